This is an optimization exercise on Yosys and OpenROAD, whose aim is small area, a short achievable clock period and few clock cycles per item, not a production implementation.
Where RTL was checked, it was by simulation tests only, not by an equivalence proof against the original.
Order is by start time. A run may have started before the one above it ended, and the first run may already hold edits.
Not every run is shown, and edits may drop behaviour that the tests do not exercise.
Function not checked in run 3: the RTL went through the layout flow alone.
Power figures rest on the tool's default switching activity, not on a simulated workload.

==> flow/config.mk <==
export PLATFORM = sky130hd
export DESIGN_NAME = sliding_window_median_filter_top
export DESIGN_NICKNAME = sliding_window_median_filter_top
export VERILOG_FILES = /design/flow/design.v
export SDC_FILE = /design/flow/constraint.sdc
export NUM_CORES = 4
export LEC_CHECK = 0
export CAP_MARGIN = 20
export CORE_MARGIN = 2
export CORE_UTILIZATION = 40
export SLEW_MARGIN = 20
==> flow/constraint.sdc <==
create_clock -name core_clock -period 5.5 [get_ports {clk_i}]
set_input_delay 1.1000 -clock core_clock [delete_from_list [all_inputs] [get_ports {clk_i}]]
set_output_delay 1.1000 -clock core_clock [all_outputs]
set_load 0.01 [all_outputs]
==> flow/design.v <==
package smf_pkg;
  localparam int WINDOW       = 16;
  localparam int SAMPLE_WIDTH = 16;
  localparam int DATA_W       = 16;
  localparam int EXT_W        = (SAMPLE_WIDTH > DATA_W) ? SAMPLE_WIDTH : DATA_W;
  localparam int IDX_W        = (WINDOW > 1) ? $clog2(WINDOW) : 1;
  localparam int CNT_W        = $clog2(WINDOW + 1);
  typedef logic [SAMPLE_WIDTH-1:0] sample_t;
  typedef struct packed {
    sample_t value;
    sample_t hist;
    logic    valid;
    logic    gt;
    logic    ge;
  } cell_t;
endpackage
module smf_cell (
  input  logic             clk_i,
  input  logic             rst_ni,
  input  logic             en_i,
  input  logic             full_i,
  input  smf_pkg::sample_t x_i,
  input  smf_pkg::sample_t r_i,
  input  smf_pkg::cell_t   lo_i,
  input  smf_pkg::cell_t   hi_i,
  output smf_pkg::cell_t   cell_o
);
  smf_pkg::sample_t value_q, value_d;
  smf_pkg::sample_t hist_q;
  logic             valid_q;
  logic             gt, ge;
  logic             b_self, b_lo;
  smf_pkg::sample_t w_self, w_lo;
  assign gt = !valid_q || (value_q > x_i);
  assign ge = full_i && (value_q >= r_i);
  assign w_self = ge ? hi_i.value : value_q;
  assign b_self = ge ? hi_i.gt : gt;
  assign w_lo   = lo_i.ge ? value_q : lo_i.value;
  assign b_lo   = lo_i.ge ? gt : lo_i.gt;
  always_comb begin
    priority if (!b_self) begin
      value_d = w_self;
    end else if (!b_lo) begin
      value_d = x_i;
    end else begin
      value_d = w_lo;
    end
  end
  always_ff @(posedge clk_i or negedge rst_ni) begin
    if (!rst_ni) begin
      valid_q <= 1'b0;
    end else if (en_i) begin
      valid_q <= valid_q | lo_i.valid;
    end
  end
  always_ff @(posedge clk_i) begin
    if (en_i) begin
      value_q <= value_d;
      hist_q  <= lo_i.hist;
    end
  end
  assign cell_o = {value_q, hist_q, valid_q, gt, ge};
endmodule
module smf_median (
  input  smf_pkg::sample_t [smf_pkg::WINDOW-1:0] values_i,
  input  logic [smf_pkg::CNT_W-1:0]              count_i,
  output logic [smf_pkg::DATA_W-1:0]             median_o
);
  logic [smf_pkg::CNT_W-1:0]      mid, lo_full;
  logic [smf_pkg::IDX_W-1:0]      hi_idx, lo_idx;
  logic [smf_pkg::SAMPLE_WIDTH:0] sum;
  smf_pkg::sample_t               med;
  logic [smf_pkg::EXT_W-1:0]      med_ext;
  assign mid     = count_i >> 1;
  assign lo_full = mid - smf_pkg::CNT_W'(!count_i[0]);
  assign hi_idx  = mid[smf_pkg::IDX_W-1:0];
  assign lo_idx  = lo_full[smf_pkg::IDX_W-1:0];
  assign sum      = {1'b0, values_i[lo_idx]} + {1'b0, values_i[hi_idx]};
  assign med      = sum[smf_pkg::SAMPLE_WIDTH:1];
  assign med_ext  = smf_pkg::EXT_W'(med);
  assign median_o = med_ext[smf_pkg::DATA_W-1:0];
endmodule
module sliding_window_median_filter_top (
  input  logic        clk_i,
  input  logic        rst_ni,
  input  logic        s_axis_tvalid,
  output logic        s_axis_tready,
  input  logic [15:0] s_axis_tdata,    
  output logic        m_axis_tvalid,
  input  logic        m_axis_tready,
  output logic [15:0] m_axis_tdata,    
  output logic        m_axis_tuser     
);
  localparam int W = smf_pkg::WINDOW;
  smf_pkg::sample_t [W-1:0]       c_value, c_hist;
  logic [W-1:0]                   c_valid, c_gt, c_ge;
  smf_pkg::sample_t [W-1:0]       values;
  logic [smf_pkg::EXT_W-1:0]      in_ext;
  smf_pkg::sample_t               x;
  logic                           full;
  logic                           accept, out_free, load;
  logic                           pend_q, m_valid_q, m_full_q;
  logic [smf_pkg::CNT_W-1:0]      cnt_q;
  logic [smf_pkg::DATA_W-1:0]     median, m_data_q;
  smf_pkg::cell_t                 edge_lo, edge_hi;
  assign in_ext = smf_pkg::EXT_W'(s_axis_tdata);
  assign x      = in_ext[smf_pkg::SAMPLE_WIDTH-1:0];
  assign full   = c_valid[W-1];
  assign out_free      = !m_valid_q || m_axis_tready;
  assign load          = pend_q && out_free;
  assign s_axis_tready = !pend_q || out_free;
  assign accept        = s_axis_tvalid && s_axis_tready;
  assign edge_lo = {smf_pkg::SAMPLE_WIDTH'(0), x, 1'b1, 1'b0, 1'b0};
  assign edge_hi = {smf_pkg::SAMPLE_WIDTH'(0), smf_pkg::SAMPLE_WIDTH'(0), 1'b0, 1'b1, 1'b1};
  for (genvar i = 0; i < W; i++) begin : g_cell
    smf_pkg::cell_t lo_w, hi_w, cell_w;
    if (i == 0) begin : g_lo_edge
      assign lo_w = edge_lo;
    end else begin : g_lo_cell
      assign lo_w = {c_value[i-1], c_hist[i-1], c_valid[i-1], c_gt[i-1], c_ge[i-1]};
    end
    if (i == W - 1) begin : g_hi_edge
      assign hi_w = edge_hi;
    end else begin : g_hi_cell
      assign hi_w = {c_value[i+1], c_hist[i+1], c_valid[i+1], c_gt[i+1], c_ge[i+1]};
    end
    smf_cell u_cell (
      .clk_i  (clk_i),
      .rst_ni (rst_ni),
      .en_i   (accept),
      .full_i (full),
      .x_i    (x),
      .r_i    (c_hist[W-1]),
      .lo_i   (lo_w),
      .hi_i   (hi_w),
      .cell_o (cell_w)
    );
    assign {c_value[i], c_hist[i], c_valid[i], c_gt[i], c_ge[i]} = cell_w;
    assign values[i] = c_value[i];
  end
  smf_median u_median (
    .values_i (values),
    .count_i  (cnt_q),
    .median_o (median)
  );
  always_ff @(posedge clk_i or negedge rst_ni) begin
    if (!rst_ni) begin
      pend_q    <= 1'b0;
      m_valid_q <= 1'b0;
      cnt_q     <= '0;
    end else begin
      if (accept) begin
        pend_q <= 1'b1;
      end else if (out_free) begin
        pend_q <= 1'b0;
      end
      if (load) begin
        m_valid_q <= 1'b1;
      end else if (m_axis_tready) begin
        m_valid_q <= 1'b0;
      end
      if (accept && (cnt_q != smf_pkg::CNT_W'(W))) begin
        cnt_q <= cnt_q + smf_pkg::CNT_W'(1);
      end
    end
  end
  always_ff @(posedge clk_i) begin
    if (load) begin
      m_data_q <= median;
      m_full_q <= (cnt_q == smf_pkg::CNT_W'(W));
    end
  end
  assign m_axis_tvalid = m_valid_q;
  assign m_axis_tdata  = m_data_q;
  assign m_axis_tuser  = m_full_q;
endmodule
==> flow/run.sh <==
#!/bin/bash
# synth_recipe.tcl (not shown) runs the flow's synth.tcl, then flattens the netlist and writes it again
# the make line also repeats each setting of config.mk as NAME=value (left out here)
make -C /OpenROAD-flow-scripts/flow DESIGN_CONFIG=/design/flow/config.mk WORK_HOME=/design/flow/orfs CLKGATE_MAP_FILE= SYNTH_SCRIPT=/design/flow/synth_recipe.tcl finish
==> out/metrics.yaml, run 1 <==
floorplanning:
  die_w_um: 334
  std_cell_rows: 121
  start_util_pct: 40.2
  dieHeight_um: 334
  ios: 39
  die-area_mm2: 0.112
  core_area_mm2: 0.109
sta:
  relSlewSlack_pct: 27.7
  setup_viol: 0
  rsz0062_at_grt: "false"
  setup_tns_ns: 0
  finalWorstSetupSlack_ns: 0.393
  post-route-min-period_ns: 5.11
  layout_worst_path_cycle_share_pct: 92.9
  holdWs_ns: 0.398
  max_slew.worst_pin.slew_ns: 1.08
  fin_worst_skew_ns: 0.0409
  drv_slew: 0
  fmax_mhz: 196
  hold_violations: 0
finish:
  drive_above_1_share_pct: 16.7
  area_growth_pct: 12.1
  fin_cells: 5183
  layout.nets: 4263
yosys:
  ys_ff_latch: 552
  synthCells: 3643
  ys_types: 84
  synth_common_cells: "ha_1, edfxtp_1, mux2i_1, a21o_1, mux4_2"
  ys_seq_area_share_pct: 37.7
  syn_area_mm2: 0.0436
  avgSynthCellArea_um2: 12.0
  syn_nets: 4194
  async_reset_ff_share_pct: 4.17
  synthTopCellsByArea: "edfxtp_1, ha_1, mux2i_1"
  yosys_warnings: 2
  ys.flop_type: "edfxtp_1"
  synth_top_area_cell: "edfxtp_1"
  synth_edf_count: 529
  synth_top_area_share_pct: 36.4
  yosysMostFrequentCell: "ha_1"
critical_path:
  cp_max_fo: 24
  crit_required_ns: 5.85
  arrival_ns: 5.45
  crit_buf_inv: 2
  path_common_cell: "o21ai_0"
  endpoint_kind: "flop"
  crit_chain: "inv_1, ha_4, ha_2, buf_12, mux4_2, mux4_2, nand2_1, fa_1, nor2b_1, o21ai_0, a21boi_0, o21ai_0, a21oi_1, o21ai_0, a21oi_1, o41ai_1, o21ai_0"
  critical-path-top-delay-family: "compound AO/OA/AOI/OAI gates"
  setup.worst_path.start_class: "flop"
  reg2reg_slack_ns: 0.39
  critPathKind: "flop to flop"
  cp_slowest_cell: "ha_2"
  cpPeakStageDelay_ns: 0.68
placement:
  dp_slack_ns: 0.339
  place_hpwl_um: 121000
  numPortBuffers: 38
  place.gp.congestion: 1.00
  placedCellCount: 5054
grt:
  grt_pass1_wl_um: 248000
  grt_usage_pct: 30.7
  first_global_vias: 33200
  antenna_found_initial: 7
  grt_max_degree: 132
  gr-total-overflow: 0
drt:
  via_per_inst: 6.83
  met3_wirelength_um: 20900
  met2_length_um: 72800
  drt_iter0_drc: 5136
  totalWireLength_um: 174000
  drc: 0
  dr.pass1.iters: 7
  antenna_left: 0
  vias: 35400
  wl_per_cell_um: 33.6
  top_layer: "met5"
  wl_met1_um: 70800
clock_network:
  htree_levels: 3
  cts-root-buf: "clkbuf_16"
  cts_tree: "built"
  cts_setup_buffers: 0
  post_cts_resized: 0
  clockBufferDepth: 3
  holdBufCountCts: 0
  clock_latency_ns: 0.67
  cts.sinks: 552
  cts_buffers: 68
  clk_pin_slew_ns: 0.06
outcome:
  status: "finished clean"
job:
  maxCapViolCount: 0
hold_path:
  hp-class: "flop to flop"
-- registers in the layout, summed over array words and instances, names as in the netlist --
name                   flops
g_cell.u_cell.value_q    256
g_cell.u_cell.valid_q     16
pend_q                     1
cnt_q                      5
m_data_q                  16
m_valid_q                  1
g_cell.u_cell.hist_q     256
m_full_q                   1
-- worst paths after layout --
path | start | end | cells after the start
max | cnt_q[0]$_DFFE_PN0P_ | m_data_q[15]$_DFFE_PP_ | 17
min in group asynchronous | rst_ni | g_cell[2].u_cell.valid_q$_DFFE_PN0P_ | 1
max in group asynchronous | rst_ni | cnt_q[2]$_DFFE_PN0P_ | 1
min | g_cell[2].u_cell.hist_q[13]$_DFFE_PP_ | g_cell[3].u_cell.hist_q[13]$_DFFE_PP_ | 0
max reg2reg | cnt_q[0]$_DFFE_PN0P_ | m_data_q[15]$_DFFE_PP_ | 17
min reg2reg | g_cell[2].u_cell.hist_q[13]$_DFFE_PP_ | g_cell[3].u_cell.hist_q[13]$_DFFE_PP_ | 0
-- cell families (layout without fill, tap and decap cells) --
logic type | after synthesis | in the layout | synth area share, %
buffers and inverters | 348 | 470 | 3.23
adders and majority gates | 531 | 531 | 15.2
and+or+nand+nor | 581 | 581 | 7.37
muxes | 712 | 712 | 21.3
other | 0 | 4 | 0
xor gates and xnor gates | 19 | 19 | 0.399
DFF | 552 | 552 | 37.7
AOI/OAI and AO/OA | 900 | 900 | 14.7
-- per-layer routing --
layer,vias to the layer above,global-route usage [%]
met4,8,14.7
li1,15000,-
met3,521,7.75
met5,-,0
met1,17500,43.0
met2,2370,44.0
-- stage by stage --
step | util (%) | instance area, um2
2_1_floorplan | - | 43600
3_3_place_gp | 42.9 | 46600
3_5_place_dp | 42.9 | 46600
4_1_cts | 45.0 | 48900
5_1_grt | 45.1 | 48900
6_report | 45.1 | 48900
-- cell usage in the layout, fill, tap and decap left out, types with 78 or more instances in the layout --
| cell | instances |
|---|---|
| edfxtp_1 | 529 |
| nor3_1 | 88 |
| ha_1 | 528 |
| a21oi_1 | 149 |
| mux4_2 | 159 |
| inv_1 | 106 |
| mux2_2 | 105 |
| buf_4 | 177 |
| mux2i_1 | 437 |
| a21o_1 | 177 |
| o21ai_0 | 78 |
-- area by class of cell --
type,instances,area (um2)
Antenna cell,4,10.0
Clock buffer,81,1790
Clock inverter,42,494
Fill cell,9875,59600
Inverter,114,428
Multi-Input combinational cell,2743,25900
Sequential cell,552,16500
Tap cell,1414,1770
Timing Repair Buffer,233,2050
-- worst register-to-register path: stages, from the launching register on --
cell and delay (ns):
dfrtp_1 0.41, inv_1 0.10, ha_4 0.17, ha_2 0.68
buf_12 0.27, mux4_2 0.32, mux4_2 0.52, nand2_1 0.12
fa_1 0.21, nor2b_1 0.05, o21ai_0 0.32, a21boi_0 0.19
o21ai_0 0.26, a21oi_1 0.10, o21ai_0 0.28, a21oi_1 0.15
o41ai_1 0.39, o21ai_0 0.28
Testbench counts, summed over its fixed seeds: cycles 16,016, items 16,000.
Power of run 1 is not shown: the default activity estimate is doubtful for this run.
==> inputs of run 2 (changes only) <==
==> flow/design.v (replaced) <==
package smf_pkg;
  localparam int WINDOW       = 16;
  localparam int SAMPLE_WIDTH = 16;
  localparam int DATA_W       = 16;
  localparam int IDX_W        = (WINDOW > 1) ? $clog2(WINDOW) : 1;
  localparam int CNT_W        = $clog2(WINDOW + 1);
  typedef logic [SAMPLE_WIDTH-1:0] sample_t;
  typedef logic [IDX_W-1:0]        rank_t;
endpackage
module smf_cell (
  input  logic             clk_i,
  input  logic             en_i,       
  input  logic             full_i,     
  input  logic             valid_i,    
  input  smf_pkg::sample_t x_i,        
  input  smf_pkg::rank_t   r_old_i,    
  input  smf_pkg::sample_t value_i,    
  input  smf_pkg::rank_t   rank_i,     
  output smf_pkg::sample_t value_o,
  output smf_pkg::rank_t   rank_o,
  output smf_pkg::rank_t   rank_next_o,  
  output logic             le_o          
);
  smf_pkg::sample_t value_q;
  smf_pkg::rank_t   rank_q;
  logic             gt, dn;
  assign gt = value_q > x_i;
  assign dn = full_i && (rank_q > r_old_i);
  assign rank_next_o = rank_q + smf_pkg::rank_t'(gt) - smf_pkg::rank_t'(dn);
  assign le_o        = valid_i && !gt;
  always_ff @(posedge clk_i) begin
    if (en_i) begin
      value_q <= value_i;
      rank_q  <= rank_i;
    end
  end
  assign value_o = value_q;
  assign rank_o  = rank_q;
endmodule
module smf_median (
  input  smf_pkg::sample_t [smf_pkg::WINDOW-1:0] values_i,
  input  smf_pkg::rank_t   [smf_pkg::WINDOW-1:0] ranks_i,
  input  logic             [smf_pkg::WINDOW-1:0] valid_i,
  input  logic [smf_pkg::CNT_W-1:0]              count_i,
  output logic [smf_pkg::DATA_W-1:0]             median_o
);
  logic [smf_pkg::CNT_W-1:0]      lo_full;
  smf_pkg::rank_t                 hi_idx, lo_idx;
  smf_pkg::sample_t               a, b;
  logic [smf_pkg::SAMPLE_WIDTH:0] sum;
  assign lo_full = count_i - smf_pkg::CNT_W'(1);
  assign hi_idx  = smf_pkg::IDX_W'(count_i >> 1);
  assign lo_idx  = smf_pkg::IDX_W'(lo_full >> 1);
  always_comb begin
    a = '0;
    b = '0;
    for (int j = 0; j < smf_pkg::WINDOW; j++) begin
      a |= {smf_pkg::SAMPLE_WIDTH{valid_i[j] && (ranks_i[j] == lo_idx)}} & values_i[j];
      b |= {smf_pkg::SAMPLE_WIDTH{valid_i[j] && (ranks_i[j] == hi_idx)}} & values_i[j];
    end
  end
  assign sum      = {1'b0, a} + {1'b0, b};
  assign median_o = sum[smf_pkg::SAMPLE_WIDTH:1];
endmodule
module sliding_window_median_filter_top (
  input  logic        clk_i,
  input  logic        rst_ni,
  input  logic        s_axis_tvalid,
  output logic        s_axis_tready,
  input  logic [15:0] s_axis_tdata,    
  output logic        m_axis_tvalid,
  input  logic        m_axis_tready,
  output logic [15:0] m_axis_tdata,    
  output logic        m_axis_tuser     
);
  localparam int W = smf_pkg::WINDOW;
  smf_pkg::sample_t [W-1:0]       c_value;
  smf_pkg::rank_t   [W-1:0]       c_rank, c_rank_next;
  logic             [W-1:0]       c_valid, c_le;
  smf_pkg::sample_t               x_q;
  smf_pkg::rank_t                 x_rank;
  logic                           full;
  logic                           a_valid_q, b_valid_q, m_valid_q, m_full_q;
  logic                           c_free, b_free, a_free, load, insert, accept;
  logic [smf_pkg::CNT_W-1:0]      cnt_q;
  logic [smf_pkg::DATA_W-1:0]     median, m_data_q;
  assign full = cnt_q[smf_pkg::CNT_W-1];
  assign c_free        = !m_valid_q || m_axis_tready;
  assign load          = b_valid_q && c_free;
  assign b_free        = !b_valid_q || c_free;
  assign insert        = a_valid_q && b_free;
  assign a_free        = !a_valid_q || b_free;
  assign s_axis_tready = a_free;
  assign accept        = s_axis_tvalid && a_free;
  always_comb begin
    x_rank = '0;
    for (int j = 0; j < W - 1; j++) begin
      x_rank = x_rank + smf_pkg::rank_t'(c_le[j]);
    end
  end
  for (genvar i = 0; i < W; i++) begin : g_cell
    assign c_valid[i] = cnt_q > smf_pkg::CNT_W'(i);
    smf_cell u_cell (
      .clk_i       (clk_i),
      .en_i        (insert),
      .full_i      (full),
      .valid_i     (c_valid[i]),
      .x_i         (x_q),
      .r_old_i     (c_rank[W-1]),
      .value_i     ((i == 0) ? x_q : c_value[(i == 0) ? 0 : i-1]),
      .rank_i      ((i == 0) ? x_rank : c_rank_next[(i == 0) ? 0 : i-1]),
      .value_o     (c_value[i]),
      .rank_o      (c_rank[i]),
      .rank_next_o (c_rank_next[i]),
      .le_o        (c_le[i])
    );
  end
  smf_median u_median (
    .values_i (c_value),
    .ranks_i  (c_rank),
    .valid_i  (c_valid),
    .count_i  (cnt_q),
    .median_o (median)
  );
  always_ff @(posedge clk_i or negedge rst_ni) begin
    if (!rst_ni) begin
      a_valid_q <= 1'b0;
      b_valid_q <= 1'b0;
      m_valid_q <= 1'b0;
      cnt_q     <= '0;
    end else begin
      if (accept) begin
        a_valid_q <= 1'b1;
      end else if (b_free) begin
        a_valid_q <= 1'b0;
      end
      if (insert) begin
        b_valid_q <= 1'b1;
      end else if (c_free) begin
        b_valid_q <= 1'b0;
      end
      if (load) begin
        m_valid_q <= 1'b1;
      end else if (m_axis_tready) begin
        m_valid_q <= 1'b0;
      end
      if (insert && !full) begin
        cnt_q <= cnt_q + smf_pkg::CNT_W'(1);
      end
    end
  end
  always_ff @(posedge clk_i) begin
    if (accept) begin
      x_q <= s_axis_tdata;
    end
    if (load) begin
      m_data_q <= median;
      m_full_q <= full;
    end
  end
  assign m_axis_tvalid = m_valid_q;
  assign m_axis_tdata  = m_data_q;
  assign m_axis_tuser  = m_full_q;
endmodule
==> run 2 against run 1 <==
Against the previous run: now fails the layout checks on setup timing; register-to-register slack got worse by 0.68 ns; critical path depth grew 7; count of clock-buffer cells in the layout decreased by 31; routed wire length is 39% lower; maximum frequency decreased by 12%; sequential share of layout area about the same; non-clock buffer count rose by 239; clock skew fell by 0.014 ns; synthesized cell count shrank 39%; flip-flop and latch count is 191 lower; first-iteration DRC count down 39%; highest routed layer is now met4.
==> out/metrics.yaml, run 2 <==
drt:
  wl_per_cell_um: 29.6  # -12%
  antenna_left: 0  # unchanged
  drc: 0  # unchanged
  drt_iter0_drc: 3129  # -39%
  via_per_inst: 6.20  # -9.2%
  totalWireLength_um: 105000  # -39%
  dr.pass1.iters: 9  # +2
  vias: 22100  # -38%
floorplanning:
  die_w_um: 257  # -23%
  start_util_pct: 40.6  # +0.43 points
  std_cell_rows: 92  # -24%
  ios: 39  # unchanged
  die-area_mm2: 0.0662  # -41%
  dieHeight_um: 257  # -23%
  core_area_mm2: 0.0632  # -42%
critical_path:
  critPathKind: "flop to flop"
  cp_max_fo: 6  # -75%
  reg2reg_slack_ns: -0.29  # -0.68 ns
  critical-path-top-delay-family: "adder cells"
  cp_slowest_cell: "fa_1"
  setup.worst_path.start_class: "flop"
  crit_chain: "inv_4, buf_12, ha_4, nor2b_4, o21a_1, o21a_1, o21a_1, o21a_1, o21a_1, o21a_1, o21ai_2, a21boi_1, o211ai_1, nand3b_1, fa_1, inv_2, fa_1, fa_1, inv_1, fa_1, inv_1, fa_2, fa_2, xor2_1"
  cpPeakStageDelay_ns: 0.54  # -0.14 ns
  endpoint_kind: "flop"
  crit_buf_inv: 5  # +3
  arrival_ns: 6.14  # +0.69 ns
  regToRegEndpoint: "g_cell[0].u_cell.rank_q[2]$_DFFE_PP_"
  r2r_cells: 24  # +7
  r2r_start: "x_q[1]$_DFFE_PP_"
  crit_required_ns: 5.85  # about the same
  path_common_cell: "o21a_1"
pwr:
  p_int_mw: 11.1
  pwr-share-seq_pct: 25.8
  vdd_drop_max_uv: 376
  power_mw: 19.1
  powerDensity_mw_per_mm2: 596
  leakagePower_nw: 13.8
  power_switching_mw: 8.00
  sw_frac_of_total_pct: 41.8
  power.share.clock_pct: 16.9
  comb_power_share_pct: 57.4
finish:
  layout.nets: 3114  # -27%
  fillerInstances: 5584  # -43%
  area_growth_pct: 25.2
  largest_reg_flops: 256
  reg_top3: "g_cell.u_cell.value_q x256, g_cell.u_cell.rank_q x64"
  drive_above_1_share_pct: 22.1  # +5.5 points
  layout_common_cells: "buf_4, ha_1, edfxtp_1"
  regMostFlops: "g_cell.u_cell.value_q"
  final_common_cell: "buf_4"
  final_core_util_pct: 50.8  # +5.8 points
sta:
  hold_violations: 0  # unchanged
  max_slew.worst_pin.slew_ns: 1.01  # -0.0706 ns
  layout_worst_path_cycle_share_pct: 105  # +12 points
  finalWorstSetupSlack_ns: -0.286  # -0.679 ns
  post-route-min-period_ns: 5.79  # +0.679 ns
  drv_slew: 0  # unchanged
  setup_tns_ns: -0.760  # -0.760 ns
  rsz0062_at_grt: "true"
  fin_worst_skew_ns: 0.0265  # -0.0144 ns
  relSlewSlack_pct: 32.7  # +4.9 points
  setup_viol: 3  # +3
  fmax_mhz: 173  # -12%
grt:
  grt_max_degree: 150  # +14%
  first_global_vias: 22400  # -32%
  antenna_found_initial: 1  # -6
  gr-total-overflow: 0  # unchanged
  grt_usage_pct: 31.5  # +0.86 points
  grt_pass1_wl_um: 152000  # -39%
yosys:
  syn_nets: 2660  # -37%
  synth_common_cells: "ha_1, edfxtp_1, inv_1, nand2_1, xnor2_1"
  synth_top_area_cell: "edfxtp_1"
  synth_edf_count: 353  # -33%
  synth_top_area_share_pct: 41.3  # +4.9 points
  ys_ff_latch: 361  # -35%
  synthCells: 2231  # -39%
  synthTopCellsByArea: "edfxtp_1, ha_1, xnor2_1"
  ys_seq_area_share_pct: 42.1  # +4.3 points
  yosys_warnings: 3  # +1
  async_reset_ff_share_pct: 2.22  # -2.0 points
  yosysMostFrequentCell: "ha_1"
  ys_types: 79  # -6.0%
  ys.flop_type: "edfxtp_1"
  syn_area_mm2: 0.0257  # -41%
  avgSynthCellArea_um2: 11.5  # -3.9%
clock_network:
  cts_buffers: 44  # -35%
  clockBufferDepth: 3  # unchanged
  cts_tree: "built"
  htree_levels: 2  # -1
  clk_pin_slew_ns: 0.06  # about the same
  holdBufCountCts: 0  # unchanged
  cts.sinks: 361  # -35%
  cts-root-buf: "clkbuf_16"
  clock_latency_ns: 0.60  # -0.07 ns
outcome:
  status: "complete, but fails checks"
  so_faults: "setup timing"
placement:
  place_hpwl_um: 79600  # -34%
  dp_slack_ns: -0.541  # -0.880 ns
  numPortBuffers: 38  # unchanged
  place.gp.congestion: 1.03  # +2.5%
hold_path:
  hp-class: "flop to flop"
  min_to: "g_cell[0].u_cell.value_q[8]$_DFFE_PP_"
  min_path_cells: 0  # unchanged
  hp-start: "x_q[8]$_DFFE_PP_"
job:
  maxCapViolCount: 0  # unchanged
-- run 2: cell types whose count changed after synthesis, moves of 100 or more --
cell and delta:
ha_1 -147, mux2_2 -105, xnor2_1 +100, edfxtp_1 -176, mux2i_1 -436, mux4_2 -159
a21o_1 -128, clkbuf_1 -117
-- run 2: cell families (layout without fill, tap and decap cells) --
family	after synthesis	count (layout)	synth area share, %
compound gates	588	588	17.3
fa+ha+maj	409	409	20.7
flops	361	361	42.1
simple gates	457	457	9.48
mux	4	4	0.156
other cells	0	1	0
buf+inv	246	734	4.03
xor+xnor	166	166	6.26
-- run 2: routing by layer --
metal | wire length (um) | share of wire, % | global-route usage [%] | up-vias
met5 | 0 | 0 | 0 | -
met4 | 5580 | 5.3 | 13.8 | 0
met3 | 11500 | 11 | 7.88 | 358
met2 | 46100 | 44 | 48.8 | 1371
met1 | 42300 | 40 | 41.7 | 10800
li1 | - | - | - | 9616
-- run 2: stage by stage --
stage                     cells  instance area (um2)  hold WS (ns)
after floorplan            2231                25700         0.426
after global placement     3477                30400         0.438
after detailed placement   3477                30400         0.436
after CTS                  3563                32100         0.451
after global routing       3565                32100         0.471
final                      3566                32100         0.449
-- run 2: layout make-up --
class	count	area, um2	share of cell area [%]
multi-input combinational	1624	14200	44.1
tap	846	1060	3.30
antenna	1	2.50	0.00779
clock inverter	30	405	1.26
sequential	361	10800	33.6
clock buffer	50	1180	3.66
timing repair buffer	472	3820	11.9
inverter	182	689	2.15
-- run 2: worst max-delay path by stage --
stage	start	end	cells after the start
6_report	x_q[1]$_DFFE_PP_	g_cell[0].u_cell.rank_q[2]$_DFFE_PP_	24
5_1_grt	x_q[1]$_DFFE_PP_	g_cell[0].u_cell.rank_q[2]$_DFFE_PP_	24
4_1_cts	x_q[1]$_DFFE_PP_	g_cell[0].u_cell.rank_q[2]$_DFFE_PP_	24
3_5_place_dp	cnt_q[3]$_DFFE_PN0P_	m_data_q[13]$_DFFE_PP_	23
3_3_place_gp	x_q[1]$_DFFE_PP_	g_cell[0].u_cell.rank_q[2]$_DFFE_PP_	24
2_1_floorplan	m_axis_tready	g_cell[0].u_cell.rank_q[0]$_DFFE_PP_	4
-- run 2: power by group through the flow --
stage | clock network [mW] | registers, mW | logic, mW
2_1_floorplan | 0 | 4.83 | 6.45
3_3_place_gp | 0 | 4.95 | 10.2
3_5_place_dp | 0 | 4.95 | 10.5
4_1_cts | 3.27 | 4.91 | 10.7
5_1_grt | 3.38 | 4.97 | 12.0
6_report | 3.23 | 4.93 | 11.0
-- run 2: repair_timing --
item / in CTS / in global routing
gates cloned: 0 / 0
endpoints found under the setup margin: 8 / 8
pin swaps: 12 / 2
resized for setup: 26 / 20
setup buffers: 6 / 2
Testbench counts for the RTL of run 2, summed over its fixed seeds: cycles 16,024, items 16,000.
==> inputs of run 3 (changes only) <==
--- a/flow/design.v
+++ b/flow/design.v
@@ -8,2 +8,58 @@
   typedef logic [IDX_W-1:0]        rank_t;
+  function automatic logic gt16(input sample_t a, input sample_t b);
+    logic [15:0] g1, l1;
+    logic [7:0]  g2, l2;
+    logic [3:0]  g3, l3;
+    logic [1:0]  g4, l4;
+    g1 = a & ~b;
+    l1 = ~a & b;
+    for (int k = 0; k < 8; k++) begin
+      g2[k] = g1[2*k+1] | (~l1[2*k+1] & g1[2*k]);
+      l2[k] = l1[2*k+1] | (~g1[2*k+1] & l1[2*k]);
+    end
+    for (int k = 0; k < 4; k++) begin
+      g3[k] = g2[2*k+1] | (~l2[2*k+1] & g2[2*k]);
+      l3[k] = l2[2*k+1] | (~g2[2*k+1] & l2[2*k]);
+    end
+    for (int k = 0; k < 2; k++) begin
+      g4[k] = g3[2*k+1] | (~l3[2*k+1] & g3[2*k]);
+      l4[k] = l3[2*k+1] | (~g3[2*k+1] & l3[2*k]);
+    end
+    gt16 = g4[1] | (~l4[1] & g4[0]);
+  endfunction
+  function automatic logic gt4(input rank_t a, input rank_t b);
+    logic [3:0] g1, l1;
+    g1 = a & ~b;
+    l1 = ~a & b;
+    gt4 = g1[3] | (~l1[3] & (g1[2] | (~l1[2] & (g1[1] | (~l1[1] & g1[0])))));
+  endfunction
+  function automatic rank_t step4(input rank_t r, input logic inc, input logic dec);
+    rank_t t;
+    t[0] = inc | dec;
+    t[1] = (inc & r[0]) | (dec & ~r[0]);
+    t[2] = (inc & r[0] & r[1]) | (dec & ~r[0] & ~r[1]);
+    t[3] = (inc & r[0] & r[1] & r[2]) | (dec & ~r[0] & ~r[1] & ~r[2]);
+    step4 = r ^ t;
+  endfunction
+  function automatic rank_t popcount15(input logic [14:0] b);
+    logic [4:0] s1, c1;
+    logic       s6, c6, s7, c7, d1, e1, d2, e2, d3, e3, d4, e4;
+    for (int k = 0; k < 5; k++) begin
+      s1[k] = b[3*k] ^ b[3*k+1] ^ b[3*k+2];
+      c1[k] = (b[3*k] & b[3*k+1]) | (b[3*k+2] & (b[3*k] ^ b[3*k+1]));
+    end
+    s6 = s1[0] ^ s1[1] ^ s1[2];
+    c6 = (s1[0] & s1[1]) | (s1[2] & (s1[0] ^ s1[1]));
+    s7 = s1[3] ^ s1[4] ^ s6;
+    c7 = (s1[3] & s1[4]) | (s6 & (s1[3] ^ s1[4]));
+    d1 = c1[0] ^ c1[1] ^ c1[2];
+    e1 = (c1[0] & c1[1]) | (c1[2] & (c1[0] ^ c1[1]));
+    d2 = c1[3] ^ c1[4] ^ c6;
+    e2 = (c1[3] & c1[4]) | (c6 & (c1[3] ^ c1[4]));
+    d3 = d1 ^ d2 ^ c7;
+    e3 = (d1 & d2) | (c7 & (d1 ^ d2));
+    d4 = e1 ^ e2 ^ e3;
+    e4 = (e1 & e2) | (e3 & (e1 ^ e2));
+    popcount15 = {e4, d4, d3, s7};
+  endfunction
 endpackage
@@ -26,5 +82,5 @@
   logic             gt, dn;
-  assign gt = value_q > x_i;
-  assign dn = full_i && (rank_q > r_old_i);
-  assign rank_next_o = rank_q + smf_pkg::rank_t'(gt) - smf_pkg::rank_t'(dn);
+  assign gt = smf_pkg::gt16(value_q, x_i);
+  assign dn = full_i && smf_pkg::gt4(rank_q, r_old_i);
+  assign rank_next_o = smf_pkg::step4(rank_q, gt && !dn, dn && !gt);
   assign le_o        = valid_i && !gt;
@@ -79,23 +135,16 @@
   logic             [W-1:0]       c_valid, c_le;
-  smf_pkg::sample_t               x_q;
+  smf_pkg::sample_t               x;
   smf_pkg::rank_t                 x_rank;
   logic                           full;
-  logic                           a_valid_q, b_valid_q, m_valid_q, m_full_q;
-  logic                           c_free, b_free, a_free, load, insert, accept;
+  logic                           pend_q, m_valid_q, m_full_q;
+  logic                           out_free, load, accept;
   logic [smf_pkg::CNT_W-1:0]      cnt_q;
   logic [smf_pkg::DATA_W-1:0]     median, m_data_q;
+  assign x    = s_axis_tdata;
   assign full = cnt_q[smf_pkg::CNT_W-1];
-  assign c_free        = !m_valid_q || m_axis_tready;
-  assign load          = b_valid_q && c_free;
-  assign b_free        = !b_valid_q || c_free;
-  assign insert        = a_valid_q && b_free;
-  assign a_free        = !a_valid_q || b_free;
-  assign s_axis_tready = a_free;
-  assign accept        = s_axis_tvalid && a_free;
-  always_comb begin
-    x_rank = '0;
-    for (int j = 0; j < W - 1; j++) begin
-      x_rank = x_rank + smf_pkg::rank_t'(c_le[j]);
-    end
-  end
+  assign out_free      = !m_valid_q || m_axis_tready;
+  assign load          = pend_q && out_free;
+  assign s_axis_tready = !pend_q || out_free;
+  assign accept        = s_axis_tvalid && s_axis_tready;
+  assign x_rank = smf_pkg::popcount15(c_le[W-2:0]);
   for (genvar i = 0; i < W; i++) begin : g_cell
@@ -104,8 +153,8 @@
       .clk_i       (clk_i),
-      .en_i        (insert),
+      .en_i        (accept),
       .full_i      (full),
       .valid_i     (c_valid[i]),
-      .x_i         (x_q),
+      .x_i         (x),
       .r_old_i     (c_rank[W-1]),
-      .value_i     ((i == 0) ? x_q : c_value[(i == 0) ? 0 : i-1]),
+      .value_i     ((i == 0) ? x : c_value[(i == 0) ? 0 : i-1]),
       .rank_i      ((i == 0) ? x_rank : c_rank_next[(i == 0) ? 0 : i-1]),
@@ -126,4 +175,3 @@
     if (!rst_ni) begin
-      a_valid_q <= 1'b0;
-      b_valid_q <= 1'b0;
+      pend_q    <= 1'b0;
       m_valid_q <= 1'b0;
@@ -132,10 +180,5 @@
       if (accept) begin
-        a_valid_q <= 1'b1;
-      end else if (b_free) begin
-        a_valid_q <= 1'b0;
-      end
-      if (insert) begin
-        b_valid_q <= 1'b1;
-      end else if (c_free) begin
-        b_valid_q <= 1'b0;
+        pend_q <= 1'b1;
+      end else if (out_free) begin
+        pend_q <= 1'b0;
       end
@@ -146,3 +189,3 @@
       end
-      if (insert && !full) begin
+      if (accept && !full) begin
         cnt_q <= cnt_q + smf_pkg::CNT_W'(1);
@@ -152,5 +195,2 @@
   always_ff @(posedge clk_i) begin
-    if (accept) begin
-      x_q <= s_axis_tdata;
-    end
     if (load) begin
--- a/flow/config.mk
+++ b/flow/config.mk
@@ -7,2 +7,3 @@
 export LEC_CHECK = 0
+export ABC_CLOCK_PERIOD_IN_PS = 3000
 export CAP_MARGIN = 20
==> run 3 against run 2 <==
Against the previous run: the layout still fails its checks (setup timing); clock skew down 0.0048 ns; global-route usage down 0.90 points; die area down 12%; clock power down about 10%; area after synthesis down 12%; sequential share of layout area up 4.1 points; non-clock buffer count down 147; design area down 15%; maximum frequency down 0.34%; critical endpoint unchanged; largest cell class unchanged.
==> out/metrics.yaml, run 3 <==
grt:
  met1_usage_pct: 41.1  # -0.62 points
  grt_max_degree: 177  # +18%
  grt_util_met3_pct: 7.42  # -0.46 points
  grt_usage_pct: 30.6  # -0.90 points
  antenna_found_initial: 0  # -1
  grt_pass1_wl_um: 130000  # -14%
  first_global_vias: 19200  # -14%
  met2_usage_pct: 45.7  # -3.2 points
  gr-total-overflow: 0  # unchanged
  grt.busiest_layer: "met2"
finish:
  reg_top3: "g_cell.u_cell.value_q x256, g_cell.u_cell.rank_q x64, m_data_q x16"
  area_growth_pct: 21.3
  final_core_util_pct: 49.3  # -1.5 points
  ff_latch_area_mm2: 0.0103  # -4.7%
  final_common_cell: "edfxtp_1"
  layout_common_cells: "edfxtp_1, buf_4, xnor2_1"
  fillerInstances: 4983  # -11%
  multi_input_area_mm2: 0.0116  # -18%
  layout.nets: 2349  # -25%
  regMostFlops: "g_cell.u_cell.value_q"
  final_area_mm2: 0.0273  # -15%
  largest_reg_flops: 256  # unchanged
  drive_above_1_share_pct: 21.3  # -0.87 points
pwr:
  powerDensity_mw_per_mm2: 487  # -18%
  leakagePower_nw: 9.90  # -28%
  vdd_drop_max_uv: 336  # -10%
critical_path:
  critPathKind: "input pin to flop"
  startpoint: "s_axis_tdata[1]"
  arrival_ns: 6.13  # about the same
  cp_max_fo: 10  # +4
  endpoint_kind: "flop"
  reg2reg_slack_ns: -0.22  # +0.07 ns
  regToRegEndpoint: "g_cell[0].u_cell.rank_q[2]$_DFFE_PP_"
  crit_end: "g_cell[0].u_cell.rank_q[2]$_DFFE_PP_"
  setup.worst_path.start_class: "input pin"
  crit_required_ns: 5.83  # -0.02 ns
  r2r_start: "g_cell[6].u_cell.value_q[0]$_DFFE_PP_"
  r2r_cells: 18  # -25%
yosys:
  ys_types: 90  # +14%
  syn_nets: 2128  # -20%
  yosysMostFrequentCell: "edfxtp_1"
  ys.flop_type: "edfxtp_1"
  synth_common_cells: "edfxtp_1, xnor2_1, maj3_1, clkbuf_1, nand2_1"
  ys_seq_area_share_pct: 45.8  # +3.7 points
  syn_area_mm2: 0.0225  # -12%
  yosys_warnings: 3  # unchanged
  synthCells: 2045  # -8.3%
  synth_top_area_cell: "edfxtp_1"
  synth_top_area_share_pct: 45.0  # +3.7 points
  avgSynthCellArea_um2: 11.0  # -4.4%
  async_reset_ff_share_pct: 2.03  # -0.18 points
  synthTopCellsByArea: "edfxtp_1, maj3_1, xnor2_1"
  ys_ff_latch: 344  # -4.7%
  synth_edf_count: 337  # -4.5%
clock_network:
  clockBufferDepth: 3  # unchanged
  clk_pin_slew_ns: 0.06  # about the same
  cts.sinks: 344  # -4.7%
  cts-root-buf: "clkbuf_16"
  cts_tree: "built"
  clock_latency_ns: 0.59  # about the same
  htree_levels: 2  # unchanged
  holdBufCountCts: 0  # unchanged
  cts_buffers: 42  # -4.5%
floorplanning:
  dieHeight_um: 241  # -6.3%
  die-area_mm2: 0.0581  # -12%
  core_area_mm2: 0.0553  # -12%
  die_w_um: 241  # -6.3%
  start_util_pct: 40.7  # +0.043 points
  ios: 39  # unchanged
  std_cell_rows: 86  # -6.5%
drt:
  drc: 0  # unchanged
  totalWireLength_um: 89000  # -16%
  via_per_inst: 6.53  # +5.3%
  drt_iter0_drc: 3487  # +11%
  vias: 19900  # -10%
  antenna_left: 0  # unchanged
  dr.pass1.iters: 9  # unchanged
  wl_per_cell_um: 29.2  # -1.2%
sta:
  setup_viol: 3  # unchanged
  layout_worst_path_cycle_share_pct: 106  # +0.36 points
  relSlewSlack_pct: 27.5  # -5.1 points
  rsz0062_at_grt: "true"
  fmax_mhz: 172  # -0.34%
  finalWorstSetupSlack_ns: -0.306  # -0.0200 ns
  post-route-min-period_ns: 5.81  # +0.0200 ns
  fin_worst_skew_ns: 0.0218  # -0.00475 ns
  drv_slew: 0  # unchanged
  setup_tns_ns: -0.633  # +0.127 ns
  max_slew.worst_pin.slew_ns: 1.09  # +0.0771 ns
  hold_violations: 0  # unchanged
outcome:
  so_faults: "setup timing"
  status: "complete, but fails checks"
placement:
  place_area_mm2: 0.0256  # -16%
  dp_slack_ns: -1.49  # -0.945 ns
  place_hpwl_um: 64200  # -19%
  numPortBuffers: 38  # unchanged
  place.gp.congestion: 0.996  # -3.0%
hold_path:
  hp-class: "flop to flop"
job:
  maxCapViolCount: 0  # unchanged
[run 3: changes by cell type after synthesis, sizes merged, moves of 34 or more]
cell | previous run | this run
a21o | 49 | 6
nand2 | 128 | 94
ha | 383 | 51
nor2b | 40 | 74
clkbuf | 40 | 113
inv | 182 | 78
nand4 | 71 | 19
nand2b | 29 | 70
a21oi | 111 | 63
a22oi | 25 | 65
maj3 | 0 | 151
o21a | 83 | 15
[run 3: cell type report]
type                       instances  area share (%)
clock buffer                      48            4.01
tap                              748            3.43
clock inverter                    29            1.08
multi-input combinational       1468            42.7
inverter                          85            1.22
sequential                       344            37.8
timing repair buffer             325            9.79
antenna                            2          0.0184
[run 3: repair_timing]
action	in CTS	in global routing
setup buffers	3	2
setup endpoints to repair	7	7
gates resized for setup	42	37
pin swaps	21	28
[run 3: kinds of logic after synthesis]
| kind of cell | synth area share (%) |
|---|---|
| AO/OA/AOI/OAI | 18.3 |
| AND/OR/NAND/NOR | 12.7 |
| flip-flops | 45.8 |
| buffers and inverters | 4.13 |
| adder cells (fa/ha/maj) | 10.8 |
| XOR/XNOR | 7.38 |
| multiplexers | 0.890 |
[run 3: power by group]
group	switching [mW]	internal, mW
sequential	0.610	3.57
clock	1.19	1.71
combinational	3.40	2.82
[run 3: critical path: stages]
cell	delay, ns
buf_12	0.09
inv_8	0.05
maj3_2	0.30
maj3_2	0.31
maj3_2	0.32
maj3_2	0.31
maj3_2	0.30
o211ai_1	0.34
a21boi_1	0.13
maj3_2	0.32
maj3_2	0.35
a21oi_4	0.14
fa_1	0.46
fa_2	0.56
inv_2	0.04
fa_2	0.33
inv_2	0.07
fa_2	0.19
fa_2	0.42
[run 3: routing by layer]
metal	wire length, um	part of all wire (%)
met5	0	0
met4	5590	6.3
met3	10200	11
met2	38200	43
met1	35000	39
[run 3: worst min path at each step]
stage	from	to	slack, ns	cells past startpoint
CTS	pend_q$_DFFE_PN0P_	m_valid_q$_DFFE_PN0P_	0.51	1
detailed placement	pend_q$_DFFE_PN0P_	m_valid_q$_DFFE_PN0P_	0.49	1
floorplan	pend_q$_DFFE_PN0P_	m_valid_q$_DFFE_PN0P_	0.45	1
global placement	pend_q$_DFFE_PN0P_	m_valid_q$_DFFE_PN0P_	0.47	1
finish	pend_q$_DFFE_PN0P_	m_valid_q$_DFFE_PN0P_	0.50	1
global route	pend_q$_DFFE_PN0P_	m_valid_q$_DFFE_PN0P_	0.54	1
[run 3: stage by stage]
step	hold WS [ns]	instances	power [mW]
6_report	0.498	3049	13.3
5_1_grt	0.536	3047	13.9
4_1_cts	0.509	3046	13.1
3_5_place_dp	0.489	2966	10.1
3_3_place_gp	0.467	2966	9.99
2_1_floorplan	0.449	2045	7.70
==> inputs of run 4 (changes only) <==
==> flow/design.v (replaced) <==
package smf_pkg;
  localparam int WINDOW       = 16;
  localparam int SAMPLE_WIDTH = 16;
  localparam int DATA_W       = 16;
  localparam int IDX_W        = (WINDOW > 1) ? $clog2(WINDOW) : 1;
  localparam int CNT_W        = $clog2(WINDOW + 1);
  typedef logic [SAMPLE_WIDTH-1:0] sample_t;
  typedef logic [IDX_W-1:0]        rank_t;
  function automatic logic gt16(input sample_t a, input sample_t b);
    logic [15:0] g1, l1;
    logic [7:0]  g2, l2;
    logic [3:0]  g3, l3;
    logic [1:0]  g4, l4;
    g1 = a & ~b;
    l1 = ~a & b;
    for (int k = 0; k < 8; k++) begin
      g2[k] = g1[2*k+1] | (~l1[2*k+1] & g1[2*k]);
      l2[k] = l1[2*k+1] | (~g1[2*k+1] & l1[2*k]);
    end
    for (int k = 0; k < 4; k++) begin
      g3[k] = g2[2*k+1] | (~l2[2*k+1] & g2[2*k]);
      l3[k] = l2[2*k+1] | (~g2[2*k+1] & l2[2*k]);
    end
    for (int k = 0; k < 2; k++) begin
      g4[k] = g3[2*k+1] | (~l3[2*k+1] & g3[2*k]);
      l4[k] = l3[2*k+1] | (~g3[2*k+1] & l3[2*k]);
    end
    gt16 = g4[1] | (~l4[1] & g4[0]);
  endfunction
  function automatic logic gt4(input rank_t a, input rank_t b);
    logic [3:0] g1, l1;
    g1 = a & ~b;
    l1 = ~a & b;
    gt4 = g1[3] | (~l1[3] & (g1[2] | (~l1[2] & (g1[1] | (~l1[1] & g1[0])))));
  endfunction
  function automatic rank_t inc4(input rank_t r);
    inc4 = {r[3] ^ (r[2] & r[1] & r[0]), r[2] ^ (r[1] & r[0]), r[1] ^ r[0], ~r[0]};
  endfunction
  function automatic rank_t dec4(input rank_t r);
    dec4 = {r[3] ^ ~(r[2] | r[1] | r[0]), r[2] ^ ~(r[1] | r[0]), r[1] ^ ~r[0], ~r[0]};
  endfunction
endpackage
module smf_cell #(
  parameter int POS = 0
) (
  input  logic             clk_i,
  input  logic             rst_ni,
  input  logic             en_i,       
  input  logic             odd_i,      
  input  smf_pkg::sample_t x_i,        
  input  smf_pkg::rank_t   r_old_i,    
  input  logic             valid_i,    
  input  smf_pkg::sample_t value_i,    
  input  smf_pkg::rank_t   rank_i,     
  output logic             valid_o,
  output smf_pkg::sample_t value_o,
  output smf_pkg::rank_t   rank_o,
  output smf_pkg::rank_t   rank_next_o,  
  output logic             le_o,         
  output logic [6:0]       tap_o         
);
  localparam logic           FILL_HI  = (POS % 2) == 0;
  localparam smf_pkg::rank_t RANK_RST = FILL_HI ? smf_pkg::rank_t'(8 + POS / 2)
                                                : smf_pkg::rank_t'(POS / 2);
  smf_pkg::sample_t value_q;
  smf_pkg::rank_t   rank_q, rank_c;
  logic             valid_q;
  logic             gt;
  assign rank_c = smf_pkg::gt4(rank_q, r_old_i) ? smf_pkg::dec4(rank_q) : rank_q;
  assign gt = valid_q ? smf_pkg::gt16(value_q, x_i) : (FILL_HI ^ odd_i);
  assign rank_next_o = gt ? smf_pkg::inc4(rank_c) : rank_c;
  assign le_o        = !gt;
  for (genvar k = 0; k < 7; k++) begin : g_tap
    assign tap_o[k] = le_o && (rank_c == smf_pkg::rank_t'(2 * k + 1));
  end
  always_ff @(posedge clk_i or negedge rst_ni) begin
    if (!rst_ni) begin
      valid_q <= 1'b0;
      rank_q  <= RANK_RST;
    end else if (en_i) begin
      valid_q <= valid_i;
      rank_q  <= rank_i;
    end
  end
  always_ff @(posedge clk_i) begin
    if (en_i) begin
      value_q <= value_i;
    end
  end
  assign valid_o = valid_q;
  assign value_o = value_q;
  assign rank_o  = rank_q;
endmodule
module smf_median (
  input  smf_pkg::sample_t [smf_pkg::WINDOW-1:0] values_i,
  input  smf_pkg::rank_t   [smf_pkg::WINDOW-1:0] ranks_i,
  input  logic                                   odd_i,
  output logic [smf_pkg::DATA_W-1:0]             median_o
);
  localparam smf_pkg::rank_t LO = smf_pkg::rank_t'(smf_pkg::WINDOW / 2 - 1);
  localparam smf_pkg::rank_t HI = smf_pkg::rank_t'(smf_pkg::WINDOW / 2);
  smf_pkg::sample_t               a, b;
  logic [smf_pkg::SAMPLE_WIDTH:0] sum;
  always_comb begin
    a = '0;
    b = '0;
    for (int j = 0; j < smf_pkg::WINDOW; j++) begin
      a |= {smf_pkg::SAMPLE_WIDTH{ranks_i[j] == LO}} & values_i[j];
      b |= {smf_pkg::SAMPLE_WIDTH{odd_i ? (ranks_i[j] == LO) : (ranks_i[j] == HI)}} & values_i[j];
    end
  end
  assign sum      = {1'b0, a} + {1'b0, b};
  assign median_o = sum[smf_pkg::SAMPLE_WIDTH:1];
endmodule
module sliding_window_median_filter_top (
  input  logic        clk_i,
  input  logic        rst_ni,
  input  logic        s_axis_tvalid,
  output logic        s_axis_tready,
  input  logic [15:0] s_axis_tdata,    
  output logic        m_axis_tvalid,
  input  logic        m_axis_tready,
  output logic [15:0] m_axis_tdata,    
  output logic        m_axis_tuser     
);
  localparam int W = smf_pkg::WINDOW;
  smf_pkg::sample_t [W-1:0]       c_value;
  smf_pkg::rank_t   [W-1:0]       c_rank, c_rank_next;
  logic             [W-1:0]       c_valid, c_le;
  logic             [6:0]         c_tap [W];
  logic             [6:0]         tap;
  smf_pkg::sample_t               x;
  smf_pkg::rank_t                 x_rank;
  logic                           full;
  logic                           accept, out_free, load;
  logic                           pend_q, m_valid_q, m_full_q, odd_q;
  logic [smf_pkg::DATA_W-1:0]     median, m_data_q;
  assign x    = s_axis_tdata;
  assign full = c_valid[W-1];
  assign out_free      = !m_valid_q || m_axis_tready;
  assign load          = pend_q && out_free;
  assign s_axis_tready = !pend_q || out_free;
  assign accept        = s_axis_tvalid && s_axis_tready;
  always_comb begin
    tap = '0;
    for (int j = 0; j < W - 1; j++) begin
      tap |= c_tap[j];
    end
  end
  assign x_rank[3] = tap[3];
  assign x_rank[2] = (tap[1] & ~tap[3]) | tap[5];
  assign x_rank[1] = (tap[0] & ~tap[1]) | (tap[2] & ~tap[3]) | (tap[4] & ~tap[5]) | tap[6];
  assign x_rank[0] = ^c_le[W-2:0];
  for (genvar i = 0; i < W; i++) begin : g_cell
    smf_cell #(.POS(i)) u_cell (
      .clk_i       (clk_i),
      .rst_ni      (rst_ni),
      .en_i        (accept),
      .odd_i       (odd_q),
      .x_i         (x),
      .r_old_i     (c_rank[W-1]),
      .valid_i     ((i == 0) ? 1'b1 : c_valid[(i == 0) ? 0 : i-1]),
      .value_i     ((i == 0) ? x : c_value[(i == 0) ? 0 : i-1]),
      .rank_i      ((i == 0) ? x_rank : c_rank_next[(i == 0) ? 0 : i-1]),
      .valid_o     (c_valid[i]),
      .value_o     (c_value[i]),
      .rank_o      (c_rank[i]),
      .rank_next_o (c_rank_next[i]),
      .le_o        (c_le[i]),
      .tap_o       (c_tap[i])
    );
  end
  smf_median u_median (
    .values_i (c_value),
    .ranks_i  (c_rank),
    .odd_i    (odd_q),
    .median_o (median)
  );
  always_ff @(posedge clk_i or negedge rst_ni) begin
    if (!rst_ni) begin
      pend_q    <= 1'b0;
      m_valid_q <= 1'b0;
      odd_q     <= 1'b0;
    end else begin
      if (accept) begin
        pend_q <= 1'b1;
      end else if (out_free) begin
        pend_q <= 1'b0;
      end
      if (load) begin
        m_valid_q <= 1'b1;
      end else if (m_axis_tready) begin
        m_valid_q <= 1'b0;
      end
      if (accept && !full) begin
        odd_q <= !odd_q;
      end
    end
  end
  always_ff @(posedge clk_i) begin
    if (load) begin
      m_data_q <= median;
      m_full_q <= full;
    end
  end
  assign m_axis_tvalid = m_valid_q;
  assign m_axis_tdata  = m_data_q;
  assign m_axis_tuser  = m_full_q;
endmodule
--- a/flow/config.mk
+++ b/flow/config.mk
@@ -7,3 +7,2 @@
 export LEC_CHECK = 0
-export ABC_CLOCK_PERIOD_IN_PS = 3000
 export CAP_MARGIN = 20
@@ -11,2 +10,3 @@
 export CORE_UTILIZATION = 40
+export SETUP_SLACK_MARGIN = 2.0
 export SLEW_MARGIN = 20
==> run 4 against run 3 <==
Against the previous run: now clean on timing, DRC and antenna; routed wire length up 20%; count of clock-buffer cells in the layout up 1; highest routed layer is now met5; clock skew rose by 0.0070 ns; first-iteration DRC count shrank 1.2%.
==> out/metrics.yaml, run 4 <==
critical_path:
  startpoint: "odd_q$_DFFE_PN0P_"
  crit_required_ns: 5.83  # about the same
  reg2reg_slack_ns: 0.93  # +1.15 ns
  cp_max_fo: 5  # -5
  regToRegEndpoint: "m_data_q[14]$_DFFE_PP_"
  setup.worst_path.start_class: "flop"
  crit_end: "m_data_q[14]$_DFFE_PP_"
  critPathKind: "flop to flop"
  arrival_ns: 4.90  # -1.23 ns
  endpoint_kind: "flop"
  r2r_cells: 21  # +3
  r2r_start: "odd_q$_DFFE_PN0P_"
sta:
  hold_violations: 0  # unchanged
  setup_tns_ns: 0  # +0.633 ns
  fin_worst_skew_ns: 0.0288  # +0.00703 ns
  setup_viol: 0  # -3
  fmax_mhz: 219  # +27%
  rsz0062_at_grt: "true"
  drv_slew: 0  # unchanged
  post-route-min-period_ns: 4.57  # -1.24 ns
  layout_worst_path_cycle_share_pct: 83.1  # -22 points
  max_slew.worst_pin.slew_ns: 1.09  # +0.00640 ns
  relSlewSlack_pct: 26.2  # -1.4 points
  finalWorstSetupSlack_ns: 0.929  # +1.24 ns
hold_path:
  hp-class: "flop to flop"
floorplanning:
  die-area_mm2: 0.0628  # +8.1%
  dieHeight_um: 251  # +4.0%
  ios: 39  # unchanged
  core_area_mm2: 0.0602  # +8.9%
  die_w_um: 251  # +4.0%
  start_util_pct: 40.4  # -0.26 points
  std_cell_rows: 90  # +4.7%
yosys:
  syn_nets: 2584  # +21%
  synth_edf_count: 273  # -19%
  ys_types: 99  # +10%
  ys_ff_latch: 356  # +3.5%
  ys_seq_area_share_pct: 42.4  # -3.4 points
  synth_top_area_cell: "edfxtp_1"
  yosysMostFrequentCell: "edfxtp_1"
  synthTopCellsByArea: "edfxtp_1, maj3_1, dfrtp_1"
  avgSynthCellArea_um2: 9.77  # -11%
  ys.flop_type: "edfxtp_1"
  async_reset_ff_share_pct: 23.3  # +21 points
  synthCells: 2491  # +22%
  synth_top_area_share_pct: 33.7  # -11 points
  yosys_warnings: 19  # +16
  synth_common_cells: "edfxtp_1, nand2_1, o21ai_0, inv_1, maj3_1"
  syn_area_mm2: 0.0243  # +8.2%
clock_network:
  clk_pin_slew_ns: 0.06  # about the same
  cts_tree: "built"
  clock_latency_ns: 0.61  # +0.02 ns
  cts.sinks: 356  # +3.5%
  holdBufCountCts: 0  # unchanged
  cts-root-buf: "clkbuf_16"
  clockBufferDepth: 3  # unchanged
  htree_levels: 2  # unchanged
  cts_buffers: 43  # +2.4%
drt:
  via_per_inst: 6.70  # +2.6%
  vias: 23400  # +18%
  wl_per_cell_um: 30.7  # +5.0%
  totalWireLength_um: 107000  # +20%
  dr.pass1.iters: 10  # +1
  drt_iter0_drc: 3444  # -1.2%
  drc: 0  # unchanged
  antenna_left: 0  # unchanged
finish:
  regMostFlops: "g_cell.u_cell.value_q"
  final_common_cell: "edfxtp_1"
  final_area_mm2: 0.0301  # +10%
  largest_reg_flops: 256  # unchanged
  fillerInstances: 5425  # +8.9%
  area_growth_pct: 23.6
  diodes: 0  # -2
  reg_top3: "g_cell.u_cell.value_q x256, g_cell.u_cell.rank_q x64"
  layout.nets: 2771  # +18%
  drive_above_1_share_pct: 22.2  # +0.97 points
  layout_common_cells: "edfxtp_1, nand2_1, buf_4"
placement:
  place.gp.congestion: 1.03  # +3.5%
  place_area_mm2: 0.0263  # +2.7%
  numPortBuffers: 38  # unchanged
  dp_slack_ns: 0.0630  # +1.55 ns
  place_hpwl_um: 73700  # +15%
outcome:
  status: "finished clean"
grt:
  gr-total-overflow: 0  # unchanged
  grt_pass1_wl_um: 155000  # +19%
  grt_usage_pct: 33.4  # +2.8 points
  first_global_vias: 22500  # +17%
  antenna_found_initial: 3  # +3
  grt_max_degree: 128  # -28%
pwr:
  powerDensity_mw_per_mm2: 660  # +35%
  vdd_drop_max_uv: 457  # +36%
  leakagePower_nw: 11.1  # +12%
job:
  maxCapViolCount: 0  # unchanged
## run 4: area by class of cell
type / count / area, um2 / area share, %
Multi-Input combinational cell: 1844 / 14100 / 46.7
Timing Repair Buffer: 275 / 2520 / 8.38
Inverter: 155 / 642 / 2.13
Timing Repair inverter: 3 / 21.3 / 0.0707
Clock buffer: 49 / 1100 / 3.65
Tap cell: 782 / 978 / 3.25
Clock inverter: 29 / 428 / 1.42
Sequential cell: 356 / 10300 / 34.3
## run 4: power by group
group          total, mW  leakage [nW]  internal [mW]  switching (mW)
logic               12.3          6.74           5.35            6.99
clock network       3.19         0.733           1.91            1.27
registers           4.32          3.59           3.64           0.681
## run 4: what timing repair did
action	in CTS	in global routing
gates cloned	5	0
pin swaps	89	75
setup buffers	76	40
resized for setup	250	94
endpoints found under the setup margin	54	18
## run 4: cell families after synthesis
| family | Yosys count | share of synthesized area (%) |
|---|---|---|
| AOI/OAI and AO/OA | 768 | 23.1 |
| and+or+nand+nor | 753 | 16.0 |
| DFF | 356 | 42.4 |
| buffers and inverters | 291 | 4.79 |
| adders and majority gates | 221 | 9.92 |
| xor gates and xnor gates | 86 | 3.15 |
| muxes | 16 | 0.658 |
## run 4: metal layers
metal  up-vias  routed length (um)  share of wire, %  track usage [%]
met3       483               12900                12             10.4
li1       9942                   -                 -                -
met5         -                  25             0.023                0
met4         4                7950               7.4             20.7
met1     11300               41400                39             42.9
met2      1624               44900                42             48.9
## run 4: metrics by stage
stage / instances / hold WS [ns] / total power [mW] / util, %
detailed placement: 3294 / 0.472 / 14.1 / 43.7
floorplan: 2491 / 0.447 / 10.8 / -
finish: 3493 / 0.492 / 19.8 / 49.9
global route: 3493 / 0.524 / 20.9 / 49.9
CTS: 3453 / 0.488 / 18.6 / 48.7
global placement: 3294 / 0.457 / 13.9 / 43.7
## run 4: worst min-delay path by stage
stage                                     startpoint                     to  slack [ns]  cells after the start
5_1_grt        g_cell[15].u_cell.valid_q$_DFFE_PN0P_     m_full_q$_DFFE_PP_        0.52                      0
3_5_place_dp   g_cell[15].u_cell.valid_q$_DFFE_PN0P_     m_full_q$_DFFE_PP_        0.47                      0
2_1_floorplan  g_cell[15].u_cell.valid_q$_DFFE_PN0P_     m_full_q$_DFFE_PP_        0.45                      0
4_1_cts        g_cell[15].u_cell.valid_q$_DFFE_PN0P_     m_full_q$_DFFE_PP_        0.49                      0
6_report       g_cell[15].u_cell.valid_q$_DFFE_PN0P_     m_full_q$_DFFE_PP_        0.49                      0
3_3_place_gp                      pend_q$_DFFE_PN0P_  m_valid_q$_DFFE_PN0P_        0.46                      1
## run 4: critical path, stage by stage, from the launching register on
cell       delay (ns)
dfrtp_4          0.49
buf_12           0.16
buf_12           0.13
buf_6            0.12
a32o_2           0.26
buf_6            0.13
buf_12           0.12
buf_4            0.14
a22o_1           0.21
a221oi_2         0.18
nand4_1          0.22
ha_4             0.33
a21oi_2          0.13
nor2_1           0.06
a311oi_2         0.25
buf_4            0.20
o2111ai_4        0.14
a21o_1           0.25
a21o_4           0.24
a41oi_4          0.28
a21oi_2          0.09
xor2_1           0.16
Testbench counts for the RTL of run 4, summed over its fixed seeds: cycles 16,016, items 16,000.
==> inputs of run 5 (changes only) <==
--- a/flow/design.v
+++ b/flow/design.v
@@ -41,2 +41,40 @@
   endfunction
+  function automatic sample_t avg16(input sample_t a, input sample_t b);
+    logic [15:0] g, p, g1, p1, g2, p2, g3, p3, g4;
+    g = a & b;
+    p = a | b;
+    for (int i = 0; i < 16; i++) begin
+      g1[i] = (i >= 1) ? (g[i] | (p[i] & g[i-1])) : g[i];
+      p1[i] = (i >= 1) ? (p[i] & p[i-1]) : p[i];
+    end
+    for (int i = 0; i < 16; i++) begin
+      g2[i] = (i >= 2) ? (g1[i] | (p1[i] & g1[i-2])) : g1[i];
+      p2[i] = (i >= 2) ? (p1[i] & p1[i-2]) : p1[i];
+    end
+    for (int i = 0; i < 16; i++) begin
+      g3[i] = (i >= 4) ? (g2[i] | (p2[i] & g2[i-4])) : g2[i];
+      p3[i] = (i >= 4) ? (p2[i] & p2[i-4]) : p2[i];
+    end
+    for (int i = 0; i < 16; i++) begin
+      g4[i] = (i >= 8) ? (g3[i] | (p3[i] & g3[i-8])) : g3[i];
+    end
+    for (int i = 1; i < 16; i++) begin
+      avg16[i-1] = a[i] ^ (b[i] ^ g4[i-1]);
+    end
+    avg16[15] = g4[15];
+  endfunction
+  function automatic logic [7:0] rank_code(input rank_t c);
+    for (int k = 0; k < 7; k++) begin
+      rank_code[k+1] = c > rank_t'(2 * k + 1);
+    end
+    rank_code[0] = c[0];
+  endfunction
+  function automatic rank_t code_rank(input logic [7:0] code);
+    logic [6:0] t;
+    t = code[7:1];
+    code_rank[3] = t[3];
+    code_rank[2] = (t[1] & ~t[3]) | t[5];
+    code_rank[1] = (t[0] & ~t[1]) | (t[2] & ~t[3]) | (t[4] & ~t[5]) | t[6];
+    code_rank[0] = code[0];
+  endfunction
 endpackage
@@ -54,2 +92,3 @@
   input  smf_pkg::rank_t   rank_i,     
+  input  logic [7:0]       code_i,     
   output logic             valid_o,
@@ -67,5 +106,10 @@
   logic             valid_q;
-  logic             gt;
+  logic             gt, gt_v;
   assign rank_c = smf_pkg::gt4(rank_q, r_old_i) ? smf_pkg::dec4(rank_q) : rank_q;
-  assign gt = valid_q ? smf_pkg::gt16(value_q, x_i) : (FILL_HI ^ odd_i);
+  smf_gt u_gt (
+    .a_i  (value_q),
+    .b_i  (x_i),
+    .gt_o (gt_v)
+  );
+  assign gt = valid_q ? gt_v : (FILL_HI ^ odd_i);
   assign rank_next_o = gt ? smf_pkg::inc4(rank_c) : rank_c;
@@ -78,6 +122,23 @@
       valid_q <= 1'b0;
-      rank_q  <= RANK_RST;
     end else if (en_i) begin
       valid_q <= valid_i;
-      rank_q  <= rank_i;
+    end
+  end
+  if (POS == 0) begin : g_code
+    logic [7:0] code_q;
+    always_ff @(posedge clk_i or negedge rst_ni) begin
+      if (!rst_ni) begin
+        code_q <= smf_pkg::rank_code(RANK_RST);
+      end else if (en_i) begin
+        code_q <= code_i;
+      end
+    end
+    assign rank_q = smf_pkg::code_rank(code_q);
+  end else begin : g_rank
+    always_ff @(posedge clk_i or negedge rst_ni) begin
+      if (!rst_ni) begin
+        rank_q <= RANK_RST;
+      end else if (en_i) begin
+        rank_q <= rank_i;
+      end
     end
@@ -93,7 +154,14 @@
 endmodule
-module smf_median (
+module smf_gt (
+  input  smf_pkg::sample_t a_i,
+  input  smf_pkg::sample_t b_i,
+  output logic             gt_o
+);
+  assign gt_o = smf_pkg::gt16(a_i, b_i);
+endmodule
+module smf_median_sel (
   input  smf_pkg::sample_t [smf_pkg::WINDOW-1:0] values_i,
   input  smf_pkg::rank_t   [smf_pkg::WINDOW-1:0] ranks_i,
-  input  logic                                   odd_i,
-  output logic [smf_pkg::DATA_W-1:0]             median_o
+  output smf_pkg::sample_t                       lo_o,    
+  output smf_pkg::sample_t                       hi_o     
 );
@@ -101,14 +169,18 @@
   localparam smf_pkg::rank_t HI = smf_pkg::rank_t'(smf_pkg::WINDOW / 2);
-  smf_pkg::sample_t               a, b;
-  logic [smf_pkg::SAMPLE_WIDTH:0] sum;
   always_comb begin
-    a = '0;
-    b = '0;
+    lo_o = '0;
+    hi_o = '0;
     for (int j = 0; j < smf_pkg::WINDOW; j++) begin
-      a |= {smf_pkg::SAMPLE_WIDTH{ranks_i[j] == LO}} & values_i[j];
-      b |= {smf_pkg::SAMPLE_WIDTH{odd_i ? (ranks_i[j] == LO) : (ranks_i[j] == HI)}} & values_i[j];
-    end
-  end
-  assign sum      = {1'b0, a} + {1'b0, b};
-  assign median_o = sum[smf_pkg::SAMPLE_WIDTH:1];
+      lo_o |= {smf_pkg::SAMPLE_WIDTH{ranks_i[j] == LO}} & values_i[j];
+      hi_o |= {smf_pkg::SAMPLE_WIDTH{ranks_i[j] == HI}} & values_i[j];
+    end
+  end
+endmodule
+module smf_median_avg (
+  input  smf_pkg::sample_t           lo_i,
+  input  smf_pkg::sample_t           hi_i,
+  input  logic                       odd_i,
+  output logic [smf_pkg::DATA_W-1:0] median_o
+);
+  assign median_o = odd_i ? lo_i : smf_pkg::avg16(lo_i, hi_i);
 endmodule
@@ -132,6 +204,8 @@
   smf_pkg::sample_t               x;
-  smf_pkg::rank_t                 x_rank;
+  logic [7:0]                     x_code;
   logic                           full;
-  logic                           accept, out_free, load;
-  logic                           pend_q, m_valid_q, m_full_q, odd_q;
+  logic                           accept, m_free, p_free;
+  logic                           pend_q, p_valid_q, m_valid_q, m_full_q, odd_q;
+  logic                           p_odd_q, p_full_q;
+  smf_pkg::sample_t               sel_lo, sel_hi, p_lo_q, p_hi_q;
   logic [smf_pkg::DATA_W-1:0]     median, m_data_q;
@@ -139,5 +213,5 @@
   assign full = c_valid[W-1];
-  assign out_free      = !m_valid_q || m_axis_tready;
-  assign load          = pend_q && out_free;
-  assign s_axis_tready = !pend_q || out_free;
+  assign m_free        = !m_valid_q || m_axis_tready;
+  assign p_free        = !p_valid_q || m_free;
+  assign s_axis_tready = !pend_q || p_free;
   assign accept        = s_axis_tvalid && s_axis_tready;
@@ -149,6 +223,3 @@
   end
-  assign x_rank[3] = tap[3];
-  assign x_rank[2] = (tap[1] & ~tap[3]) | tap[5];
-  assign x_rank[1] = (tap[0] & ~tap[1]) | (tap[2] & ~tap[3]) | (tap[4] & ~tap[5]) | tap[6];
-  assign x_rank[0] = ^c_le[W-2:0];
+  assign x_code = {tap, ^c_le[W-2:0]};
   for (genvar i = 0; i < W; i++) begin : g_cell
@@ -163,3 +234,4 @@
       .value_i     ((i == 0) ? x : c_value[(i == 0) ? 0 : i-1]),
-      .rank_i      ((i == 0) ? x_rank : c_rank_next[(i == 0) ? 0 : i-1]),
+      .rank_i      ((i == 0) ? '0 : c_rank_next[(i == 0) ? 0 : i-1]),
+      .code_i      (x_code),
       .valid_o     (c_valid[i]),
@@ -172,6 +244,12 @@
   end
-  smf_median u_median (
+  smf_median_sel u_median_sel (
     .values_i (c_value),
     .ranks_i  (c_rank),
-    .odd_i    (odd_q),
+    .lo_o     (sel_lo),
+    .hi_o     (sel_hi)
+  );
+  smf_median_avg u_median_avg (
+    .lo_i     (p_lo_q),
+    .hi_i     (p_hi_q),
+    .odd_i    (p_odd_q),
     .median_o (median)
@@ -181,2 +259,3 @@
       pend_q    <= 1'b0;
+      p_valid_q <= 1'b0;
       m_valid_q <= 1'b0;
@@ -186,9 +265,10 @@
         pend_q <= 1'b1;
-      end else if (out_free) begin
+      end else if (p_free) begin
         pend_q <= 1'b0;
       end
-      if (load) begin
-        m_valid_q <= 1'b1;
-      end else if (m_axis_tready) begin
-        m_valid_q <= 1'b0;
+      if (p_free) begin
+        p_valid_q <= pend_q;
+      end
+      if (m_free) begin
+        m_valid_q <= p_valid_q;
       end
@@ -200,5 +280,11 @@
   always_ff @(posedge clk_i) begin
-    if (load) begin
+    if (p_free) begin
+      p_lo_q   <= sel_lo;
+      p_hi_q   <= sel_hi;
+      p_odd_q  <= odd_q;
+      p_full_q <= full;
+    end
+    if (m_free) begin
       m_data_q <= median;
-      m_full_q <= full;
+      m_full_q <= p_full_q;
     end
==> run 5 against run 4 <==
Against the previous run: clock power increased by 4%; routed wire length fell by 4.2%; critical path depth is 8 lower; largest cell class unchanged; die area is 3.6% higher; register-to-register slack improved by 0.94 ns.
==> out/metrics.yaml, run 5 <==
sta:
  drv_slew: 0  # unchanged
  relSlewSlack_pct: 20.7  # -5.4 points
  layout_worst_path_cycle_share_pct: 66.0  # -17 points
  post-route-min-period_ns: 3.63  # -0.940 ns
  hold_violations: 0  # unchanged
  rsz0062_at_grt: "true"
  fmax_mhz: 275  # +26%
  fin_worst_skew_ns: 0.0226  # -0.00618 ns
  setup_tns_ns: 0  # unchanged
  max_slew.worst_pin.slew_ns: 1.19  # +0.0959 ns
  setup_viol: 0  # unchanged
floorplanning:
  start_util_pct: 40.2  # -0.20 points
  die_w_um: 255  # +1.8%
  die-area_mm2: 0.0651  # +3.6%
  core_area_mm2: 0.0627  # +4.1%
  ios: 39  # unchanged
  std_cell_rows: 92  # +2.2%
  dieHeight_um: 255  # +1.8%
yosys:
  synth_top_area_share_pct: 36.6  # +2.9 points
  yosysMostFrequentCell: "edfxtp_1"
  synthTopCellsByArea: "edfxtp_1, dfrtp_1, a221oi_1"
  ys_seq_area_share_pct: 45.5  # +3.1 points
  avgSynthCellArea_um2: 10.2  # +4.1%
  syn_nets: 2560  # -0.93%
  synth_common_cells: "edfxtp_1, nand2_1, o21ai_0, a221oi_1, a22o_1"
  synth_top_area_cell: "edfxtp_1"
  ys.flop_type: "edfxtp_1"
  ys_types: 99  # unchanged
  synth_edf_count: 307  # +12%
  synthCells: 2480  # -0.44%
  yosys_warnings: 21  # +2
  async_reset_ff_share_pct: 22.3  # -1.0 points
  ys_ff_latch: 395  # +11%
  syn_area_mm2: 0.0252  # +3.6%
finish:
  ff_latch_area_mm2: 0.0115  # +11%
  fillerInstances: 5740  # +5.8%
  reg_top3: "g_cell.u_cell.value_q x256, g_cell.u_cell.rank_q x60"
  regMostFlops: "g_cell.u_cell.value_q"
  drive_above_1_share_pct: 18.2  # -4.1 points
  largest_reg_flops: 256  # unchanged
  layout_common_cells: "edfxtp_1, nand2_1, a22o_1"
  multi_input_area_mm2: 0.0135  # -4.1%
  final_common_cell: "edfxtp_1"
  final_area_mm2: 0.0298  # -1.1%
  area_growth_pct: 18.0
  layout.nets: 2650  # -4.4%
  final_core_util_pct: 47.4  # -2.5 points
grt:
  gr-total-overflow: 0  # unchanged
  grt_max_degree: 177  # +38%
  grt_pass1_wl_um: 147000  # -4.9%
  antenna_found_initial: 2  # -1
  first_global_vias: 21500  # -4.5%
  grt_usage_pct: 31.1  # -2.3 points
critical_path:
  critPathKind: "flop to flop"
  cp_max_fo: 5  # unchanged
  r2r_start: "g_cell[15].u_cell.rank_q[0]$_DFFE_PN1P_"
  setup.worst_path.start_class: "flop"
  arrival_ns: 4.15  # -0.75 ns
  startpoint: "g_cell[15].u_cell.rank_q[0]$_DFFE_PN1P_"
  crit_required_ns: 6.02  # +0.19 ns
  endpoint_kind: "flop"
pwr:
  powerDensity_mw_per_mm2: 611  # -7.4%
  leakagePower_nw: 10.9  # -1.6%
  power.share.clock_pct: 18.2  # +2.1 points
  vdd_drop_max_uv: 380  # -17%
  comb_power_share_pct: 53.8  # -8.4 points
  pwr-share-seq_pct: 28.1  # +6.3 points
  power_switching_mw: 8.04  # -10%
  sw_frac_of_total_pct: 44.2  # -0.87 points
  power_mw: 18.2  # -8.4%
  p_int_mw: 10.1  # -6.9%
drt:
  vias: 22700  # -2.9%
  totalWireLength_um: 103000  # -4.2%
  wl_per_cell_um: 29.7  # -3.1%
  dr.pass1.iters: 7  # -3
  drc: 0  # unchanged
  antenna_left: 0  # unchanged
  drt_iter0_drc: 3345  # -2.9%
  via_per_inst: 6.57  # -1.8%
clock_network:
  clockBufferDepth: 3  # unchanged
  cts-root-buf: "clkbuf_16"
  cts_tree: "built"
  htree_levels: 2  # unchanged
  cts.sinks: 395  # +11%
  clk_pin_slew_ns: 0.06  # about the same
  clock_latency_ns: 0.59  # -0.02 ns
  cts_buffers: 46  # +7.0%
placement:
  place.gp.congestion: 1.04  # +0.91%
  place_area_mm2: 0.0268  # +1.9%
  place_hpwl_um: 69200  # -6.1%
  numPortBuffers: 38  # unchanged
hold_path:
  hp-start: "p_full_q$_DFFE_PP_"
  hp-class: "flop to flop"
outcome:
  status: "finished clean"
job:
  maxCapViolCount: 0  # unchanged
run 5: cell count changes in the layout (fill, tap and decap cells not counted), moves of 21 or more:
| cell | previous run | this run |
|---|---|---|
| a22oi_1 | 96 | 14 |
| buf_4 | 188 | 125 |
| buf_6 | 35 | 13 |
| a22o_1 | 74 | 135 |
| edfxtp_1 | 273 | 307 |
| inv_1 | 132 | 111 |
| a221oi_1 | 74 | 134 |
| a21oi_1 | 66 | 91 |
| nand2_1 | 217 | 239 |
run 5: power groups by stage:
| stage | logic (mW) | registers (mW) | clock network [mW] |
|---|---|---|---|
| 6_report | 9.78 | 5.10 | 3.31 |
| 5_1_grt | 10.4 | 5.19 | 3.45 |
| 4_1_cts | 9.22 | 5.06 | 3.33 |
| 3_5_place_dp | 8.28 | 5.12 | 0 |
| 3_3_place_gp | 8.11 | 5.09 | 0 |
| 2_1_floorplan | 5.86 | 4.65 | 0 |
run 5: per-stage QoR:
stage / instances / setup slack [ns] / hold WS (ns)
floorplan: 2480 / 1.75 / 0.400
global placement: 3307 / 0.332 / 0.410
detailed placement: 3307 / 0.346 / 0.406
CTS: 3445 / 1.91 / 0.419
global route: 3453 / 1.74 / 0.439
finish: 3455 / 1.87 / 0.417
run 5: what timing repair did:
item                                    CTS  global route
pin swaps                                65            31
endpoints found under the hold margin     0             0
setup buffers                            52             7
resized for setup                       217            50
hold buffers                              0             0
gates cloned                              1             1
endpoints found under the setup margin   53            18
run 5: area by class of cell:
cell class / instances / share of cell area (%)
multi-input cells: 1813 / 45.3
flip-flops and latches: 395 / 38.5
repair buffers: 183 / 5.39
clock buffers: 56 / 4.28
well taps: 846 / 3.56
inverters: 130 / 1.82
clock inverters: 29 / 1.08
diodes: 2 / 0.0168
repair inverters: 1 / 0.0126
run 5: kinds of logic after synthesis:
| kind of cell | share of synthesized area, % |
|---|---|
| fa+ha+maj | 8.61 |
| simple gates | 14.9 |
| buf+inv | 4.16 |
| compound gates | 21.8 |
| mux | 1.02 |
| xor+xnor | 4.04 |
| flops | 45.5 |
run 5: final timing paths:
path	end	slack (ns)	cells past startpoint
worst max-delay path	g_cell[0].u_cell.g_code.code_q[3]$_DFFE_PN1P_	1.87	13
worst min-delay path	m_full_q$_DFFE_PP_	0.42	0
worst max register to register	g_cell[0].u_cell.g_code.code_q[3]$_DFFE_PN1P_	1.87	13
worst min register to register	m_full_q$_DFFE_PP_	0.42	0
max in group asynchronous	g_cell[0].u_cell.valid_q$_DFFE_PN0P_	3.91	2
min in group asynchronous	g_cell[15].u_cell.rank_q[3]$_DFFE_PN0P_	0.49	1
run 5: worst max-delay path: stages (launching register included):
cell,delay (ns)
dfstp_4,0.64
buf_8,0.15
buf_4,0.12
nor2b_1,0.04
maj3_2,0.30
maj3_2,0.32
maj3_2,0.37
nand2_1,0.13
xor2_2,0.33
a21oi_2,0.09
nand3_1,0.16
nand2_1,0.08
or4_1,0.53
o32a_1,0.29
run 5: metal layers:
| layer | GRT usage [%] | vias up | share of wire [%] |
|---|---|---|---|
| li1 | - | 9673 | - |
| met1 | 40.5 | 11100 | 39 |
| met2 | 47.7 | 1565 | 44 |
| met3 | 8.15 | 405 | 11 |
| met4 | 15.6 | 2 | 5.9 |
| met5 | 0 | - | 0.013 |
Testbench counts for the RTL of run 5, summed over its fixed seeds: cycles 16,024, items 16,000.
==> inputs of run 6 (changes only) <==
==> flow/design.v (replaced) <==
package smf_pkg;
  localparam int WINDOW       = 16;
  localparam int SAMPLE_WIDTH = 16;
  localparam int DATA_W       = 16;
  localparam int IDX_W        = (WINDOW > 1) ? $clog2(WINDOW) : 1;
  localparam int CNT_W        = $clog2(WINDOW + 1);
  typedef logic [SAMPLE_WIDTH-1:0] sample_t;
  typedef logic [IDX_W-1:0]        rank_t;
  function automatic logic gt16(input sample_t a, input sample_t b);
    logic [15:0] g1, l1;
    logic [7:0]  g2, l2;
    logic [3:0]  g3, l3;
    logic [1:0]  g4, l4;
    g1 = a & ~b;
    l1 = ~a & b;
    for (int k = 0; k < 8; k++) begin
      g2[k] = g1[2*k+1] | (~l1[2*k+1] & g1[2*k]);
      l2[k] = l1[2*k+1] | (~g1[2*k+1] & l1[2*k]);
    end
    for (int k = 0; k < 4; k++) begin
      g3[k] = g2[2*k+1] | (~l2[2*k+1] & g2[2*k]);
      l3[k] = l2[2*k+1] | (~g2[2*k+1] & l2[2*k]);
    end
    for (int k = 0; k < 2; k++) begin
      g4[k] = g3[2*k+1] | (~l3[2*k+1] & g3[2*k]);
      l4[k] = l3[2*k+1] | (~g3[2*k+1] & l3[2*k]);
    end
    gt16 = g4[1] | (~l4[1] & g4[0]);
  endfunction
  function automatic logic gt4(input rank_t a, input rank_t b);
    logic [3:0] g1, l1;
    g1 = a & ~b;
    l1 = ~a & b;
    gt4 = g1[3] | (~l1[3] & (g1[2] | (~l1[2] & (g1[1] | (~l1[1] & g1[0])))));
  endfunction
  function automatic rank_t inc4(input rank_t r);
    inc4 = {r[3] ^ (r[2] & r[1] & r[0]), r[2] ^ (r[1] & r[0]), r[1] ^ r[0], ~r[0]};
  endfunction
  function automatic rank_t dec4(input rank_t r);
    dec4 = {r[3] ^ ~(r[2] | r[1] | r[0]), r[2] ^ ~(r[1] | r[0]), r[1] ^ ~r[0], ~r[0]};
  endfunction
  function automatic sample_t avg16(input sample_t a, input sample_t b);
    logic [15:0] g, p, g1, p1, g2, p2, g3, p3, g4;
    g = a & b;
    p = a | b;
    for (int i = 0; i < 16; i++) begin
      g1[i] = (i >= 1) ? (g[i] | (p[i] & g[i-1])) : g[i];
      p1[i] = (i >= 1) ? (p[i] & p[i-1]) : p[i];
    end
    for (int i = 0; i < 16; i++) begin
      g2[i] = (i >= 2) ? (g1[i] | (p1[i] & g1[i-2])) : g1[i];
      p2[i] = (i >= 2) ? (p1[i] & p1[i-2]) : p1[i];
    end
    for (int i = 0; i < 16; i++) begin
      g3[i] = (i >= 4) ? (g2[i] | (p2[i] & g2[i-4])) : g2[i];
      p3[i] = (i >= 4) ? (p2[i] & p2[i-4]) : p2[i];
    end
    for (int i = 0; i < 16; i++) begin
      g4[i] = (i >= 8) ? (g3[i] | (p3[i] & g3[i-8])) : g3[i];
    end
    for (int i = 1; i < 16; i++) begin
      avg16[i-1] = a[i] ^ (b[i] ^ g4[i-1]);
    end
    avg16[15] = g4[15];
  endfunction
  function automatic logic [11:0] rank_code(input rank_t c);
    for (int k = 0; k < 7; k++) begin
      rank_code[k+5] = c > rank_t'(2 * k + 1);
    end
    rank_code[4:0] = {4'b0000, c[0]};
  endfunction
  function automatic rank_t code_rank(input logic [11:0] code);
    logic [6:0] t;
    t = code[11:5];
    code_rank[3] = t[3];
    code_rank[2] = (t[1] & ~t[3]) | t[5];
    code_rank[1] = (t[0] & ~t[1]) | (t[2] & ~t[3]) | (t[4] & ~t[5]) | t[6];
    code_rank[0] = ^code[4:0];
  endfunction
endpackage
module smf_cell (
  input  smf_pkg::sample_t word_i,
  input  smf_pkg::sample_t x_i,
  output logic             gt_o
);
  assign gt_o = smf_pkg::gt16(word_i, x_i);
endmodule
module smf_median (
  input  smf_pkg::sample_t           lo_i,    
  input  smf_pkg::sample_t           hi_i,    
  input  logic                       odd_i,
  output logic [smf_pkg::DATA_W-1:0] median_o
);
  assign median_o = odd_i ? lo_i : smf_pkg::avg16(lo_i, hi_i);
endmodule
module sliding_window_median_filter_top (
  input  logic        clk_i,
  input  logic        rst_ni,
  input  logic        s_axis_tvalid,
  output logic        s_axis_tready,
  input  logic [15:0] s_axis_tdata,    
  output logic        m_axis_tvalid,
  input  logic        m_axis_tready,
  output logic [15:0] m_axis_tdata,    
  output logic        m_axis_tuser     
);
  localparam int W = smf_pkg::WINDOW;
  localparam smf_pkg::rank_t LO = smf_pkg::rank_t'(W / 2 - 1);
  localparam smf_pkg::rank_t HI = smf_pkg::rank_t'(W / 2);
  smf_pkg::sample_t [W-1:0]       value_q;
  smf_pkg::rank_t   [W-1:0]       rank, rank_next;
  logic             [W-1:0]       valid_q, cmp, cmp_q, gt, dn, le;
  logic             [6:0]         c_tap [W];
  logic             [6:0]         tap;
  logic             [13:0]        below;
  smf_pkg::rank_t                 r_old;
  smf_pkg::sample_t               x;
  logic [11:0]                    x_code, code_q;
  logic                           full;
  logic                           accept, enter, m_free, p_free, w_free;
  logic                           a_valid_q, pend_q, p_valid_q, m_valid_q, m_full_q, odd_q;
  smf_pkg::sample_t               x_q;
  logic                           gt_xq, gt_xq_q, shifted_q;
  logic                           p_odd_q, p_full_q;
  smf_pkg::sample_t               sel_lo, sel_hi, p_lo_q, p_hi_q;
  logic [smf_pkg::DATA_W-1:0]     median, m_data_q;
  assign x     = s_axis_tdata;
  assign full  = valid_q[W-1];
  assign r_old = rank[W-1];
  assign m_free        = !m_valid_q || m_axis_tready;
  assign p_free        = !p_valid_q || m_free;
  assign w_free        = !pend_q || p_free;
  assign enter         = a_valid_q && w_free;
  assign s_axis_tready = !a_valid_q || w_free;
  assign accept        = s_axis_tvalid && s_axis_tready;
  smf_cell u_cmp_x (
    .word_i (x_q),
    .x_i    (x),
    .gt_o   (gt_xq)
  );
  for (genvar m = 0; m < 14; m++) begin : g_below
    assign below[m] = smf_pkg::rank_t'(m + 1) < r_old;
  end
  for (genvar i = 0; i < W; i++) begin : g_pos
    localparam logic           FILL_HI  = (i % 2) == 0;
    localparam smf_pkg::rank_t RANK_RST = FILL_HI ? smf_pkg::rank_t'(8 + i / 2)
                                                  : smf_pkg::rank_t'(i / 2);
    smf_cell u_cmp (
      .word_i (value_q[i]),
      .x_i    (x),
      .gt_o   (cmp[i])
    );
    assign gt[i] = valid_q[i] ? (shifted_q ? ((i == 0) ? gt_xq_q : cmp_q[(i == 0) ? 0 : i-1])
                                           : cmp_q[i])
                              : (FILL_HI ^ odd_q);
    assign le[i] = !gt[i];
    assign dn[i] = smf_pkg::gt4(rank[i], r_old);
    assign rank_next[i] = (gt[i] && !dn[i]) ? smf_pkg::inc4(rank[i])
                        : (dn[i] && !gt[i]) ? smf_pkg::dec4(rank[i])
                        : rank[i];
    for (genvar k = 0; k < 7; k++) begin : g_tap
      assign c_tap[i][k] = le[i] && (((rank[i] == smf_pkg::rank_t'(2 * k + 1)) && below[2*k])
                                  || ((rank[i] == smf_pkg::rank_t'(2 * k + 2)) && !below[2*k+1]));
    end
    always_ff @(posedge clk_i) begin
      if (accept) begin
        cmp_q[i] <= cmp[i];
      end
      if (enter) begin
        value_q[i] <= (i == 0) ? x_q : value_q[(i == 0) ? 0 : i-1];
      end
    end
    always_ff @(posedge clk_i or negedge rst_ni) begin
      if (!rst_ni) begin
        valid_q[i] <= 1'b0;
      end else if (enter) begin
        valid_q[i] <= (i == 0) ? 1'b1 : valid_q[(i == 0) ? 0 : i-1];
      end
    end
    if (i == 0) begin : g_code
      always_ff @(posedge clk_i or negedge rst_ni) begin
        if (!rst_ni) begin
          code_q <= smf_pkg::rank_code(RANK_RST);
        end else if (enter) begin
          code_q <= x_code;
        end
      end
      assign rank[i] = smf_pkg::code_rank(code_q);
    end else begin : g_rank
      smf_pkg::rank_t rank_q;
      always_ff @(posedge clk_i or negedge rst_ni) begin
        if (!rst_ni) begin
          rank_q <= RANK_RST;
        end else if (enter) begin
          rank_q <= rank_next[i-1];
        end
      end
      assign rank[i] = rank_q;
    end
  end
  always_comb begin
    tap = '0;
    for (int j = 0; j < W - 1; j++) begin
      tap |= c_tap[j];
    end
  end
  for (genvar g = 0; g < 5; g++) begin : g_par
    assign x_code[g] = ^le[3*g +: 3];
  end
  assign x_code[11:5] = tap;
  always_comb begin
    sel_lo = '0;
    sel_hi = '0;
    for (int j = 0; j < W; j++) begin
      sel_lo |= {smf_pkg::SAMPLE_WIDTH{rank[j] == LO}} & value_q[j];
      sel_hi |= {smf_pkg::SAMPLE_WIDTH{rank[j] == HI}} & value_q[j];
    end
  end
  smf_median u_median (
    .lo_i     (p_lo_q),
    .hi_i     (p_hi_q),
    .odd_i    (p_odd_q),
    .median_o (median)
  );
  always_ff @(posedge clk_i or negedge rst_ni) begin
    if (!rst_ni) begin
      a_valid_q <= 1'b0;
      pend_q    <= 1'b0;
      p_valid_q <= 1'b0;
      m_valid_q <= 1'b0;
      odd_q     <= 1'b0;
    end else begin
      if (accept) begin
        a_valid_q <= 1'b1;
      end else if (w_free) begin
        a_valid_q <= 1'b0;
      end
      if (enter) begin
        pend_q <= 1'b1;
      end else if (p_free) begin
        pend_q <= 1'b0;
      end
      if (p_free) begin
        p_valid_q <= pend_q;
      end
      if (m_free) begin
        m_valid_q <= p_valid_q;
      end
      if (enter && !full) begin
        odd_q <= !odd_q;
      end
    end
  end
  always_ff @(posedge clk_i) begin
    if (accept) begin
      x_q       <= x;
      gt_xq_q   <= gt_xq;
      shifted_q <= enter;
    end
    if (p_free) begin
      p_lo_q   <= sel_lo;
      p_hi_q   <= sel_hi;
      p_odd_q  <= odd_q;
      p_full_q <= full;
    end
    if (m_free) begin
      m_data_q <= median;
      m_full_q <= p_full_q;
    end
  end
  assign m_axis_tvalid = m_valid_q;
  assign m_axis_tdata  = m_data_q;
  assign m_axis_tuser  = m_full_q;
endmodule
--- a/flow/config.mk
+++ b/flow/config.mk
@@ -10,3 +10,4 @@
 export CORE_UTILIZATION = 40
-export SETUP_SLACK_MARGIN = 2.0
+export SETUP_SLACK_MARGIN = 2.5
 export SLEW_MARGIN = 20
+export SYNTH_HIERARCHICAL = 1
==> run 6 against run 5 <==
Against the previous run: non-clock buffer count is 53 lower; total power is 5.9% higher; flip-flop and latch count is 38 higher; critical path type unchanged; largest power group unchanged; highest routed layer unchanged.
==> out/metrics.yaml, run 6 <==
outcome:
  status: "finished clean"
finish:
  reg_top3: "value_q x256, g_pos.g_rank.rank_q x60"
  drive_above_1_share_pct: 12.9  # -5.3 points
  final_core_util_pct: 45.3  # -2.1 points
  area_growth_pct: 12.7
  final_common_cell: "edfxtp_1"
  final_area_mm2: 0.0322  # +8.3%
  largest_reg_flops: 256  # unchanged
  layout.nets: 2912  # +9.9%
  layout_common_cells: "edfxtp_1, nand2_1, inv_1"
  regMostFlops: "value_q"
  fillerInstances: 6618  # +15%
placement:
  place_hpwl_um: 81500  # +18%
  place.gp.congestion: 1.04  # about the same
  dp_slack_ns: 1.38  # +1.04 ns
  numPortBuffers: 38  # unchanged
  place_area_mm2: 0.0301  # +12%
floorplanning:
  die_w_um: 271  # +6.4%
  dieHeight_um: 271  # +6.4%
  std_cell_rows: 98  # +6.5%
  start_util_pct: 40.2  # about the same
  die-area_mm2: 0.0737  # +13%
  core_area_mm2: 0.0711  # +13%
  ios: 39  # unchanged
clock_network:
  cts_buffers: 50  # +8.7%
  cts.sinks: 433  # +9.6%
  cts_tree: "built"
  clockBufferDepth: 3  # unchanged
  clock_latency_ns: 0.62  # +0.03 ns
  htree_levels: 2  # unchanged
  cts-root-buf: "clkbuf_16"
  clk_pin_slew_ns: 0.06  # about the same
critical_path:
  startpoint: "g_pos[15].g_rank.rank_q[0]$_DFFE_PN1P_"
  cp_num_cells: 8  # -5
  crit_chain: "a211oi_4, buf_4, a22oi_1, nor4_1, nor4_2, nand3_1, nor4_2, o21ai_1"
  critPathKind: "flop to flop"
  cpPeakStageDelay_ns: 0.93  # +0.29 ns
  crit_required_ns: 6.01  # about the same
  reg2reg_slack_ns: 2.49  # +0.62 ns
  setup.worst_path.start_class: "flop"
  path_common_cell: "nor4_2"
  crit_buf_inv: 1  # -1
  r2r_start: "g_pos[15].g_rank.rank_q[0]$_DFFE_PN1P_"
  endpoint_kind: "flop"
  regToRegEndpoint: "code_q[5]$_DFFE_PN1P_"
  cp_max_fo: 32  # +27
  arrival_ns: 3.52  # -0.63 ns
  critical-path-top-delay-family: "simple AND/OR/NAND/NOR gates"
  cp_slowest_cell: "dfstp_4"
  r2r_cells: 8  # -5
  crit_end: "code_q[5]$_DFFE_PN1P_"
drt:
  vias: 25500  # +12%
  drt_iter0_drc: 4034  # +21%
  antenna_left: 0  # unchanged
  drc: 0  # unchanged
  dr.pass1.iters: 10  # +3
  wl_per_cell_um: 30.9  # +4.0%
  via_per_inst: 6.66  # +1.4%
  totalWireLength_um: 118000  # +15%
yosys:
  synthCells: 2802  # +13%
  synth_common_cells: "edfxtp_1, nand2_1, inv_1, maj3_1, a22oi_1"
  yosysMostFrequentCell: "edfxtp_1"
  async_reset_ff_share_pct: 21.5  # -0.80 points
  syn_area_mm2: 0.0286  # +13%
  synthTopCellsByArea: "edfxtp_1, maj3_1, dfrtp_1"
  yosys_warnings: 10  # -52%
  synth_edf_count: 340  # +11%
  avgSynthCellArea_um2: 10.2  # +0.39%
  ys.flop_type: "edfxtp_1"
  syn_nets: 2883  # +13%
  ys_types: 84  # -15%
  synth_top_area_share_pct: 35.7  # -0.86 points
  ys_ff_latch: 433  # +9.6%
  synth_top_area_cell: "edfxtp_1"
  ys_seq_area_share_pct: 44.0  # -1.5 points
job:
  maxCapViolCount: 0  # unchanged
sta:
  relSlewSlack_pct: 23.7  # +3.0 points
  setup_viol: 0  # unchanged
  post-route-min-period_ns: 3.01  # -0.620 ns
  layout_worst_path_cycle_share_pct: 54.7  # -11 points
  hold_violations: 0  # unchanged
  drv_slew: 0  # unchanged
  max_slew.worst_pin.slew_ns: 1.14  # -0.0476 ns
  rsz0062_at_grt: "true"
  finalWorstSetupSlack_ns: 2.49  # +0.620 ns
  setup_tns_ns: 0  # unchanged
  fmax_mhz: 332  # +21%
  fin_worst_skew_ns: 0.0170  # -0.00559 ns
grt:
  met1_usage_pct: 38.2  # -2.3 points
  grt_pass1_wl_um: 170000  # +16%
  grt.busiest_layer: "met2"
  first_global_vias: 24700  # +15%
  antenna_found_initial: 5  # +3
  met2_usage_pct: 49.0  # +1.3 points
  grt_util_met3_pct: 8.59  # +0.44 points
  grt_usage_pct: 31.2  # +0.15 points
  gr-total-overflow: 0  # unchanged
  grt_max_degree: 107  # -40%
pwr:
  powerDensity_mw_per_mm2: 597  # -2.2%
  leakagePower_nw: 11.9  # +9.6%
  vdd_drop_max_uv: 359  # -5.6%
hold_path:
  hp-class: "flop to flop"
-- run 6: cells by family (layout without fill, tap and decap cells) --
| family | Yosys count | count (layout) | share of synthesized area (%) |
|---|---|---|---|
| buffers and inverters | 383 | 449 | 5.20 |
| adder cells (fa/ha/maj) | 276 | 276 | 10.5 |
| AO/OA/AOI/OAI | 799 | 799 | 21.0 |
| XOR/XNOR | 92 | 92 | 2.87 |
| multiplexers | 84 | 84 | 3.03 |
| flip-flops | 433 | 433 | 44.0 |
| other | 0 | 3 | 0 |
| AND/OR/NAND/NOR | 735 | 735 | 13.5 |
-- run 6: worst min-delay path by stage --
| stage | from | end | slack [ns] | cells past startpoint |
|---|---|---|---|---|
| global route | p_full_q$_DFFE_PP_ | m_full_q$_DFFE_PP_ | 0.43 | 0 |
| CTS | p_full_q$_DFFE_PP_ | m_full_q$_DFFE_PP_ | 0.42 | 0 |
| detailed placement | p_full_q$_DFFE_PP_ | m_full_q$_DFFE_PP_ | 0.41 | 0 |
| finish | p_full_q$_DFFE_PP_ | m_full_q$_DFFE_PP_ | 0.42 | 0 |
| global placement | p_full_q$_DFFE_PP_ | m_full_q$_DFFE_PP_ | 0.42 | 0 |
| floorplan | p_full_q$_DFFE_PP_ | m_full_q$_DFFE_PP_ | 0.40 | 0 |
-- run 6: report_power, final --
part | switching [mW] | internal, mW | leakage (nW)
clock | 1.46 | 1.94 | 0.794
combinational | 5.88 | 3.77 | 6.73
sequential | 1.52 | 4.69 | 4.40
total | 8.85 | 10.4 | 11.9
-- run 6: worst register-to-register path: stages (launching register included) --
cell	delay (ns)
dfstp_4	0.93
a211oi_4	0.24
buf_4	0.24
a22oi_1	0.16
nor4_1	0.11
nor4_2	0.45
nand3_1	0.24
nor4_2	0.46
o21ai_1	0.10
-- run 6: Yosys stat by module, one instance, submodules excluded --
module                            copies in the design  flip-flops and latches
smf_cell                                            16                       0
sliding_window_median_filter_top                     1                     433
smf_median                                           1                       0
-- run 6: timing repair --
| action | CTS | global route |
|---|---|---|
| gates resized for setup | 47 | 24 |
| setup buffers | 19 | 8 |
| setup endpoints to repair | 49 | 23 |
| hold buffers | 0 | 0 |
| endpoints found under the hold margin | 0 | 0 |
| pin swaps | 12 | 10 |
-- run 6: area by class of cell --
type | instances | area (um2) | share of cell area [%]
multi-input cells | 1986 | 14800 | 46.0
inverters | 230 | 892 | 2.77
clock buffers | 62 | 1320 | 4.09
flip-flops and latches | 433 | 12600 | 39.1
well taps | 950 | 1190 | 3.69
repair buffers | 130 | 1100 | 3.42
clock inverters | 27 | 305 | 0.947
diodes | 3 | 7.51 | 0.0233
-- run 6: per-layer routing --
layer / part of all wire [%] / up-vias
li1: - / 10800
met1: 37 / 12400
met2: 44 / 1725
met3: 11 / 520
met4: 7.6 / 2
met5: 0.010 / -
-- run 6: through the flow --
stage | cells | power (mW) | hold WS, ns
6_report | 3821 | 19.2 | 0.424
4_1_cts | 3810 | 18.8 | 0.423
3_5_place_dp | 3702 | 15.1 | 0.408
3_3_place_gp | 3702 | 14.9 | 0.416
2_1_floorplan | 2802 | 11.6 | 0.400
5_1_grt | 3818 | 20.1 | 0.432
Testbench counts for the RTL of run 6, summed over its fixed seeds: cycles 16,032, items 16,000.
==> inputs of run 7 (changes only) <==
--- a/flow/design.v
+++ b/flow/design.v
@@ -49,2 +49,3 @@
     end
+    g1[1] = g[1] | ((p[1] & a[0]) & b[0]);
     for (int i = 0; i < 16; i++) begin
@@ -65,11 +66,11 @@
   endfunction
-  function automatic logic [11:0] rank_code(input rank_t c);
+  function automatic logic [7:0] rank_code(input rank_t c);
     for (int k = 0; k < 7; k++) begin
-      rank_code[k+5] = c > rank_t'(2 * k + 1);
-    end
-    rank_code[4:0] = {4'b0000, c[0]};
-  endfunction
-  function automatic rank_t code_rank(input logic [11:0] code);
+      rank_code[k+1] = c > rank_t'(2 * k + 1);
+    end
+    rank_code[0] = c[0];
+  endfunction
+  function automatic rank_t code_rank(input logic [7:0] code);
     logic [6:0] t;
-    t = code[11:5];
+    t = code[7:1];
     code_rank[3] = t[3];
@@ -77,3 +78,3 @@
     code_rank[1] = (t[0] & ~t[1]) | (t[2] & ~t[3]) | (t[4] & ~t[5]) | t[6];
-    code_rank[0] = ^code[4:0];
+    code_rank[0] = code[0];
   endfunction
@@ -117,5 +118,7 @@
   smf_pkg::sample_t               x;
-  logic [11:0]                    x_code, code_q;
+  logic [7:0]                     x_code, code_q;
   logic                           full;
-  logic                           accept, enter, m_free, p_free, w_free;
+  logic                           accept, enter, m_free, m_take, p_free, w_free;
+  logic                           s_valid_q, s_full_q;
+  logic [smf_pkg::DATA_W-1:0]     s_data_q;
   logic                           a_valid_q, pend_q, p_valid_q, m_valid_q, m_full_q, odd_q;
@@ -129,3 +132,4 @@
   assign r_old = rank[W-1];
-  assign m_free        = !m_valid_q || m_axis_tready;
+  assign m_free        = !s_valid_q;
+  assign m_take        = !m_valid_q || m_axis_tready;
   assign p_free        = !p_valid_q || m_free;
@@ -206,6 +210,3 @@
   end
-  for (genvar g = 0; g < 5; g++) begin : g_par
-    assign x_code[g] = ^le[3*g +: 3];
-  end
-  assign x_code[11:5] = tap;
+  assign x_code = {tap, ^le[W-2:0]};
   always_comb begin
@@ -230,2 +231,3 @@
       m_valid_q <= 1'b0;
+      s_valid_q <= 1'b0;
       odd_q     <= 1'b0;
@@ -245,4 +247,7 @@
       end
-      if (m_free) begin
-        m_valid_q <= p_valid_q;
+      if (m_take) begin
+        m_valid_q <= s_valid_q || p_valid_q;
+        s_valid_q <= 1'b0;
+      end else if (m_free) begin
+        s_valid_q <= p_valid_q;
       end
@@ -265,5 +270,9 @@
     end
+    if (m_take) begin
+      m_data_q <= s_valid_q ? s_data_q : median;
+      m_full_q <= s_valid_q ? s_full_q : p_full_q;
+    end
     if (m_free) begin
-      m_data_q <= median;
-      m_full_q <= p_full_q;
+      s_data_q <= median;
+      s_full_q <= p_full_q;
     end
--- a/flow/config.mk
+++ b/flow/config.mk
@@ -9,4 +9,4 @@
 export CORE_MARGIN = 2
-export CORE_UTILIZATION = 40
-export SETUP_SLACK_MARGIN = 2.5
+export CORE_UTILIZATION = 65
+export SETUP_SLACK_MARGIN = 3.0
 export SLEW_MARGIN = 20
==> run 7 against run 6 <==
Against the previous run: non-clock buffer count up 98; final cell count decreased by 5.7%; routed wire length fell by 0.32%; sequential power rose by 0.8%; critical path type unchanged.
==> out/metrics.yaml, run 7 <==
outcome:
  status: "finished clean"
drt:
  totalWireLength_um: 118000  # -0.32%
  dr.pass1.iters: 14  # +4
  via_per_inst: 7.64  # +15%
  wl_per_cell_um: 32.6  # +5.7%
  antenna_left: 0  # unchanged
  vias: 27600  # +8.2%
  drt_iter0_drc: 5476  # +36%
  drc: 0  # unchanged
yosys:
  synthCells: 2833  # +1.1%
  async_reset_ff_share_pct: 20.1  # -1.3 points
  ys.flop_type: "edfxtp_1"
  synth_edf_count: 340  # unchanged
  ys_types: 93  # +11%
  ys_ff_latch: 447  # +3.2%
  synth_top_area_share_pct: 35.0  # -0.74 points
  yosys_warnings: 10  # unchanged
  synth_top_area_cell: "edfxtp_1"
  syn_nets: 2913  # +1.0%
  syn_area_mm2: 0.0292  # +2.1%
  synth_common_cells: "edfxtp_1, inv_1, nand2_1, maj3_1, a22oi_1"
  yosysMostFrequentCell: "edfxtp_1"
  synthTopCellsByArea: "edfxtp_1, maj3_1, dfrtp_1"
  ys_seq_area_share_pct: 44.0  # about the same
  avgSynthCellArea_um2: 10.3  # +0.99%
pwr:
  comb_power_share_pct: 53.9  # +3.8 points
  pwr-share-seq_pct: 30.2  # -2.0 points
  power_mw: 20.7  # +7.5%
  sw_frac_of_total_pct: 45.7  # -0.26 points
  vdd_drop_max_uv: 447  # +25%
  power.share.clock_pct: 15.9  # -1.7 points
  power_switching_mw: 9.46  # +6.9%
  powerDensity_mw_per_mm2: 606  # +1.5%
  p_int_mw: 11.2  # +8.0%
  leakagePower_nw: 12.9  # +8.1%
finish:
  layout_common_cells: "edfxtp_1, nand2_1, inv_1"
  fillerInstances: 2847  # -57%
  drive_above_1_share_pct: 21.1  # +8.2 points
  layout.nets: 3049  # +4.7%
  final_common_cell: "edfxtp_1"
  fin_cells: 3605  # -5.7%
  area_growth_pct: 16.8
  regMostFlops: "value_q"
  largest_reg_flops: 256  # unchanged
  reg_top3: "value_q x256, g_pos.g_rank.rank_q x60"
placement:
  place_hpwl_um: 75600  # -7.3%
  numPortBuffers: 38  # unchanged
  place.gp.congestion: 1.07  # +2.8%
  dp_slack_ns: 1.70  # +0.314 ns
  placedCellCount: 3374  # -8.9%
critical_path:
  cp_num_cells: 7  # -1
  cp_slowest_cell: "dfstp_2"
  crit_required_ns: 5.66  # -0.35 ns
  arrival_ns: 2.85  # -0.67 ns
  cp_max_fo: 8  # -75%
  critPathKind: "flop to flop"
  setup.worst_path.start_class: "flop"
  r2r_cells: 7  # -1
  endpoint_kind: "flop"
  crit_chain: "inv_1, ha_4, and3b_2, buf_12, a22o_1, a221oi_4, nand4_1"
  cpPeakStageDelay_ns: 0.57  # -0.36 ns
  reg2reg_slack_ns: 2.81  # +0.32 ns
  critical-path-top-delay-family: "simple AND/OR/NAND/NOR gates"
  crit_buf_inv: 2  # +1
sta:
  fmax_mhz: 372  # +12%
  rsz0062_at_grt: "true"
  layout_worst_path_cycle_share_pct: 48.9  # -5.9 points
  holdWs_ns: 0.450  # +0.0254 ns
  relSlewSlack_pct: 30.0  # +6.2 points
  drv_slew: 0  # unchanged
  post-route-min-period_ns: 2.69  # -0.322 ns
  finalWorstSetupSlack_ns: 2.81  # +0.322 ns
  max_slew.worst_pin.slew_ns: 1.05  # -0.0909 ns
  fin_worst_skew_ns: 0.0272  # +0.0102 ns
  setup_viol: 0  # unchanged
  hold_violations: 0  # unchanged
  setup_tns_ns: 0  # unchanged
floorplanning:
  ios: 39  # unchanged
  core_area_mm2: 0.0443  # -38%
  std_cell_rows: 77  # -21%
  die-area_mm2: 0.0466  # -37%
  die_w_um: 216  # -20%
  start_util_pct: 65.9  # +26 points
  dieHeight_um: 216  # -20%
clock_network:
  cts_buffers: 48  # -4.0%
  cts-root-buf: "clkbuf_16"
  cts_tree: "built"
  htree_levels: 2  # unchanged
  clock_latency_ns: 0.63  # about the same
  clockBufferDepth: 3  # unchanged
  holdBufCountCts: 0  # unchanged
  cts.sinks: 447  # +3.2%
  clk_pin_slew_ns: 0.06  # about the same
grt:
  antenna_found_initial: 17  # +12
  gr-total-overflow: 0  # unchanged
  grt_max_degree: 97  # -9.3%
  grt_pass1_wl_um: 166000  # -2.5%
  first_global_vias: 25500  # +3.3%
  grt_usage_pct: 48.2  # +17 points
job:
  maxCapViolCount: 0  # unchanged
hold_path:
  hp-class: "input pin to async pin"
[run 7: changes by cell type after synthesis, moves of 11 or more]
cell | before | now
clkbuf_1 | 126 | 105
nor4_1 | 34 | 20
a22o_1 | 106 | 122
nor2_1 | 56 | 70
mux2i_1 | 68 | 53
o21ai_1 | 31 | 7
dfxtp_1 | 0 | 17
mux2_2 | 13 | 40
nor3_1 | 37 | 21
o21ai_0 | 66 | 87
o22ai_1 | 32 | 45
and3_1 | 16 | 30
nand2_1 | 230 | 215
inv_1 | 207 | 218
[run 7: area by class of cell]
| cell class | count | area, um2 | share of cell area [%] |
|---|---|---|---|
| repair buffers | 228 | 2120 | 6.22 |
| multi-input cells | 2005 | 15800 | 46.4 |
| clock inverters | 29 | 262 | 0.766 |
| clock buffers | 61 | 1320 | 3.88 |
| diodes | 4 | 10.0 | 0.0293 |
| flip-flops and latches | 447 | 12900 | 37.8 |
| inverters | 237 | 931 | 2.73 |
| repair inverters | 2 | 13.8 | 0.0403 |
| well taps | 592 | 741 | 2.17 |
[run 7: path summary, 6_finish.rpt]
path	from	endpoint
setup / recovery	g_pos[4].g_rank.rank_q[1]$_DFFE_PN1P_	p_hi_q[1]$_DFFE_PP_
hold reg to reg	x_q[15]$_DFFE_PP_	value_q[15]$_DFFE_PP_
max in group asynchronous	rst_ni	s_valid_q$_DFF_PN0_
hold / removal	rst_ni	g_pos[4].g_rank.rank_q[0]$_DFFE_PN0P_
setup reg to reg	g_pos[4].g_rank.rank_q[1]$_DFFE_PN1P_	p_hi_q[1]$_DFFE_PP_
min in group core_clock	x_q[15]$_DFFE_PP_	value_q[15]$_DFFE_PP_
[run 7: kinds of logic after synthesis]
kind of cell	share of synthesized area, %
xor gates and xnor gates	2.67
muxes	3.53
AOI/OAI and AO/OA	21.1
and+or+nand+nor	13.1
buffers and inverters	5.46
adders and majority gates	10.2
DFF	44.0
[run 7: stage by stage]
step                area [um2]  util (%)
finish                   34100      77.0
floorplan                29200         -
global placement         30100      67.9
CTS                      33000      74.4
detailed placement       30100      68.0
global route             34100      77.0
[run 7: modules after synthesis (local to each module, per instance)]
module | times used | cells | cell area (um2)
sliding_window_median_filter_top | 1 | 1887 | 22700
smf_cell | 16 | 45 | 313
smf_median | 1 | 226 | 1460
[run 7: layer usage]
layer | GRT usage [%] | wire length (um) | vias up
met5 | 0.521 | 193 | -
met4 | 33.9 | 11000 | 26
met3 | 19.3 | 18800 | 807
met2 | 69.6 | 48500 | 2636
met1 | 58.7 | 39200 | 13000
li1 | - | - | 11100
[run 7: worst register-to-register path, cell delays in order (launching register included)]
cell and delay (ns):
dfstp_2 0.57, inv_1 0.09, ha_4 0.17, and3b_2 0.21, buf_12 0.16, a22o_1 0.27, a221oi_4 0.19, nand4_1 0.54
[run 7: what timing repair did]
item / in CTS / in global routing
endpoints found under the setup margin: 413 / 82
cloned: 2 / 5
gates resized for setup: 212 / 163
setup buffers: 79 / 51
pin swaps: 16 / 58
[run 7: power groups by stage]
stage	combinational, mW	sequential (mW)	clock [mW]
global route	11.5	6.30	3.39
detailed placement	8.68	6.35	0
global placement	8.41	6.29	0
CTS	9.69	6.11	3.27
finish	11.1	6.25	3.29
floorplan	6.46	5.49	0
Testbench counts for the RTL of run 7, summed over its fixed seeds: cycles 16,032, items 16,000.
==> inputs of run 8 (changes only) <==
--- a/flow/design.v
+++ b/flow/design.v
@@ -119,9 +119,16 @@
   logic [7:0]                     x_code, code_q;
-  logic                           full;
-  logic                           accept, enter, m_free, m_take, p_free, w_free;
+  logic                           full, odd;
+  logic                           accept, enter, m_free, m_take, p_free;
+  logic                           a_valid_d, pend_d, p_valid_d, s_valid_d, w_free_d;
+  logic                           ring_ok_d, enter_d, ready_d, enter_q, ready_q;
+  logic [3:0]                     turn_d;
+  logic [smf_pkg::CNT_W-1:0]      cnt_d;
   logic                           s_valid_q, s_full_q;
   logic [smf_pkg::DATA_W-1:0]     s_data_q;
-  logic                           a_valid_q, pend_q, p_valid_q, m_valid_q, m_full_q, odd_q;
+  logic                           a_valid_q, pend_q, p_valid_q, m_valid_q, m_full_q;
+  logic                           flip_q;     
+  logic [3:0]                     turn_q;     
+  logic [smf_pkg::CNT_W-1:0]      cnt_q;      
   smf_pkg::sample_t               x_q;
-  logic                           gt_xq, gt_xq_q, shifted_q;
+  logic                           gt_xq, gt_xq_q;
   logic                           p_odd_q, p_full_q;
@@ -130,3 +137,4 @@
   assign x     = s_axis_tdata;
-  assign full  = valid_q[W-1];
+  assign full  = cnt_q[smf_pkg::CNT_W-1];
+  assign odd   = cnt_q[0];
   assign r_old = rank[W-1];
@@ -135,6 +143,15 @@
   assign p_free        = !p_valid_q || m_free;
-  assign w_free        = !pend_q || p_free;
-  assign enter         = a_valid_q && w_free;
-  assign s_axis_tready = !a_valid_q || w_free;
-  assign accept        = s_axis_tvalid && s_axis_tready;
+  assign enter         = enter_q;
+  assign s_axis_tready = ready_q;
+  assign accept        = s_axis_tvalid && ready_q;
+  assign a_valid_d = accept || (a_valid_q && !enter);
+  assign pend_d    = enter || (pend_q && !p_free);
+  assign p_valid_d = p_free ? pend_q : p_valid_q;
+  assign s_valid_d = m_take ? 1'b0 : (m_free ? p_valid_q : s_valid_q);
+  assign turn_d    = enter ? 4'd0 : turn_q + 4'd1;
+  assign cnt_d     = (enter && !full) ? cnt_q + smf_pkg::CNT_W'(1) : cnt_q;
+  assign ring_ok_d = (turn_d == 4'd0) || ((cnt_d == '0) && !turn_d[0]);
+  assign w_free_d  = !pend_d || !p_valid_d || !s_valid_d;
+  assign enter_d   = a_valid_d && w_free_d && ring_ok_d;
+  assign ready_d   = !a_valid_d || (w_free_d && ring_ok_d);
   smf_cell u_cmp_x (
@@ -151,2 +168,3 @@
                                                   : smf_pkg::rank_t'(i / 2);
+    localparam int             PREV     = (i + W - 1) % W;
     smf_cell u_cmp (
@@ -156,5 +174,3 @@
     );
-    assign gt[i] = valid_q[i] ? (shifted_q ? ((i == 0) ? gt_xq_q : cmp_q[(i == 0) ? 0 : i-1])
-                                           : cmp_q[i])
-                              : (FILL_HI ^ odd_q);
+    assign gt[i] = valid_q[i] ? cmp_q[i] : (FILL_HI ^ flip_q);
     assign le[i] = !gt[i];
@@ -169,7 +185,8 @@
     always_ff @(posedge clk_i) begin
-      if (accept) begin
-        cmp_q[i] <= cmp[i];
-      end
-      if (enter) begin
-        value_q[i] <= (i == 0) ? x_q : value_q[(i == 0) ? 0 : i-1];
+      if (i == 0) begin
+        value_q[i] <= enter ? x_q : value_q[W-1];
+        cmp_q[i]   <= accept ? (enter ? gt_xq : cmp[W-1]) : cmp_q[W-1];
+      end else begin
+        value_q[i] <= value_q[PREV];
+        cmp_q[i]   <= accept ? cmp[PREV] : cmp_q[PREV];
       end
@@ -179,4 +196,6 @@
         valid_q[i] <= 1'b0;
-      end else if (enter) begin
-        valid_q[i] <= (i == 0) ? 1'b1 : valid_q[(i == 0) ? 0 : i-1];
+      end else if (i == 0) begin
+        valid_q[i] <= enter || valid_q[W-1];
+      end else begin
+        valid_q[i] <= valid_q[PREV];
       end
@@ -187,4 +206,4 @@
           code_q <= smf_pkg::rank_code(RANK_RST);
-        end else if (enter) begin
-          code_q <= x_code;
+        end else begin
+          code_q <= enter ? x_code : smf_pkg::rank_code(rank[W-1]);
         end
@@ -197,4 +216,4 @@
           rank_q <= RANK_RST;
-        end else if (enter) begin
-          rank_q <= rank_next[i-1];
+        end else begin
+          rank_q <= enter ? rank_next[i-1] : rank[i-1];
         end
@@ -232,26 +251,20 @@
       s_valid_q <= 1'b0;
-      odd_q     <= 1'b0;
+      flip_q    <= 1'b0;
+      turn_q    <= '0;
+      cnt_q     <= '0;
+      enter_q   <= 1'b0;
+      ready_q   <= 1'b1;
     end else begin
-      if (accept) begin
-        a_valid_q <= 1'b1;
-      end else if (w_free) begin
-        a_valid_q <= 1'b0;
-      end
-      if (enter) begin
-        pend_q <= 1'b1;
-      end else if (p_free) begin
-        pend_q <= 1'b0;
-      end
-      if (p_free) begin
-        p_valid_q <= pend_q;
-      end
+      a_valid_q <= a_valid_d;
+      pend_q    <= pend_d;
+      p_valid_q <= p_valid_d;
+      s_valid_q <= s_valid_d;
       if (m_take) begin
         m_valid_q <= s_valid_q || p_valid_q;
-        s_valid_q <= 1'b0;
-      end else if (m_free) begin
-        s_valid_q <= p_valid_q;
-      end
-      if (enter && !full) begin
-        odd_q <= !odd_q;
-      end
+      end
+      flip_q    <= !flip_q;
+      turn_q    <= turn_d;
+      cnt_q     <= cnt_d;
+      enter_q   <= enter_d;
+      ready_q   <= ready_d;
     end
@@ -260,5 +273,4 @@
     if (accept) begin
-      x_q       <= x;
-      gt_xq_q   <= gt_xq;
-      shifted_q <= enter;
+      x_q     <= x;
+      gt_xq_q <= gt_xq;
     end
@@ -267,3 +279,3 @@
       p_hi_q   <= sel_hi;
-      p_odd_q  <= odd_q;
+      p_odd_q  <= odd;
       p_full_q <= full;
==> run 8 against run 7 <==
Against the previous run: register-to-register slack got worse by 0.02 ns; still clean; routed wire length fell by 4.4%; maximum frequency is 0.62% lower.
==> out/metrics.yaml, run 8 <==
hold_path:
  hp-start: "value_q[147]$_DFF_P_"
  min_path_cells: 0
  hp-class: "flop to flop"
  min_to: "value_q[163]$_DFF_P_"
critical_path:
  r2r_start: "g_pos[15].g_rank.rank_q[1]$_DFF_PN1_"
  regToRegEndpoint: "code_q[1]$_DFF_PN1_"
  setup.worst_path.start_class: "flop"
  arrival_ns: 3.24  # +0.39 ns
  cp_max_fo: 16  # +8
  crit_required_ns: 6.03  # +0.37 ns
  reg2reg_slack_ns: 2.79  # -0.02 ns
  endpoint_kind: "flop"
  critPathKind: "flop to flop"
  r2r_cells: 8  # +1
yosys:
  yosysMostFrequentCell: "dfxtp_1"
  synth_edf_count: 67  # -80%
  ys_types: 90  # -3.2%
  synth_top_area_share_pct: 21.4  # -14 points
  ys_seq_area_share_pct: 38.4  # -5.6 points
  synthTopCellsByArea: "dfxtp_1, edfxtp_1, a22oi_1"
  syn_area_mm2: 0.0270  # -7.6%
  synth_top_area_cell: "dfxtp_1"
  ys.flop_type: "dfxtp_1"
  ys_ff_latch: 457  # +2.2%
  async_reset_ff_share_pct: 22.1  # +2.0 points
  yosys_warnings: 10  # unchanged
  avgSynthCellArea_um2: 9.29  # -9.9%
  synth_common_cells: "dfxtp_1, inv_1, a22oi_1, maj3_1, nand2_1"
  syn_nets: 2983  # +2.4%
  synthCells: 2905  # +2.5%
clock_network:
  cts.sinks: 457  # +2.2%
  htree_levels: 2  # unchanged
  clk_pin_slew_ns: 0.07  # about the same
  holdBufCountCts: 0  # unchanged
  cts_buffers: 47  # -2.1%
  cts-root-buf: "clkbuf_16"
  cts_tree: "built"
  clock_latency_ns: 0.62  # about the same
  clockBufferDepth: 3  # unchanged
drt:
  dr.pass1.iters: 17  # +3
  wl_per_cell_um: 31.8  # -2.7%
  drt_iter0_drc: 5463  # -0.24%
  via_per_inst: 7.57  # -1.0%
  drc: 0  # unchanged
  antenna_left: 0  # unchanged
  totalWireLength_um: 112000  # -4.4%
  vias: 26800  # -2.8%
placement:
  place.gp.congestion: 1.16  # +8.5%
  place_hpwl_um: 74400  # -1.6%
  numPortBuffers: 38  # unchanged
  place_area_mm2: 0.0280  # -7.2%
finish:
  final_common_cell: "dfxtp_1"
  area_growth_pct: 14.1
  drive_above_1_share_pct: 18.1  # -3.0 points
  reg_top3: "value_q x256, g_pos.g_rank.rank_q x60"
  regMostFlops: "value_q"
  largest_reg_flops: 256  # unchanged
  final_core_util_pct: 75.2  # -1.8 points
  final_area_mm2: 0.0308  # -9.8%
  layout_common_cells: "dfxtp_1, a22oi_1, inv_1"
  layout.nets: 3042  # -0.23%
grt:
  first_global_vias: 25500  # -0.18%
  grt_max_degree: 64  # -34%
  grt_usage_pct: 50.4  # +2.2 points
  grt_pass1_wl_um: 163000  # -1.6%
  gr-total-overflow: 0  # unchanged
  antenna_found_initial: 8  # -9
floorplanning:
  dieHeight_um: 208  # -3.8%
  die-area_mm2: 0.0432  # -7.5%
  ios: 39  # unchanged
  core_area_mm2: 0.0409  # -7.7%
  die_w_um: 208  # -3.8%
  start_util_pct: 65.9  # about the same
  std_cell_rows: 74  # -3.9%
sta:
  fin_worst_skew_ns: 0.0299  # +0.00265 ns
  max_slew.worst_pin.slew_ns: 0.951  # -0.0993 ns
  drv_slew: 0  # unchanged
  hold_violations: 0  # unchanged
  relSlewSlack_pct: 36.6  # +6.6 points
  setup_viol: 0  # unchanged
  setup_tns_ns: 0  # unchanged
  rsz0062_at_grt: "true"
  post-route-min-period_ns: 2.71  # +0.0167 ns
  layout_worst_path_cycle_share_pct: 49.2  # +0.30 points
  fmax_mhz: 370  # -0.62%
outcome:
  status: "finished clean"
job:
  maxCapViolCount: 0  # unchanged
[run 8: cell types whose count changed in the layout (fill, tap and decap cells not counted), sizes merged, moves of 39 or more]
cell    change
a221oi     -65
buf        -65
edfxtp    -273
dfxtp     +272
nand2      -95
a22o       -96
a22oi      +91
nand3      +39
[run 8: per-layer routing]
layer  vias up  wire length [um]  global-route usage (%)
met3       805             17600                    21.2
met2      2358             45500                    71.0
met4        12             12200                    41.9
li1      11000                 -                       -
met1     12600             37100                    59.5
met5         -               121                   0.334
[run 8: through the flow]
stage                     instances  hold slack [ns]  setup slack [ns]
final                          3540            0.389              2.79
after detailed placement       3381            0.376              1.65
after global routing           3535            0.401              2.79
after floorplan                2905            0.359              3.00
after global placement         3381            0.372              1.45
after CTS                      3497            0.377              2.86
[run 8: modules after synthesis (local to each module, per instance)]
module	cells inside	flip-flops and latches
sliding_window_median_filter_top	1914	457
smf_cell	45	0
smf_median	226	0
[run 8: timing repair]
item,4_1_cts,5_1_grt
gates resized for setup,124,102
cloned,2,1
pin swaps,10,31
endpoints found under the setup margin,110,78
setup buffers,27,36
[run 8: worst max-delay path by stage]
stage                                          from                   to  slack (ns)  depth (start not counted)
6_report       g_pos[15].g_rank.rank_q[1]$_DFF_PN1_  code_q[1]$_DFF_PN1_        2.79                          8
5_1_grt        g_pos[15].g_rank.rank_q[1]$_DFF_PN1_  code_q[1]$_DFF_PN1_        2.79                          8
4_1_cts        g_pos[15].g_rank.rank_q[3]$_DFF_PN0_  code_q[1]$_DFF_PN1_        2.86                          8
3_5_place_dp                        s_axis_tdata[5]     cmp_q[5]$_DFF_P_        1.65                          7
3_3_place_gp                        s_axis_tdata[8]     cmp_q[0]$_DFF_P_        1.45                          8
2_1_floorplan                       s_axis_tdata[4]     cmp_q[0]$_DFF_P_        3.00                          7
[run 8: cell type report]
cell class                      count  area [um2]
Timing Repair Buffer              163        1510
Multi-Input combinational cell   2047       15600
Tap cell                          532         666
Inverter                          248         942
Antenna cell                        6        15.0
Clock inverter                     18         294
Fill cell                        2858       10100
Sequential cell                   457       10400
Clock buffer                       69        1350
[run 8: cell families (layout without fill, tap and decap cells)]
group / count (synthesis) / after routing / synth area share (%)
AO/OA/AOI/OAI: 864 / 864 / 23.5
buffers and inverters: 401 / 498 / 5.95
multiplexers: 78 / 78 / 3.16
XOR/XNOR: 91 / 91 / 2.95
AND/OR/NAND/NOR: 740 / 740 / 15.0
adder cells (fa/ha/maj): 274 / 274 / 11.0
flip-flops: 457 / 457 / 38.4
other: 0 / 6 / 0
[run 8: worst max-delay path, cell delays in order, from the launching register on]
cell	delay, ns
dfstp_4	0.71
clkinvlp_4	0.12
buf_4	0.19
nand2_4	0.22
o21ai_1	0.11
a2111oi_2	0.77
or4_4	0.28
nor4_4	0.04
a41oi_1	0.20
Testbench counts for the RTL of run 8, summed over its fixed seeds: cycles 16,032, items 16,000.
Power of run 8 is not shown: the default activity estimate is doubtful for this run.
==> inputs of run 9 (changes only) <==
--- a/flow/config.mk
+++ b/flow/config.mk
@@ -9,3 +9,3 @@
 export CORE_MARGIN = 2
-export CORE_UTILIZATION = 65
+export CORE_UTILIZATION = 58
 export SETUP_SLACK_MARGIN = 3.0
==> run 9 against run 8 <==
Against the previous run: still clean on timing, DRC and antenna; clock skew shrank 0.0056 ns; core utilization shrank 6.8 points; first-iteration DRC count shrank 17%.
==> out/metrics.yaml, run 9 <==
finish:
  final_area_mm2: 0.0317  # +2.8%
  final_common_cell: "dfxtp_1"
  largest_reg_flops: 256  # unchanged
  drive_above_1_share_pct: 21.5  # +3.4 points
  area_growth_pct: 17.3
  fillerInstances: 3572  # +25%
  layout.nets: 3099  # +1.9%
  layout_common_cells: "dfxtp_1, a22oi_1, inv_1"
  reg_top3: "value_q x256, g_pos.g_rank.rank_q x60"
  regMostFlops: "value_q"
yosys:
  syn_nets: 2983  # unchanged
  synthCells: 2905  # unchanged
  ys_seq_area_share_pct: 38.4  # unchanged
  yosysMostFrequentCell: "dfxtp_1"
  async_reset_ff_share_pct: 22.1  # unchanged
  synth_edf_count: 67  # unchanged
  ys_types: 90  # unchanged
  ys_ff_latch: 457  # unchanged
  syn_area_mm2: 0.0270  # unchanged
  synth_top_area_cell: "dfxtp_1"
  synth_top_area_share_pct: 21.4  # unchanged
  ys.flop_type: "dfxtp_1"
  synthTopCellsByArea: "dfxtp_1, edfxtp_1, a22oi_1"
  synth_common_cells: "dfxtp_1, inv_1, a22oi_1, maj3_1, nand2_1"
  yosys_warnings: 10  # unchanged
  avgSynthCellArea_um2: 9.29  # unchanged
grt:
  antenna_found_initial: 5  # -3
  gr-total-overflow: 0  # unchanged
  grt_usage_pct: 47.5  # -2.9 points
  grt_max_degree: 63  # -1.6%
  first_global_vias: 24800  # -2.7%
  grt_pass1_wl_um: 166000  # +1.9%
critical_path:
  arrival_ns: 3.37  # +0.13 ns
  cp_max_fo: 16  # unchanged
  crit_required_ns: 6.03  # about the same
  setup.worst_path.start_class: "flop"
  critPathKind: "flop to flop"
  endpoint_kind: "flop"
drt:
  vias: 26900  # +0.44%
  via_per_inst: 7.32  # -3.3%
  totalWireLength_um: 119000  # +6.1%
  antenna_left: 0  # unchanged
  dr.pass1.iters: 12  # -5
  drt_iter0_drc: 4555  # -17%
  drc: 0  # unchanged
  wl_per_cell_um: 32.5  # +2.1%
clock_network:
  cts_tree: "built"
  cts-root-buf: "clkbuf_16"
  clockBufferDepth: 3  # unchanged
  htree_levels: 2  # unchanged
  clock_latency_ns: 0.64  # +0.02 ns
  cts_buffers: 49  # +4.3%
  clk_pin_slew_ns: 0.07  # about the same
  cts.sinks: 457  # unchanged
sta:
  post-route-min-period_ns: 2.84  # +0.131 ns
  finalWorstSetupSlack_ns: 2.66  # -0.131 ns
  setup_tns_ns: 0  # unchanged
  fmax_mhz: 353  # -4.6%
  relSlewSlack_pct: 34.3  # -2.3 points
  setup_viol: 0  # unchanged
  max_slew.worst_pin.slew_ns: 0.986  # +0.0346 ns
  drv_slew: 0  # unchanged
  fin_worst_skew_ns: 0.0243  # -0.00563 ns
  layout_worst_path_cycle_share_pct: 51.6  # +2.4 points
  rsz0062_at_grt: "true"
  hold_violations: 0  # unchanged
floorplanning:
  dieHeight_um: 220  # +5.8%
  std_cell_rows: 79  # +6.8%
  start_util_pct: 58.3  # -7.6 points
  die-area_mm2: 0.0483  # +12%
  ios: 39  # unchanged
  core_area_mm2: 0.0463  # +13%
  die_w_um: 220  # +5.8%
outcome:
  status: "finished clean"
placement:
  dp_slack_ns: 1.51  # -0.146 ns
  place.gp.congestion: 1.08  # -7.0%
  place_hpwl_um: 77500  # +4.2%
  numPortBuffers: 38  # unchanged
  place_area_mm2: 0.0281  # +0.42%
hold_path:
  hp-class: "flop to flop"
job:
  maxCapViolCount: 0  # unchanged
run 9: cell counts after synthesis:
Identical to the previous run, type by type.
run 9: layer usage:
metal / GRT usage [%] / vias to the layer above / wire, um
met5: 0 / - / 0
met4: 35.5 / 0 / 11800
met3: 16.5 / 771 / 15800
met2: 70.9 / 2277 / 50100
met1: 56.3 / 12700 / 41600
li1: - / 11100 / -
run 9: critical path, cell delays in order (launching register included):
cell and delay [ns]:
dfstp_4 0.68, a21o_1 0.70, a21oi_1 0.16, nor4b_1 0.42, o21ai_0 0.17, o21ai_0 0.23, nor4_1 0.10, a41oi_1 0.28
run 9: what timing repair did:
action,in CTS,in global routing
pin swaps,19,53
endpoints found under the setup margin,110,107
gates cloned,2,2
hold buffers,0,0
endpoints found under the hold margin,0,0
setup buffers,51,64
gates resized for setup,164,152
run 9: final cells by class:
type / count / area [um2] / area share, %
inverter: 248 / 956 / 3.02
timing repair buffer: 216 / 1920 / 6.08
clock buffer: 63 / 1410 / 4.44
timing repair inverter: 2 / 12.5 / 0.0395
antenna: 7 / 17.5 / 0.0553
sequential: 457 / 10400 / 32.8
multi-input combinational: 2047 / 15900 / 50.2
clock inverter: 29 / 309 / 0.976
tap: 607 / 759 / 2.40
run 9: path summary, 6_finish.rpt:
path / startpoint / to / slack (ns) / cells past startpoint
max: g_pos[15].g_rank.rank_q[1]$_DFF_PN1_ / code_q[3]$_DFF_PN1_ / 2.66 / 7
min: value_q[51]$_DFF_P_ / value_q[67]$_DFF_P_ / 0.38 / 0
max reg2reg: g_pos[15].g_rank.rank_q[1]$_DFF_PN1_ / code_q[3]$_DFF_PN1_ / 2.66 / 7
min reg2reg: value_q[51]$_DFF_P_ / value_q[67]$_DFF_P_ / 0.38 / 0
max in group asynchronous: rst_ni / enter_q$_DFF_PN0_ / 3.75 / 2
min in group asynchronous: rst_ni / g_pos[7].g_rank.rank_q[3]$_DFF_PN0_ / 0.56 / 1
run 9: per-stage QoR:
stage	hold slack (ns)	cells	util (%)
global route	0.394	3669	68.4
floorplan	0.359	2905	-
CTS	0.383	3603	66.1
detailed placement	0.374	3458	60.7
finish	0.379	3676	68.4
global placement	0.374	3458	60.7
run 9: kinds of logic after synthesis:
group	Yosys count	synth area share (%)
flops	457	38.4
compound gates	864	23.5
buf+inv	401	5.95
mux	78	3.16
simple gates	740	15.0
xor+xnor	91	2.95
fa+ha+maj	274	11.0
run 9: modules after synthesis, one instance, submodules excluded:
module / times used / area [um2] / cells
sliding_window_median_filter_top: 1 / 20200 / 1914
smf_cell: 17 / 313 / 45
smf_median: 1 / 1460 / 226
Power of run 9 is not shown: the default activity estimate is doubtful for this run.
==> inputs of run 10 (changes only) <==
--- a/flow/design.v
+++ b/flow/design.v
@@ -117,2 +117,3 @@
   smf_pkg::rank_t                 r_old;
+  logic             [13:0]        th_14, th_up, th_dn, below_d;
   smf_pkg::sample_t               x;
@@ -161,4 +162,22 @@
   );
-  for (genvar m = 0; m < 14; m++) begin : g_below
-    assign below[m] = smf_pkg::rank_t'(m + 1) < r_old;
+  localparam smf_pkg::rank_t R_OLD_RST = smf_pkg::rank_t'((W - 1) / 2);
+  always_comb begin
+    for (int m = 0; m < 14; m++) begin
+      th_14[m] = smf_pkg::rank_t'(m + 1) < rank[W-2];
+    end
+    th_up = {th_14[12:0], rank[W-2] != '0};
+    th_dn = {1'b0, th_14[13:1]};
+    below_d = !enter                      ? th_14
+            : (gt[W-2] && !dn[W-2]) ? th_up
+            : (dn[W-2] && !gt[W-2]) ? th_dn
+            : th_14;
+  end
+  always_ff @(posedge clk_i or negedge rst_ni) begin
+    if (!rst_ni) begin
+      for (int m = 0; m < 14; m++) begin
+        below[m] <= smf_pkg::rank_t'(m + 1) < R_OLD_RST;
+      end
+    end else begin
+      below <= below_d;
+    end
   end
--- a/flow/config.mk
+++ b/flow/config.mk
@@ -9,3 +9,3 @@
 export CORE_MARGIN = 2
-export CORE_UTILIZATION = 58
+export CORE_UTILIZATION = 65
 export SETUP_SLACK_MARGIN = 3.0
==> run 10 against run 9 <==
Against the previous run: synthesized cell count grew 2.6%; maximum frequency up 9.3%; final cell count down 0.84%; worst hold slack improved by 0.0026 ns; area after synthesis rose by 2.0%; non-clock buffer count is 37 lower.
==> out/metrics.yaml, run 10 <==
sta:
  fmax_mhz: 385  # +9.3%
  drv_slew: 0  # unchanged
  fin_worst_skew_ns: 0.0181  # -0.00619 ns
  relSlewSlack_pct: 29.9  # -4.3 points
  layout_worst_path_cycle_share_pct: 47.2  # -4.4 points
  setup_viol: 0  # unchanged
  rsz0062_at_grt: "true"
  post-route-min-period_ns: 2.60  # -0.240 ns
  hold_violations: 0  # unchanged
  setup_tns_ns: 0  # unchanged
  max_slew.worst_pin.slew_ns: 1.05  # +0.0651 ns
yosys:
  synthTopCellsByArea: "dfxtp_1, edfxtp_1, dfrtp_1"
  synthMuxAreaShare_pct: 2.75  # -0.42 points
  synth-compound-area-share_pct: 22.7  # -0.87 points
  avgSynthCellArea_um2: 9.23  # -0.60%
  syn_area_mm2: 0.0275  # +2.0%
  synthXorXnorAreaFrac_pct: 2.83  # -0.12 points
  syn_nets: 3058  # +2.5%
  synthCells: 2981  # +2.6%
  ys_seq_area_share_pct: 39.0  # +0.55 points
  synth_common_cells: "dfxtp_1, inv_1, nand2_1, a22oi_1, maj3_1"
  synth_top_area_cell: "dfxtp_1"
  ys.flop_type: "dfxtp_1"
  synth_top_area_share_pct: 21.0  # -0.42 points
  synth_comb_area_leader: "compound AO/OA/AOI/OAI gates"
  synth_edf_count: 67  # unchanged
  synth-adder-area-share_pct: 11.4  # +0.40 points
  ys_ff_latch: 471  # +3.1%
  async_reset_ff_share_pct: 24.4  # +2.3 points
  yosysMostFrequentCell: "dfxtp_1"
  synthSimpleGateAreaFrac_pct: 15.4  # +0.44 points
  yosys_warnings: 10  # unchanged
  ys_types: 90  # unchanged
grt:
  grt_usage_pct: 50.8  # +3.3 points
  antenna_found_initial: 12  # +7
  gr-total-overflow: 0  # unchanged
  first_global_vias: 25800  # +4.3%
  grt_max_degree: 67  # +6.3%
  grt_pass1_wl_um: 166000  # -0.16%
clock_network:
  cts.sinks: 471  # +3.1%
  clk_pin_slew_ns: 0.06  # about the same
  clock_latency_ns: 0.62  # -0.02 ns
  holdBufCountCts: 0  # unchanged
  cts_tree: "built"
  cts-root-buf: "clkbuf_16"
  htree_levels: 2  # unchanged
  clockBufferDepth: 3  # unchanged
  cts_buffers: 50  # +2.0%
finish:
  fillerInstances: 2887  # -19%
  area_growth_pct: 15.6
  largest_reg_flops: 256  # unchanged
  drive_above_1_share_pct: 20.4  # -1.0 points
  multi_input_area_mm2: 0.0161  # +1.1%
  reg_top3: "value_q x256, g_pos.g_rank.rank_q x60"
  final_common_cell: "dfxtp_1"
  ff_latch_area_mm2: 0.0108  # +3.5%
  layout.nets: 3136  # +1.2%
  regMostFlops: "value_q"
  layout_common_cells: "dfxtp_1, inv_1, nand2_1, a22oi_1, maj3_1"
hold_path:
  hp-class: "flop to flop"
  hp-start: "value_q[119]$_DFF_P_"
critical_path:
  setup.worst_path.start_class: "flop"
  r2r_start: "g_pos[15].g_rank.rank_q[0]$_DFF_PN1_"
  startpoint: "g_pos[15].g_rank.rank_q[0]$_DFF_PN1_"
  arrival_ns: 2.88  # -0.49 ns
  crit_required_ns: 5.79  # -0.24 ns
  cp_max_fo: 16  # unchanged
  critPathKind: "flop to flop"
  endpoint_kind: "flop"
floorplanning:
  dieHeight_um: 210  # -4.5%
  std_cell_rows: 75  # -5.1%
  core_area_mm2: 0.0419  # -9.5%
  start_util_pct: 65.8  # +7.4 points
  die_w_um: 210  # -4.5%
  ios: 39  # unchanged
  die-area_mm2: 0.0440  # -8.8%
drt:
  antenna_left: 0  # unchanged
  vias: 27500  # +2.1%
  wl_per_cell_um: 31.6  # -2.5%
  dr.pass1.iters: 17  # +5
  drc: 0  # unchanged
  drt_iter0_drc: 5498  # +21%
  totalWireLength_um: 115000  # -3.3%
  via_per_inst: 7.54  # +3.0%
job:
  maxCapViolCount: 0  # unchanged
placement:
  place_hpwl_um: 75600  # -2.4%
  numPortBuffers: 38  # unchanged
  place.gp.congestion: 1.19  # +10%
outcome:
  status: "finished clean"
run 10: stage by stage:
stage	cells	utilization (%)	cell area, um2	hold WS (ns)	setup WS, ns
detailed placement	3449	67.9	28400	0.369	1.30
global placement	3448	67.9	28400	0.375	1.26
floorplan	2981	-	27600	0.358	3.00
CTS	3593	73.8	30900	0.386	2.96
global route	3639	76.0	31800	0.388	2.85
finish	3645	76.0	31800	0.382	2.90
run 10: worst paths after layout:
check	endpoint	slack, ns	depth (start not counted)
max in group asynchronous	g_pos[8].g_rank.rank_q[0]$_DFF_PN0_	3.70	2
worst min-delay path	value_q[135]$_DFF_P_	0.38	0
min in group asynchronous	g_pos[15].g_rank.rank_q[3]$_DFF_PN0_	0.55	1
worst max register to register	p_hi_q[4]$_DFFE_PP_	2.90	8
worst max-delay path	p_hi_q[4]$_DFFE_PP_	2.90	8
worst min register to register	value_q[135]$_DFF_P_	0.38	0
run 10: per-module statistics from Yosys, one instance, submodules excluded:
module	flip-flops and latches	cells	copies in the design	area [um2]
sliding_window_median_filter_top	471	1990	1	20700
smf_cell	0	45	17	313
smf_median	0	226	1	1460
run 10: cells by family (layout without fill, tap and decap cells):
family | count (synthesis) | in the layout
other | 0 | 7
buffers and inverters | 423 | 537
xor gates and xnor gates | 89 | 89
adders and majority gates | 289 | 292
AOI/OAI and AO/OA | 841 | 841
DFF | 471 | 471
muxes | 69 | 69
and+or+nand+nor | 799 | 800
run 10: metal layers:
layer / GRT usage [%] / vias to the layer above / part of all wire (%)
li1: - / 11300 / -
met1: 62.0 / 12800 / 35
met2: 73.2 / 2519 / 40
met3: 19.8 / 851 / 15
met4: 36.4 / 4 / 10
met5: 1.00 / - / 0.029
run 10: layout make-up:
class,count,area share [%]
Inverter,265,3.21
Clock buffer,74,4.47
Antenna cell,7,0.0551
Tap cell,539,2.12
Clock inverter,18,0.684
Timing Repair inverter,1,0.0157
Sequential cell,471,33.8
Multi-Input combinational cell,2091,50.5
Timing Repair Buffer,179,5.16
run 10: critical path, stage by stage (launching register included):
cell and delay, ns:
dfstp_4 0.70, buf_4 0.15, nor2_1 0.04, buf_4 0.17, and3_1 0.20, buf_6 0.20
a22o_1 0.23, a221oi_1 0.26, nand3_2 0.27
run 10: repair_timing:
item                                    in CTS  in global routing
pin swaps                                   24                 47
endpoints found under the setup margin     137                 78
resized for setup                          166                145
setup buffers                               48                 42
cloned                                       4                  3
Testbench counts for the RTL of run 10, summed over its fixed seeds: cycles 16,032, items 16,000.
Power of run 10 is not shown: the default activity estimate is doubtful for this run.
==> inputs of run 11 (changes only) <==
--- a/flow/config.mk
+++ b/flow/config.mk
@@ -10,3 +10,3 @@
 export CORE_UTILIZATION = 65
-export SETUP_SLACK_MARGIN = 3.0
+export SETUP_SLACK_MARGIN = 3.2
 export SLEW_MARGIN = 20
==> run 11 against run 10 <==
Against the previous run: die area stayed put; synthesized cell count stayed put; final cell count is 3.2% higher; setup slack worse by 0.18 ns.
==> out/metrics.yaml, run 11 <==
hold_path:
  min_path_cells: 0  # unchanged
  hp-class: "flop to flop"
placement:
  numPortBuffers: 38  # unchanged
  place.gp.congestion: 1.15  # -3.1%
  place_hpwl_um: 73500  # -2.8%
drt:
  antenna_left: 0  # unchanged
  drc: 0  # unchanged
  vias: 29400  # +6.9%
  wl_per_cell_um: 33.9  # +7.0%
  via_per_inst: 7.81  # +3.6%
  totalWireLength_um: 127000  # +10%
  dr.pass1.iters: 14  # -3
  drt_iter0_drc: 5870  # +6.8%
yosys:
  ys.flop_type: "dfxtp_1"
  synth_edf_count: 67  # unchanged
  synthTopCellsByArea: "dfxtp_1, edfxtp_1, dfrtp_1"
  synth_top_area_cell: "dfxtp_1"
  async_reset_ff_share_pct: 24.4  # unchanged
  avgSynthCellArea_um2: 9.23  # unchanged
  yosysMostFrequentCell: "dfxtp_1"
  synth_common_cells: "dfxtp_1, inv_1, nand2_1, a22oi_1, maj3_1"
  ys_ff_latch: 471  # unchanged
  ys_seq_area_share_pct: 39.0  # unchanged
  ys_types: 90  # unchanged
  synthCells: 2981  # unchanged
  synth_top_area_share_pct: 21.0  # unchanged
  syn_nets: 3058  # unchanged
  yosys_warnings: 10  # unchanged
  syn_area_mm2: 0.0275  # unchanged
clock_network:
  cts.sinks: 471  # unchanged
  htree_levels: 2  # unchanged
  holdBufCountCts: 0  # unchanged
  cts_buffers: 49  # -2.0%
  clk_pin_slew_ns: 0.06  # about the same
  clockBufferDepth: 3  # unchanged
  cts_tree: "built"
  cts-root-buf: "clkbuf_16"
  clock_latency_ns: 0.65  # +0.03 ns
finish:
  area_growth_pct: 26.1
  largest_reg_flops: 256  # unchanged
  layout_common_cells: "dfxtp_1, inv_1, nand2_1"
  layout.nets: 3250  # +3.6%
  multi_input_area_mm2: 0.0172  # +7.0%
  reg_top3: "value_q x256, g_pos.g_rank.rank_q x60"
  ff_latch_area_mm2: 0.0108  # +0.15%
  final_core_util_pct: 82.9  # +6.9 points
  drive_above_1_share_pct: 30.2  # +9.8 points
  regMostFlops: "value_q"
  final_common_cell: "dfxtp_1"
  fillerInstances: 2328  # -19%
floorplanning:
  start_util_pct: 65.8  # unchanged
  std_cell_rows: 75  # unchanged
  die-area_mm2: 0.0440  # unchanged
  dieHeight_um: 210  # unchanged
  die_w_um: 210  # unchanged
  ios: 39  # unchanged
  core_area_mm2: 0.0419  # unchanged
sta:
  setup_tns_ns: 0  # unchanged
  rsz0062_at_grt: "true"
  setup_viol: 0  # unchanged
  fin_worst_skew_ns: 0.0399  # +0.0219 ns
  max_slew.worst_pin.slew_ns: 0.937  # -0.114 ns
  relSlewSlack_pct: 37.5  # +7.6 points
  hold_violations: 0  # unchanged
  post-route-min-period_ns: 2.78  # +0.185 ns
  drv_slew: 0  # unchanged
  fmax_mhz: 360  # -6.6%
  layout_worst_path_cycle_share_pct: 50.6  # +3.4 points
critical_path:
  crit_required_ns: 5.84  # +0.05 ns
  arrival_ns: 3.12  # +0.24 ns
  setup.worst_path.start_class: "flop"
  endpoint_kind: "flop"
  critPathKind: "flop to flop"
  r2r_cells: 8  # unchanged
  cp_max_fo: 8  # -8
grt:
  grt_pass1_wl_um: 170000  # +2.2%
  antenna_found_initial: 10  # -2
  grt_usage_pct: 52.0  # +1.2 points
  first_global_vias: 26500  # +2.5%
  grt_max_degree: 67  # unchanged
  gr-total-overflow: 0  # unchanged
outcome:
  status: "finished clean"
job:
  maxCapViolCount: 0  # unchanged
==> run 11: worst max-delay path: stages (launching register included) <==
cell and delay (ns):
dfstp_2 0.61, inv_4 0.06, ha_4 0.16, and3_4 0.21, buf_16 0.19, a222oi_1 0.77
nand3_1 0.23, a21oi_2 0.16, nand3_1 0.09
==> run 11: stage by stage <==
step	hold slack, ns	cells	instance area [um2]	setup slack (ns)
after floorplan	0.358	2981	27700	3.02
after global routing	0.404	3753	34700	2.71
after global placement	0.376	3448	28500	1.52
after CTS	0.383	3622	32000	3.10
after detailed placement	0.378	3448	28500	1.55
final	0.394	3762	34700	2.72
==> run 11: cells by family (layout without fill, tap and decap cells) <==
logic type	Yosys count	count (layout)	synth area share, %
fa+ha+maj	289	293	11.4
simple gates	799	799	15.4
compound gates	841	841	22.7
flops	471	471	39.0
mux	69	69	2.75
other cells	0	9	0
xor+xnor	89	89	2.83
buf+inv	423	652	5.97
==> run 11: timing repair <==
item                                    CTS  global route
endpoints found under the setup margin  183           132
pin swaps                                99           173
gates cloned                             13            15
resized for setup                       408           334
setup buffers                            69           116
==> run 11: cell type report <==
class | instances | area share [%]
multi-input cells | 2091 | 49.5
inverters | 265 | 2.99
flip-flops and latches | 471 | 31.1
clock buffers | 66 | 4.01
well taps | 539 | 1.94
repair buffers | 294 | 9.53
clock inverters | 26 | 0.840
repair inverters | 1 | 0.0216
diodes | 9 | 0.0649
==> run 11: final timing paths <==
path	slack, ns	startpoint	endpoint
max in group asynchronous	3.66	rst_ni	flip_q$_DFF_PN0_
min in group asynchronous	0.59	rst_ni	below[8]$_DFF_PN0_
setup / recovery	2.72	g_pos[10].g_rank.rank_q[0]$_DFF_PN1_	p_hi_q[14]$_DFFE_PP_
hold / removal	0.39	value_q[39]$_DFF_P_	value_q[55]$_DFF_P_
setup reg to reg	2.72	g_pos[10].g_rank.rank_q[0]$_DFF_PN1_	p_hi_q[14]$_DFFE_PP_
hold reg to reg	0.39	value_q[39]$_DFF_P_	value_q[55]$_DFF_P_
==> run 11: per-layer routing <==
metal | part of all wire (%) | global-route usage (%) | routed length [um] | up-vias
met5 | 0.094 | 0 | 120 | -
met1 | 32 | 63.1 | 41300 | 13600
met4 | 11 | 40.9 | 14600 | 12
met2 | 39 | 72.9 | 49200 | 3066
met3 | 17 | 21.4 | 22100 | 1201
li1 | - | - | - | 11500
==> run 11: modules after synthesis, one instance, submodules excluded <==
module,flops+latches,cells,times used,cell area (um2)
sliding_window_median_filter_top,471,1990,1,20700
smf_median,0,226,1,1460
smf_cell,0,45,17,313
Power of run 11 is not shown: the default activity estimate is doubtful for this run.
==> inputs of run 12 (changes only) <==
--- a/flow/design.v
+++ b/flow/design.v
@@ -117,3 +117,2 @@
   smf_pkg::rank_t                 r_old;
-  logic             [13:0]        th_14, th_up, th_dn, below_d;
   smf_pkg::sample_t               x;
@@ -162,22 +161,4 @@
   );
-  localparam smf_pkg::rank_t R_OLD_RST = smf_pkg::rank_t'((W - 1) / 2);
-  always_comb begin
-    for (int m = 0; m < 14; m++) begin
-      th_14[m] = smf_pkg::rank_t'(m + 1) < rank[W-2];
-    end
-    th_up = {th_14[12:0], rank[W-2] != '0};
-    th_dn = {1'b0, th_14[13:1]};
-    below_d = !enter                      ? th_14
-            : (gt[W-2] && !dn[W-2]) ? th_up
-            : (dn[W-2] && !gt[W-2]) ? th_dn
-            : th_14;
-  end
-  always_ff @(posedge clk_i or negedge rst_ni) begin
-    if (!rst_ni) begin
-      for (int m = 0; m < 14; m++) begin
-        below[m] <= smf_pkg::rank_t'(m + 1) < R_OLD_RST;
-      end
-    end else begin
-      below <= below_d;
-    end
+  for (genvar m = 0; m < 14; m++) begin : g_below
+    assign below[m] = smf_pkg::rank_t'(m + 1) < r_old;
   end
==> run 12 against run 11 <==
Against the previous run: worst hold slack lost 0.0077 ns; clock skew increased by 0.0026 ns; final cell count shrank 2.6%; via count is 0.89% higher; design area is 3.5% lower; global-route usage increased by 1.5 points; register-to-register slack got worse by 0.16 ns; non-clock buffer count decreased by 28; core utilization fell by 1.1 points; die area decreased by 1.9%; sequential share of layout area barely moved; highest routed layer unchanged.
==> out/metrics.yaml, run 12 <==
critical_path:
  path_common_cell: "a31oi_1"
  cp_max_fo: 9  # +1
  reg2reg_slack_ns: 2.56  # -0.16 ns
  critPathKind: "flop to flop"
  setup.worst_path.start_class: "flop"
  endpoint_kind: "flop"
  crit_required_ns: 6.05  # +0.21 ns
  arrival_ns: 3.49  # +0.37 ns
  crit_chain: "buf_4, or2_4, buf_6, and3_1, a31oi_1, nor3_1, a2111oi_2, and4_1, a31oi_1"
  cpPeakStageDelay_ns: 0.87  # +0.10 ns
  r2r_cells: 9  # +1
  cp_slowest_cell: "nor3_1"
sta:
  post-route-min-period_ns: 2.94  # +0.158 ns
  setup_tns_ns: 0  # unchanged
  fin_worst_skew_ns: 0.0426  # +0.00264 ns
  layout_worst_path_cycle_share_pct: 53.4  # +2.9 points
  relSlewSlack_pct: 24.4  # -13 points
  hold_violations: 0  # unchanged
  rsz0062_at_grt: "true"
  drv_slew: 0  # unchanged
  setup_viol: 0  # unchanged
  max_slew.worst_pin.slew_ns: 1.13  # +0.189 ns
  fmax_mhz: 340  # -5.4%
finish:
  final_common_cell: "dfxtp_1"
  largest_reg_flops: 256  # unchanged
  layout.nets: 3151  # -3.0%
  ff_latch_area_mm2: 0.0104  # -3.5%
  drive_above_1_share_pct: 28.0  # -2.2 points
  multi_input_area_mm2: 0.0169  # -1.6%
  area_growth_pct: 24.1
  fillerInstances: 2246  # -3.5%
  layout_common_cells: "dfxtp_1, inv_1, a22oi_1"
  regMostFlops: "value_q"
  reg_top3: "value_q x256, g_pos.g_rank.rank_q x60"
yosys:
  synth-compound-area-share_pct: 23.5  # +0.87 points
  synthMuxAreaShare_pct: 3.16  # +0.42 points
  synth_comb_area_leader: "compound AO/OA/AOI/OAI gates"
  yosys_warnings: 10  # unchanged
  ys.flop_type: "dfxtp_1"
  synthSimpleGateAreaFrac_pct: 15.0  # -0.44 points
  synthXorXnorAreaFrac_pct: 2.95  # +0.12 points
  synth_top_area_share_pct: 21.4  # +0.42 points
  yosysMostFrequentCell: "dfxtp_1"
  ys_ff_latch: 457  # -3.0%
  ys_seq_area_share_pct: 38.4  # -0.55 points
  async_reset_ff_share_pct: 22.1  # -2.3 points
  synth_common_cells: "dfxtp_1, inv_1, a22oi_1, maj3_1, nand2_1"
  syn_nets: 2983  # -2.5%
  syn_area_mm2: 0.0270  # -2.0%
  synthCells: 2905  # -2.5%
  synth-adder-area-share_pct: 11.0  # -0.40 points
  synthTopCellsByArea: "dfxtp_1, edfxtp_1, a22oi_1"
  synth_top_area_cell: "dfxtp_1"
  synth_edf_count: 67  # unchanged
  avgSynthCellArea_um2: 9.29  # +0.61%
  ys_types: 90  # unchanged
floorplanning:
  core_area_mm2: 0.0409  # -2.2%
  dieHeight_um: 208  # -0.97%
  die_w_um: 208  # -0.97%
  std_cell_rows: 74  # -1.3%
  start_util_pct: 65.9  # +0.17 points
  die-area_mm2: 0.0432  # -1.9%
  ios: 39  # unchanged
drt:
  vias: 29600  # +0.89%
  drt_iter0_drc: 6857  # +17%
  antenna_left: 0  # unchanged
  via_per_inst: 8.09  # +3.6%
  dr.pass1.iters: 28  # +14
  drc: 0  # unchanged
  totalWireLength_um: 130000  # +1.9%
  wl_per_cell_um: 35.4  # +4.6%
clock_network:
  clock_latency_ns: 0.64  # about the same
  cts_buffers: 47  # -4.1%
  cts-root-buf: "clkbuf_16"
  htree_levels: 2  # unchanged
  clk_pin_slew_ns: 0.07  # about the same
  clockBufferDepth: 3  # unchanged
  holdBufCountCts: 0  # unchanged
  cts.sinks: 457  # -3.0%
  cts_tree: "built"
grt:
  gr-total-overflow: 0  # unchanged
  grt_usage_pct: 53.5  # +1.5 points
  grt_pass1_wl_um: 173000  # +2.1%
  first_global_vias: 26600  # +0.32%
  grt_max_degree: 66  # -1.5%
  antenna_found_initial: 17  # +7
job:
  maxCapViolCount: 0  # unchanged
placement:
  place_hpwl_um: 74400  # +1.2%
  place.gp.congestion: 1.15  # -0.73%
  numPortBuffers: 38  # unchanged
outcome:
  status: "finished clean"
hold_path:
  hp-class: "flop to flop"
  min_path_cells: 0  # unchanged
run 12: cell types whose count changed after synthesis, sizes merged, moves of 14 or more:
cell and change:
nand4 +14, inv -15, a221oi -35, o211ai +16, a211o +18, nor4 -15
nand2 -60, maj3 -16, a21oi +15, o22ai -25, a22o -30, a22oi +50
run 12: worst paths after layout:
check,end,startpoint
max in group asynchronous,code_q[6]$_DFF_PN0_,rst_ni
min in group asynchronous,g_pos[8].g_rank.rank_q[1]$_DFF_PN0_,rst_ni
worst max register to register,code_q[2]$_DFF_PN1_,g_pos[15].g_rank.rank_q[2]$_DFF_PN1_
worst max-delay path,code_q[2]$_DFF_PN1_,g_pos[15].g_rank.rank_q[2]$_DFF_PN1_
worst min register to register,value_q[176]$_DFF_P_,value_q[160]$_DFF_P_
worst min-delay path,value_q[176]$_DFF_P_,value_q[160]$_DFF_P_
run 12: timing repair:
action / CTS / global route
setup endpoints to repair: 155 / 134
setup buffers: 104 / 51
endpoints found under the hold margin: 0 / 0
resized for setup: 380 / 264
pin swaps: 105 / 167
cloned: 9 / 11
run 12: logic make-up (layout without fill, tap and decap cells):
family | after synthesis | after routing
xor gates and xnor gates | 91 | 91
DFF | 457 | 457
buffers and inverters | 401 | 602
muxes | 78 | 78
adders and majority gates | 274 | 274
other | 0 | 20
and+or+nand+nor | 740 | 740
AOI/OAI and AO/OA | 864 | 869
run 12: per-stage QoR:
| step | cells | util [%] | setup WS (ns) | hold WS [ns] | area (um2) |
|---|---|---|---|---|---|
| 2_1_floorplan | 2905 | - | 3.02 | 0.359 | 27300 |
| 5_1_grt | 3644 | 81.7 | 2.57 | 0.398 | 33400 |
| 6_report | 3663 | 81.8 | 2.56 | 0.387 | 33500 |
| 3_3_place_gp | 3381 | 68.9 | 1.63 | 0.374 | 28200 |
| 3_5_place_dp | 3381 | 68.9 | 1.56 | 0.375 | 28200 |
| 4_1_cts | 3581 | 77.5 | 3.04 | 0.387 | 31700 |
run 12: worst max-delay path: cells and delay by family (launching register included):
family,cells,cell delay [ns]
and+or+nand+nor,4,1.42
DFF,1,0.72
AOI/OAI and AO/OA,3,0.36
buffers and inverters,2,0.34
run 12: layout make-up:
cell class / count / share of cell area, %
Timing Repair inverter: 1 / 0.0149
Tap cell: 532 / 1.99
Clock inverter: 23 / 1.13
Sequential cell: 457 / 31.0
Clock buffer: 64 / 4.07
Timing Repair Buffer: 266 / 8.28
Antenna cell: 20 / 0.149
Multi-Input combinational cell: 2052 / 50.5
Inverter: 248 / 2.84
run 12: per-module statistics from Yosys (local to each module, per instance):
module	area, um2	flops+latches
smf_cell	313	0
sliding_window_median_filter_top	20200	457
smf_median	1460	0
run 12: layer usage:
layer  wire length (um)  vias to the layer above  global-route usage, %  share of wire (%)
met4              16100                       12                   43.4                 12
met2              49600                     3373                   74.9                 38
met3              22800                     1433                   24.0                 18
li1                   -                    11300                      -                  -
met1              41000                    13500                   63.0                 32
met5                196                        -                      0               0.15
Testbench counts for the RTL of run 12, summed over its fixed seeds: cycles 16,032, items 16,000.
Power of run 12 is not shown: the default activity estimate is doubtful for this run.

==> re-timing with driven ports <==
In the flow no input, the clock included, has a driving cell. The finished layouts below were timed again as built, in two steps. Step 1 (the two cells are an assumption about what drives the block):
set clk [get_ports {clk_i}]
set_driving_cell -lib_cell sky130_fd_sc_hd__clkbuf_16 $clk
set_driving_cell -lib_cell sky130_fd_sc_hd__buf_2 [delete_from_list [all_inputs] $clk]
Step 2 times the ports against the registers' clock, not the clock port: input delays grow and output delays shrink by t, the midpoint of the rising clock arrivals with the driver on. a / b / c = ideal / step 1 / step 2; a / b = the first two.
run	t, ns	setup WS [ns]	slew at the worst register clock pin (ns)	worst slew at a driven data input, ns
run 1	0.720	0.393 / 0.393 / 0.205	0.07 / 0.07	0.06
run 2	0.655	-0.286 / -0.286 / -0.286	0.07 / 0.07	0.09
run 3	0.645	-0.306 / -0.302 / -0.947	0.07 / 0.07	0.06
run 4	0.657	0.929 / 0.929 / 0.825	0.07 / 0.07	0.04
run 5	0.649	1.870 / 1.870 / 1.283	0.07 / 0.07	0.10
run 6	0.676	2.489 / 2.489 / 1.867	0.07 / 0.07	0.08
run 7	0.682	2.811 / 2.811 / 2.345	0.07 / 0.07	0.05
run 8	0.669	2.795 / 2.795 / 2.329	0.07 / 0.07	0.06
run 9	0.695	2.664 / 2.664 / 2.363	0.07 / 0.07	0.05
run 10	0.669	2.904 / 2.904 / 2.319	0.07 / 0.07	0.04
run 11	0.688	2.719 / 2.719 / 2.535	0.07 / 0.07	0.07
run 12	0.682	2.562 / 2.562 / 2.470	0.07 / 0.07	0.07
The setup slack of run 3, which loses most, moves by +0.004 ns with the drivers and by -0.641 ns with both steps.
